This is an optimization exercise on Yosys and OpenROAD, whose aim is small area and a short achievable clock period, not a production implementation. RTL that was checked went through simulation tests only; none was proved equivalent to the original. Runs are listed by start time; runs that overlapped did not see each other's results, and the first one shown may already differ from the original design. Not every run is shown, and edits may drop behaviour that the tests do not exercise. Only the layout flow was run in runs 3 and 5; the RTL was not checked for function there. No activity file was given, so power comes from the tool's default toggle rates.

File: flow/design.v
package bp_pkg;
  localparam int XLEN     = 32;
  localparam int IDX_BITS = 6;
  localparam int TAG_W    = XLEN - IDX_BITS - 2;
  localparam logic [1:0] CTR_SNT = 2'b00;
  localparam logic [1:0] CTR_WNT = 2'b01;
  localparam logic [1:0] CTR_WT  = 2'b10;
  localparam logic [1:0] CTR_ST  = 2'b11;
  typedef struct packed {
    logic             valid;
    logic [TAG_W-1:0] tag;
    logic [XLEN-1:0]  target;
    logic [1:0]       ctr;
  } btb_entry_t;
  function automatic [IDX_BITS-1:0] bp_index(input [XLEN-1:0] pc);
    bp_index = pc[IDX_BITS+1:2];
  endfunction
  function automatic [TAG_W-1:0] bp_tag(input [XLEN-1:0] pc);
    bp_tag = pc[XLEN-1:IDX_BITS+2];
  endfunction
endpackage
module sat_ctr2
(
  input  logic [1:0] ctr,
  input  logic       taken,
  output logic [1:0] ctr_next
);
  always_comb begin
    ctr_next = ctr;
    if (taken) begin
      if (ctr != bp_pkg::CTR_ST) ctr_next = ctr + 2'd1;
    end else begin
      if (ctr != bp_pkg::CTR_SNT) ctr_next = ctr - 2'd1;
    end
  end
endmodule
module branch_predictor
#(
  parameter int XLEN     = bp_pkg::XLEN,
  parameter int IDX_BITS = bp_pkg::IDX_BITS
)
(
  input  logic                clk,
  input  logic                rst,
  input  logic                f_valid,
  input  logic [XLEN-1:0]     f_pc,
  output logic                p_valid,
  output logic                p_taken,
  output logic [XLEN-1:0]     p_target,
  input  logic                r_valid,
  input  logic                r_is_branch,
  input  logic [XLEN-1:0]     r_pc,
  input  logic                r_taken,
  input  logic [XLEN-1:0]     r_target,
  input  logic                r_pred_taken,
  input  logic [XLEN-1:0]     r_pred_target,
  output logic                mispredict,
  output logic [XLEN-1:0]     redirect_pc
  ,
  output logic [31:0]         stat_branches,
  output logic [31:0]         stat_mispredicts
);
  localparam int ENTRIES = 1 << IDX_BITS;
  logic             valid_q [ENTRIES];
  logic [1:0]       ctr_q   [ENTRIES];
  logic [bp_pkg::TAG_W-1:0] tag_q   [ENTRIES];
  logic [XLEN-1:0]  tgt_q   [ENTRIES];
  logic [IDX_BITS-1:0] f_idx, r_idx;
  bp_pkg::btb_entry_t          f_ent;
  logic                f_taken;
  logic                r_hit;
  logic [1:0]          ctr_nxt;
  logic                upd, wr_hit, alloc;
  logic                mp_d;
  logic [XLEN-1:0]     redir_d;
  assign f_idx   = bp_pkg::bp_index(f_pc);
  assign f_ent.valid  = valid_q[f_idx];
  assign f_ent.tag    = tag_q[f_idx];
  assign f_ent.target = tgt_q[f_idx];
  assign f_ent.ctr    = ctr_q[f_idx];
  assign f_taken = f_ent.valid && (f_ent.tag == bp_pkg::bp_tag(f_pc)) && f_ent.ctr[1];
  assign r_idx = bp_pkg::bp_index(r_pc);
  assign r_hit = valid_q[r_idx] && (tag_q[r_idx] == bp_pkg::bp_tag(r_pc));
  sat_ctr2 u_ctr (
    .ctr      (ctr_q[r_idx]),
    .taken    (r_taken),
    .ctr_next (ctr_nxt)
  );
  assign upd    = r_valid && r_is_branch;
  assign wr_hit = upd && r_hit;
  assign alloc  = upd && !r_hit && r_taken;
  always_comb begin
    mp_d    = 1'b0;
    redir_d = r_pc + {{(XLEN-3){1'b0}}, 3'd4};
    if (r_valid) begin
      if (r_is_branch) begin
        mp_d = (r_taken != r_pred_taken) ||
               (r_taken && r_pred_taken && (r_target != r_pred_target));
        if (r_taken) redir_d = r_target;
      end else begin
        mp_d = r_pred_taken;
      end
    end
  end
  always_ff @(posedge clk or posedge rst) begin
    if (rst) begin
      for (int i = 0; i < ENTRIES; i++) begin
        valid_q[i] <= 1'b0;
        ctr_q[i]   <= bp_pkg::CTR_WNT;
      end
    end else if (wr_hit) begin
      ctr_q[r_idx] <= ctr_nxt;
    end else if (alloc) begin
      valid_q[r_idx] <= 1'b1;
      ctr_q[r_idx]   <= bp_pkg::CTR_WT;
    end
  end
  always_ff @(posedge clk) begin
    if (alloc || (wr_hit && r_taken)) begin
      tag_q[r_idx] <= bp_pkg::bp_tag(r_pc);
      tgt_q[r_idx] <= r_target;
    end
  end
  always_ff @(posedge clk or posedge rst) begin
    if (rst) begin
      p_valid     <= 1'b0;
      p_taken     <= 1'b0;
      p_target    <= '0;
      mispredict  <= 1'b0;
      redirect_pc <= '0;
    end else begin
      p_valid     <= f_valid;
      p_taken     <= f_valid && f_taken;
      p_target    <= (f_valid && f_taken) ? f_ent.target : '0;
      mispredict  <= mp_d;
      redirect_pc <= mp_d ? redir_d : '0;
    end
  end
  always_ff @(posedge clk or posedge rst) begin
    if (rst) begin
      stat_branches    <= '0;
      stat_mispredicts <= '0;
    end else begin
      if (upd && (stat_branches != 32'hFFFF_FFFF))
        stat_branches <= stat_branches + 32'd1;
      if (mp_d && (stat_mispredicts != 32'hFFFF_FFFF))
        stat_mispredicts <= stat_mispredicts + 32'd1;
    end
  end
endmodule
File: flow/run.sh
#!/bin/bash
# synth_recipe.tcl (not shown) runs the flow's synth.tcl, then flattens the netlist and writes it again
# the make line also repeats each setting of config.mk as NAME=value (left out here)
make -C /OpenROAD-flow-scripts/flow DESIGN_CONFIG=/design/flow/config.mk WORK_HOME=/design/flow/orfs CLKGATE_MAP_FILE= SYNTH_SCRIPT=/design/flow/synth_recipe.tcl finish
File: flow/config.mk
export PLATFORM = sky130hd
export DESIGN_NAME = branch_predictor
export DESIGN_NICKNAME = branch_predictor
export VERILOG_FILES = /design/flow/design.v
export SDC_FILE = /design/flow/constraint.sdc
export NUM_CORES = 4
export LEC_CHECK = 0
export CAP_MARGIN = 20
export CORE_MARGIN = 2
export CORE_UTILIZATION = 40
export SLEW_MARGIN = 20
File: flow/constraint.sdc
create_clock -name core_clock -period 5.2 [get_ports {clk}]
set_input_delay 1.0400 -clock core_clock [delete_from_list [all_inputs] [get_ports {clk}]]
set_output_delay 1.0400 -clock core_clock [all_outputs]
set_load 0.01 [all_outputs]
==> results.toml, run 1 <==
[status]
status = "finished clean"

[grt]
grt_pass1_vias = 102000
antenna_found_initial = 50
grt_pass1_wl_um = 878000
grt.total_usage_pct = 30.2
grt-ovfl-total = 0
grt_max_degree = 161

[floorplan]
initial_utilization_pct = 40.2
die-area_um2 = 424000
die_w_um = 651
design.core.area_um2 = 417000
die_y_um = 651
std_cell_rows = 237
ios = 266

[timing]
setup_viol = 0
skew_ps = 99.4
rsz0062_at_grt = "false"
worst_pin_slew_ps = 1240
whs_ps = 433
period_share_pct = 95.7
finalHoldViolCount = 0
final.setup.worst_slack_ps = 224
timing.fmax_ghz = 0.201
drv_slew = 0
min_period_ps = 4980
slew-limit-headroom_pct = 16.9

[cells_and_area]
fin_nets = 9869
final_layout_size_suffix_gt1_share_pct = 31.1
area_delta_synth_final_pct = 17.9
design_area_um2 = 197000
fillerInstances = 34500
final_util_pct = 47.4
fin_cells = 15600

[place]
dp_slack_ps = -749
dpl_cell_area_um2 = 184000
place.detailed.hpwl_um = 391000
numPortBuffers = 263
gp_congestion = 0.932
dp.cells = 14800

[yosys]
yosys.area_share.simple_pct = 3.56
synth_xor_area_share_pct = 0.837
ys_top_cells_by_count = "edfxtp_1 (3584), mux4_2 (1233), clkbuf_1 (336)"
synth-seq-cells = 3907
synthAdderAreaFrac_pct = 0.0523
yosysMostFrequentCell = "edfxtp_1"
synth_compound_area_share_pct = 5.71
synth.distinct_cells = 87
synth-edff-count = 3584
syn_inst = 8819
ys_seq_area_share_pct = 69.1
syn_area_um2 = 168000
ys_async_sr_fraction_pct = 8.27
synth_largest_area_cell = "edfxtp_1"
muxShareOfSynthArea_pct = 18.8
synth_comb_area_leader = "multiplexers"
synth.top_cell.area_share_pct = 64.2
yosysWarnings = 6
syn_avg_cell_area_um2 = 19.0
synth_top_flop_cell = "edfxtp_1"
synthTopCellsByArea = "edfxtp_1 (64%), mux4_2 (17%), dfrtp_1 (3.9%), mux2i_1 (1.6%), dfstp_2 (1.0%)"

[setup_path]
worstPathArrival_ps = 5830
startpoint_type = "input port"
critical_path_required_ps = 6060
crit_type = "in -> reg"
end_kind = "flop"
crit_fanout = 33

[routing]
wl_um = 652000
wl_per_cell_um = 41.8
drc = 0
dr.pass1.iters = 7
vias_per_cell = 6.67
ant_nets = 0
vias = 104000
drt_iter0_markers = 17600

[clocking]
cts_root_buf = "clkbuf_16"
clkTransAtPathRegs_ps = 60
htreeDepth = 5
clk_path_buf_depth = 4
cts_tree = "done"
cts_hold_buf = 0
cts_resized = 0
worstSkewPairLatency_ps = 1050
numCtsBuffers = 413
cts_sinks = 3907
postCtsSetupBuffers = 0

[job]
drv_cap = 0

[power]
p_leak_nw = 64.6
power_density_nw_per_um2 = 354
ir_worst_vdd_mv = 0.296

[worst_hold_path]
hold_class = "in -> async"
-- final cells by class --
cell class / count / area (um^2) / share of cell area (%)
Inverter: 113 / 432 / 0.219
Antenna cell: 30 / 75.1 / 0.0380
Tap cell: 5497 / 6880 / 3.48
Timing Repair Buffer: 1152 / 11800 / 5.97
Clock inverter: 250 / 2520 / 1.28
Multi-Input combinational cell: 4140 / 49100 / 24.8
Sequential cell: 3907 / 116000 / 58.6
Clock buffer: 519 / 10900 / 5.54
-- cell families after synthesis --
family	count (synthesis)
flops	3907
mux	1587
compound gates	1291
simple gates	1095
buf+inv	772
xor+xnor	160
fa+ha+maj	7
-- worst max-delay path, cell delays in order --
cell and delay, ps:
buf_4 200, buf_4 230, nand3b_1 550, nor2_1 260, a2111oi_1 860, buf_4 230
and4b_1 240, a31oi_1 110, a211oi_1 660, buf_4 230, nand4b_1 90, buf_4 170
nor2_1 110, buf_4 180, nand3_1 130, buf_12 210, o32a_1 300
-- state kept, by name, summed over array words and instances, names as in the netlist, 32 cells and up --
| register | flops |
|---|---|
| redirect_pc | 32 |
| tag_q | 1536 |
| valid_q | 64 |
| tgt_q | 2048 |
| stat_mispredicts | 32 |
| stat_branches | 32 |
| ctr_q | 128 |
| p_target | 32 |
-- metrics by stage --
stage	TNS (ps)	power (mW)
finish	0	69.8
floorplan	-333790	38.0
CTS	0	70.1
global placement	-130720	40.7
global route	0	71.5
detailed placement	-130640	40.8
-- power breakdown --
part           internal, mW  switching, mW
sequential             34.5          0.195
clock                  16.7           12.9
combinational          2.22           3.29
-- path summary, 6_finish.rpt --
| kind | startpoint | slack [ps] | to | cells after the start |
|---|---|---|---|---|
| hold / removal | rst | 430 | stat_mispredicts[18] | 2 |
| max in group asynchronous | rst | 3390 | ctr_q[10][1] | 3 |
| min in group core_clock | r_target[26] | 440 | tgt_q[53][26] | 1 |
| hold reg to reg | ctr_q[3][0] | 460 | ctr_q[3][0] | 2 |
| setup reg to reg | tag_q[4][23] | 810 | ctr_q[35][1] | 15 |
| setup / recovery | r_pc[6] | 220 | ctr_q[33][1] | 17 |
-- cell usage in the layout (no fill, tap or decap), types with 85 or more instances in the layout --
cell type and instances:
mux2i_1 273, a211oi_1 106, mux4_2 1233, o22ai_1 209
nand3_1 100, buf_4 675, clkdlybuf4s50_1 194, nand2_1 221
a221oi_1 114, edfxtp_1 3584, dfrtp_1 259, nand3b_1 108
clkbuf_16 416, clkinv_1 85, nor2_1 149, clkbuf_1 88
buf_12 217, o21ai_0 89, inv_1 107, a21oi_1 137
a22oi_1 163
-- layer usage --
metal  part of all wire [%]  global-route usage (%)  vias to the layer above
li1                       -                       -                    39300
met1                     37                    40.0                    55500
met2                     45                    45.8                     7662
met3                     11                    7.10                     1644
met4                    6.8                    17.3                       24
met5                  0.024                       0                        -
==> inputs of run 2 (changes only) <==
--- a/flow/design.v
+++ b/flow/design.v
@@ -61,34 +61,88 @@
   output logic [31:0]         stat_mispredicts
 );
   localparam int ENTRIES = 1 << IDX_BITS;
-  logic             valid_q [ENTRIES];
-  logic [1:0]       ctr_q   [ENTRIES];
-  logic [bp_pkg::TAG_W-1:0] tag_q   [ENTRIES];
-  logic [XLEN-1:0]  tgt_q   [ENTRIES];
+  localparam int TAG_W   = bp_pkg::TAG_W;
+  logic [ENTRIES-1:0] valid_q;
+  logic [1:0]         ctr_q   [ENTRIES];
+  logic [TAG_W-1:0]   tag_q   [ENTRIES];
+  logic [XLEN-1:0]    tgt_q   [ENTRIES];
   logic [IDX_BITS-1:0] f_idx, r_idx;
-  bp_pkg::btb_entry_t          f_ent;
-  logic                f_taken;
-  logic                r_hit;
-  logic [1:0]          ctr_nxt;
-  logic                upd, wr_hit, alloc;
-  logic                mp_d;
-  logic [XLEN-1:0]     redir_d;
-  assign f_idx   = bp_pkg::bp_index(f_pc);
-  assign f_ent.valid  = valid_q[f_idx];
-  assign f_ent.tag    = tag_q[f_idx];
-  assign f_ent.target = tgt_q[f_idx];
-  assign f_ent.ctr    = ctr_q[f_idx];
-  assign f_taken = f_ent.valid && (f_ent.tag == bp_pkg::bp_tag(f_pc)) && f_ent.ctr[1];
+  logic [TAG_W-1:0]    f_tag, r_tag;
+  logic [ENTRIES-1:0]  f_sel, r_sel;
+  assign f_idx = bp_pkg::bp_index(f_pc);
   assign r_idx = bp_pkg::bp_index(r_pc);
-  assign r_hit = valid_q[r_idx] && (tag_q[r_idx] == bp_pkg::bp_tag(r_pc));
+  assign f_tag = bp_pkg::bp_tag(f_pc);
+  assign r_tag = bp_pkg::bp_tag(r_pc);
+  bp_dec #(.N(IDX_BITS)) u_fdec (.idx(f_idx), .sel(f_sel));
+  bp_dec #(.N(IDX_BITS)) u_rdec (.idx(r_idx), .sel(r_sel));
+  localparam int FW = 2 + TAG_W + XLEN;
+  logic [ENTRIES*FW-1:0] f_rows;
+  logic [FW-1:0]         f_out;
+  logic                  fe_valid, fe_ctr1;
+  logic [TAG_W-1:0]      fe_tag;
+  logic [XLEN-1:0]       fe_tgt;
+  always_comb
+    for (int i = 0; i < ENTRIES; i++)
+      f_rows[i*FW +: FW] = {valid_q[i], ctr_q[i][1], tag_q[i], tgt_q[i]};
+  bp_rd #(.N(ENTRIES), .W(FW)) u_frd (.sel(f_sel), .rows(f_rows), .q(f_out));
+  assign {fe_valid, fe_ctr1, fe_tag, fe_tgt} = f_out;
+  localparam int RW = 3 + TAG_W;
+  logic [ENTRIES*RW-1:0] r_rows;
+  logic [RW-1:0]         r_out;
+  logic                  re_valid;
+  logic [1:0]            re_ctr;
+  logic [TAG_W-1:0]      re_tag;
+  always_comb
+    for (int i = 0; i < ENTRIES; i++)
+      r_rows[i*RW +: RW] = {valid_q[i], ctr_q[i], tag_q[i]};
+  bp_rd #(.N(ENTRIES), .W(RW)) u_rrd (.sel(r_sel), .rows(r_rows), .q(r_out));
+  assign {re_valid, re_ctr, re_tag} = r_out;
+  logic                pq_upd, pq_taken, pq_hit;
+  logic [IDX_BITS-1:0] pq_idx;
+  logic [1:0]          pq_ctr, pq_sat, pq_ctr_new;
+  logic                pq_wr;
   sat_ctr2 u_ctr (
-    .ctr      (ctr_q[r_idx]),
-    .taken    (r_taken),
-    .ctr_next (ctr_nxt)
+    .ctr      (pq_ctr),
+    .taken    (pq_taken),
+    .ctr_next (pq_sat)
   );
+  assign pq_wr      = pq_upd && (pq_hit || pq_taken);
+  assign pq_ctr_new = pq_hit ? pq_sat : bp_pkg::CTR_WT;
+  logic       f_byp, r_byp, f_ctr1, f_taken, r_hit, upd, wr_all;
+  logic [1:0] r_ctr;
+  assign f_byp   = pq_wr && (f_idx == pq_idx);
+  assign r_byp   = pq_wr && (r_idx == pq_idx);
+  assign f_ctr1  = f_byp ? pq_ctr_new[1] : fe_ctr1;
+  assign r_ctr   = r_byp ? pq_ctr_new : re_ctr;
+  assign f_taken = f_valid && fe_valid && f_ctr1 && (fe_tag == f_tag);
+  assign r_hit   = re_valid && (re_tag == r_tag);
   assign upd    = r_valid && r_is_branch;
-  assign wr_hit = upd && r_hit;
-  assign alloc  = upd && !r_hit && r_taken;
+  assign wr_all = upd && r_taken;            
+  always_ff @(posedge clk or posedge rst) begin
+    if (rst) begin
+      valid_q <= '0;
+      pq_upd  <= 1'b0;
+    end else begin
+      for (int i = 0; i < ENTRIES; i++)
+        if (wr_all && r_sel[i]) valid_q[i] <= 1'b1;
+      pq_upd <= upd;
+    end
+  end
+  always_ff @(posedge clk) begin
+    pq_taken <= r_taken;
+    pq_hit   <= r_hit;
+    pq_idx   <= r_idx;
+    pq_ctr   <= r_ctr;
+    for (int i = 0; i < ENTRIES; i++) begin
+      if (wr_all && r_sel[i]) begin
+        tag_q[i] <= r_tag;
+        tgt_q[i] <= r_target;
+      end
+      if (pq_wr && (pq_idx == i[IDX_BITS-1:0])) ctr_q[i] <= pq_ctr_new;
+    end
+  end
+  logic            mp_d;
+  logic [XLEN-1:0] redir_d;
   always_comb begin
     mp_d    = 1'b0;
     redir_d = r_pc + {{(XLEN-3){1'b0}}, 3'd4};
@@ -104,25 +158,6 @@
   end
   always_ff @(posedge clk or posedge rst) begin
     if (rst) begin
-      for (int i = 0; i < ENTRIES; i++) begin
-        valid_q[i] <= 1'b0;
-        ctr_q[i]   <= bp_pkg::CTR_WNT;
-      end
-    end else if (wr_hit) begin
-      ctr_q[r_idx] <= ctr_nxt;
-    end else if (alloc) begin
-      valid_q[r_idx] <= 1'b1;
-      ctr_q[r_idx]   <= bp_pkg::CTR_WT;
-    end
-  end
-  always_ff @(posedge clk) begin
-    if (alloc || (wr_hit && r_taken)) begin
-      tag_q[r_idx] <= bp_pkg::bp_tag(r_pc);
-      tgt_q[r_idx] <= r_target;
-    end
-  end
-  always_ff @(posedge clk or posedge rst) begin
-    if (rst) begin
       p_valid     <= 1'b0;
       p_taken     <= 1'b0;
       p_target    <= '0;
@@ -130,8 +165,8 @@
       redirect_pc <= '0;
     end else begin
       p_valid     <= f_valid;
-      p_taken     <= f_valid && f_taken;
-      p_target    <= (f_valid && f_taken) ? f_ent.target : '0;
+      p_taken     <= f_taken;
+      p_target    <= f_taken ? fe_tgt : '0;
       mispredict  <= mp_d;
       redirect_pc <= mp_d ? redir_d : '0;
     end
@@ -148,3 +183,31 @@
     end
   end
 endmodule
+module bp_dec
+#(
+  parameter int N = 6
+)
+(
+  input  logic [N-1:0]      idx,
+  output logic [(1<<N)-1:0] sel
+);
+  always_comb
+    for (int i = 0; i < (1 << N); i++)
+      sel[i] = (idx == i[N-1:0]);
+endmodule
+module bp_rd
+#(
+  parameter int N = 64,
+  parameter int W = 8
+)
+(
+  input  logic [N-1:0]   sel,
+  input  logic [N*W-1:0] rows,
+  output logic [W-1:0]   q
+);
+  always_comb begin
+    q = '0;
+    for (int i = 0; i < N; i++)
+      q = q | ({W{sel[i]}} & rows[i*W +: W]);
+  end
+endmodule
--- a/flow/config.mk
+++ b/flow/config.mk
@@ -9,3 +9,4 @@
 export CORE_MARGIN = 2
 export CORE_UTILIZATION = 40
 export SLEW_MARGIN = 20
+export SYNTH_HIERARCHICAL = 1
==> run 2 against run 1 <==
Compared with the run above:
- non-clock buffer count grew 365
- sequential share of layout area grew 4.7 points
- highest routed layer unchanged
- routed wire length shrank 13%
- sequential power is essentially flat
- first-iteration DRC count shrank 11%
- maximum frequency shrank 2.0%
- largest power group unchanged
- global-route usage shrank 1.5 points
==> results.toml, run 2 <==
[yosys]
synth-edff-count = 3712
syn_area_um2 = 152000
synth_comb_area_leader = "compound AO/OA/AOI/OAI gates"
synth.distinct_cells = 51
ys_top_cells_by_count = "edfxtp_1 (3712), a221oi_1 (1360), a22o_1 (1360)"
yosysWarnings = 14
synth_top_flop_cell = "edfxtp_1"
synthTopCellsByArea = "edfxtp_1 (73%), a221oi_1 (7.8%), a22o_1 (7.8%), dfrtp_1 (3.2%), nand4_1 (1.6%)"
yosys.area_share.simple_pct = 4.19
synthAdderAreaFrac_pct = 0.0478
ys_seq_area_share_pct = 76.8
syn_avg_cell_area_um2 = 17.6
ys_async_sr_fraction_pct = 5.00
muxShareOfSynthArea_pct = 0.0865
synth_compound_area_share_pct = 15.9
synth_xor_area_share_pct = 1.01
synth-seq-cells = 3918
syn_inst = 8620
synth.top_cell.area_share_pct = 73.4
synth_largest_area_cell = "edfxtp_1"
yosysMostFrequentCell = "edfxtp_1"

[grt]
grt-ovfl-total = 0
grt_max_degree = 69
grt_pass1_vias = 96600
antenna_found_initial = 45
grt_pass1_wl_um = 772000
grt.total_usage_pct = 28.7

[setup_path]
crit_type = "in -> reg"
critical_path_required_ps = 6120
rr_endpoint = "p_target[28]"
startpoint_type = "input port"
rrSetupSlack_ps = 1170
crit_fanout = 33
crit_path_start = "f_pc[6]"
r2r_start = "tag_q[13][4]"
worstPathArrival_ps = 6000
worst_r2r_path_depth = 11
end_kind = "flop"

[timing]
finalHoldViolCount = 0
skew_ps = 86.1
worst_pin_slew_ps = 1230
min_period_ps = 5080
slew-limit-headroom_pct = 18.2
setup_viol = 0
rsz0062_at_grt = "false"
period_share_pct = 97.7
timing.fmax_ghz = 0.197
drv_slew = 0

[routing]
dr.pass1.iters = 10
drc = 0
ant_nets = 0
drt_iter0_markers = 15800
wl_per_cell_um = 37.1
wl_um = 567000
vias_per_cell = 6.61
vias = 101000

[clocking]
postCtsSetupBuffers = 0
cts_resized = 0
cts_tree = "done"
clk_path_buf_depth = 4
cts_root_buf = "clkbuf_16"
htreeDepth = 5
clkTransAtPathRegs_ps = 60
cts_sinks = 3918
worstSkewPairLatency_ps = 1020
numCtsBuffers = 396
cts_hold_buf = 0

[cells_and_area]
fin_nets = 10000
largest_register_ffs = 2048
fillerInstances = 31300
layout_commonest_cell = "edfxtp_1"
final_util_pct = 48.6
design_area_um2 = 184000
mostFrequentLayoutCells = "edfxtp_1 (3712), a22o_1 (1360), a221oi_1 (1359)"
area_delta_synth_final_pct = 21.1
final_layout_size_suffix_gt1_share_pct = 21.0

[power]
ir_worst_vdd_mv = 0.285
p_switching_mw = 14.6
power_density_nw_per_um2 = 359
combPwrFrac_pct = 4.9
pwr-share-seq_pct = 52.8
switching_share_pct = 22.0
p_leak_nw = 60.6
p_clk_share_pct = 42.3
intPower_mw = 51.5

[floorplan]
initial_utilization_pct = 40.1
die_y_um = 620
die-area_um2 = 385000
ios = 266
die_w_um = 620
design.core.area_um2 = 378000
std_cell_rows = 226

[place]
dpl_cell_area_um2 = 171000
place.detailed.hpwl_um = 379000
numPortBuffers = 263
gp_congestion = 1.00

[worst_hold_path]
hold_depth = 1
hold_class = "in -> reg"
hp-start = "r_target[23]"
whs_endpoint = "tgt_q[22][23]"

[job]
drv_cap = 0

[status]
status = "finished clean"
[run 2: cell types whose count changed after synthesis, moves of 107 or more]
cell,delta
mux2i_1,-270
nand2_1,-161
nand3b_1,-107
buf_2,-120
nand4_1,+333
edfxtp_1,+128
o22ai_1,-209
a22oi_1,-163
a221oi_1,+1246
a22o_1,+1287
mux4_2,-1233
a21oi_1,-127
[run 2: final cells by class]
type	instances	area (um^2)	area share (%)
Clock inverter	208	1800	0.980
Timing Repair Buffer	1517	15200	8.26
Antenna cell	35	87.6	0.0476
Clock buffer	515	10700	5.82
Multi-Input combinational cell	4056	33200	18.1
Sequential cell	3918	117000	63.4
Tap cell	5016	6280	3.41
Inverter	11	45.0	0.0245
[run 2: critical path: stages]
cell and delay (ps):
clkdlybuf4s50_1 540, buf_12 190, nand4bb_1 200, buf_12 160, nor2_4 110, buf_12 180, a22o_1 190, a221oi_1 310
nand4_1 510, buf_4 310, or4_1 680, xor2_1 210, nor4_1 260, nand2_1 100, nor4_2 410, buf_12 330
and2_1 180
[run 2: stage by stage]
step	power [mW]	std cells	hold slack, ps	setup WS (ps)	TNS [ps]
finish	66.0	15300	497	122	0
global route	67.5	15300	492	24.0	0
CTS	66.1	15200	444	144	0
detailed placement	38.7	14500	482	-907	-29010
global placement	38.6	14500	477	-992	-32310
floorplan	36.4	8620	463	693	0
[run 2: worst max-delay path by stage]
stage / slack, ps / cells past startpoint / to
6_report: 120 / 17 / p_target[28]
5_1_grt: 20 / 17 / p_target[28]
4_1_cts: 140 / 16 / p_target[28]
3_5_place_dp: -910 / 16 / p_target[18]
3_3_place_gp: -990 / 16 / p_target[25]
2_1_floorplan: 690 / 16 / p_target[22]
[run 2: kinds of logic after synthesis]
group | after synthesis
compound gates | 2765
xor+xnor | 175
fa+ha+maj | 6
buf+inv | 646
flops | 3918
mux | 12
simple gates | 1098
[run 2: per-module statistics from Yosys, one instance, submodules excluded, a selection]
module	cells	copies in the design	cell area [um^2]
sat_ctr2	3	1	26.3
branch_predictor	4706	1	122000
[run 2: power groups by stage]
stage          combinational [mW]  sequential (mW)  clock [mW]
6_report                     3.25             34.8        27.9
5_1_grt                      3.30             34.8        29.3
3_5_place_dp                 3.16             35.5           0
3_3_place_gp                 3.13             35.5           0
4_1_cts                      3.17             34.8        28.1
2_1_floorplan               0.855             35.5           0
[run 2: layer usage]
layer  vias up  global-route usage, %  wire length [um]
met3      1312                   6.58             66000
met5         -                      0                43
met1     52300                   37.6            208000
li1      40300                      -                 -
met4         8                   18.5             43300
met2      7113                   43.1            250000
==> inputs of run 3 (changes only) <==
--- a/flow/design.v
+++ b/flow/design.v
@@ -62,6 +62,7 @@
 );
   localparam int ENTRIES = 1 << IDX_BITS;
   localparam int TAG_W   = bp_pkg::TAG_W;
+  localparam int EW      = TAG_W + XLEN;      
   logic [ENTRIES-1:0] valid_q;
   logic [1:0]         ctr_q   [ENTRIES];
   logic [TAG_W-1:0]   tag_q   [ENTRIES];
@@ -75,7 +76,7 @@
   assign r_tag = bp_pkg::bp_tag(r_pc);
   bp_dec #(.N(IDX_BITS)) u_fdec (.idx(f_idx), .sel(f_sel));
   bp_dec #(.N(IDX_BITS)) u_rdec (.idx(r_idx), .sel(r_sel));
-  localparam int FW = 2 + TAG_W + XLEN;
+  localparam int FW = 2 + EW;
   logic [ENTRIES*FW-1:0] f_rows;
   logic [FW-1:0]         f_out;
   logic                  fe_valid, fe_ctr1;
@@ -101,6 +102,7 @@
   logic [IDX_BITS-1:0] pq_idx;
   logic [1:0]          pq_ctr, pq_sat, pq_ctr_new;
   logic                pq_wr;
+  logic [ENTRIES-1:0]  pq_sel;
   sat_ctr2 u_ctr (
     .ctr      (pq_ctr),
     .taken    (pq_taken),
@@ -108,6 +110,7 @@
   );
   assign pq_wr      = pq_upd && (pq_hit || pq_taken);
   assign pq_ctr_new = pq_hit ? pq_sat : bp_pkg::CTR_WT;
+  bp_dec #(.N(IDX_BITS)) u_pdec (.idx(pq_idx), .sel(pq_sel));
   logic       f_byp, r_byp, f_ctr1, f_taken, r_hit, upd, wr_all;
   logic [1:0] r_ctr;
   assign f_byp   = pq_wr && (f_idx == pq_idx);
@@ -118,14 +121,24 @@
   assign r_hit   = re_valid && (re_tag == r_tag);
   assign upd    = r_valid && r_is_branch;
   assign wr_all = upd && r_taken;            
+  logic [ENTRIES-1:0] e_en, e_en_n, c_en, c_en_n;
+  bp_wen #(.N(ENTRIES)) u_ewen (.sel(r_sel),  .wr(wr_all), .en(e_en), .en_n(e_en_n));
+  bp_wen #(.N(ENTRIES)) u_cwen (.sel(pq_sel), .wr(pq_wr),  .en(c_en), .en_n(c_en_n));
+  logic [EW-1:0] e_nxt [ENTRIES];
+  logic [1:0]    c_nxt [ENTRIES];
+  for (genvar i = 0; i < ENTRIES; i++) begin : g_row
+    bp_upd #(.W(EW)) u_e (.en(e_en[i]), .en_n(e_en_n[i]), .d({r_tag, r_target}),
+                          .q({tag_q[i], tgt_q[i]}), .nxt(e_nxt[i]));
+    bp_upd #(.W(2))  u_c (.en(c_en[i]), .en_n(c_en_n[i]), .d(pq_ctr_new),
+                          .q(ctr_q[i]), .nxt(c_nxt[i]));
+  end
   always_ff @(posedge clk or posedge rst) begin
     if (rst) begin
       valid_q <= '0;
       pq_upd  <= 1'b0;
     end else begin
-      for (int i = 0; i < ENTRIES; i++)
-        if (wr_all && r_sel[i]) valid_q[i] <= 1'b1;
-      pq_upd <= upd;
+      valid_q <= valid_q | e_en;
+      pq_upd  <= upd;
     end
   end
   always_ff @(posedge clk) begin
@@ -134,11 +147,8 @@
     pq_idx   <= r_idx;
     pq_ctr   <= r_ctr;
     for (int i = 0; i < ENTRIES; i++) begin
-      if (wr_all && r_sel[i]) begin
-        tag_q[i] <= r_tag;
-        tgt_q[i] <= r_target;
-      end
-      if (pq_wr && (pq_idx == i[IDX_BITS-1:0])) ctr_q[i] <= pq_ctr_new;
+      {tag_q[i], tgt_q[i]} <= e_nxt[i];
+      ctr_q[i]             <= c_nxt[i];
     end
   end
   logic            mp_d;
@@ -195,6 +205,39 @@
     for (int i = 0; i < (1 << N); i++)
       sel[i] = (idx == i[N-1:0]);
 endmodule
+module bp_wen
+#(
+  parameter int N = 64
+)
+(
+  input  logic [N-1:0] sel,
+  input  logic         wr,
+  output logic [N-1:0] en,
+  output logic [N-1:0] en_n
+);
+  assign en   = sel & {N{wr}};
+  assign en_n = ~en;
+endmodule
+module bp_upd
+#(
+  parameter int W = 8
+)
+(
+  input  logic         en,
+  input  logic         en_n,
+  input  logic [W-1:0] d,
+  input  logic [W-1:0] q,
+  output logic [W-1:0] nxt
+);
+  assign nxt = (d & {W{en}}) | (q & {W{en_n}});
+endmodule
+module bp_aoi3
+(
+  input  logic s0, d0, s1, d1, s2, d2,
+  output logic z
+);
+  assign z = ~((s0 & d0) | (s1 & d1) | (s2 & d2));
+endmodule
 module bp_rd
 #(
   parameter int N = 64,
@@ -205,9 +248,24 @@
   input  logic [N*W-1:0] rows,
   output logic [W-1:0]   q
 );
-  always_comb begin
-    q = '0;
-    for (int i = 0; i < N; i++)
-      q = q | ({W{sel[i]}} & rows[i*W +: W]);
-  end
-endmodule
+  localparam int G = N / 3;
+  localparam int R = N - 3 * G;
+  for (genvar b = 0; b < W; b++) begin : g_bit
+    logic [G-1:0] z;
+    logic         zr;
+    for (genvar g = 0; g < G; g++) begin : g_grp
+      bp_aoi3 u_aoi (
+        .s0(sel[3*g]),   .d0(rows[(3*g)*W + b]),
+        .s1(sel[3*g+1]), .d1(rows[(3*g+1)*W + b]),
+        .s2(sel[3*g+2]), .d2(rows[(3*g+2)*W + b]),
+        .z (z[g])
+      );
+    end
+    always_comb begin
+      zr = 1'b1;
+      for (int i = 3 * G; i < N; i++)
+        zr = zr & ~(sel[i] & rows[i*W + b]);
+    end
+    assign q[b] = ~(&{z, zr});
+  end
+endmodule
--- a/flow/config.mk
+++ b/flow/config.mk
@@ -5,8 +5,10 @@
 export SDC_FILE = /design/flow/constraint.sdc
 export NUM_CORES = 4
 export LEC_CHECK = 0
+export ABC_CLOCK_PERIOD_IN_PS = 2600
 export CAP_MARGIN = 20
 export CORE_MARGIN = 2
 export CORE_UTILIZATION = 40
+export SETUP_SLACK_MARGIN = 2.4
 export SLEW_MARGIN = 20
 export SYNTH_HIERARCHICAL = 1
==> run 3 against run 2 <==
Compared with the run above:
- flip-flop and latch count stayed put
- critical path type unchanged
- register-to-register slack worse by 100 ps
- final cell count is 23% higher
- highest routed layer unchanged
- critical endpoint is now p_target[7]
- worst hold slack worse by 180 ps
- largest power group unchanged
- still clean
==> results.toml, run 3 <==
[power]
finalPower_mw = 67.3
pwr-share-seq_pct = 48.7
combPwrFrac_pct = 6.0
ir_worst_vdd_mv = 0.334
p_switching_mw = 16.4
intPower_mw = 51.0
switching_share_pct = 24.3
p_leak_nw = 73.0
p_clk_share_pct = 45.3
power_density_nw_per_um2 = 371

[worst_hold_path]
hold_class = "in -> async"

[routing]
wl_per_cell_um = 38.2
vias_per_cell = 7.44
dr.pass1.iters = 14
wl_um = 716000
vias = 139000
drt_iter0_markers = 29400
ant_nets = 0
drc = 0

[setup_path]
worstPathArrival_ps = 5760
crit_type = "in -> reg"
rrSetupSlack_ps = 1070
end_kind = "flop"
critical_path_required_ps = 6160
rr_endpoint = "p_target[7]"
worst_r2r_path_depth = 15
crit_fanout = 16
startpoint_type = "input port"
r2r_start = "tag_q[42][15]"

[cells_and_area]
fin_nets = 13500
design_area_um2 = 182000
fin_cells = 18700
fillerInstances = 32400
layout_commonest_cell = "dfxtp_1"
final_util_pct = 48.8
final_layout_size_suffix_gt1_share_pct = 19.5
largest_register_ffs = 2048
area_delta_synth_final_pct = 21.6
mostFrequentLayoutCells = "dfxtp_1 (3722), a22o_1 (3712), a222oi_1 (1785)"

[yosys]
synth.distinct_cells = 53
ys_async_sr_fraction_pct = 5.00
ys_seq_area_share_pct = 53.2
yosysMostFrequentCell = "dfxtp_1"
synth_top_flop_cell = "dfxtp_1"
synth_largest_area_cell = "dfxtp_1"
ys_top_cells_by_count = "dfxtp_1 (3722), a22o_1 (3712), a222oi_1 (1785)"
synth.top_cell.area_share_pct = 49.9
synth-seq-cells = 3918
syn_inst = 12100
syn_avg_cell_area_um2 = 12.3
yosysWarnings = 19
synth-edff-count = 0
syn_area_um2 = 149000
synthTopCellsByArea = "dfxtp_1 (50%), a22o_1 (22%), a222oi_1 (12%), buf_6 (4.9%), dfrtp_1 (3.3%)"

[grt]
grt.total_usage_pct = 35.3
grt_pass1_vias = 132000
grt-ovfl-total = 0
antenna_found_initial = 49
grt_max_degree = 130
grt_pass1_wl_um = 992000

[clocking]
clkTransAtPathRegs_ps = 60
numCtsBuffers = 403
worstSkewPairLatency_ps = 1030
cts_root_buf = "clkbuf_16"
clk_path_buf_depth = 4
htreeDepth = 5
cts_tree = "done"
cts_sinks = 3918

[timing]
rsz0062_at_grt = "true"
worst_pin_slew_ps = 1170
skew_ps = 38.5
drv_slew = 0
min_period_ps = 4810
whs_ps = 319
finalHoldViolCount = 0
period_share_pct = 92.4
setup_tns_ps = 0
setup_viol = 0
timing.fmax_ghz = 0.208
slew-limit-headroom_pct = 21.6
final.setup.worst_slack_ps = 393

[floorplan]
design.core.area_um2 = 372000
die_w_um = 615
initial_utilization_pct = 40.1
die-area_um2 = 378000
ios = 266
die_y_um = 615
std_cell_rows = 224

[place]
place.detailed.hpwl_um = 446000
dp.cells = 17700
dpl_cell_area_um2 = 163000
gp_congestion = 1.01
numPortBuffers = 263
dp_slack_ps = -1230

[status]
status = "finished clean"

[job]
drv_cap = 0
==> run 3: cell types whose count changed in the layout (fill, tap and decap cells not counted), moves of 216 or more <==
cell / change
edfxtp_1: -3712
a221oi_1: -1359
dfxtp_1: +3712
a22o_1: +2352
a222oi_1: +1785
nand2_1: +216
==> run 3: repair_timing <==
item,in CTS,in global routing
hold buffers,0,0
gates cloned,25,14
resized for setup,257,302
setup endpoints to repair,3637,2582
setup buffers,163,81
endpoints found under the hold margin,0,0
pin swaps,108,91
==> run 3: how the worst max path moves through the flow <==
stage,slack [ps],endpoint,from
3_3_place_gp,-1280,p_target[13],f_pc[6]
2_1_floorplan,1190,p_target[22],f_pc[5]
5_1_grt,530,p_target[7],f_pc[3]
4_1_cts,770,p_target[7],f_pc[7]
6_report,390,p_target[7],f_pc[3]
3_5_place_dp,-1230,p_target[8],f_pc[6]
==> run 3: kinds of logic (layout without fill, tap and decap cells) <==
group,Yosys count,count (layout),share of synthesized area [%]
adder cells (fa/ha/maj),6,6,0.0486
other,0,10,0
XOR/XNOR,178,178,1.04
flip-flops,3918,3918,53.2
buffers and inverters,866,2450,5.61
multiplexers,9,9,0.0671
AND/OR/NAND/NOR,1552,1558,5.52
AO/OA/AOI/OAI,5619,5620,34.5
==> run 3: worst max-delay path, cell delays in order <==
cell and delay (ps):
buf_6 90, buf_8 140, buf_6 120, nand2b_4 80
buf_12 160, buf_12 110, nor2_4 70, buf_12 180
a222oi_1 550, nand4_1 470, buf_4 300, nor4_4 360
buf_4 210, nand2_4 50, xor2_2 170, nor4_2 350
nand4_1 230, nor4_4 380, buf_12 160, buf_12 150
buf_12 110, buf_16 110, and2_4 130
==> run 3: per-module statistics from Yosys (local to each module, per instance), a selection <==
module / flip-flops and latches / copies in the design / cells inside
bp_aoi3: 0 / 1785 / 1
branch_predictor: 3918 / 1 / 4537
sat_ctr2: 0 / 1 / 3
==> run 3: layout make-up <==
cell class / instances / area (um^2) / area share (%)
Antenna cell: 10 / 25.0 / 0.0138
Sequential cell: 3918 / 79400 / 43.8
Timing Repair inverter: 1 / 8.76 / 0.00483
Multi-Input combinational cell: 7371 / 63800 / 35.2
Clock inverter: 134 / 1820 / 1.00
Clock buffer: 605 / 12000 / 6.60
Tap cell: 4972 / 6220 / 3.43
Inverter: 8 / 62.6 / 0.0345
Timing Repair Buffer: 1702 / 18100 / 9.99
==> run 3: power groups by stage <==
stage | Combinational (mW) | Sequential, mW | Clock [mW]
finish | 4.03 | 32.8 | 30.5
floorplan | 1.73 | 33.0 | 0
global route | 4.15 | 32.9 | 31.8
global placement | 3.60 | 33.2 | 0
detailed placement | 3.71 | 33.3 | 0
CTS | 3.85 | 32.7 | 30.5
==> run 3: metal layers <==
layer	share of wire, %	GRT usage, %	vias up
met2	42	52.3	12100
li1	-	-	55000
met1	36	43.6	69600
met5	0.056	0	-
met3	15	12.8	2567
met4	7.5	21.8	48
==> inputs of run 4 (changes only) <==
--- a/flow/design.v
+++ b/flow/design.v
@@ -82,10 +82,12 @@
   logic                  fe_valid, fe_ctr1;
   logic [TAG_W-1:0]      fe_tag;
   logic [XLEN-1:0]       fe_tgt;
+  logic [FW-1:0]         f_out_n;
   always_comb
     for (int i = 0; i < ENTRIES; i++)
       f_rows[i*FW +: FW] = {valid_q[i], ctr_q[i][1], tag_q[i], tgt_q[i]};
-  bp_rd #(.N(ENTRIES), .W(FW)) u_frd (.sel(f_sel), .rows(f_rows), .q(f_out));
+  bp_rd #(.W(FW)) u_frd (.sel(f_sel), .rows(f_rows), .qn(f_out_n));
+  assign f_out = ~f_out_n;
   assign {fe_valid, fe_ctr1, fe_tag, fe_tgt} = f_out;
   localparam int RW = 3 + TAG_W;
   logic [ENTRIES*RW-1:0] r_rows;
@@ -93,10 +95,12 @@
   logic                  re_valid;
   logic [1:0]            re_ctr;
   logic [TAG_W-1:0]      re_tag;
+  logic [RW-1:0]         r_out_n;
   always_comb
     for (int i = 0; i < ENTRIES; i++)
       r_rows[i*RW +: RW] = {valid_q[i], ctr_q[i], tag_q[i]};
-  bp_rd #(.N(ENTRIES), .W(RW)) u_rrd (.sel(r_sel), .rows(r_rows), .q(r_out));
+  bp_rd #(.W(RW)) u_rrd (.sel(r_sel), .rows(r_rows), .qn(r_out_n));
+  assign r_out = ~r_out_n;
   assign {re_valid, re_ctr, re_tag} = r_out;
   logic                pq_upd, pq_taken, pq_hit;
   logic [IDX_BITS-1:0] pq_idx;
@@ -117,8 +121,11 @@
   assign r_byp   = pq_wr && (r_idx == pq_idx);
   assign f_ctr1  = f_byp ? pq_ctr_new[1] : fe_ctr1;
   assign r_ctr   = r_byp ? pq_ctr_new : re_ctr;
-  assign f_taken = f_valid && fe_valid && f_ctr1 && (fe_tag == f_tag);
-  assign r_hit   = re_valid && (re_tag == r_tag);
+  logic f_miss, r_miss;
+  bp_match u_fm (.a(fe_tag), .b(f_tag), .v0(fe_valid), .v1(f_ctr1), .v2(f_valid), .mn(f_miss));
+  bp_match u_rm (.a(re_tag), .b(r_tag), .v0(re_valid), .v1(1'b1),   .v2(1'b1),    .mn(r_miss));
+  assign f_taken = ~f_miss;
+  assign r_hit   = ~r_miss;
   assign upd    = r_valid && r_is_branch;
   assign wr_all = upd && r_taken;            
   logic [ENTRIES-1:0] e_en, e_en_n, c_en, c_en_n;
@@ -166,21 +173,23 @@
       end
     end
   end
+  logic [XLEN-1:0] p_tgt_q;
   always_ff @(posedge clk or posedge rst) begin
     if (rst) begin
       p_valid     <= 1'b0;
       p_taken     <= 1'b0;
-      p_target    <= '0;
       mispredict  <= 1'b0;
       redirect_pc <= '0;
     end else begin
       p_valid     <= f_valid;
       p_taken     <= f_taken;
-      p_target    <= f_taken ? fe_tgt : '0;
       mispredict  <= mp_d;
       redirect_pc <= mp_d ? redir_d : '0;
     end
   end
+  always_ff @(posedge clk)
+    p_tgt_q <= fe_tgt;
+  assign p_target = p_tgt_q & {XLEN{p_taken}};
   always_ff @(posedge clk or posedge rst) begin
     if (rst) begin
       stat_branches    <= '0;
@@ -231,41 +240,77 @@
 );
   assign nxt = (d & {W{en}}) | (q & {W{en_n}});
 endmodule
-module bp_aoi3
-(
-  input  logic s0, d0, s1, d1, s2, d2,
-  output logic z
-);
-  assign z = ~((s0 & d0) | (s1 & d1) | (s2 & d2));
+module bp_aoi22 (input logic a, b, c, d, output logic z);
+  assign z = ~((a & b) | (c & d));
+endmodule
+module bp_or8 (input logic [7:0] s, input logic [7:0] d, output logic z);
+  assign z = |(s & d);
+endmodule
+module bp_nand4 (input logic a, b, c, d, output logic z);
+  assign z = ~(a & b & c & d);
+endmodule
+module bp_nand3 (input logic a, b, c, output logic z);
+  assign z = ~(a & b & c);
+endmodule
+module bp_nand2 (input logic a, b, output logic z);
+  assign z = ~(a & b);
+endmodule
+module bp_nor3 (input logic a, b, c, output logic z);
+  assign z = ~(a | b | c);
+endmodule
+module bp_nor2 (input logic a, b, output logic z);
+  assign z = ~(a | b);
+endmodule
+module bp_xnor2 (input logic a, b, output logic z);
+  assign z = ~(a ^ b);
 endmodule
 module bp_rd
 #(
-  parameter int N = 64,
   parameter int W = 8
 )
 (
-  input  logic [N-1:0]   sel,
-  input  logic [N*W-1:0] rows,
-  output logic [W-1:0]   q
-);
-  localparam int G = N / 3;
-  localparam int R = N - 3 * G;
+  input  logic [63:0]   sel,
+  input  logic [64*W-1:0] rows,
+  output logic [W-1:0]  qn
+);
   for (genvar b = 0; b < W; b++) begin : g_bit
-    logic [G-1:0] z;
-    logic         zr;
-    for (genvar g = 0; g < G; g++) begin : g_grp
-      bp_aoi3 u_aoi (
-        .s0(sel[3*g]),   .d0(rows[(3*g)*W + b]),
-        .s1(sel[3*g+1]), .d1(rows[(3*g+1)*W + b]),
-        .s2(sel[3*g+2]), .d2(rows[(3*g+2)*W + b]),
-        .z (z[g])
-      );
-    end
-    always_comb begin
-      zr = 1'b1;
-      for (int i = 3 * G; i < N; i++)
-        zr = zr & ~(sel[i] & rows[i*W + b]);
-    end
-    assign q[b] = ~(&{z, zr});
-  end
-endmodule
+    logic [7:0]  z2;
+    logic [3:0]  z3;
+    logic [1:0]  z4;
+    for (genvar g = 0; g < 8; g++) begin : g_l2
+      bp_or8 u (.s(sel[8*g +: 8]),
+                .d({rows[(8*g+7)*W + b], rows[(8*g+6)*W + b], rows[(8*g+5)*W + b], rows[(8*g+4)*W + b],
+                    rows[(8*g+3)*W + b], rows[(8*g+2)*W + b], rows[(8*g+1)*W + b], rows[(8*g)*W + b]}),
+                .z(z2[g]));
+    end
+    for (genvar g = 0; g < 4; g++) begin : g_l3
+      bp_nor2 u (.a(z2[2*g]), .b(z2[2*g+1]), .z(z3[g]));
+    end
+    for (genvar g = 0; g < 2; g++) begin : g_l4
+      bp_nand2 u (.a(z3[2*g]), .b(z3[2*g+1]), .z(z4[g]));
+    end
+    bp_nor2 u_l5 (.a(z4[0]), .b(z4[1]), .z(qn[b]));
+  end
+endmodule
+module bp_match
+(
+  input  logic [23:0] a,
+  input  logic [23:0] b,
+  input  logic        v0, v1, v2,
+  output logic        mn
+);
+  logic [23:0] x;
+  logic [8:0]  y;
+  logic [2:0]  w;
+  for (genvar i = 0; i < 24; i++) begin : g_x
+    bp_xnor2 u (.a(a[i]), .b(b[i]), .z(x[i]));
+  end
+  for (genvar i = 0; i < 8; i++) begin : g_y
+    bp_nand3 u (.a(x[3*i]), .b(x[3*i+1]), .c(x[3*i+2]), .z(y[i]));
+  end
+  bp_nand3 u_v (.a(v0), .b(v1), .c(v2), .z(y[8]));
+  for (genvar i = 0; i < 3; i++) begin : g_w
+    bp_nor3 u (.a(y[3*i]), .b(y[3*i+1]), .c(y[3*i+2]), .z(w[i]));
+  end
+  bp_nand3 u_m (.a(w[0]), .b(w[1]), .c(w[2]), .z(mn));
+endmodule
==> flow/config.mk (replaced) <==
export PLATFORM = sky130hd
export DESIGN_NAME = branch_predictor
export DESIGN_NICKNAME = branch_predictor
export VERILOG_FILES = /design/flow/design.v
export SDC_FILE = /design/flow/constraint.sdc
export NUM_CORES = 4
export LEC_CHECK = 0
export CAP_MARGIN = 20
export CORE_MARGIN = 2
export CORE_UTILIZATION = 50
export SETUP_SLACK_MARGIN = 2.0
export SLEW_MARGIN = 20
export SYNTH_HIERARCHICAL = 1
==> run 4 against run 3 <==
Compared with the run above:
- final area shrank 0.61%
- area after synthesis grew 3.1%
- die area shrank 17%
- core utilization grew 10 points
- clock power is essentially flat
- highest routed layer unchanged
- register-to-register slack gained 1500 ps
- sequential share of layout area grew 0.17 points
- critical path depth shrank 5
- final cell count grew 0.95%
- global-route usage grew 5.5 points
==> results.toml, run 4 <==
[place]
gp_congestion = 0.953
place.detailed.hpwl_um = 403000
dp_slack_ps = 432
numPortBuffers = 263

[routing]
vias = 139000
drc = 0
vias_per_cell = 7.37
ant_nets = 0
drt_iter0_markers = 18800
dr.pass1.iters = 7
wl_um = 667000
wl_per_cell_um = 35.3

[timing]
setup_viol = 0
setup_tns_ps = 0
period_share_pct = 65.0
drv_slew = 0
rsz0062_at_grt = "true"
min_period_ps = 3380
slew-limit-headroom_pct = 16.5
finalHoldViolCount = 0
final.setup.worst_slack_ps = 1820
timing.fmax_ghz = 0.296
skew_ps = 46.6
worst_pin_slew_ps = 1250

[cells_and_area]
area_delta_synth_final_pct = 17.2
largest_register_ffs = 2048
final_layout_size_suffix_gt1_share_pct = 14.7
mostFrequentLayoutCells = "dfxtp_1 (3754), a22o_1 (3712), a22oi_1 (2720)"
fin_nets = 14600
layout_commonest_cell = "dfxtp_1"

[setup_path]
cp_top_family = "simple AND/OR/NAND/NOR gates"
cp_num_buf_inv = 7
worst_r2r_path_depth = 5
cp_slowest_cell = "nand4_1"
slowest_delay_ps = 350
crit_chain = "dlygate4sd2_1, buf_12, nand4_1, buf_4, nor2_4, buf_12, buf_4, a22oi_1, nand4_1, nor2_2, nand2_1, nor2_1, inv_1, xnor2_1, nand3_1, nor3_2, nand3_1, inv_1"
startpoint_type = "input port"
cp_num_cells = 18
worstPathArrival_ps = 4300
end_kind = "flop"
critical_path_required_ps = 6130
crit_fanout = 7
crit_type = "in -> reg"

[yosys]
yosysWarnings = 17
yosysMostFrequentCell = "dfxtp_1"
synth_largest_area_cell = "dfxtp_1"
synthTopCellsByArea = "dfxtp_1 (49%), a22o_1 (21%), a22oi_1 (13%), buf_6 (4.7%), nand4_1 (2.9%)"
synth.distinct_cells = 58
synth-edff-count = 0
syn_avg_cell_area_um2 = 11.3
synth.top_cell.area_share_pct = 48.8
synth_top_flop_cell = "dfxtp_1"
syn_area_um2 = 154000
ys_async_sr_fraction_pct = 4.19
syn_inst = 13700
ys_seq_area_share_pct = 51.5
synth-seq-cells = 3918
ys_top_cells_by_count = "dfxtp_1 (3754), a22o_1 (3712), a22oi_1 (2720)"

[power]
switching_share_pct = 23.9
combPwrFrac_pct = 5.6
intPower_mw = 51.0
p_clk_share_pct = 45.6
p_switching_mw = 16.0
power_density_nw_per_um2 = 371
p_leak_nw = 70.0
ir_worst_vdd_mv = 0.290
pwr-share-seq_pct = 48.9

[grt]
grt_max_degree = 84
antenna_found_initial = 42
grt_pass1_wl_um = 949000
grt-ovfl-total = 0
grt_pass1_vias = 135000
grt.total_usage_pct = 40.8

[worst_hold_path]
hold_depth = 1
hold_class = "in -> reg"

[floorplan]
die_y_um = 559
design.core.area_um2 = 306000
die_w_um = 559
initial_utilization_pct = 50.3
ios = 266
std_cell_rows = 203
die-area_um2 = 312000

[clocking]
clk_path_buf_depth = 4
cts_sinks = 3918
numCtsBuffers = 409
clkTransAtPathRegs_ps = 60
cts_tree = "done"
htreeDepth = 5
worstSkewPairLatency_ps = 1000
cts_root_buf = "clkbuf_16"

[status]
status = "finished clean"

[job]
drv_cap = 0
==> run 4: final cells by class <==
cell class              count  area, um^2
multi-input cells        8825       67900
repair buffers           1198       13800
clock buffers             597       12200
clock inverters           154        1740
flip-flops and latches   3918       79300
diodes                     15        37.5
fillers                 25100      126000
inverters                  92         352
well taps                4100        5130
==> run 4: worst paths after layout <==
path / slack, ps / to / startpoint
min in group asynchronous: 470 / stat_branches[11] / rst
setup reg to reg: 2570 / pq_ctr[0] / pq_upd
max in group asynchronous: 3670 / valid_q[10] / rst
hold / removal: 310 / pq_idx[1] / r_pc[3]
setup / recovery: 1820 / p_taken / f_pc[6]
hold reg to reg: 470 / tgt_q[5][25] / tgt_q[5][25]
==> run 4: cells by family after synthesis <==
group	Yosys count	share of synthesized area, %
flip-flops	3918	51.5
AND/OR/NAND/NOR	2156	7.25
buffers and inverters	939	5.58
multiplexers	6	0.0423
XOR/XNOR	179	1.02
adder cells (fa/ha/maj)	6	0.0471
other	1	0.00244
AO/OA/AOI/OAI	6470	34.6
==> run 4: power groups by stage <==
stage / combinational, mW / sequential [mW] / clock (mW)
6_report: 3.73 / 32.7 / 30.5
3_3_place_gp: 3.32 / 33.2 / 0
2_1_floorplan: 1.72 / 33.0 / 0
5_1_grt: 3.88 / 32.9 / 31.9
4_1_cts: 3.58 / 32.7 / 30.6
3_5_place_dp: 3.42 / 33.3 / 0
==> run 4: repair_timing <==
| action | CTS | global route |
|---|---|---|
| hold buffers | 0 | 0 |
| pin swaps | 86 | 23 |
| setup buffers | 168 | 20 |
| endpoints found under the setup margin | 537 | 59 |
| gates resized for setup | 194 | 110 |
| gates cloned | 33 | 4 |
==> run 4: through the flow <==
stage / hold slack (ps) / instances / instance area, um^2 / power, mW / util (%)
after floorplan: 440 / 13700 / 155000 / 34.8 / -
after global placement: 452 / 17900 / 163000 / 36.5 / 53.1
after detailed placement: 453 / 17900 / 163000 / 36.7 / 53.1
after CTS: 392 / 18900 / 180000 / 66.8 / 58.8
after global routing: 289 / 18900 / 180000 / 68.6 / 58.9
final: 314 / 18900 / 180000 / 67.0 / 58.9
==> run 4: metal layers <==
metal	global-route usage, %	wire [um]
met1	50.9	247000
met2	61.9	289000
met3	12.2	84600
met4	25.0	46300
met5	0	135
==> run 4: Yosys stat by module, one instance, submodules excluded, a selection <==
module / cells / area, um^2 / flip-flops and latches / times used
branch_predictor: 4554 / 83200 / 3918 / 1
bp_or8: 5 / 36.3 / 0 / 680
sat_ctr2: 3 / 26.3 / 0 / 1
bp_nor3: 1 / 10.0 / 0 / 6
bp_xnor2: 1 / 8.76 / 0 / 48
bp_nand3: 1 / 5.00 / 0 / 20
bp_nand2: 1 / 3.75 / 0 / 170
bp_nor2: 1 / 3.75 / 0 / 425
==> inputs of run 5 (changes only) <==
--- a/flow/design.v
+++ b/flow/design.v
@@ -74,21 +74,28 @@
   assign r_idx = bp_pkg::bp_index(r_pc);
   assign f_tag = bp_pkg::bp_tag(f_pc);
   assign r_tag = bp_pkg::bp_tag(r_pc);
+  logic [ENTRIES-1:0]  f_sel_d;
   bp_dec #(.N(IDX_BITS)) u_fdec (.idx(f_idx), .sel(f_sel));
+  bp_dec #(.N(IDX_BITS)) u_fdec_d (.idx(f_idx), .sel(f_sel_d));
   bp_dec #(.N(IDX_BITS)) u_rdec (.idx(r_idx), .sel(r_sel));
-  localparam int FW = 2 + EW;
-  logic [ENTRIES*FW-1:0] f_rows;
-  logic [FW-1:0]         f_out;
-  logic                  fe_valid, fe_ctr1;
-  logic [TAG_W-1:0]      fe_tag;
-  logic [XLEN-1:0]       fe_tgt;
-  logic [FW-1:0]         f_out_n;
+  localparam int FW = 2 + TAG_W;
+  logic [ENTRIES*FW-1:0]   f_rows;
+  logic [ENTRIES*XLEN-1:0] f_rows_d;
+  logic [FW-1:0]           f_out, f_out_n;
+  logic [XLEN-1:0]         fe_tgt_n;
+  logic                    fe_valid, fe_ctr1;
+  logic [TAG_W-1:0]        fe_tag;
+  logic [XLEN-1:0]         fe_tgt;
   always_comb
-    for (int i = 0; i < ENTRIES; i++)
-      f_rows[i*FW +: FW] = {valid_q[i], ctr_q[i][1], tag_q[i], tgt_q[i]};
-  bp_rd #(.W(FW)) u_frd (.sel(f_sel), .rows(f_rows), .qn(f_out_n));
-  assign f_out = ~f_out_n;
-  assign {fe_valid, fe_ctr1, fe_tag, fe_tgt} = f_out;
+    for (int i = 0; i < ENTRIES; i++) begin
+      f_rows[i*FW +: FW]       = {valid_q[i], ctr_q[i][1], tag_q[i]};
+      f_rows_d[i*XLEN +: XLEN] = tgt_q[i];
+    end
+  bp_rd #(.W(FW))   u_frd   (.sel(f_sel),   .rows(f_rows),   .qn(f_out_n));
+  bp_rd #(.W(XLEN)) u_frd_d (.sel(f_sel_d), .rows(f_rows_d), .qn(fe_tgt_n));
+  assign f_out  = ~f_out_n;
+  assign fe_tgt = ~fe_tgt_n;
+  assign {fe_valid, fe_ctr1, fe_tag} = f_out;
   localparam int RW = 3 + TAG_W;
   logic [ENTRIES*RW-1:0] r_rows;
   logic [RW-1:0]         r_out;
@@ -121,11 +128,16 @@
   assign r_byp   = pq_wr && (r_idx == pq_idx);
   assign f_ctr1  = f_byp ? pq_ctr_new[1] : fe_ctr1;
   assign r_ctr   = r_byp ? pq_ctr_new : re_ctr;
-  logic f_miss, r_miss;
-  bp_match u_fm (.a(fe_tag), .b(f_tag), .v0(fe_valid), .v1(f_ctr1), .v2(f_valid), .mn(f_miss));
-  bp_match u_rm (.a(re_tag), .b(r_tag), .v0(re_valid), .v1(1'b1),   .v2(1'b1),    .mn(r_miss));
-  assign f_taken = ~f_miss;
-  assign r_hit   = ~r_miss;
+  localparam int NTK = 4;
+  logic [2:0]     f_w, r_w;
+  logic [NTK:0]   f_tk;
+  bp_match u_fm (.a(fe_tag), .b(f_tag), .v0(fe_valid), .v1(f_ctr1), .v2(f_valid), .w(f_w));
+  bp_match u_rm (.a(re_tag), .b(r_tag), .v0(re_valid), .v1(1'b1),   .v2(1'b1),    .w(r_w));
+  for (genvar k = 0; k <= NTK; k++) begin : g_ftk
+    bp_and3 u (.a(f_w[0]), .b(f_w[1]), .c(f_w[2]), .z(f_tk[k]));
+  end
+  bp_and3 u_rh (.a(r_w[0]), .b(r_w[1]), .c(r_w[2]), .z(r_hit));
+  assign f_taken = f_tk[0];
   assign upd    = r_valid && r_is_branch;
   assign wr_all = upd && r_taken;            
   logic [ENTRIES-1:0] e_en, e_en_n, c_en, c_en_n;
@@ -174,6 +186,11 @@
     end
   end
   logic [XLEN-1:0] p_tgt_q;
+  logic [NTK-1:0]  p_tk_q;
+  always_ff @(posedge clk or posedge rst) begin
+    if (rst) p_tk_q <= '0;
+    else     p_tk_q <= f_tk[NTK:1];
+  end
   always_ff @(posedge clk or posedge rst) begin
     if (rst) begin
       p_valid     <= 1'b0;
@@ -189,7 +206,9 @@
   end
   always_ff @(posedge clk)
     p_tgt_q <= fe_tgt;
-  assign p_target = p_tgt_q & {XLEN{p_taken}};
+  for (genvar k = 0; k < NTK; k++) begin : g_ptgt
+    assign p_target[k*XLEN/NTK +: XLEN/NTK] = p_tgt_q[k*XLEN/NTK +: XLEN/NTK] & {(XLEN/NTK){p_tk_q[k]}};
+  end
   always_ff @(posedge clk or posedge rst) begin
     if (rst) begin
       stat_branches    <= '0;
@@ -249,6 +268,9 @@
 module bp_nand4 (input logic a, b, c, d, output logic z);
   assign z = ~(a & b & c & d);
 endmodule
+module bp_and3 (input logic a, b, c, output logic z);
+  assign z = a & b & c;
+endmodule
 module bp_nand3 (input logic a, b, c, output logic z);
   assign z = ~(a & b & c);
 endmodule
@@ -297,11 +319,10 @@
   input  logic [23:0] a,
   input  logic [23:0] b,
   input  logic        v0, v1, v2,
-  output logic        mn
+  output logic [2:0]  w
 );
   logic [23:0] x;
   logic [8:0]  y;
-  logic [2:0]  w;
   for (genvar i = 0; i < 24; i++) begin : g_x
     bp_xnor2 u (.a(a[i]), .b(b[i]), .z(x[i]));
   end
@@ -312,5 +333,4 @@
   for (genvar i = 0; i < 3; i++) begin : g_w
     bp_nor3 u (.a(y[3*i]), .b(y[3*i+1]), .c(y[3*i+2]), .z(w[i]));
   end
-  bp_nand3 u_m (.a(w[0]), .b(w[1]), .c(w[2]), .z(mn));
 endmodule
--- a/flow/config.mk
+++ b/flow/config.mk
@@ -8,6 +8,8 @@
 export CAP_MARGIN = 20
 export CORE_MARGIN = 2
 export CORE_UTILIZATION = 50
-export SETUP_SLACK_MARGIN = 2.0
+export CTS_CLUSTER_DIAMETER = 80
+export CTS_CLUSTER_SIZE = 24
+export SETUP_SLACK_MARGIN = 2.6
 export SLEW_MARGIN = 20
 export SYNTH_HIERARCHICAL = 1
==> run 5 against run 4 <==
Compared with the run above:
- still clean
- power fell by 17%
- largest cell class unchanged
- global-route usage up 0.28 points
- clock skew increased by 5.2 ps
- register-to-register slack lost 280 ps
- count of clock-buffer cells in the layout fell by 360
- combinational power is 9.9% higher
- flip-flop and latch count is 4 higher
- core utilization decreased by 1.2 points
- highest routed layer unchanged
- maximum frequency decreased by 3.1%
- worst hold slack better by 140 ps
- via count grew 0.77%
==> results.toml, run 5 <==
[setup_path]
crit_type = "in -> reg"
cp_num_buf_inv = 6
cp_top_family = "simple AND/OR/NAND/NOR gates"
crit_fanout = 26
worstPathArrival_ps = 4370
critical_path_required_ps = 6080
slowest_delay_ps = 530
startpoint_type = "input port"
end_kind = "flop"
cp_slowest_cell = "nor3_4"
crit_chain = "buf_8, or2_4, buf_12, buf_8, nor2_4, buf_6, a22oi_1, nand4_1, nor2_1, nand2_2, nor2_4, inv_2, xnor2_2, nand3_2, nor3_4, buf_6, and3_4"

[timing]
timing.fmax_ghz = 0.287
min_period_ps = 3490
rsz0062_at_grt = "true"
drv_slew = 0
worst_pin_slew_ps = 1010
finalHoldViolCount = 0
period_share_pct = 67.1
whs_ps = 455
skew_ps = 51.8
slew-limit-headroom_pct = 32.9
setup_viol = 0

[routing]
vias = 140000
drt-met1-wl_um = 247000
dr.pass1.iters = 10
drt_iter0_markers = 19700
drc = 0
dr_wl_met3_um = 90200
wl_per_cell_um = 36.2
vias_per_cell = 7.44
maxUsedRoutingLayer = "met5"
wl_um = 683000
wl_met2_um = 296000
ant_nets = 0

[yosys]
syn_area_um2 = 155000
yosysWarnings = 17
synthTopCellsByArea = "dfxtp_1 (49%), a22o_1 (21%), a22oi_1 (13%), buf_6 (4.7%), nand4_1 (2.9%)"
synth.distinct_cells = 59
yosysMostFrequentCell = "dfxtp_1"
synth_top_flop_cell = "dfxtp_1"
synth_largest_area_cell = "dfxtp_1"
ys_seq_area_share_pct = 51.3
synth-seq-cells = 3922
synth-edff-count = 0
ys_top_cells_by_count = "dfxtp_1 (3754), a22o_1 (3712), a22oi_1 (2720)"
ys_async_sr_fraction_pct = 4.28
syn_avg_cell_area_um2 = 11.2
synth.top_cell.area_share_pct = 48.6
syn_inst = 13800

[floorplan]
std_cell_rows = 204
ios = 266
die-area_um2 = 314000
design.core.area_um2 = 308000
die_y_um = 560
die_w_um = 560
initial_utilization_pct = 50.2

[place]
numPortBuffers = 263
place.detailed.hpwl_um = 404000
dpl_cell_area_um2 = 162000
gp_congestion = 0.968
dp.cells = 18000

[cells_and_area]
mostFrequentLayoutCells = "dfxtp_1 (3752), a22o_1 (3712), a22oi_1 (2688)"
design_area_um2 = 178000
layout_commonest_cell = "dfxtp_1"
area_delta_synth_final_pct = 15.1
fin_nets = 14800
final_layout_size_suffix_gt1_share_pct = 17.3
largest_register_ffs = 2048
fin_cells = 18900

[power]
power_density_nw_per_um2 = 311
ir_worst_vdd_mv = 0.333
p_leak_nw = 68.6

[job]
drv_cap = 0

[clocking]
cts_root_buf = "clkbuf_16"
clkTransAtPathRegs_ps = 90
htreeDepth = 4
cts_tree = "done"
numCtsBuffers = 203
worstSkewPairLatency_ps = 950
clk_path_buf_depth = 4
cts_sinks = 3922

[grt]
grt_pass1_vias = 135000
grt_max_degree = 101
antenna_found_initial = 35
grt-ovfl-total = 0
grt.total_usage_pct = 41.1
grt_pass1_wl_um = 964000

[status]
status = "finished clean"

[worst_hold_path]
hold_class = "in -> reg"
-- run 5: repair_timing --
action	in CTS	in global routing
gates cloned	78	12
hold buffers	0	0
endpoints found under the setup margin	3850	1201
pin swaps	247	183
gates resized for setup	1191	261
setup buffers	441	86
-- run 5: cells by family after synthesis --
logic type,count (synthesis),synth area share [%]
flops,3922,51.3
fa+ha+maj,6,0.0469
compound gates,6476,34.4
buf+inv,956,5.62
simple gates,2248,7.59
mux,4,0.0275
other cells,1,0.00242
xor+xnor,180,1.02
-- run 5: final timing paths --
path | from | slack, ps | cells past startpoint | to
setup / recovery | f_pc[3] | 1710 | 17 | p_tk_q[0]
hold / removal | r_target[27] | 460 | 2 | tgt_q[56][27]
setup reg to reg | tag_q[61][11] | 2290 | 11 | p_tk_q[0]
hold reg to reg | tgt_q[15][19] | 480 | 1 | tgt_q[15][19]
max in group asynchronous | rst | 3270 | 3 | valid_q[0]
min in group asynchronous | rst | 600 | 2 | valid_q[62]
-- run 5: where the power goes --
group / total (mW) / internal, mW / switching (mW)
clock: 18.6 / 7.94 / 10.6
combinational: 4.10 / 1.72 / 2.38
sequential: 32.7 / 31.6 / 1.07
total: 55.3 / 41.3 / 14.1
-- run 5: layout make-up --
class                      count  area [um^2]
antenna                       14         35.0
sequential                  3922        79400
inverter                      99          392
timing repair buffer        1453        16000
clock inverter                56          721
tap                         4120         5150
multi-input combinational   8980        71000
fill                       25900       130000
clock buffer                 237         5420
-- run 5: per-stage QoR --
step | utilization (%) | total power [mW] | setup TNS, ps | setup WS, ps
6_report | 57.8 | 55.3 | 0 | 1710
3_5_place_dp | 52.7 | 36.8 | -1730 | -357
2_1_floorplan | - | 34.8 | 0 | 2020
5_1_grt | 57.8 | 56.7 | 0 | 1680
3_3_place_gp | 52.7 | 36.6 | -1870 | -377
4_1_cts | 57.1 | 55.0 | 0 | 2130
-- run 5: metal layers --
layer | track usage (%) | vias to the layer above
met1 | 50.5 | 70000
met2 | 62.2 | 10500
met4 | 26.5 | 20
met3 | 12.8 | 2496
li1 | - | 57500
met5 | 0 | -
-- run 5: per-module statistics from Yosys (local to each module, per instance), a selection --
module | cells inside | cell area, um^2
bp_nand2 | 1 | 3.75
bp_and3 | 1 | 6.26
bp_nor3 | 1 | 10.0
bp_nor2 | 1 | 3.75
branch_predictor | 4573 | 83500
bp_xnor2 | 1 | 8.76
sat_ctr2 | 3 | 26.3
bp_or8 | 5 | 36.3
bp_nand3 | 1 | 5.00
==> inputs of run 6 (changes only) <==
--- a/flow/design.v
+++ b/flow/design.v
@@ -131,8 +131,8 @@
   localparam int NTK = 4;
   logic [2:0]     f_w, r_w;
   logic [NTK:0]   f_tk;
-  bp_match u_fm (.a(fe_tag), .b(f_tag), .v0(fe_valid), .v1(f_ctr1), .v2(f_valid), .w(f_w));
-  bp_match u_rm (.a(re_tag), .b(r_tag), .v0(re_valid), .v1(1'b1),   .v2(1'b1),    .w(r_w));
+  bp_match u_fm (.an(f_out_n[TAG_W-1:0]), .b(f_tag), .v0(fe_valid), .v1(f_ctr1), .v2(f_valid), .w(f_w));
+  bp_match u_rm (.an(r_out_n[TAG_W-1:0]), .b(r_tag), .v0(re_valid), .v1(1'b1),   .v2(1'b1),    .w(r_w));
   for (genvar k = 0; k <= NTK; k++) begin : g_ftk
     bp_and3 u (.a(f_w[0]), .b(f_w[1]), .c(f_w[2]), .z(f_tk[k]));
   end
@@ -283,8 +283,8 @@
 module bp_nor2 (input logic a, b, output logic z);
   assign z = ~(a | b);
 endmodule
-module bp_xnor2 (input logic a, b, output logic z);
-  assign z = ~(a ^ b);
+module bp_xor2 (input logic a, b, output logic z);
+  assign z = a ^ b;
 endmodule
 module bp_rd
 #(
@@ -316,7 +316,7 @@
 endmodule
 module bp_match
 (
-  input  logic [23:0] a,
+  input  logic [23:0] an,
   input  logic [23:0] b,
   input  logic        v0, v1, v2,
   output logic [2:0]  w
@@ -324,7 +324,7 @@
   logic [23:0] x;
   logic [8:0]  y;
   for (genvar i = 0; i < 24; i++) begin : g_x
-    bp_xnor2 u (.a(a[i]), .b(b[i]), .z(x[i]));
+    bp_xor2 u (.a(an[i]), .b(b[i]), .z(x[i]));
   end
   for (genvar i = 0; i < 8; i++) begin : g_y
     bp_nand3 u (.a(x[3*i]), .b(x[3*i+1]), .c(x[3*i+2]), .z(y[i]));
==> run 6 against run 5 <==
Compared with the run above:
- clock skew increased by 4.2 ps
- setup slack better by 210 ps
- critical path depth stayed put
- critical endpoint is now p_tk_q[1]
- critical path type unchanged
- still clean on timing, DRC and antenna
- largest power group unchanged
- global-route usage is 1.5 points higher
- first-iteration DRC count grew 5.5%
- die area down 0.28%
==> results.toml, run 6 <==
[setup_path]
startpoint_type = "input port"
critical_path_required_ps = 6080
crit_fanout = 12
worstPathArrival_ps = 4160
crit_type = "in -> reg"
end_kind = "flop"

[power]
ir_worst_vdd_mv = 0.324
finalPower_mw = 55.7
p_leak_nw = 70.1
power_density_nw_per_um2 = 307

[yosys]
ys_seq_area_share_pct = 51.4
synth_top_flop_cell = "dfxtp_1"
yosysMostFrequentCell = "dfxtp_1"
ys_async_sr_fraction_pct = 4.28
synth-seq-cells = 3922
synth_largest_area_cell = "dfxtp_1"
syn_avg_cell_area_um2 = 11.2
synth.top_cell.area_share_pct = 48.7
synthTopCellsByArea = "dfxtp_1 (49%), a22o_1 (21%), a22oi_1 (13%), buf_6 (4.7%), nand4_1 (2.9%)"
syn_area_um2 = 154000
synth.distinct_cells = 56
yosysWarnings = 17
syn_inst = 13700
ys_top_cells_by_count = "dfxtp_1 (3754), a22o_1 (3712), a22oi_1 (2720)"
synth-edff-count = 0

[cells_and_area]
design_area_um2 = 182000
fin_nets = 15000
largest_register_ffs = 2048
area_delta_synth_final_pct = 17.8
final_layout_size_suffix_gt1_share_pct = 19.5
layout_commonest_cell = "dfxtp_1"
fin_cells = 19100
mostFrequentLayoutCells = "dfxtp_1 (3753), a22o_1 (3712), a22oi_1 (2643)"

[floorplan]
die-area_um2 = 313000
die_y_um = 560
initial_utilization_pct = 50.3
ios = 266
die_w_um = 560
design.core.area_um2 = 307000
std_cell_rows = 203

[place]
place.detailed.hpwl_um = 403000
gp_congestion = 0.921
dp.cells = 17800
dpl_cell_area_um2 = 161000
numPortBuffers = 263

[routing]
wl_per_cell_um = 37.2
dr.pass1.iters = 7
drt_iter0_markers = 20800
wl_um = 709000
vias = 142000
vias_per_cell = 7.46
ant_nets = 0
drc = 0

[grt]
grt-ovfl-total = 0
grt_pass1_wl_um = 991000
grt_max_degree = 122
grt_pass1_vias = 136000
grt.total_usage_pct = 42.6
antenna_found_initial = 23

[timing]
setup_tns_ps = 0
skew_ps = 56.0
drv_slew = 0
worst_pin_slew_ps = 1160
period_share_pct = 63.0
finalHoldViolCount = 0
slew-limit-headroom_pct = 22.7
min_period_ps = 3280
timing.fmax_ghz = 0.305
rsz0062_at_grt = "true"
setup_viol = 0

[status]
status = "finished clean"

[clocking]
worstSkewPairLatency_ps = 1000
cts_tree = "done"
cts_sinks = 3922
numCtsBuffers = 201
clk_path_buf_depth = 4
htreeDepth = 4
cts_root_buf = "clkbuf_16"
clkTransAtPathRegs_ps = 90

[worst_hold_path]
hold_class = "in -> reg"

[job]
drv_cap = 0
==> run 6: cell count changes in the layout (fill, tap and decap cells not counted), moves of 14 or more <==
cell / delta
buf_4: +153
xor2_1: +78
xnor2_1: -70
nor2_1: -59
inv_1: -53
nand2_4: +48
nor2_4: +47
a22oi_1: -45
a22oi_2: +45
nand2_1: -38
buf_16: +35
and2_4: +31
nor2_2: +14
==> run 6: repair_timing <==
action	4_1_cts	5_1_grt
hold buffers	0	0
gates resized for setup	1366	414
endpoints found under the hold margin	0	0
endpoints found under the setup margin	3885	1674
gates cloned	136	23
pin swaps	341	265
setup buffers	593	159
==> run 6: area by class of cell <==
| type | count | area (um^2) |
|---|---|---|
| Fill cell | 25300 | 125000 |
| Sequential cell | 3922 | 79400 |
| Multi-Input combinational cell | 9002 | 72000 |
| Timing Repair Buffer | 1674 | 18800 |
| Clock buffer | 245 | 5480 |
| Tap cell | 4100 | 5130 |
| Clock inverter | 64 | 651 |
| Inverter | 52 | 218 |
| Antenna cell | 24 | 60.1 |
==> run 6: cell families after synthesis <==
group	Yosys count	synth area share [%]
simple gates	2235	7.48
compound gates	6481	34.5
flops	3922	51.4
xor+xnor	177	1.00
mux	4	0.0276
buf+inv	907	5.49
other cells	1	0.00243
fa+ha+maj	6	0.0470
==> run 6: through the flow <==
| step | worst slack, ps | utilization [%] | hold WS [ps] |
|---|---|---|---|
| after detailed placement | 98.2 | 52.7 | 453 |
| after global placement | 76.2 | 52.7 | 452 |
| after global routing | 2000 | 59.3 | 417 |
| after CTS | 2120 | 58.1 | 395 |
| after floorplan | 2020 | - | 440 |
| final | 1920 | 59.3 | 428 |
==> run 6: worst paths after layout <==
kind	start	to	slack [ps]	cells past startpoint
min in group asynchronous	rst	stat_branches[10]	590	3
max in group asynchronous	rst	p_tk_q[3]	3790	3
worst min-delay path	r_target[1]	redirect_pc[1]	430	3
worst max-delay path	f_pc[3]	p_tk_q[1]	1920	17
worst min register to register	tgt_q[12][31]	tgt_q[12][31]	480	1
worst max register to register	tag_q[2][18]	p_tk_q[1]	2570	10
==> run 6: modules after synthesis, one instance, submodules excluded, a selection <==
| module | area (um^2) | copies in the design | flip-flops and latches |
|---|---|---|---|
| bp_nor3 | 10.0 | 6 | 0 |
| bp_nor2 | 3.75 | 425 | 0 |
| bp_nand3 | 5.00 | 18 | 0 |
| branch_predictor | 83100 | 1 | 3922 |
| sat_ctr2 | 26.3 | 1 | 0 |
| bp_or8 | 36.3 | 680 | 0 |
| bp_xor2 | 8.76 | 48 | 0 |
| bp_nand2 | 3.75 | 170 | 0 |
| bp_and3 | 6.26 | 6 | 0 |
==> run 6: per-layer routing <==
layer,global-route usage [%],share of wire [%]
met1,52.4,36
met2,64.2,43
met3,13.4,13
met5,0,0.075
met4,27.7,7.4
==> run 6: critical path, cell delays in order <==
cell	delay, ps
buf_4	140
buf_12	140
nand2b_4	90
buf_12	170
buf_4	140
nor2_4	40
buf_12	160
a22oi_1	210
nand4_1	330
nor2_2	360
nand2_1	220
nor2_1	160
xor2_1	210
nand3_2	140
nor3_4	260
buf_6	160
and3_4	170
==> run 6: where the power goes <==
part	switching [mW]	leakage, nW	internal [mW]
logic	2.58	34.4	1.85
clock network	10.7	3.01	7.91
registers	1.07	32.7	31.6
==> inputs of run 7 (changes only) <==
--- a/flow/design.v
+++ b/flow/design.v
@@ -78,42 +78,41 @@
   bp_dec #(.N(IDX_BITS)) u_fdec (.idx(f_idx), .sel(f_sel));
   bp_dec #(.N(IDX_BITS)) u_fdec_d (.idx(f_idx), .sel(f_sel_d));
   bp_dec #(.N(IDX_BITS)) u_rdec (.idx(r_idx), .sel(r_sel));
-  localparam int FW = 2 + TAG_W;
-  logic [ENTRIES*FW-1:0]   f_rows;
+  logic [ENTRIES-1:0]      e_hit;
   logic [ENTRIES*XLEN-1:0] f_rows_d;
-  logic [FW-1:0]           f_out, f_out_n;
-  logic [XLEN-1:0]         fe_tgt_n;
-  logic                    fe_valid, fe_ctr1;
-  logic [TAG_W-1:0]        fe_tag;
-  logic [XLEN-1:0]         fe_tgt;
+  logic                    fe_hit_n;
+  logic [XLEN-1:0]         fe_tgt, fe_tgt_n;
+  for (genvar i = 0; i < ENTRIES; i++) begin : g_cam
+    bp_cam u (.tag(tag_q[i]), .ftag(f_tag), .v(valid_q[i]), .c1(ctr_q[i][1]), .hit(e_hit[i]));
+  end
   always_comb
-    for (int i = 0; i < ENTRIES; i++) begin
-      f_rows[i*FW +: FW]       = {valid_q[i], ctr_q[i][1], tag_q[i]};
+    for (int i = 0; i < ENTRIES; i++)
       f_rows_d[i*XLEN +: XLEN] = tgt_q[i];
-    end
-  bp_rd #(.W(FW))   u_frd   (.sel(f_sel),   .rows(f_rows),   .qn(f_out_n));
+  bp_rd #(.W(1))    u_frd   (.sel(f_sel),   .rows(e_hit),    .qn(fe_hit_n));
   bp_rd #(.W(XLEN)) u_frd_d (.sel(f_sel_d), .rows(f_rows_d), .qn(fe_tgt_n));
-  assign f_out  = ~f_out_n;
   assign fe_tgt = ~fe_tgt_n;
-  assign {fe_valid, fe_ctr1, fe_tag} = f_out;
   localparam int RW = 3 + TAG_W;
   logic [ENTRIES*RW-1:0] r_rows;
-  logic [RW-1:0]         r_out;
+  logic [RW-1:0]         r_out, r_out_n;
   logic                  re_valid;
   logic [1:0]            re_ctr;
-  logic [TAG_W-1:0]      re_tag;
-  logic [RW-1:0]         r_out_n;
   always_comb
     for (int i = 0; i < ENTRIES; i++)
       r_rows[i*RW +: RW] = {valid_q[i], ctr_q[i], tag_q[i]};
   bp_rd #(.W(RW)) u_rrd (.sel(r_sel), .rows(r_rows), .qn(r_out_n));
   assign r_out = ~r_out_n;
-  assign {re_valid, re_ctr, re_tag} = r_out;
+  assign re_valid = r_out[RW-1];
+  assign re_ctr   = r_out[RW-2 -: 2];
   logic                pq_upd, pq_taken, pq_hit;
   logic [IDX_BITS-1:0] pq_idx;
   logic [1:0]          pq_ctr, pq_sat, pq_ctr_new;
   logic                pq_wr;
   logic [ENTRIES-1:0]  pq_sel;
+  logic                rq_valid;
+  logic [TAG_W-1:0]    rq_tag_n, rq_rtag;
+  logic [2:0]          rq_w;
+  bp_match u_rm (.an(rq_tag_n), .b(rq_rtag), .v0(rq_valid), .v1(1'b1), .v2(1'b1), .w(rq_w));
+  assign pq_hit = &rq_w;
   sat_ctr2 u_ctr (
     .ctr      (pq_ctr),
     .taken    (pq_taken),
@@ -122,22 +121,12 @@
   assign pq_wr      = pq_upd && (pq_hit || pq_taken);
   assign pq_ctr_new = pq_hit ? pq_sat : bp_pkg::CTR_WT;
   bp_dec #(.N(IDX_BITS)) u_pdec (.idx(pq_idx), .sel(pq_sel));
-  logic       f_byp, r_byp, f_ctr1, f_taken, r_hit, upd, wr_all;
+  logic       f_byp, r_byp, f_taken, upd, wr_all;
   logic [1:0] r_ctr;
   assign f_byp   = pq_wr && (f_idx == pq_idx);
   assign r_byp   = pq_wr && (r_idx == pq_idx);
-  assign f_ctr1  = f_byp ? pq_ctr_new[1] : fe_ctr1;
   assign r_ctr   = r_byp ? pq_ctr_new : re_ctr;
-  localparam int NTK = 4;
-  logic [2:0]     f_w, r_w;
-  logic [NTK:0]   f_tk;
-  bp_match u_fm (.an(f_out_n[TAG_W-1:0]), .b(f_tag), .v0(fe_valid), .v1(f_ctr1), .v2(f_valid), .w(f_w));
-  bp_match u_rm (.an(r_out_n[TAG_W-1:0]), .b(r_tag), .v0(re_valid), .v1(1'b1),   .v2(1'b1),    .w(r_w));
-  for (genvar k = 0; k <= NTK; k++) begin : g_ftk
-    bp_and3 u (.a(f_w[0]), .b(f_w[1]), .c(f_w[2]), .z(f_tk[k]));
-  end
-  bp_and3 u_rh (.a(r_w[0]), .b(r_w[1]), .c(r_w[2]), .z(r_hit));
-  assign f_taken = f_tk[0];
+  assign f_taken = f_valid && (f_byp ? ((f_tag == rq_rtag) && pq_ctr_new[1]) : ~fe_hit_n);
   assign upd    = r_valid && r_is_branch;
   assign wr_all = upd && r_taken;            
   logic [ENTRIES-1:0] e_en, e_en_n, c_en, c_en_n;
@@ -162,7 +151,9 @@
   end
   always_ff @(posedge clk) begin
     pq_taken <= r_taken;
-    pq_hit   <= r_hit;
+    rq_valid <= re_valid;
+    rq_tag_n <= r_out_n[TAG_W-1:0];
+    rq_rtag  <= r_tag;
     pq_idx   <= r_idx;
     pq_ctr   <= r_ctr;
     for (int i = 0; i < ENTRIES; i++) begin
@@ -186,11 +177,6 @@
     end
   end
   logic [XLEN-1:0] p_tgt_q;
-  logic [NTK-1:0]  p_tk_q;
-  always_ff @(posedge clk or posedge rst) begin
-    if (rst) p_tk_q <= '0;
-    else     p_tk_q <= f_tk[NTK:1];
-  end
   always_ff @(posedge clk or posedge rst) begin
     if (rst) begin
       p_valid     <= 1'b0;
@@ -206,9 +192,7 @@
   end
   always_ff @(posedge clk)
     p_tgt_q <= fe_tgt;
-  for (genvar k = 0; k < NTK; k++) begin : g_ptgt
-    assign p_target[k*XLEN/NTK +: XLEN/NTK] = p_tgt_q[k*XLEN/NTK +: XLEN/NTK] & {(XLEN/NTK){p_tk_q[k]}};
-  end
+  assign p_target = p_tgt_q & {XLEN{p_taken}};
   always_ff @(posedge clk or posedge rst) begin
     if (rst) begin
       stat_branches    <= '0;
@@ -268,6 +252,33 @@
 module bp_nand4 (input logic a, b, c, d, output logic z);
   assign z = ~(a & b & c & d);
 endmodule
+module bp_cam
+(
+  input  logic [23:0] tag,
+  input  logic [23:0] ftag,
+  input  logic        v, c1,
+  output logic        hit
+);
+  logic [23:0] x;
+  logic [5:0]  y;
+  logic [1:0]  w;
+  for (genvar i = 0; i < 24; i++) begin : g_x
+    bp_xnor2 u (.a(tag[i]), .b(ftag[i]), .z(x[i]));
+  end
+  for (genvar i = 0; i < 6; i++) begin : g_y
+    bp_nand4 u (.a(x[4*i]), .b(x[4*i+1]), .c(x[4*i+2]), .d(x[4*i+3]), .z(y[i]));
+  end
+  for (genvar i = 0; i < 2; i++) begin : g_w
+    bp_nor3 u (.a(y[3*i]), .b(y[3*i+1]), .c(y[3*i+2]), .z(w[i]));
+  end
+  bp_and4 u_h (.a(w[0]), .b(w[1]), .c(v), .d(c1), .z(hit));
+endmodule
+module bp_and4 (input logic a, b, c, d, output logic z);
+  assign z = a & b & c & d;
+endmodule
+module bp_xnor2 (input logic a, b, output logic z);
+  assign z = ~(a ^ b);
+endmodule
 module bp_and3 (input logic a, b, c, output logic z);
   assign z = a & b & c;
 endmodule
==> run 7 against run 6 <==
Compared with the run above:
- area after synthesis grew 7.0%
- routed wire length shrank 5.4%
- sequential share of layout area grew 0.51 points
- first-iteration DRC count shrank 12%
- count of clock-buffer cells in the layout is the same
- non-clock buffer count shrank 609
- power grew 3.2%
- critical path depth shrank 12
- critical path type is now reg -> out
==> results.toml, run 7 <==
[cells_and_area]
layout_commonest_cell = "dfxtp_1"
mostFrequentLayoutCells = "dfxtp_1 (3801), a22o_1 (3712), a22oi_1 (1908)"
final_util_pct = 55.1
fillerInstances = 28100
final_layout_size_suffix_gt1_share_pct = 13.0
fin_nets = 15300
largest_register_ffs = 2048
design_area_um2 = 182000
area_delta_synth_final_pct = 9.97

[timing]
setup_tns_ps = 0
worst_pin_slew_ps = 1060
drv_slew = 0
skew_ps = 53.5
min_period_ps = 3280
finalHoldViolCount = 0
setup_viol = 0
period_share_pct = 63.0
timing.fmax_ghz = 0.305
rsz0062_at_grt = "true"
slew-limit-headroom_pct = 29.2

[setup_path]
crit_type = "reg -> out"
crit_fanout = 8
worstPathArrival_ps = 2240
critical_path_required_ps = 4160
end_kind = "output port"
worst_r2r_path_depth = 8
startpoint_type = "flop"
rrSetupSlack_ps = 2630

[power]
ir_worst_vdd_mv = 0.274
finalPower_mw = 57.5
p_leak_nw = 66.4
combPwrFrac_pct = 9.6
p_clk_share_pct = 32.6
intPower_mw = 42.4
switching_share_pct = 26.2
power_density_nw_per_um2 = 317
p_switching_mw = 15.0
pwr-share-seq_pct = 57.8

[yosys]
synth.distinct_cells = 64
synth_top_flop_cell = "dfxtp_1"
ys_seq_area_share_pct = 48.6
synth_largest_area_cell = "dfxtp_1"
synthTopCellsByArea = "dfxtp_1 (46%), a22o_1 (20%), a22oi_1 (8.7%), xnor2_1 (8.6%), buf_6 (4.4%)"
ys_async_sr_fraction_pct = 4.14
yosysMostFrequentCell = "dfxtp_1"
syn_area_um2 = 165000
syn_inst = 14700
synth.top_cell.area_share_pct = 46.1
synth-seq-cells = 3966
syn_avg_cell_area_um2 = 11.2
yosysWarnings = 17
ys_top_cells_by_count = "dfxtp_1 (3802), a22o_1 (3712), a22oi_1 (1921)"
synth-edff-count = 0

[place]
dpl_cell_area_um2 = 172000
numPortBuffers = 263
place.detailed.hpwl_um = 435000
gp_congestion = 0.975

[grt]
grt-ovfl-total = 0
antenna_found_initial = 26
grt.total_usage_pct = 38.1
grt_pass1_vias = 133000
grt_pass1_wl_um = 950000
grt_max_degree = 84

[clocking]
clk_path_buf_depth = 4
cts_root_buf = "clkbuf_16"
clkTransAtPathRegs_ps = 110
htreeDepth = 4
worstSkewPairLatency_ps = 980
numCtsBuffers = 204
cts_sinks = 3966
cts_tree = "done"

[floorplan]
die_w_um = 579
ios = 266
design.core.area_um2 = 329000
die-area_um2 = 335000
std_cell_rows = 211
die_y_um = 579
initial_utilization_pct = 50.1

[routing]
wl_um = 671000
vias = 140000
dr.pass1.iters = 7
drc = 0
vias_per_cell = 7.11
wl_per_cell_um = 34.2
drt_iter0_markers = 18400
ant_nets = 0

[job]
drv_cap = 0

[worst_hold_path]
hold_depth = 1
hold_class = "in -> reg"

[status]
status = "finished clean"
## run 7: timing repair
| action | CTS | global route |
|---|---|---|
| gates resized for setup | 869 | 238 |
| hold buffers | 0 | 0 |
| setup endpoints to repair | 3959 | 2292 |
| pin swaps | 47 | 49 |
| cloned | 23 | 8 |
| setup buffers | 151 | 35 |
## run 7: modules after synthesis, one instance, submodules excluded, excerpt
module / cells inside / times used / cell area [um^2] / flops+latches
bp_and4: 1 / 64 / 8.76 / 0
branch_predictor: 4606 / 1 / 84400 / 3966
bp_nand3: 1 / 9 / 5.00 / 0
bp_nor2: 1 / 300 / 3.75 / 0
bp_nor3: 1 / 131 / 10.0 / 0
bp_nand2: 1 / 120 / 3.75 / 0
bp_xnor2: 1 / 1536 / 8.76 / 0
bp_xor2: 1 / 24 / 8.76 / 0
bp_nand4: 1 / 384 / 6.26 / 0
sat_ctr2: 3 / 1 / 26.3 / 0
bp_or8: 5 / 480 / 36.3 / 0
## run 7: critical path: stages, from the launching register on
cell,delay (ps)
dfrtp_4,530
buf_12,170
buf_16,160
buf_6,120
and2_4,160
buf_6,130
## run 7: power by group through the flow
stage / Combinational (mW) / Clock (mW) / Sequential (mW)
after CTS: 5.29 / 18.9 / 33.2
after global routing: 5.78 / 19.9 / 33.4
after detailed placement: 5.05 / 0 / 33.9
after global placement: 4.92 / 0 / 33.8
after floorplan: 2.72 / 0 / 33.6
final: 5.51 / 18.8 / 33.2
## run 7: layer usage
metal | part of all wire, % | track usage, % | wire length (um) | vias to the layer above
met1 | 40 | 52.0 | 270000 | 70600
li1 | - | - | - | 58400
met3 | 13 | 11.5 | 86800 | 1430
met2 | 42 | 55.0 | 280000 | 9076
met5 | 0.027 | 0 | 180 | -
met4 | 5.0 | 17.3 | 33800 | 14
## run 7: final timing paths
path / startpoint / endpoint
worst max register to register: rq_rtag[2] / ctr_q[22][1]
min in group asynchronous: rst / stat_branches[16]
worst min-delay path: r_pc[2] / pq_idx[0]
worst min register to register: tgt_q[34][2] / tgt_q[34][2]
worst max-delay path: p_taken / p_target[27]
max in group asynchronous: rst / valid_q[21]
## run 7: kinds of logic (layout without fill, tap and decap cells)
family                   count (synthesis)  count (layout)  share of synthesized area, %
buffers and inverters                  913            1419                          5.14
AO/OA/AOI/OAI                         5686            5691                          28.7
XOR/XNOR                              1708            1708                          9.06
adder cells (fa/ha/maj)                  6               6                        0.0440
flip-flops                            3966            3966                          48.6
AND/OR/NAND/NOR                       2436            2442                          8.47
other                                    1              20                       0.00227
multiplexers                             5               5                        0.0326
## run 7: stage by stage
stage / std cells / hold slack (ps) / setup WS, ps
after detailed placement: 19100 / 453 / 576
after global placement: 19100 / 452 / 593
final: 19600 / 357 / 1920
after CTS: 19600 / 347 / 1870
after global routing: 19600 / 323 / 1900
after floorplan: 14700 / 440 / 2080
## run 7: layout make-up
type                       count  area [um^2]  area share, %
timing repair buffer        1065        11300           6.22
inverter                      51          229          0.126
timing repair inverter         1         8.76        0.00482
tap                         4366         5460           3.01
multi-input combinational   9854        78100           43.0
sequential                  3966        80200           44.2
antenna                       18         45.0         0.0248
clock buffer                 245         5510           3.03
clock inverter                57          673          0.371
==> inputs of run 8 (changes only) <==
--- a/flow/design.v
+++ b/flow/design.v
@@ -126,7 +126,14 @@
   assign f_byp   = pq_wr && (f_idx == pq_idx);
   assign r_byp   = pq_wr && (r_idx == pq_idx);
   assign r_ctr   = r_byp ? pq_ctr_new : re_ctr;
-  assign f_taken = f_valid && (f_byp ? ((f_tag == rq_rtag) && pq_ctr_new[1]) : ~fe_hit_n);
+  localparam int NTK = 4;
+  logic         f_bhit;
+  logic [NTK:0] f_tk;
+  assign f_bhit = (f_tag == rq_rtag) && pq_ctr_new[1];
+  for (genvar k = 0; k <= NTK; k++) begin : g_ftk
+    bp_tk u (.v(f_valid), .byp(f_byp), .bhit(f_bhit), .hit_n(fe_hit_n), .tk(f_tk[k]));
+  end
+  assign f_taken = f_tk[0];
   assign upd    = r_valid && r_is_branch;
   assign wr_all = upd && r_taken;            
   logic [ENTRIES-1:0] e_en, e_en_n, c_en, c_en_n;
@@ -177,6 +184,11 @@
     end
   end
   logic [XLEN-1:0] p_tgt_q;
+  logic [NTK-1:0]  p_tk_q;
+  always_ff @(posedge clk or posedge rst) begin
+    if (rst) p_tk_q <= '0;
+    else     p_tk_q <= f_tk[NTK:1];
+  end
   always_ff @(posedge clk or posedge rst) begin
     if (rst) begin
       p_valid     <= 1'b0;
@@ -192,7 +204,9 @@
   end
   always_ff @(posedge clk)
     p_tgt_q <= fe_tgt;
-  assign p_target = p_tgt_q & {XLEN{p_taken}};
+  for (genvar k = 0; k < NTK; k++) begin : g_ptgt
+    assign p_target[k*XLEN/NTK +: XLEN/NTK] = p_tgt_q[k*XLEN/NTK +: XLEN/NTK] & {(XLEN/NTK){p_tk_q[k]}};
+  end
   always_ff @(posedge clk or posedge rst) begin
     if (rst) begin
       stat_branches    <= '0;
@@ -273,6 +287,9 @@
   end
   bp_and4 u_h (.a(w[0]), .b(w[1]), .c(v), .d(c1), .z(hit));
 endmodule
+module bp_tk (input logic v, byp, bhit, hit_n, output logic tk);
+  assign tk = v & (byp ? bhit : ~hit_n);
+endmodule
 module bp_and4 (input logic a, b, c, d, output logic z);
   assign z = a & b & c & d;
 endmodule
==> run 8 against run 7 <==
Compared with the run above:
- power increased by 0.62%
- first-iteration DRC count is 4.9% higher
- non-clock buffer count rose by 110
- critical path type unchanged
- maximum frequency increased by 7.8%
- still clean
- clock power barely moved
- flip-flop and latch count up 4
- routed wire length grew 2.9%
- clock skew up 19 ps
- core utilization rose by 0.83 points
- die area about the same
- setup slack improved by 240 ps
==> results.toml, run 8 <==
[setup_path]
rrSetupSlack_ps = 2590
worstPathArrival_ps = 2000
rr_endpoint = "p_tk_q[3]"
r2r_start = "tag_q[19][0]"
end_kind = "output port"
crit_type = "reg -> out"
worst_r2r_path_depth = 12
startpoint_type = "flop"
critical_path_required_ps = 4160
crit_fanout = 6

[cells_and_area]
largest_register_ffs = 2048
mostFrequentLayoutCells = "dfxtp_1 (3796), a22o_1 (3712), a22oi_1 (1908)"
multi_input_area_um2 = 78700
final_layout_size_suffix_gt1_share_pct = 14.1
design_area_um2 = 184000
fillerInstances = 27900
seq_area_um2 = 80300
layout_commonest_cell = "dfxtp_1"
fin_cells = 19800
fin_nets = 15400
area_delta_synth_final_pct = 11.6

[power]
pwr-share-seq_pct = 57.4
p_switching_mw = 15.2
switching_share_pct = 26.2
intPower_mw = 42.7
p_clk_share_pct = 32.8
combPwrFrac_pct = 9.7
ir_worst_vdd_mv = 0.286
power_density_nw_per_um2 = 314
p_leak_nw = 68.0

[worst_hold_path]
whs_endpoint = "pq_idx[2]"
hold_depth = 1
hold_class = "in -> reg"
hp-start = "r_pc[4]"

[floorplan]
die_y_um = 579
die-area_um2 = 335000
die_w_um = 579
initial_utilization_pct = 50.1
design.core.area_um2 = 329000
ios = 266
std_cell_rows = 211

[yosys]
syn_inst = 14700
synth-edff-count = 0
synth.top_cell.area_share_pct = 46.1
syn_area_um2 = 165000
syn_avg_cell_area_um2 = 11.2
synth-seq-cells = 3970
synth_largest_area_cell = "dfxtp_1"
yosysMostFrequentCell = "dfxtp_1"
synth.distinct_cells = 53
synthTopCellsByArea = "dfxtp_1 (46%), a22o_1 (20%), xnor2_1 (8.8%), a22oi_1 (8.7%), buf_6 (4.4%)"
ys_top_cells_by_count = "dfxtp_1 (3802), a22o_1 (3712), a22oi_1 (1920)"
yosysWarnings = 17
ys_async_sr_fraction_pct = 4.23
synth_top_flop_cell = "dfxtp_1"
ys_seq_area_share_pct = 48.6

[timing]
period_share_pct = 58.4
min_period_ps = 3040
setup_tns_ps = 0
rsz0062_at_grt = "true"
slew-limit-headroom_pct = 20.1
whs_ps = 320
worst_pin_slew_ps = 1200
setup_viol = 0
final.setup.worst_slack_ps = 2160
finalHoldViolCount = 0
skew_ps = 72.3
drv_slew = 0
timing.fmax_ghz = 0.329

[routing]
drt_iter0_markers = 19300
ant_nets = 0
wl_per_cell_um = 35.0
dr.pass1.iters = 7
vias_per_cell = 7.13
drc = 0
wl_um = 691000
vias = 141000

[place]
dpl_cell_area_um2 = 172000
dp_slack_ps = 566
place.detailed.hpwl_um = 434000
dp.cells = 19100
numPortBuffers = 263
gp_congestion = 0.989

[grt]
grt-ovfl-total = 0
grt_pass1_wl_um = 963000
grt_max_degree = 71
antenna_found_initial = 28
grt.total_usage_pct = 38.7
grt_pass1_vias = 133000

[job]
drv_cap = 0

[clocking]
cts_sinks = 3970
cts_root_buf = "clkbuf_16"
worstSkewPairLatency_ps = 990
htreeDepth = 4
clk_path_buf_depth = 4
clkTransAtPathRegs_ps = 100
cts_tree = "done"
cts_hold_buf = 0
numCtsBuffers = 205

[status]
status = "finished clean"
## run 8: cell types whose count changed in the layout (fill, tap and decap cells not counted), sizes merged, moves of 5 or more
cell | previous run | this run
nor4 | 25 | 8
nor2 | 613 | 627
and3 | 13 | 28
and2 | 171 | 180
or4 | 9 | 4
diode | 18 | 13
xnor2 | 1629 | 1654
xor2 | 79 | 61
bufbuf | 2 | 8
nand4 | 903 | 909
or2 | 68 | 74
buf | 1014 | 1105
clkbuf | 254 | 268
## run 8: final cells by class
type                       instances  area share [%]
timing repair inverter             1         0.00475
antenna                           13          0.0177
multi-input combinational       9873            42.7
clock inverter                    65           0.416
tap                             4366            2.96
inverter                          43           0.103
timing repair buffer            1175            7.20
clock buffer                     246            3.00
sequential                      3970            43.6
## run 8: worst max path at each step
stage | cells after the start | slack [ps] | startpoint | to
after floorplan | 1 | 2020 | rst | mispredict
after global placement | 7 | 630 | r_pc[7] | tgt_q[20][15]
after detailed placement | 7 | 570 | r_pc[7] | tgt_q[20][16]
after CTS | 3 | 2150 | p_tk_q[0] | p_target[3]
after global routing | 3 | 2150 | p_tk_q[0] | p_target[2]
final | 3 | 2160 | p_tk_q[0] | p_target[3]
## run 8: kinds of logic (layout without fill, tap and decap cells)
kind of cell	after synthesis	count (layout)	synth area share, %
AOI/OAI and AO/OA	5681	5681	28.6
muxes	3	3	0.0205
DFF	3970	3970	48.6
other	1	15	0.00227
xor gates and xnor gates	1715	1715	9.10
buffers and inverters	907	1530	5.13
adders and majority gates	6	6	0.0439
and+or+nand+nor	2439	2466	8.42
## run 8: metrics by stage
stage | total power, mW | utilization (%)
floorplan | 36.2 | -
global placement | 38.6 | 52.1
detailed placement | 38.8 | 52.1
CTS | 57.5 | 55.2
global route | 59.4 | 55.9
finish | 57.8 | 55.9
## run 8: worst max-delay path: stages, from the launching register on
cell and delay, ps:
dfrtp_2 520, buf_6 160, and2_4 190, buf_6 130
## run 8: Yosys stat by module, one instance, submodules excluded, a selection
| module | flip-flops and latches | cell area, um^2 | cells |
|---|---|---|---|
| bp_xor2 | 0 | 8.76 | 1 |
| branch_predictor | 3970 | 84300 | 4592 |
| bp_nand4 | 0 | 6.26 | 1 |
| bp_nor2 | 0 | 3.75 | 1 |
| bp_or8 | 0 | 36.3 | 5 |
| bp_nor3 | 0 | 10.0 | 1 |
## run 8: what timing repair did
item                                    in CTS  in global routing
cloned                                      48                 22
setup buffers                              174                100
pin swaps                                  112                 99
endpoints found under the setup margin    3953               2533
gates resized for setup                   1141                226
## run 8: metal layers
layer | routed length [um] | GRT usage, % | vias to the layer above
met1 | 274000 | 52.5 | 71300
met2 | 290000 | 57.1 | 9267
met5 | 753 | 0.411 | -
li1 | - | - | 58700
met3 | 91500 | 11.0 | 1538
met4 | 34200 | 16.9 | 18
## run 8: power by group through the flow
stage / registers [mW] / clock network [mW] / logic, mW
4_1_cts: 33.2 / 19.1 / 5.29
2_1_floorplan: 33.6 / 0 / 2.68
6_report: 33.2 / 19.0 / 5.64
3_5_place_dp: 33.9 / 0 / 4.95
3_3_place_gp: 33.8 / 0 / 4.83
5_1_grt: 33.4 / 20.1 / 5.87
==> inputs of run 9 (changes only) <==
--- a/flow/design.v
+++ b/flow/design.v
@@ -77,7 +77,9 @@
   logic [ENTRIES-1:0]  f_sel_d;
   bp_dec #(.N(IDX_BITS)) u_fdec (.idx(f_idx), .sel(f_sel));
   bp_dec #(.N(IDX_BITS)) u_fdec_d (.idx(f_idx), .sel(f_sel_d));
+  logic [ENTRIES-1:0]  r_sel_w;
   bp_dec #(.N(IDX_BITS)) u_rdec (.idx(r_idx), .sel(r_sel));
+  bp_dec #(.N(IDX_BITS)) u_rdec_w (.idx(r_idx), .sel(r_sel_w));
   logic [ENTRIES-1:0]      e_hit;
   logic [ENTRIES*XLEN-1:0] f_rows_d;
   logic                    fe_hit_n;
@@ -137,7 +139,7 @@
   assign upd    = r_valid && r_is_branch;
   assign wr_all = upd && r_taken;            
   logic [ENTRIES-1:0] e_en, e_en_n, c_en, c_en_n;
-  bp_wen #(.N(ENTRIES)) u_ewen (.sel(r_sel),  .wr(wr_all), .en(e_en), .en_n(e_en_n));
+  bp_wen #(.N(ENTRIES)) u_ewen (.sel(r_sel_w),  .wr(wr_all), .en(e_en), .en_n(e_en_n));
   bp_wen #(.N(ENTRIES)) u_cwen (.sel(pq_sel), .wr(pq_wr),  .en(c_en), .en_n(c_en_n));
   logic [EW-1:0] e_nxt [ENTRIES];
   logic [1:0]    c_nxt [ENTRIES];
==> run 9 against run 8 <==
Compared with the run above:
- final area increased by 1.6%
- power increased by 0.63%
- routed wire length increased by 6.0%
- critical path depth unchanged
- core utilization increased by 0.80 points
- final cell count increased by 1.2%
- register-to-register slack improved by 40 ps
- clock skew decreased by 6.0 ps
- global-route usage increased by 2.1 points
- largest cell class is now multi-input gates
- highest routed layer unchanged
==> results.toml, run 9 <==
[status]
status = "finished clean"

[floorplan]
std_cell_rows = 211
design.core.area_um2 = 330000
die_y_um = 579
initial_utilization_pct = 50.2
die-area_um2 = 336000
ios = 266
die_w_um = 579

[timing]
worst_pin_slew_ps = 1180
rsz0062_at_grt = "true"
final.setup.worst_slack_ps = 2350
timing.fmax_ghz = 0.351
finalHoldViolCount = 0
period_share_pct = 54.7
slew-limit-headroom_pct = 21.6
drv_slew = 0
setup_viol = 0
setup_tns_ps = 0
min_period_ps = 2850
skew_ps = 66.2

[routing]
wl_per_cell_um = 36.6
vias = 145000
drt_iter0_markers = 19700
wl_um = 732000
drc = 0
ant_nets = 0
dr.pass1.iters = 7
vias_per_cell = 7.23

[yosys]
synth.distinct_cells = 53
syn_area_um2 = 166000
syn_inst = 14800
ys_seq_area_share_pct = 48.5
syn_avg_cell_area_um2 = 11.2
yosysMostFrequentCell = "dfxtp_1"
synth-seq-cells = 3970
ys_async_sr_fraction_pct = 4.23
yosysWarnings = 17
synth.top_cell.area_share_pct = 46.0
synth_largest_area_cell = "dfxtp_1"
synth_top_flop_cell = "dfxtp_1"
synth-edff-count = 0
synthTopCellsByArea = "dfxtp_1 (46%), a22o_1 (20%), xnor2_1 (8.7%), a22oi_1 (8.7%), buf_6 (4.4%)"
ys_top_cells_by_count = "dfxtp_1 (3802), a22o_1 (3712), a22oi_1 (1920)"

[setup_path]
end_kind = "output port"
worstPathArrival_ps = 1810
r2r_start = "tag_q[16][14]"
startpoint_type = "flop"
critical_path_required_ps = 4160
crit_type = "reg -> out"
crit_path_start = "p_tk_q[0]"
crit_fanout = 5

[worst_hold_path]
hp-start = "r_pc[3]"
hold_class = "in -> reg"

[job]
drv_cap = 0

[cells_and_area]
layout_commonest_cell = "dfxtp_1"
fillerInstances = 27700
design_area_um2 = 187000
final_layout_size_suffix_gt1_share_pct = 14.8
seq_area_um2 = 80300
multi_input_area_um2 = 80800
mostFrequentLayoutCells = "dfxtp_1 (3792), a22o_1 (3712), a22oi_1 (1896)"
final_util_pct = 56.7
fin_nets = 15600
largest_register_ffs = 2048
area_delta_synth_final_pct = 13.1

[clocking]
cts_hold_buf = 0
cts_root_buf = "clkbuf_16"
htreeDepth = 4
worstSkewPairLatency_ps = 1000
numCtsBuffers = 204
clk_path_buf_depth = 4
cts_tree = "done"
cts_sinks = 3970
clkTransAtPathRegs_ps = 100

[place]
numPortBuffers = 263
gp_congestion = 0.989
dp_slack_ps = 421
place.detailed.hpwl_um = 433000
dpl_cell_area_um2 = 172000

[grt]
grt.total_usage_pct = 40.8
grt-ovfl-total = 0
antenna_found_initial = 34
grt_max_degree = 92
grt_pass1_vias = 136000
grt_pass1_wl_um = 1000000

[power]
power_density_nw_per_um2 = 311
ir_worst_vdd_mv = 0.283
p_leak_nw = 68.7
## run 9: changes by cell type after synthesis, sizes merged
cell     delta
nor2       +64
clkbuf     +10
nand4bb     +6
nand4b      +4
or4b        +4
nand2b      +2
buf         +1
nand2       +1
nand4       +1
or2         +1
or4         +1
## run 9: per-stage QoR
| stage | std cells | total power [mW] | hold slack (ps) |
|---|---|---|---|
| 6_report | 20000 | 58.2 | 396 |
| 5_1_grt | 20000 | 59.7 | 365 |
| 4_1_cts | 19800 | 57.8 | 333 |
| 3_5_place_dp | 19100 | 38.9 | 453 |
| 3_3_place_gp | 19100 | 38.7 | 452 |
| 2_1_floorplan | 14800 | 36.3 | 440 |
## run 9: cells by family (layout without fill, tap and decap cells)
family / Yosys count / after routing / share of synthesized area [%]
AND/OR/NAND/NOR: 2523 / 2643 / 8.65
AO/OA/AOI/OAI: 5681 / 5681 / 28.6
buffers and inverters: 918 / 1581 / 5.14
other: 1 / 28 / 0.00226
adder cells (fa/ha/maj): 6 / 6 / 0.0438
XOR/XNOR: 1715 / 1715 / 9.07
flip-flops: 3970 / 3970 / 48.5
multiplexers: 3 / 3 / 0.0204
## run 9: per-module statistics from Yosys, one instance, submodules excluded, a selection
module	times used	flip-flops and latches
bp_xor2	24	0
bp_or8	480	0
bp_nand4	384	0
bp_nor2	300	0
bp_tk	5	0
bp_nand2	120	0
bp_xnor2	1536	0
## run 9: per-layer routing
metal	up-vias	track usage, %	wire, um
met5	-	0.213	223
met4	18	23.8	53200
met3	2086	12.4	95100
met2	10300	59.0	304000
met1	72800	53.7	280000
li1	59400	-	-
## run 9: path summary, 6_finish.rpt
path,cells after the start,slack [ps],to
hold / removal,1,400,pq_idx[1]
setup reg to reg,12,2630,p_taken
hold reg to reg,1,480,tgt_q[28][20]
setup / recovery,3,2350,p_target[6]
max in group asynchronous,3,3500,p_tk_q[2]
min in group asynchronous,2,430,mispredict
## run 9: critical path: stages, from the launching register on
cell and delay [ps]:
dfrtp_2 460, buf_6 140, and2_4 130, buf_6 110
## run 9: cell type report
class / count / share of cell area [%]
Clock buffer: 248 / 2.94
Multi-Input combinational cell: 10100 / 43.2
Timing Repair Buffer: 1225 / 7.51
Clock inverter: 65 / 0.423
Inverter: 43 / 0.103
Sequential cell: 3970 / 42.9
Tap cell: 4366 / 2.92
Antenna cell: 26 / 0.0347
## run 9: repair_timing
item | in CTS | in global routing
hold endpoints to repair | 0 | 0
gates cloned | 127 | 43
setup buffers | 231 | 165
setup endpoints to repair | 3976 | 2306
pin swaps | 156 | 153
resized for setup | 1135 | 280
## run 9: power by group
group	total, mW	leakage, nW	internal, mW	switching [mW]
Clock	19.0	3.08	8.16	10.8
Sequential	33.2	33.1	32.0	1.22
Combinational	5.97	32.4	2.59	3.38
==> inputs of run 10 (changes only) <==
--- a/flow/design.v
+++ b/flow/design.v
@@ -128,7 +128,7 @@
   assign f_byp   = pq_wr && (f_idx == pq_idx);
   assign r_byp   = pq_wr && (r_idx == pq_idx);
   assign r_ctr   = r_byp ? pq_ctr_new : re_ctr;
-  localparam int NTK = 4;
+  localparam int NTK = 8;
   logic         f_bhit;
   logic [NTK:0] f_tk;
   assign f_bhit = (f_tag == rq_rtag) && pq_ctr_new[1];
@@ -185,30 +185,25 @@
       end
     end
   end
-  logic [XLEN-1:0] p_tgt_q;
-  logic [NTK-1:0]  p_tk_q;
-  always_ff @(posedge clk or posedge rst) begin
-    if (rst) p_tk_q <= '0;
-    else     p_tk_q <= f_tk[NTK:1];
+  logic [XLEN-1:0] p_target_d;
+  for (genvar k = 0; k < NTK; k++) begin : g_ptgt
+    assign p_target_d[k*XLEN/NTK +: XLEN/NTK] = fe_tgt[k*XLEN/NTK +: XLEN/NTK] & {(XLEN/NTK){f_tk[k+1]}};
   end
   always_ff @(posedge clk or posedge rst) begin
     if (rst) begin
       p_valid     <= 1'b0;
       p_taken     <= 1'b0;
+      p_target    <= '0;
       mispredict  <= 1'b0;
       redirect_pc <= '0;
     end else begin
       p_valid     <= f_valid;
       p_taken     <= f_taken;
+      p_target    <= p_target_d;
       mispredict  <= mp_d;
       redirect_pc <= mp_d ? redir_d : '0;
     end
   end
-  always_ff @(posedge clk)
-    p_tgt_q <= fe_tgt;
-  for (genvar k = 0; k < NTK; k++) begin : g_ptgt
-    assign p_target[k*XLEN/NTK +: XLEN/NTK] = p_tgt_q[k*XLEN/NTK +: XLEN/NTK] & {(XLEN/NTK){p_tk_q[k]}};
-  end
   always_ff @(posedge clk or posedge rst) begin
     if (rst) begin
       stat_branches    <= '0;
==> run 10 against run 9 <==
Compared with the run above:
- sequential share of layout area up 0.31 points
- final cell count down 0.33%
- flip-flop and latch count down 4
- clock power about the same
- non-clock buffer count down 19
- via count down 0.83%
- synthesized cell count down 0.11%
- count of clock-buffer cells in the layout up 2
- sequential power about the same
- die area about the same
- final area down 0.66%
- routed wire length down 1.3%
- highest routed layer unchanged
==> results.toml, run 10 <==
[status]
status = "finished clean"

[yosys]
yosysMostFrequentCell = "dfxtp_1"
ys_seq_area_share_pct = 48.5
synth_compound_area_share_pct = 28.6
synth-seq-cells = 3966
synthAdderAreaFrac_pct = 0.0438
syn_inst = 14800
syn_avg_cell_area_um2 = 11.2
yosysWarnings = 17
ys_top_cells_by_count = "dfxtp_1 (3770), a22o_1 (3712), a22oi_1 (1920)"
synth_xor_area_share_pct = 9.06
synth_comb_area_leader = "compound AO/OA/AOI/OAI gates"
synth_largest_area_cell = "dfxtp_1"
syn_area_um2 = 166000
yosys.area_share.simple_pct = 8.68
ys_async_sr_fraction_pct = 4.94
synth.distinct_cells = 60
synth_top_flop_cell = "dfxtp_1"
synthTopCellsByArea = "dfxtp_1 (46%), a22o_1 (20%), a22oi_1 (8.7%), xnor2_1 (8.4%), buf_6 (4.4%)"
synth.top_cell.area_share_pct = 45.6
synth-edff-count = 0
muxShareOfSynthArea_pct = 0.0363

[setup_path]
crit_fanout = 20
cp_slowest_cell = "nand4bb_1"
startpoint_type = "input port"
critical_path.most_common_cell = "nor2_1"
crit_chain = "buf_6, buf_4, nand4bb_1, nor2_1, a22oi_1, nand4_1, nor2_1, nand2_2, nor2_4, buf_12, or2_1, a21boi_2, nor2b_4"
slowest_delay_ps = 500
worst_r2r_path_depth = 14
crit_type = "in -> reg"
end_kind = "flop"
worstPathArrival_ps = 3960
critical_path_required_ps = 6110

[place]
dp_slack_ps = 582
gp_congestion = 0.990
numPortBuffers = 263
dpl_cell_area_um2 = 173000
place.detailed.hpwl_um = 442000

[clocking]
htreeDepth = 4
clkTransAtPathRegs_ps = 100
cts_hold_buf = 0
worstSkewPairLatency_ps = 980
cts_root_buf = "clkbuf_16"
clk_path_buf_depth = 4
cts_sinks = 3966
numCtsBuffers = 205
cts_tree = "done"

[cells_and_area]
fillerInstances = 28000
largest_register_ffs = 2048
fin_nets = 15600
design_area_um2 = 186000
area_delta_synth_final_pct = 12.3
final_layout_size_suffix_gt1_share_pct = 14.6
multi_input_area_um2 = 80400
layout_commonest_cell = "dfxtp_1"
mostFrequentLayoutCells = "dfxtp_1 (3770), a22o_1 (3712), a22oi_1 (1908)"
seq_area_um2 = 80400

[routing]
vias = 143000
wl_um = 723000
wl_per_cell_um = 36.3
ant_nets = 0
dr.pass1.iters = 9
drt_iter0_markers = 19900
drc = 0
vias_per_cell = 7.19

[power]
p_leak_nw = 68.0
ir_worst_vdd_mv = 0.313
power_density_nw_per_um2 = 313
finalPower_mw = 58.3

[floorplan]
std_cell_rows = 211
die_w_um = 580
die-area_um2 = 336000
initial_utilization_pct = 50.2
ios = 266
die_y_um = 580
design.core.area_um2 = 330000

[timing]
drv_slew = 0
min_period_ps = 3050
finalHoldViolCount = 0
final.setup.worst_slack_ps = 2150
period_share_pct = 58.7
rsz0062_at_grt = "true"
timing.fmax_ghz = 0.328
skew_ps = 74.3
worst_pin_slew_ps = 1160
slew-limit-headroom_pct = 22.7
setup_tns_ps = 0
setup_viol = 0

[grt]
antenna_found_initial = 48
grt_pass1_wl_um = 995000
grt.total_usage_pct = 40.5
grt_pass1_vias = 135000
grt_max_degree = 68
grt-ovfl-total = 0

[job]
drv_cap = 0

[worst_hold_path]
hold_depth = 3
hold_class = "in -> reg"
[run 10: cell types whose count changed in the layout (fill, tap and decap cells not counted), moves of 21 or more]
| cell | previous run | this run |
|---|---|---|
| dfxtp_1 | 3792 | 3770 |
| xnor2_1 | 1648 | 1578 |
| buf_6 | 83 | 109 |
| inv_1 | 39 | 9 |
| dfrtp_1 | 162 | 186 |
| buf_16 | 75 | 54 |
| xor2_1 | 61 | 121 |
| buf_12 | 197 | 156 |
| nor2_4 | 239 | 208 |
| buf_4 | 641 | 667 |
| and2_4 | 83 | 25 |
| nand2_2 | 42 | 68 |
[run 10: metal layers]
| metal | global-route usage (%) | wire, um | share of wire [%] | up-vias |
|---|---|---|---|---|
| li1 | - | - | - | 59300 |
| met1 | 53.3 | 278000 | 38 | 72100 |
| met2 | 59.8 | 303000 | 42 | 10100 |
| met3 | 11.1 | 92100 | 13 | 1911 |
| met4 | 23.0 | 49400 | 6.8 | 38 |
| met5 | 0 | 378 | 0.052 | - |
[run 10: final timing paths]
kind / from / to / slack (ps)
min in group asynchronous: rst / stat_mispredicts[4] / 620
max in group asynchronous: rst / valid_q[55] / 3400
setup reg to reg: tag_q[50][10] / p_target[20] / 2370
setup / recovery: f_pc[4] / p_target[20] / 2150
hold / removal: r_target[0] / redirect_pc[0] / 360
hold reg to reg: tgt_q[63][14] / tgt_q[63][14] / 480
[run 10: area by class of cell]
| cell class | instances | share of cell area [%] |
|---|---|---|
| multi-input cells | 10000 | 43.2 |
| inverters | 13 | 0.0457 |
| diodes | 30 | 0.0404 |
| clock inverters | 69 | 0.482 |
| flip-flops and latches | 3966 | 43.2 |
| well taps | 4366 | 2.94 |
| repair inverters | 2 | 0.0108 |
| repair buffers | 1206 | 7.03 |
| clock buffers | 250 | 3.01 |
[run 10: modules after synthesis, one instance, submodules excluded, excerpt]
module | cell area, um^2 | cells | copies in the design | flops+latches
bp_nand4 | 6.26 | 1 | 384 | 0
branch_predictor | 84300 | 4563 | 1 | 3966
bp_xor2 | 8.76 | 1 | 24 | 0
bp_nor3 | 10.0 | 1 | 131 | 0
bp_nand3 | 5.00 | 1 | 9 | 0
bp_or8 | 36.3 | 5 | 480 | 0
bp_xnor2 | 8.76 | 1 | 1536 | 0
sat_ctr2 | 26.3 | 3 | 1 | 0
bp_tk | 21.3 | 3 | 9 | 0
bp_and4 | 8.76 | 1 | 64 | 0
bp_nor2 | 3.75 | 1 | 300 | 0
[run 10: timing repair]
item                                     CTS  global route
gates resized for setup                 1099           179
setup buffers                            224            56
cloned                                    92            20
endpoints found under the setup margin  3991          1601
pin swaps                                205            66
hold endpoints to repair                   0             0
[run 10: power by group]
group | switching, mW | internal, mW | leakage, nW | total, mW
registers | 1.19 | 32.0 | 33.2 | 33.1
clock network | 10.9 | 8.39 | 3.16 | 19.3
logic | 3.35 | 2.53 | 31.6 | 5.87
total | 15.4 | 42.9 | 68.0 | 58.3
[run 10: logic make-up after synthesis]
| family | after synthesis |
|---|---|
| other | 1 |
| adder cells (fa/ha/maj) | 6 |
| buffers and inverters | 882 |
| AND/OR/NAND/NOR | 2540 |
| flip-flops | 3966 |
| multiplexers | 5 |
| AO/OA/AOI/OAI | 5686 |
| XOR/XNOR | 1714 |
[run 10: metrics by stage]
step / hold WS, ps / util [%] / cells
after floorplan: 440 / - / 14800
after global placement: 452 / 52.3 / 19200
after detailed placement: 453 / 52.3 / 19200
after CTS: 320 / 55.9 / 19800
after global routing: 368 / 56.4 / 19900
final: 361 / 56.4 / 19900
[run 10: critical path: cells and delay by family]
family                 cells  cell delay, ps
and+or+nand+nor            8            1720
AOI/OAI and AO/OA          2             340
buffers and inverters      3             800
==> inputs of run 11 (changes only) <==
--- a/flow/config.mk
+++ b/flow/config.mk
@@ -8,6 +8,7 @@
 export CAP_MARGIN = 20
 export CORE_MARGIN = 2
 export CORE_UTILIZATION = 50
+export CTS_BUF_LIST = sky130_fd_sc_hd__clkbuf_8 sky130_fd_sc_hd__clkbuf_16
 export CTS_CLUSTER_DIAMETER = 80
 export CTS_CLUSTER_SIZE = 24
 export SETUP_SLACK_MARGIN = 2.6
==> run 11 against run 10 <==
Compared with the run above:
- final cell count about the same
- critical endpoint is now p_target[23]
- power about the same
- worst hold slack got worse by 4.0 ps
- critical path type unchanged
- area after synthesis unchanged
- critical path depth unchanged
==> results.toml, run 11 <==
[status]
status = "finished clean"

[floorplan]
die_y_um = 580
design.core.area_um2 = 330000
initial_utilization_pct = 50.2
std_cell_rows = 211
die-area_um2 = 336000
ios = 266
die_w_um = 580

[worst_hold_path]
hp-start = "r_target[0]"
hold_depth = 3
hold_class = "in -> reg"
whs_endpoint = "redirect_pc[0]"

[timing]
timing.fmax_ghz = 0.326
slew-limit-headroom_pct = 20.7
finalHoldViolCount = 0
drv_slew = 0
setup_tns_ps = 0
setup_viol = 0
min_period_ps = 3070
rsz0062_at_grt = "true"
worst_pin_slew_ps = 1190
skew_ps = 66.6
whs_ps = 357
period_share_pct = 59.0
final.setup.worst_slack_ps = 2130

[grt]
antenna_found_initial = 44
grt-ovfl-total = 0
grt_max_degree = 68
grt_pass1_vias = 135000
grt.total_usage_pct = 40.5
grt_pass1_wl_um = 996000

[setup_path]
rrSetupSlack_ps = 2360
crit_chain = "buf_6, buf_4, nand4bb_1, nor2_1, a22oi_1, nand4_1, nor2_1, nand2_2, nor2_4, buf_12, or2_1, a21boi_2, nor2b_2"
worstPathArrival_ps = 3940
startpoint_type = "input port"
rr_endpoint = "p_target[20]"
cp_num_buf_inv = 3
critical_path.most_common_cell = "nor2_1"
critical_path_required_ps = 6070
end_kind = "flop"
slowest_delay_ps = 480
crit_type = "in -> reg"
cp_top_family = "simple AND/OR/NAND/NOR gates"
worst_r2r_path_depth = 14
cp_slowest_cell = "nand4bb_1"
crit_fanout = 26
r2r_start = "tag_q[50][10]"

[routing]
vias = 144000
vias_per_cell = 7.20
wl_um = 722000
drc = 0
dr.pass1.iters = 8
wl_per_cell_um = 36.2
ant_nets = 0
drt_iter0_markers = 20000

[power]
p_switching_mw = 15.4
p_leak_nw = 68.1
pwr-share-seq_pct = 56.9
p_clk_share_pct = 33.0
power_density_nw_per_um2 = 313
switching_share_pct = 26.5
combPwrFrac_pct = 10.1
ir_worst_vdd_mv = 0.314
intPower_mw = 42.8

[yosys]
syn_area_um2 = 166000
syn_avg_cell_area_um2 = 11.2
ys_seq_area_share_pct = 48.5
synth.top_cell.area_share_pct = 45.6
yosysMostFrequentCell = "dfxtp_1"
ys_async_sr_fraction_pct = 4.94
ys_top_cells_by_count = "dfxtp_1 (3770), a22o_1 (3712), a22oi_1 (1920)"
synth.distinct_cells = 60
synth_top_flop_cell = "dfxtp_1"
syn_inst = 14800
synth-seq-cells = 3966
synthTopCellsByArea = "dfxtp_1 (46%), a22o_1 (20%), a22oi_1 (8.7%), xnor2_1 (8.4%), buf_6 (4.4%)"
synth-edff-count = 0
synth_largest_area_cell = "dfxtp_1"
yosysWarnings = 17

[cells_and_area]
final_layout_size_suffix_gt1_share_pct = 14.6
layout_commonest_cell = "dfxtp_1"
fillerInstances = 28000
fin_nets = 15600
largest_register_ffs = 2048
mostFrequentLayoutCells = "dfxtp_1 (3770), a22o_1 (3712), a22oi_1 (1907)"
final_util_pct = 56.4
area_delta_synth_final_pct = 12.3
fin_cells = 19900

[clocking]
clkTransAtPathRegs_ps = 100
htreeDepth = 4
clk_path_buf_depth = 4
cts_hold_buf = 0
cts_root_buf = "clkbuf_16"
numCtsBuffers = 205
cts_sinks = 3966
worstSkewPairLatency_ps = 980
cts_tree = "done"

[place]
numPortBuffers = 263
dp.cells = 19200
dp_slack_ps = 582
gp_congestion = 0.990
place.detailed.hpwl_um = 442000

[job]
drv_cap = 0
[run 11: changes by cell type in the layout (fill, tap and decap cells not counted), sizes merged]
cell | before | now
inv | 31 | 57
dlymetal6s2s | 2 | 1
diode | 30 | 35
clkbuf | 268 | 237
clkdlybuf4s50 | 40 | 41
buf | 1133 | 1142
[run 11: cell families (layout without fill, tap and decap cells)]
family | count (synthesis) | after routing | synth area share, %
compound gates | 5686 | 5686 | 28.6
xor+xnor | 1714 | 1714 | 9.06
fa+ha+maj | 6 | 6 | 0.0438
buf+inv | 882 | 1544 | 5.06
flops | 3966 | 3966 | 48.5
mux | 5 | 5 | 0.0363
other cells | 1 | 37 | 0.00226
simple gates | 2540 | 2613 | 8.68
[run 11: worst max-delay path by stage]
| stage | from | endpoint | slack, ps | cells after the start |
|---|---|---|---|---|
| finish | f_pc[7] | p_target[23] | 2130 | 13 |
| global route | f_pc[8] | p_target[20] | 2220 | 18 |
| CTS | f_pc[8] | p_target[20] | 2360 | 17 |
| detailed placement | f_pc[7] | p_target[30] | 580 | 12 |
| global placement | f_pc[7] | p_target[30] | 570 | 12 |
| floorplan | rst | mispredict | 1630 | 1 |
[run 11: metrics by stage]
stage / instance area [um^2] / power [mW]
after floorplan: 167000 / 36.2
after global placement: 173000 / 38.7
after detailed placement: 173000 / 38.9
after CTS: 184000 / 57.9
after global routing: 186000 / 59.7
final: 186000 / 58.2
[run 11: final cells by class]
type                       instances  area [um^2]  area share, %
sequential                      3966        80400           43.2
clock inverter                    95          993          0.534
timing repair buffer            1210        13100           7.03
antenna                           35         87.6         0.0471
inverter                          13         85.1         0.0457
clock buffer                     224         5490           2.95
tap                             4366         5460           2.94
multi-input combinational      10000        80400           43.2
timing repair inverter             2         20.0         0.0108
[run 11: power by group through the flow]
| stage | logic (mW) | clock network (mW) | registers, mW |
|---|---|---|---|
| CTS | 5.58 | 19.3 | 33.1 |
| global route | 6.08 | 20.3 | 33.3 |
| global placement | 5.00 | 0 | 33.7 |
| detailed placement | 5.13 | 0 | 33.8 |
| floorplan | 2.73 | 0 | 33.5 |
| finish | 5.87 | 19.2 | 33.1 |
[run 11: layer usage]
metal / wire length (um) / vias up / share of wire (%) / global-route usage, %
li1: - / 59200 / - / -
met1: 279000 / 72400 / 39 / 53.2
met2: 303000 / 9960 / 42 / 59.9
met3: 91000 / 1980 / 13 / 11.2
met4: 49600 / 32 / 6.9 / 23.2
met5: 218 / - / 0.030 / 0
[run 11: tightest hold or removal path, stage by stage]
cell and delay, ps:
buf_4 140, nand2_1 60, a21oi_1 50
[run 11: modules after synthesis, one instance, submodules excluded, a selection]
module	copies in the design	cell area, um^2
bp_nor3	131	10.0
bp_nand3	9	5.00
bp_tk	9	21.3
bp_nand2	120	3.75
sat_ctr2	1	26.3
bp_nand4	384	6.26
bp_xor2	24	8.76
bp_nor2	300	3.75
bp_or8	480	36.3
[run 11: what timing repair did]
item,in CTS,in global routing
setup buffers,229,56
endpoints found under the setup margin,3990,1561
pin swaps,206,69
cloned,92,19
resized for setup,1101,176
==> inputs of run 12 (changes only) <==
--- a/flow/config.mk
+++ b/flow/config.mk
@@ -8,9 +8,8 @@
 export CAP_MARGIN = 20
 export CORE_MARGIN = 2
 export CORE_UTILIZATION = 50
-export CTS_BUF_LIST = sky130_fd_sc_hd__clkbuf_8 sky130_fd_sc_hd__clkbuf_16
 export CTS_CLUSTER_DIAMETER = 80
 export CTS_CLUSTER_SIZE = 24
-export SETUP_SLACK_MARGIN = 2.6
+export SETUP_SLACK_MARGIN = 2.9
 export SLEW_MARGIN = 20
 export SYNTH_HIERARCHICAL = 1
==> run 12 against run 11 <==
Compared with the run above:
- area after synthesis unchanged
- count of clock-buffer cells in the layout increased by 25
- via count increased by 2.1%
- clock skew decreased by 6.8 ps
- register-to-register slack got worse by 180 ps
- maximum frequency decreased by 2.4%
- clock power about the same
- critical endpoint is now p_target[27]
- largest cell class unchanged
- highest routed layer unchanged
==> results.toml, run 12 <==
[status]
status = "finished clean"

[grt]
grt_pass1_wl_um = 1030000
grt_pass1_vias = 137000
grt.total_usage_pct = 42.2
antenna_found_initial = 30
grt_max_degree = 99
grt-ovfl-total = 0

[cells_and_area]
area_delta_synth_final_pct = 16.7
design_area_um2 = 193000
mostFrequentLayoutCells = "dfxtp_1 (3767), a22o_1 (3712), a22oi_1 (1796)"
seq_area_um2 = 80400
multi_input_area_um2 = 82600
layout_commonest_cell = "dfxtp_1"
largest_register_ffs = 2048
fin_cells = 20200
fin_nets = 15900
fillerInstances = 26900
final_layout_size_suffix_gt1_share_pct = 17.6

[power]
pwr-share-seq_pct = 56.9
p_leak_nw = 71.1
finalPower_mw = 58.3
switching_share_pct = 26.7
intPower_mw = 42.7
combPwrFrac_pct = 10.8
power_density_nw_per_um2 = 302
ir_worst_vdd_mv = 0.287
p_switching_mw = 15.6
p_clk_share_pct = 32.3

[routing]
drc = 0
drt_iter0_markers = 20900
wl_um = 749000
vias = 147000
wl_per_cell_um = 37.0
vias_per_cell = 7.25
dr.pass1.iters = 9
ant_nets = 0

[setup_path]
rrSetupSlack_ps = 2180
worst_r2r_path_depth = 13
crit_type = "in -> reg"
crit_chain = "buf_12, buf_16, buf_4, xnor2_1, nand4_1, nor3_4, and4_1, a22oi_1, nand4_1, nor2_1, nand2_2, nor2_4, buf_12, or2_4, a21boi_4, nor2b_4"
end_kind = "flop"
critical_path_required_ps = 6130
worstPathArrival_ps = 4070
slowest_delay_ps = 350
cp_slowest_cell = "nor3_4"
startpoint_type = "input port"
crit_fanout = 9

[clocking]
htreeDepth = 4
cts_sinks = 3966
cts_hold_buf = 0
clk_path_buf_depth = 4
worstSkewPairLatency_ps = 1000
cts_tree = "done"
numCtsBuffers = 204
cts_root_buf = "clkbuf_16"
clkTransAtPathRegs_ps = 90

[timing]
setup_tns_ps = 0
finalHoldViolCount = 0
worst_pin_slew_ps = 1140
drv_slew = 0
min_period_ps = 3140
timing.fmax_ghz = 0.318
rsz0062_at_grt = "true"
setup_viol = 0
slew-limit-headroom_pct = 23.6
period_share_pct = 60.4
final.setup.worst_slack_ps = 2060
skew_ps = 59.8

[floorplan]
initial_utilization_pct = 50.2
design.core.area_um2 = 330000
die_y_um = 580
die_w_um = 580
std_cell_rows = 211
die-area_um2 = 336000
ios = 266

[yosys]
synth-edff-count = 0
synth_top_flop_cell = "dfxtp_1"
synth.top_cell.area_share_pct = 45.6
synth.distinct_cells = 60
yosysMostFrequentCell = "dfxtp_1"
ys_top_cells_by_count = "dfxtp_1 (3770), a22o_1 (3712), a22oi_1 (1920)"
syn_inst = 14800
synthTopCellsByArea = "dfxtp_1 (46%), a22o_1 (20%), a22oi_1 (8.7%), xnor2_1 (8.4%), buf_6 (4.4%)"
synth_largest_area_cell = "dfxtp_1"
yosysWarnings = 17
ys_async_sr_fraction_pct = 4.94
ys_seq_area_share_pct = 48.5
syn_avg_cell_area_um2 = 11.2
synth-seq-cells = 3966
syn_area_um2 = 166000

[place]
dp.cells = 19100
dpl_cell_area_um2 = 172000
gp_congestion = 0.991
numPortBuffers = 263
place.detailed.hpwl_um = 432000
dp_slack_ps = 459

[worst_hold_path]
hold_depth = 1
hold_class = "in -> reg"

[job]
drv_cap = 0
run 12: cell counts after synthesis:
No cell type changed its count.
run 12: final timing paths:
path / startpoint / end
max: f_pc[13] / p_target[27]
min: r_pc[3] / pq_idx[1]
max reg2reg: tag_q[19][8] / p_target[27]
min reg2reg: tgt_q[29][18] / tgt_q[29][18]
max in group asynchronous: rst / pq_upd
min in group asynchronous: rst / p_taken
run 12: cell families (layout without fill, tap and decap cells):
logic type      Yosys count  count (layout)  share of synthesized area (%)
compound gates         5686            5686                           28.6
flops                  3966            3966                           48.5
simple gates           2540            2685                           8.68
xor+xnor               1714            1714                           9.06
buf+inv                 882            1778                           5.06
fa+ha+maj                 6               6                         0.0438
mux                       5               5                         0.0363
other cells               1              19                        0.00226
run 12: power by group through the flow:
stage | registers, mW | logic [mW] | clock network, mW
global route | 33.3 | 6.48 | 19.9
finish | 33.2 | 6.27 | 18.9
floorplan | 33.5 | 2.73 | 0
detailed placement | 33.8 | 4.98 | 0
CTS | 33.1 | 5.85 | 18.8
global placement | 33.7 | 4.86 | 0
run 12: metal layers:
metal | part of all wire (%) | track usage [%] | vias to the layer above | wire [um]
li1 | - | - | 59900 | -
met1 | 38 | 54.9 | 73400 | 282000
met2 | 41 | 60.3 | 11100 | 306000
met3 | 14 | 14.6 | 2157 | 107000
met4 | 7.1 | 24.5 | 18 | 53500
met5 | 0.023 | 0.113 | - | 171
run 12: modules after synthesis (local to each module, per instance), excerpt:
module    copies in the design  cell area, um^2
bp_or8                     480             36.3
bp_nor3                    131             10.0
bp_and4                     64             8.76
bp_xnor2                  1536             8.76
bp_xor2                     24             8.76
bp_nand2                   120             3.75
run 12: metrics by stage:
stage	hold WS [ps]	util (%)
2_1_floorplan	440	-
3_3_place_gp	452	52.2
3_5_place_dp	453	52.2
4_1_cts	250	57.5
5_1_grt	271	58.5
6_report	286	58.6
run 12: worst max-delay path, delay by kind of cell:
kind / cells / cell delay, ps
compound gates: 2 / 300
xor+xnor: 1 / 180
buf+inv: 4 / 650
simple gates: 9 / 1830
run 12: final cells by class:
class,instances,area share (%)
clock inverters,63,0.359
well taps,4366,2.83
repair buffers,1449,9.51
flip-flops and latches,3966,41.6
inverters,13,0.0466
diodes,17,0.0220
clock buffers,249,2.84
repair inverters,4,0.0330
multi-input cells,10100,42.8
run 12: timing repair:
action | in CTS | in global routing
cloned | 208 | 21
gates resized for setup | 1513 | 414
setup endpoints to repair | 4036 | 1555
endpoints found under the hold margin | 0 | 0
setup buffers | 439 | 140
pin swaps | 311 | 259
==> inputs of run 13 (changes only) <==
--- a/flow/design.v
+++ b/flow/design.v
@@ -128,7 +128,7 @@
   assign f_byp   = pq_wr && (f_idx == pq_idx);
   assign r_byp   = pq_wr && (r_idx == pq_idx);
   assign r_ctr   = r_byp ? pq_ctr_new : re_ctr;
-  localparam int NTK = 8;
+  localparam int NTK = 4;
   logic         f_bhit;
   logic [NTK:0] f_tk;
   assign f_bhit = (f_tag == rq_rtag) && pq_ctr_new[1];
@@ -185,25 +185,30 @@
       end
     end
   end
-  logic [XLEN-1:0] p_target_d;
-  for (genvar k = 0; k < NTK; k++) begin : g_ptgt
-    assign p_target_d[k*XLEN/NTK +: XLEN/NTK] = fe_tgt[k*XLEN/NTK +: XLEN/NTK] & {(XLEN/NTK){f_tk[k+1]}};
+  logic [XLEN-1:0] p_tgt_q;
+  logic [NTK-1:0]  p_tk_q;
+  always_ff @(posedge clk or posedge rst) begin
+    if (rst) p_tk_q <= '0;
+    else     p_tk_q <= f_tk[NTK:1];
   end
   always_ff @(posedge clk or posedge rst) begin
     if (rst) begin
       p_valid     <= 1'b0;
       p_taken     <= 1'b0;
-      p_target    <= '0;
       mispredict  <= 1'b0;
       redirect_pc <= '0;
     end else begin
       p_valid     <= f_valid;
       p_taken     <= f_taken;
-      p_target    <= p_target_d;
       mispredict  <= mp_d;
       redirect_pc <= mp_d ? redir_d : '0;
     end
   end
+  always_ff @(posedge clk)
+    p_tgt_q <= fe_tgt;
+  for (genvar k = 0; k < NTK; k++) begin : g_ptgt
+    assign p_target[k*XLEN/NTK +: XLEN/NTK] = p_tgt_q[k*XLEN/NTK +: XLEN/NTK] & {(XLEN/NTK){p_tk_q[k]}};
+  end
   always_ff @(posedge clk or posedge rst) begin
     if (rst) begin
       stat_branches    <= '0;
--- a/flow/config.mk
+++ b/flow/config.mk
@@ -10,6 +10,7 @@
 export CORE_UTILIZATION = 50
 export CTS_CLUSTER_DIAMETER = 80
 export CTS_CLUSTER_SIZE = 24
-export SETUP_SLACK_MARGIN = 2.9
+export PLACE_DENSITY = 0.72
+export SETUP_SLACK_MARGIN = 2.6
 export SLEW_MARGIN = 20
 export SYNTH_HIERARCHICAL = 1
==> run 13 against run 12 <==
Compared with the run above:
- still clean
- synthesized cell count rose by 0.11%
- first-iteration DRC count fell by 0.19%
- register-to-register slack improved by 400 ps
- worst hold slack improved by 130 ps
- combinational power fell by 12%
- flip-flop and latch count rose by 4
- global-route usage fell by 5.9 points
- die area barely moved
- critical path type unchanged
- largest power group unchanged
==> results.toml, run 13 <==
[yosys]
ys_seq_area_share_pct = 48.5
synth-seq-cells = 3970
yosysMostFrequentCell = "dfxtp_1"
synth.distinct_cells = 53
synth.top_cell.area_share_pct = 46.0
ys_top_cells_by_count = "dfxtp_1 (3802), a22o_1 (3712), a22oi_1 (1920)"
syn_inst = 14800
synthTopCellsByArea = "dfxtp_1 (46%), a22o_1 (20%), xnor2_1 (8.7%), a22oi_1 (8.7%), buf_6 (4.4%)"
yosysWarnings = 17
synth_largest_area_cell = "dfxtp_1"
syn_area_um2 = 166000
synth_top_flop_cell = "dfxtp_1"
ys_async_sr_fraction_pct = 4.23
syn_avg_cell_area_um2 = 11.2
synth-edff-count = 0

[floorplan]
die_w_um = 579
std_cell_rows = 211
die-area_um2 = 336000
ios = 266
initial_utilization_pct = 50.2
design.core.area_um2 = 330000
die_y_um = 579

[power]
p_clk_share_pct = 31.4
power_density_nw_per_um2 = 307
intPower_mw = 41.9
ir_worst_vdd_mv = 0.282
p_leak_nw = 67.5
switching_share_pct = 25.9
combPwrFrac_pct = 9.8
p_switching_mw = 14.6
pwr-share-seq_pct = 58.8

[setup_path]
rrSetupSlack_ps = 2580
critical_path.most_common_cell = "nor2_1"
critical_path_required_ps = 6070
startpoint_type = "input port"
slowest_delay_ps = 640
crit_fanout = 14
worstPathArrival_ps = 3740
crit_type = "in -> reg"
cp_slowest_cell = "nor2_1"
end_kind = "flop"
crit_chain = "buf_4, or2_4, buf_16, nor2_4, a22oi_1, nand4_1, nor2_1, nand2_1, nor2_1"

[grt]
grt_pass1_wl_um = 914000
grt.busiest_layer = "met2"
grt_use_met2_pct = 52.6
grt_pass1_vias = 133000
grt-ovfl-total = 0
grtUsageMet3_pct = 12.3
grt_max_degree = 97
grt.total_usage_pct = 36.2
antenna_found_initial = 28
gr-usage-met1_pct = 46.9

[clocking]
worstSkewPairLatency_ps = 970
cts_tree = "done"
cts_hold_buf = 0
clk_path_buf_depth = 4
clkTransAtPathRegs_ps = 100
htreeDepth = 4
cts_root_buf = "clkbuf_16"
numCtsBuffers = 198
cts_sinks = 3970

[place]
numPortBuffers = 263
dp.cells = 19100
place.detailed.hpwl_um = 401000
gp_congestion = 0.989

[routing]
dr.pass1.iters = 10
vias = 142000
wl_per_cell_um = 33.2
wl_um = 655000
drc = 0
drt_iter0_markers = 20900
ant_nets = 0
vias_per_cell = 7.19

[job]
drv_cap = 0

[timing]
setup_viol = 0
skew_ps = 73.5
min_period_ps = 2870
finalHoldViolCount = 0
period_share_pct = 55.2
timing.fmax_ghz = 0.348
rsz0062_at_grt = "true"
setup_tns_ps = 0
drv_slew = 0
slew-limit-headroom_pct = 24.7
worst_pin_slew_ps = 1130

[cells_and_area]
final_layout_size_suffix_gt1_share_pct = 13.4
fin_cells = 19800
layout_commonest_cell = "dfxtp_1"
fin_nets = 15400
mostFrequentLayoutCells = "dfxtp_1 (3787), a22o_1 (3712), a22oi_1 (1918)"
area_delta_synth_final_pct = 11.2
largest_register_ffs = 2048

[worst_hold_path]
hold_class = "in -> reg"

[status]
status = "finished clean"
[run 13: cell count changes in the layout (fill, tap and decap cells not counted), moves of 70 or more]
| cell | before | now |
|---|---|---|
| a22oi_2 | 124 | 2 |
| a22oi_1 | 1796 | 1918 |
| buf_12 | 299 | 191 |
| buf_4 | 673 | 531 |
| xnor2_1 | 1574 | 1644 |
| nor2_4 | 309 | 211 |
[run 13: layout make-up]
class                           instances  area (um^2)
Antenna cell                           27         67.6
Inverter                               43          196
Clock inverter                         26          364
Multi-Input combinational cell      10000        80500
Fill cell                           28200       146000
Timing Repair inverter                  2         20.0
Sequential cell                      3970        80400
Tap cell                             4366         5460
Timing Repair Buffer                 1059        11900
Clock buffer                          234         5230
[run 13: critical path, delay by kind of cell]
family                 cells  cell delay, ps
AO/OA/AOI/OAI              1             240
buffers and inverters      2             560
AND/OR/NAND/NOR            6            1850
[run 13: kinds of logic after synthesis]
logic type      Yosys count  share of synthesized area, %
compound gates         5681                          28.6
xor+xnor               1715                          9.07
fa+ha+maj                 6                        0.0438
buf+inv                 918                          5.14
flops                  3970                          48.5
mux                       3                        0.0204
other cells               1                       0.00226
simple gates           2523                          8.65
[run 13: power groups by stage]
stage / registers (mW) / clock network [mW] / logic [mW]
finish: 33.2 / 17.8 / 5.54
global route: 33.4 / 18.7 / 5.77
CTS: 33.2 / 17.7 / 5.17
detailed placement: 33.9 / 0 / 4.86
global placement: 33.8 / 0 / 4.76
floorplan: 33.6 / 0 / 2.73
[run 13: per-layer routing]
metal	routed length [um]	share of wire [%]
met1	240000	37
met3	99700	15
met5	143	0.022
met2	271000	41
met4	45100	6.9
[run 13: timing repair]
item	4_1_cts	5_1_grt
cloned	78	47
gates resized for setup	950	312
setup buffers	154	87
setup endpoints to repair	3812	1710
pin swaps	113	125
[run 13: final timing paths]
kind / from / endpoint / cells past startpoint
worst max register to register: tag_q[56][6] / p_tk_q[1] / 12
worst min register to register: tgt_q[19][4] / tgt_q[19][4] / 1
min in group asynchronous: rst / redirect_pc[22] / 2
max in group asynchronous: rst / valid_q[18] / 3
worst max-delay path: r_pc[2] / rq_tag_n[10] / 9
worst min-delay path: r_pc[3] / pq_idx[1] / 1
[run 13: metrics by stage]
step | cell area, um^2 | power [mW] | util (%) | hold slack, ps | setup WS, ps
3_3_place_gp | 172000 | 38.6 | 52.2 | 452 | 668
5_1_grt | 184000 | 57.9 | 55.8 | 378 | 2310
4_1_cts | 181000 | 56.0 | 55.0 | 366 | 2330
3_5_place_dp | 172000 | 38.7 | 52.2 | 453 | 656
2_1_floorplan | 167000 | 36.3 | - | 440 | 2020
6_report | 184000 | 56.5 | 55.8 | 414 | 2330
[run 13: modules after synthesis (local to each module, per instance), excerpt]
module | area [um^2] | flip-flops and latches | copies in the design | cells inside
bp_xnor2 | 8.76 | 0 | 1536 | 1
sat_ctr2 | 26.3 | 0 | 1 | 3
bp_nand2 | 3.75 | 0 | 120 | 1
bp_nand3 | 5.00 | 0 | 9 | 1
bp_and4 | 8.76 | 0 | 64 | 1
bp_tk | 21.3 | 0 | 5 | 3

-- afterwards: timing with drivers on the ports --
In the flow no input, the clock included, has a driving cell. The finished layouts below were timed again as built, in two steps.
Step 1 sets driving cells, clkbuf_16 on the clock port and buf_2 on the other inputs (assumed; they add their load-dependent delay and slew).
Step 2 times the ports against the registers' clock, not the clock port: input delays grow and output delays shrink by t, the midpoint of the rising clock arrivals with the driver on.
Three values: ideal ports, drivers, drivers and shift; two values: the first two.
run | shift t [ns] | setup slack, ns | pins driven straight from the clock port
run 1 | 1.115 | 0.224 / 0.249 / -0.866 | 1
run 2 | 1.087 | 0.122 / 0.205 / -0.882 | 1
run 3 | 1.108 | 0.393 / 0.438 / -0.671 | 1
run 4 | 1.073 | 1.821 / 1.852 / 0.822 | 1
run 5 | 1.042 | 1.713 / 1.654 / 0.612 | 1
run 6 | 1.070 | 1.922 / 1.949 / 0.880 | 1
run 7 | 1.057 | 1.924 / 1.820 / 1.470 | 1
run 8 | 1.063 | 2.161 / 2.050 / 1.151 | 1
run 9 | 1.082 | 2.354 / 2.232 / 1.313 | 1
run 10 | 1.067 | 2.150 / 2.119 / 1.053 | 1
run 11 | 1.071 | 2.132 / 2.165 / 1.095 | 1
run 12 | 1.079 | 2.057 / 2.035 / 0.956 | 1
run 13 | 1.034 | 2.330 / 2.260 / 1.263 | 1
Met with ideal ports but missed after step 2: setup timing in run 1, run 2 and run 3.
